Source: an optimization exercise on an open RTL-to-GDS flow (aim: small area, a short achievable clock period and few clock cycles per item). Production flows keep margins and buffers that such runs may drop. At most, simulation tests tie the RTL to the original design; equivalence was not proved. The runs stand in the order in which they began. Some may have run side by side, so a run need not build on the results above it, and the first need not be the original design. The series may have gaps, and a smaller design here may also do less where the tests do not look. Only the layout flow was run in runs 3 to 8, 12 to 14, 16, 21 and 23; the RTL was not checked for function there.

### design/flow/config.mk
export PLATFORM = sky130hd
export DESIGN_NAME = axi_slave_mem
export DESIGN_NICKNAME = axi_slave_mem
export VERILOG_FILES = /design/flow/design.v
export SDC_FILE = /design/flow/constraint.sdc
export NUM_CORES = 4
export LEC_CHECK = 0
export CAP_MARGIN = 20
export CORE_MARGIN = 2
export CORE_UTILIZATION = 25
export PLACE_DENSITY = 0.35
export SLEW_MARGIN = 20
export SYNTH_MEMORY_MAX_BITS = 16384
### design/flow/constraint.sdc
create_clock -name core_clock -period 8.0 [get_ports {aclk}]
set_input_delay 1.6000 -clock core_clock [delete_from_list [all_inputs] [get_ports {aclk}]]
set_output_delay 1.6000 -clock core_clock [all_outputs]
set_load 0.01 [all_outputs]
### design/flow/design.v
module axi_slave_mem #(
    parameter int ADDR_WIDTH = 32,
    parameter int DATA_WIDTH = 32,
    parameter int MEM_DEPTH  = 64
) (
    input  logic                    aclk,
    input  logic                    arst,
    input  logic [3:0]              awid,
    input  logic [ADDR_WIDTH-1:0]   awaddr,
    input  logic [3:0]              awlen,
    input  logic [2:0]              awsize,
    input  logic [1:0]              awburst,
    input  logic [1:0]              awlock,
    input  logic [1:0]              awcache,
    input  logic [1:0]              awprot,
    input  logic                    awvalid,
    output logic                    awready,
    input  logic [3:0]              wid,
    input  logic [DATA_WIDTH-1:0]   wdata,
    input  logic [DATA_WIDTH/8-1:0] wstrb,
    input  logic                    wlast,
    input  logic                    wvalid,
    output logic                    wready,
    output logic [3:0]              bid,
    output logic [1:0]              bresp,
    output logic                    bvalid,
    input  logic                    bready,
    input  logic [3:0]              arid,
    input  logic [ADDR_WIDTH-1:0]   araddr,
    input  logic [3:0]              arlen,
    input  logic [2:0]              arsize,
    input  logic [1:0]              arburst,
    input  logic [1:0]              arlock,
    input  logic [1:0]              arcache,
    input  logic [1:0]              arprot,
    input  logic                    arvalid,
    output logic                    arready,
    output logic [3:0]              rid,
    output logic [DATA_WIDTH-1:0]   rdata,
    output logic [1:0]              rresp,
    output logic                    rlast,
    output logic                    rvalid,
    input  logic                    rready
);
    localparam int BYTES = DATA_WIDTH / 8;
    localparam int LSB   = $clog2(BYTES);
    localparam int IDX_W = (MEM_DEPTH > 1) ? $clog2(MEM_DEPTH) : 1;
    localparam int AW1   = ADDR_WIDTH + 1;
    localparam logic [AW1-1:0] LIMIT = AW1'(MEM_DEPTH * BYTES);
    typedef logic [ADDR_WIDTH-1:0] addr_t;
    function automatic addr_t next_addr(
        input addr_t      a,
        input logic [2:0] size,
        input logic [3:0] len,
        input logic [1:0] burst
    );
        addr_t inc;
        addr_t mask;
        inc  = ADDR_WIDTH'(1) << size;
        mask = (ADDR_WIDTH'({1'b0, len} + 5'd1) << size) - ADDR_WIDTH'(1);
        case (burst)
            2'b01:   next_addr = a + inc;
            2'b10:   next_addr = (a & ~mask) | ((a + inc) & mask);
            default: next_addr = a;
        endcase
    endfunction
    function automatic logic cfg_err(
        input logic [2:0] size,
        input logic [3:0] len,
        input logic [1:0] burst
    );
        logic bad_wrap;
        bad_wrap = (burst == 2'b10) &&
                   !(len == 4'd1 || len == 4'd3 ||
                     len == 4'd7 || len == 4'd15);
        cfg_err = (burst == 2'b11) || (int'(size) > LSB) || bad_wrap;
    endfunction
    function automatic logic oor(input addr_t a);
        oor = {1'b0, a} >= LIMIT;
    endfunction
    logic [DATA_WIDTH-1:0] mem [MEM_DEPTH];
    logic up;
    always_ff @(posedge aclk or negedge arst) begin
        if (!arst) up <= 1'b0;
        else       up <= 1'b1;
    end
    logic unused_ok;
    assign unused_ok = ^{awlock, awcache, awprot,
                         arlock, arcache, arprot};
    typedef enum logic [1:0] {W_IDLE, W_DATA, W_RESP} w_state_t;
    w_state_t w_state, w_next;
    logic [3:0]  w_id, w_len, w_cnt;
    addr_t       w_addr;
    logic [2:0]  w_size;
    logic [1:0]  w_burst;
    logic        w_err;
    logic [3:0]  b_id;
    logic [1:0]  b_resp;
    logic        aw_hs, w_hs, w_final, w_beat_err;
    logic [IDX_W-1:0] w_idx;
    assign aw_hs   = awvalid && awready;
    assign w_hs    = wvalid && wready;
    assign w_final = (w_cnt == w_len);
    assign w_idx   = w_addr[LSB +: IDX_W];
    assign w_beat_err = (wlast != w_final) ||
                        (wid != w_id) || oor(w_addr);
    always_ff @(posedge aclk or negedge arst) begin
        if (!arst) w_state <= W_IDLE;
        else       w_state <= w_next;
    end
    always_comb begin
        w_next      = w_state;
        awready = 1'b0;
        wready  = 1'b0;
        bvalid  = 1'b0;
        case (w_state)
            W_IDLE: begin
                awready = up;
                if (up && awvalid) w_next = W_DATA;
            end
            W_DATA: begin
                wready = 1'b1;
                if (wvalid && w_final) w_next = W_RESP;
            end
            W_RESP: begin
                bvalid = 1'b1;
                if (bready) w_next = W_IDLE;
            end
            default: w_next = W_IDLE;
        endcase
    end
    always_ff @(posedge aclk or negedge arst) begin
        if (!arst) begin
            w_id    <= '0;
            w_addr  <= '0;
            w_len   <= '0;
            w_size  <= '0;
            w_burst <= '0;
            w_cnt   <= '0;
            w_err   <= 1'b0;
            b_id    <= '0;
            b_resp  <= '0;
        end else if (aw_hs) begin
            w_id    <= awid;
            w_addr  <= awaddr;
            w_len   <= awlen;
            w_size  <= awsize;
            w_burst <= awburst;
            w_cnt   <= '0;
            w_err   <= cfg_err(awsize, awlen, awburst);
        end else if (w_hs) begin
            w_addr <= next_addr(w_addr, w_size, w_len, w_burst);
            w_cnt  <= w_cnt + 4'd1;
            w_err  <= w_err | w_beat_err;
            if (w_final) begin
                b_id   <= w_id;
                b_resp <= (w_err || w_beat_err) ? 2'b10 : 2'b00;
            end
        end
    end
    assign bid   = b_id;
    assign bresp = b_resp;
    always_ff @(posedge aclk or negedge arst) begin
        if (!arst) begin
            for (int i = 0; i < MEM_DEPTH; i++) mem[i] <= '0;
        end else if (w_hs && !oor(w_addr)) begin
            for (int b = 0; b < BYTES; b++)
                if (wstrb[b])
                    mem[w_idx][b*8 +: 8] <= wdata[b*8 +: 8];
        end
    end
    typedef enum logic {R_IDLE, R_DATA} r_state_t;
    r_state_t r_state, r_next;
    logic [3:0]  r_id, r_len, r_cnt;
    addr_t       r_addr;
    logic [2:0]  r_size;
    logic [1:0]  r_burst;
    logic        r_cfg_err;
    logic        ar_hs, r_hs, r_final, r_act;
    logic [IDX_W-1:0] r_idx;
    assign ar_hs   = arvalid && arready;
    assign r_hs    = rvalid && rready;
    assign r_final = (r_cnt == r_len);
    assign r_act   = (r_state == R_DATA);
    assign r_idx   = r_addr[LSB +: IDX_W];
    always_ff @(posedge aclk or negedge arst) begin
        if (!arst) r_state <= R_IDLE;
        else       r_state <= r_next;
    end
    always_comb begin
        r_next      = r_state;
        arready = 1'b0;
        rvalid  = 1'b0;
        case (r_state)
            R_IDLE: begin
                arready = up;
                if (up && arvalid) r_next = R_DATA;
            end
            R_DATA: begin
                rvalid = 1'b1;
                if (rready && r_final) r_next = R_IDLE;
            end
            default: r_next = R_IDLE;
        endcase
    end
    always_ff @(posedge aclk or negedge arst) begin
        if (!arst) begin
            r_id      <= '0;
            r_addr    <= '0;
            r_len     <= '0;
            r_size    <= '0;
            r_burst   <= '0;
            r_cnt     <= '0;
            r_cfg_err <= 1'b0;
        end else if (ar_hs) begin
            r_id      <= arid;
            r_addr    <= araddr;
            r_len     <= arlen;
            r_size    <= arsize;
            r_burst   <= arburst;
            r_cnt     <= '0;
            r_cfg_err <= cfg_err(arsize, arlen, arburst);
        end else if (r_hs) begin
            r_addr <= next_addr(r_addr, r_size, r_len, r_burst);
            r_cnt  <= r_cnt + 4'd1;
        end
    end
    assign rid   = r_id;
    assign rlast = r_act && r_final;
    assign rresp = (r_act && (r_cfg_err || oor(r_addr))) ?
                       2'b10 : 2'b00;
    assign rdata = (r_act && !oor(r_addr)) ? mem[r_idx] : '0;
endmodule
### design/flow/run.sh
#!/bin/bash
# synth_recipe.tcl (not shown) runs the flow's synth.tcl, then flattens the netlist and writes it again
# the make line also repeats each setting of config.mk as NAME=value (left out here)
make -C /OpenROAD-flow-scripts/flow DESIGN_CONFIG=/design/flow/config.mk WORK_HOME=/design/flow/orfs CLKGATE_MAP_FILE= SYNTH_SCRIPT=/design/flow/synth_recipe.tcl finish
==> results of run 1 <==
metal layers:
metal  routed length (um)  up-vias
li1                     -    28203
met1               226300    38594
met2               229900     2379
met3                25550      628
met4                17130        6
met5                   41        -
path summary, 6_finish.rpt:
kind                                           from                       to  slack (ps)  depth (start not counted)
worst max-delay path                      flip-flop                rdata[31]         600                         10
worst min-delay path            r_id[3]$_DFFE_PN0P_      r_id[3]$_DFFE_PN0P_         480                          2
worst max register to register            flip-flop  mem[48][22]$_DFFE_PN0P_        3230                          6
worst min register to register  r_id[3]$_DFFE_PN0P_      r_id[3]$_DFFE_PN0P_         480                          2
max in group asynchronous                      arst   mem[14][7]$_DFFE_PN0P_        5170                          3
min in group asynchronous                      arst  mem[50][19]$_DFFE_PN0P_         630                          1
metrics by stage:
stage	std cells	setup WS (ps)
floorplan	7369	4031
detailed placement	12377	1537
global route	12838	482.6
global placement	12363	1519
finish	12850	597.2
CTS	12835	524.9
registers in the layout, indices dropped and copies added, names as in the netlist, named ones only:
| signal | cells |
|---|---|
| r_cfg_err | 1 |
| w_err | 1 |
| r_cnt | 4 |
| w_len | 4 |
| mem | 2048 |
| b_id | 4 |
| r_size | 3 |
| r_state | 1 |
| w_cnt | 4 |
| r_len | 4 |
| up | 1 |
| r_id | 4 |
| w_state | 2 |
| w_size | 3 |
| w_burst | 2 |
| w_id | 4 |
| r_burst | 2 |
| b_resp | 1 |
logic make-up after synthesis:
group / Yosys count
flip-flops: 2157
XOR/XNOR: 69
AO/OA/AOI/OAI: 1339
AND/OR/NAND/NOR: 1156
adder cells (fa/ha/maj): 26
other: 2
buffers and inverters: 552
multiplexers: 2067
area by class of cell:
cell class,instances,share of cell area
flip-flops and latches,2157,0.4704
clock inverters,48,0.004874
inverters,28,0.0009159
clock buffers,410,0.06953
diodes,14,0.0003053
well taps,5060,0.05517
multi-input cells,4660,0.3586
repair buffers,473,0.04019
Yosys cell counts (5+ instances only):
master / count / share of area
mux2i_1: 9 / 0.00093
o21ai_0: 76 / 0.0039
nor3b_1: 7 / 0.00054
clkbuf_1: 384 / 0.015
buf_4: 5 / 0.00039
a211oi_1: 10 / 0.00078
a22oi_1: 478 / 0.037
buf_2: 13 / 0.00067
a21oi_1: 128 / 0.0066
nor4_1: 30 / 0.0019
xor2_1: 35 / 0.0032
o21ai_1: 15 / 0.00078
a31oi_1: 13 / 0.00084
a221oi_1: 262 / 0.024
nor2b_1: 21 / 0.0014
nand4_1: 205 / 0.013
ha_1: 24 / 0.0031
xnor2_1: 33 / 0.0030
nor3_1: 89 / 0.0046
a311oi_1: 6 / 0.00054
and2_1: 24 / 0.0016
mux2_2: 2057 / 0.24
nand2_1: 326 / 0.013
a2bb2oi_1: 5 / 0.00045
nor2_1: 179 / 0.0070
o211ai_1: 12 / 0.00093
nand2b_1: 26 / 0.0017
dfrtp_1: 2157 / 0.56
or4_1: 7 / 0.00054
o21a_1: 10 / 0.00078
buf_6: 9 / 0.0010
a22o_1: 260 / 0.024
nand3_1: 51 / 0.0026
a21o_1: 7 / 0.00054
and3_1: 22 / 0.0014
nor2_2: 120 / 0.0078
inv_1: 27 / 0.0010
nor4_2: 5 / 0.00065
or2_2: 8 / 0.00052
buf_1: 111 / 0.0043
critical path, stage by stage, from the launching register on:
cell,delay (ps)
dfrtp_1,520
or2_2,670
nor2_4,1020
buf_4,550
buf_4,270
a221oi_1,110
nand4_1,170
nor3_1,60
buf_4,170
a21oi_1,560
clkdlybuf4s50_1,670
==> results.json, run 1 <==
{
  "finalSetupTns_ps": 0,
  "dp_hpwl_um": 317200,
  "cts_root_buf": "clkbuf_16",
  "cts_tree": "done",
  "hold_class": "flip-flop to flip-flop",
  "fin_area_sq_um": 114800,
  "tightest_slew_ps": 1324,
  "synth_ff_type": "dfrtp_1",
  "drive_gt1_frac": 0.3868,
  "maxCapViolations": 0,
  "synth_edf_count": 0,
  "cts_buffer_depth": 4,
  "coreArea_sq_um": 385100,
  "finClkSkew_ps": 51.12,
  "hold_violations": 0,
  "post_dp_cell_area_sq_um": 106100,
  "synth.distinct_cells": 94,
  "grt_max_degree": 162,
  "wl_per_cell_um": 38.82,
  "ys_seq_area_frac": 0.5585,
  "grt_usage": 0.2504,
  "rsz0062_at_grt": "no",
  "fmax_ghz": 0.1351,
  "fin_util": 0.2980,
  "met2_usage": 0.4007,
  "ys_warn_count": 2,
  "viasPerCell": 5.433,
  "syn_area_per_cell_sq_um": 13.12,
  "synth_comb_area_leader": "multiplexers",
  "multi_input_area_sq_um": 41150,
  "clkSlewWorstSetupHoldPaths_ps": 60,
  "holdWs_ps": 477.5,
  "grt_use_met3": 0.03660,
  "num_vias": 69810,
  "arrival_ps": 5800,
  "first_pass_iters": 7,
  "seq_area_sq_um": 53980,
  "use_met1": 0.3478,
  "syn-cell-area_sq_um": 96640,
  "synth_mux_area_frac": 0.2407,
  "grt_pass1_wl_um": 664100,
  "dieArea_sq_um": 391600,
  "io_buffers": 185,
  "grt.overflow.total": 0,
  "critPathKind": "flip-flop to output port",
  "drc_errors": 0,
  "cts_resized": 0,
  "gp_congestion": 0.8297,
  "die_w_um": 625.8,
  "drtIter0Drc": 6667,
  "layout_commonest_cell": "dfrtp_1",
  "detail-route-antenna-nets": 0,
  "start_kind": "flip-flop",
  "htreeDepth": 5,
  "most-common-layout-cells": "dfrtp_1, mux2_2, a22oi_1",
  "cts_setup_buffers": 0,
  "status": "timing/DRC/antenna clean",
  "grt.busiest_layer": "met2",
  "synth_compound_area_frac": 0.1066,
  "ys_ff_latch": 2157,
  "start_util": 0.2509,
  "postSynth.asyncResetShare": 1.000,
  "crit_required_ps": 6400,
  "die_y_um": 625.8,
  "area_growth_syn_to_layout_pct": 18.74,
  "synthAdderAreaFrac": 0.003521,
  "std_cell_rows": 228,
  "synth_cells": 7368,
  "drv_slew": 0,
  "cts.sinks": 2157,
  "io_pins": 200,
  "cts_buffers": 268,
  "max_slew_margin": 0.1172,
  "cts_hold_buf": 0,
  "min_period_over_period": 0.9253,
  "setup_violations": 0,
  "cp_max_fo": 17,
  "synth_xor_xnor_area_share": 0.006447,
  "grt_pass1_vias": 70386,
  "synthSimpleGateAreaFrac": 0.06148,
  "clock_latency_ps": 930,
  "antenna_found_initial": 53,
  "filler_cell_count": 38896,
  "worst_setup_path_end_kind": "output port",
  "fin_nets": 7764,
  "wl_um": 498900,
  "layout_min_cycle_time_ps": 7403
}
Testbench counts, summed over its fixed seeds: cycles 24,550, beats 28,664.
Power of run 1 is not shown: the default activity estimate is doubtful for this run.
==> run 2: changes to the inputs <==
==> design/flow/design.v (replaced) <==
module axi_slave_mem #(
    parameter int ADDR_WIDTH = 32,
    parameter int DATA_WIDTH = 32,
    parameter int MEM_DEPTH  = 64
) (
    input  logic                    aclk,
    input  logic                    arst,
    input  logic [3:0]              awid,
    input  logic [ADDR_WIDTH-1:0]   awaddr,
    input  logic [3:0]              awlen,
    input  logic [2:0]              awsize,
    input  logic [1:0]              awburst,
    input  logic [1:0]              awlock,
    input  logic [1:0]              awcache,
    input  logic [1:0]              awprot,
    input  logic                    awvalid,
    output logic                    awready,
    input  logic [3:0]              wid,
    input  logic [DATA_WIDTH-1:0]   wdata,
    input  logic [DATA_WIDTH/8-1:0] wstrb,
    input  logic                    wlast,
    input  logic                    wvalid,
    output logic                    wready,
    output logic [3:0]              bid,
    output logic [1:0]              bresp,
    output logic                    bvalid,
    input  logic                    bready,
    input  logic [3:0]              arid,
    input  logic [ADDR_WIDTH-1:0]   araddr,
    input  logic [3:0]              arlen,
    input  logic [2:0]              arsize,
    input  logic [1:0]              arburst,
    input  logic [1:0]              arlock,
    input  logic [1:0]              arcache,
    input  logic [1:0]              arprot,
    input  logic                    arvalid,
    output logic                    arready,
    output logic [3:0]              rid,
    output logic [DATA_WIDTH-1:0]   rdata,
    output logic [1:0]              rresp,
    output logic                    rlast,
    output logic                    rvalid,
    input  logic                    rready
);
    localparam int BYTES = DATA_WIDTH / 8;
    localparam int LSB   = $clog2(BYTES);
    localparam int IDX_W = (MEM_DEPTH > 1) ? $clog2(MEM_DEPTH) : 1;
    typedef struct packed {
        logic [10:0] lo;      
        logic        hz;      
        logic        hn;      
        logic [3:0]  hx;      
        logic [3:0]  len;
        logic [2:0]  size;
        logic [1:0]  burst;
        logic [3:0]  id;
        logic [3:0]  cnt;     
        logic        err;     
    } bst_t;
    function automatic logic cfg_err(
        input logic [2:0] size,
        input logic [3:0] len,
        input logic [1:0] burst
    );
        logic bad_wrap;
        bad_wrap = (burst == 2'b10) &&
                   !(len == 4'd1 || len == 4'd3 ||
                     len == 4'd7 || len == 4'd15);
        cfg_err = (burst == 2'b11) || (int'(size) > LSB) || bad_wrap;
    endfunction
    function automatic bst_t load(
        input logic [ADDR_WIDTH-1:0] a,
        input logic [3:0]  len,
        input logic [2:0]  size,
        input logic [1:0]  burst,
        input logic [3:0]  id
    );
        bst_t s;
        s.lo    = a[10:0];
        s.hz    = (a[ADDR_WIDTH-1:11] == '0);
        s.hn    = (a[ADDR_WIDTH-1:15] == '1);
        s.hx    = a[14:11];
        s.len   = len;
        s.size  = size;
        s.burst = burst;
        s.id    = id;
        s.cnt   = 4'd0;
        s.err   = cfg_err(size, len, burst);
        load = s;
    endfunction
    function automatic logic oor(input bst_t s);
        oor = !s.hz || (s.lo[10:8] != 3'd0);
    endfunction
    function automatic logic last(input bst_t s);
        last = (s.cnt == s.len);
    endfunction
    function automatic bst_t advance(input bst_t s);
        bst_t        n;
        logic [11:0] sum;
        logic [10:0] inc;
        logic [10:0] mask;
        n    = s;
        inc  = 11'(1) << s.size;
        mask = (11'({1'b0, s.len} + 5'd1) << s.size) - 11'd1;
        sum  = {1'b0, s.lo} + {1'b0, inc};
        case (s.burst)
            2'b01: begin
                n.lo = sum[10:0];
                if (sum[11]) begin
                    n.hz = s.hn && (s.hx == 4'hf);
                    n.hn = s.hn && (s.hx != 4'hf);
                    n.hx = s.hx + 4'd1;
                end
            end
            2'b10:   n.lo = (s.lo & ~mask) | (sum[10:0] & mask);
            default: n.lo = s.lo;
        endcase
        n.cnt = s.cnt + 4'd1;
        advance = n;
    endfunction
    logic unused_ok;
    assign unused_ok = ^{awlock, awcache, awprot,
                         arlock, arcache, arprot};
    logic [MEM_DEPTH-1:0][DATA_WIDTH-1:0] mem;
    logic [MEM_DEPTH-1:0]  vld;
    logic                  m_we;         
    logic [IDX_W-1:0]      m_widx;
    logic [BYTES-1:0]      m_strb;
    logic [DATA_WIDTH-1:0] m_wdat;
    always_ff @(posedge aclk or negedge arst) begin
        if (!arst) vld <= '0;
        else if (m_we) vld[m_widx] <= 1'b1;
    end
    for (genvar g = 0; g < MEM_DEPTH; g++) begin : g_word
        for (genvar b = 0; b < BYTES; b++) begin : g_byte
            always_ff @(posedge aclk)
                if (m_we && m_widx == IDX_W'(g) && (m_strb[b] || !vld[g]))
                    mem[g][b*8 +: 8] <= m_wdat[b*8 +: 8];
        end
    end
    bst_t       wc, wp;          
    logic       wc_v, wp_v;
    logic       aw_rdy, w_rdy;
    logic       bq0_v, bq1_v;
    logic [3:0] bq0_id, bq1_id;
    logic       bq0_e, bq1_e;
    bst_t       aw_in, ws;       
    logic       aw_hs, w_hs, ws_last, w_berr, b_push, b_pop;
    assign aw_in  = load(awaddr, awlen, awsize, awburst, awid);
    assign aw_hs  = awvalid && aw_rdy;
    assign w_hs   = wvalid && w_rdy;
    assign ws      = wc_v ? wc : aw_in;
    assign ws_last = last(ws);
    assign w_berr  = (wlast != ws_last) || (wid != ws.id) || oor(ws);
    assign b_push  = w_hs && ws_last;
    assign b_pop   = bq0_v && bready;
    assign m_we   = w_hs && !oor(ws);
    assign m_widx = ws.lo[LSB +: IDX_W];
    assign m_strb = wstrb;
    for (genvar b = 0; b < BYTES; b++) begin : g_wdat
        assign m_wdat[b*8 +: 8] = wstrb[b] ? wdata[b*8 +: 8] : 8'd0;
    end
    bst_t wc_n, wp_n;
    logic wc_vn, wp_vn, bq0_vn, bq1_vn;
    logic [3:0] bq0_idn, bq1_idn;
    logic bq0_en, bq1_en;
    logic ws_err;
    always_comb begin
        wc_n  = wc;
        wc_vn = wc_v;
        wp_n  = wp;
        wp_vn = wp_v;
        ws_err = ws.err || w_berr;
        if (w_hs) begin
            if (ws_last) begin
                if (wp_v) begin
                    wc_n  = wp;
                    wc_vn = 1'b1;
                    wp_vn = 1'b0;
                end else if (aw_hs && wc_v) begin
                    wc_n  = aw_in;
                    wc_vn = 1'b1;
                end else begin
                    wc_vn = 1'b0;
                end
            end else begin
                wc_n     = advance(ws);
                wc_n.err = ws_err;
                wc_vn    = 1'b1;
            end
        end else if (aw_hs && !wc_v) begin
            wc_n  = aw_in;
            wc_vn = 1'b1;
        end
        if (aw_hs && wc_v && !(w_hs && ws_last)) begin
            wp_n  = aw_in;
            wp_vn = 1'b1;
        end
        bq0_vn  = bq0_v;
        bq0_idn = bq0_id;
        bq0_en  = bq0_e;
        bq1_vn  = bq1_v;
        bq1_idn = bq1_id;
        bq1_en  = bq1_e;
        if (b_pop) begin
            bq0_vn  = bq1_v;
            bq0_idn = bq1_id;
            bq0_en  = bq1_e;
            bq1_vn  = 1'b0;
        end
        if (b_push) begin
            if (!bq0_vn) begin
                bq0_vn  = 1'b1;
                bq0_idn = ws.id;
                bq0_en  = ws_err;
            end else begin
                bq1_vn  = 1'b1;
                bq1_idn = ws.id;
                bq1_en  = ws_err;
            end
        end
    end
    always_ff @(posedge aclk or negedge arst) begin
        if (!arst) begin
            wc_v   <= 1'b0;
            wp_v   <= 1'b0;
            bq0_v  <= 1'b0;
            bq1_v  <= 1'b0;
            aw_rdy <= 1'b0;
            w_rdy  <= 1'b0;
        end else begin
            wc_v   <= wc_vn;
            wp_v   <= wp_vn;
            bq0_v  <= bq0_vn;
            bq1_v  <= bq1_vn;
            aw_rdy <= !wp_vn;
            w_rdy  <= !(bq1_vn && (!wc_vn || last(wc_n)));
        end
    end
    always_ff @(posedge aclk) begin
        wc     <= wc_n;
        wp     <= wp_n;
        bq0_id <= bq0_idn;
        bq0_e  <= bq0_en;
        bq1_id <= bq1_idn;
        bq1_e  <= bq1_en;
    end
    assign awready = aw_rdy;
    assign wready  = w_rdy;
    assign bvalid  = bq0_v;
    assign bid     = bq0_id;
    assign bresp   = {bq0_e, 1'b0};
    bst_t       rc, rp;          
    logic       rc_v, rp_v, ar_rdy;
    logic       ar_hs, fetch, r_oor;
    bst_t       ar_in;
    logic                  o_v, o_last, o_err;
    logic [3:0]            o_id;
    logic [DATA_WIDTH-1:0] o_data;
    assign ar_in = load(araddr, arlen, arsize, arburst, arid);
    assign ar_hs = arvalid && ar_rdy;
    assign fetch = rc_v && (!o_v || rready);
    assign r_oor = oor(rc);
    bst_t rc_n, rp_n;
    logic rc_vn, rp_vn;
    always_comb begin
        rc_n  = rc;
        rc_vn = rc_v;
        rp_n  = rp;
        rp_vn = rp_v;
        if (fetch) begin
            if (last(rc)) begin
                if (rp_v) begin
                    rc_n  = rp;
                    rp_vn = 1'b0;
                end else if (ar_hs) begin
                    rc_n  = ar_in;
                end else begin
                    rc_vn = 1'b0;
                end
            end else begin
                rc_n = advance(rc);
            end
        end else if (ar_hs && !rc_v) begin
            rc_n  = ar_in;
            rc_vn = 1'b1;
        end
        if (ar_hs && rc_v && !(fetch && last(rc))) begin
            rp_n  = ar_in;
            rp_vn = 1'b1;
        end
    end
    always_ff @(posedge aclk or negedge arst) begin
        if (!arst) begin
            rc_v   <= 1'b0;
            rp_v   <= 1'b0;
            ar_rdy <= 1'b0;
            o_v    <= 1'b0;
        end else begin
            rc_v   <= rc_vn;
            rp_v   <= rp_vn;
            ar_rdy <= !rp_vn;
            if (fetch)       o_v <= 1'b1;
            else if (rready) o_v <= 1'b0;
        end
    end
    always_ff @(posedge aclk) begin
        rc <= rc_n;
        rp <= rp_n;
        if (fetch) begin
            o_id   <= rc.id;
            o_last <= last(rc);
            o_err  <= rc.err || r_oor;
            o_data <= (r_oor || !vld[rc.lo[LSB +: IDX_W]]) ? '0 :
                      mem[rc.lo[LSB +: IDX_W]];
        end
    end
    assign arready = ar_rdy;
    assign rvalid  = o_v;
    assign rid    = o_id;
    assign rlast  = o_last;
    assign rresp  = {o_err, 1'b0};
    assign rdata  = o_data;
endmodule
==> run 2 against run 1 <==
Flip-flop and latch count rose by 145; largest cell class unchanged; critical endpoint is now mem[106]$_DFFE_PP_; still clean; cell count fell by 20%; critical path depth did not move; highest routed layer unchanged.
==> results.json, run 2 <==
{
  "synth_top_area_cell": "edfxtp_1",
  "layout_commonest_cell": "edfxtp_1",
  "most-common-layout-cells": "edfxtp_1, mux4_2, buf_4",
  "ys_seq_area_frac": 0.7358,
  "worst_setup_path_end_kind": "flip-flop",
  "drtIter0Drc": 4277,
  "synth_ff_type": "edfxtp_1",
  "filler_cell_count": 36299,
  "setup_violations": 0,
  "die_w_um": 614.8,
  "cts_root_buf": "clkbuf_16",
  "htreeDepth": 5,
  "maxCapViolations": 0,
  "finalSetupTns_ps": 0,
  "layout_min_cycle_time_ps": 5481,
  "postSynth.asyncResetShare": 0.03215,
  "regMostFlops": "mem",
  "cts_buffers": 281,
  "syn-cell-area_sq_um": 93260,
  "hold_class": "flip-flop to flip-flop",
  "cts_resized": 0,
  "cts_setup_buffers": 0,
  "wl_um": 310900,
  "largest_reg_flops": 2048,
  "synth.distinct_cells": 83,
  "detail-route-antenna-nets": 0,
  "max_slew_margin": 0.2441,
  "synth_edf_count": 2215,
  "hold_violations": 0,
  "arrival_ps": 6080,
  "cts_buffer_depth": 4,
  "cp_max_fo": 9,
  "synth.area.top_cells": "edfxtp_1, mux4_2, dfrtp_1",
  "fin_util": 0.2999,
  "cts_tree": "done",
  "cts.sinks": 2302,
  "drive_gt1_frac": 0.2800,
  "gp_congestion": 0.8928,
  "finClkSkew_ps": 45.12,
  "syn_area_per_cell_sq_um": 20.55,
  "tightest_slew_ps": 1131,
  "fin_nets": 5278,
  "fmax_ghz": 0.1824,
  "grt_pass1_vias": 50124,
  "die_y_um": 614.8,
  "synth_top_cells_by_count": "edfxtp_1, mux4_2, a21oi_1, nand2_1, clkbuf_1",
  "dieArea_sq_um": 377900,
  "drv_slew": 0,
  "viasPerCell": 4.688,
  "io_buffers": 185,
  "wl_per_cell_um": 30.22,
  "holdWs_ps": 409.7,
  "num_vias": 48222,
  "min_period_over_period": 0.6852,
  "grt_usage": 0.1610,
  "netlist.area_leader.share": 0.7132,
  "crit_required_ps": 8600,
  "status": "timing/DRC/antenna clean",
  "synth_most_common_cell": "edfxtp_1",
  "area_growth_syn_to_layout_pct": 19.59,
  "reg_top3": "mem (2048), vld (64), wc (35)",
  "ys_ff_latch": 2302,
  "std_cell_rows": 224,
  "coreArea_sq_um": 371900,
  "dp_hpwl_um": 196400,
  "numPlacedInstances": 9780,
  "start_util": 0.2508,
  "stdcell_count": 10286,
  "start_kind": "primary input",
  "synth_cells": 4539,
  "drc_errors": 0,
  "io_pins": 200,
  "rsz0062_at_grt": "no",
  "clock_latency_ps": 900,
  "clkSlewWorstSetupHoldPaths_ps": 60,
  "grt_pass1_wl_um": 427000,
  "grt.overflow.total": 0,
  "critPathKind": "primary input to flip-flop",
  "grt_max_degree": 95,
  "ys_warn_count": 1,
  "first_pass_iters": 7,
  "cts_hold_buf": 0,
  "antenna_found_initial": 19
}
[run 2: cell count changes in the layout (fill, tap and decap cells not counted), moves of 239 or more]
cell | before | now
edfxtp_1 | 0 | 2215
dfrtp_1 | 2157 | 73
mux2_2 | 2057 | 21
mux4_2 | 0 | 689
a22oi_1 | 478 | 12
a221oi_1 | 262 | 5
a22o_1 | 260 | 21
[run 2: worst max-delay path, cell delays in order]
cell and delay (ps):
clkdlybuf4s50_1 440, nor4_1 380, nand2_1 150, o41ai_1 680
nand3_1 140, buf_4 230, nor4_2 780, nand3_1 870
a21oi_1 520, buf_4 270
[run 2: cell families after synthesis]
| family | after synthesis | share of synthesized area |
|---|---|---|
| flops | 2302 | 0.7358 |
| mux | 742 | 0.1725 |
| buf+inv | 305 | 0.01405 |
| simple gates | 496 | 0.02703 |
| xor+xnor | 58 | 0.005447 |
| compound gates | 600 | 0.04025 |
| fa+ha+maj | 35 | 0.004857 |
| other cells | 1 | 0.00004021 |
[run 2: path summary, 6_finish.rpt]
path,slack [ps],to,start,depth (start not counted)
setup reg to reg,3070,mem[106]$_DFFE_PP_,wc_v$_DFF_PN0_,8
setup / recovery,2520,mem[106]$_DFFE_PP_,awaddr[25],10
max in group asynchronous,6080,o_v$_DFFE_PN0P_,arst,2
min in group asynchronous,690,wc_v$_DFF_PN0_,arst,1
hold reg to reg,410,o_id[3]$_DFFE_PP_,rc[8]$_DFFE_PP_,0
hold / removal,410,o_id[3]$_DFFE_PP_,rc[8]$_DFFE_PP_,0
[run 2: per-stage QoR]
stage          worst slack (ps)  cell area (sq um)
2_1_floorplan              3484              93270
3_3_place_gp               1691             103000
3_5_place_dp               1737             103000
4_1_cts                    2723             111500
5_1_grt                    2452             111500
6_report                   2519             111500
[run 2: layer usage]
layer,wire length (um),share of wire,track usage
met5,172,0.00055,0.001010
met3,14720,0.047,0.02756
met1,138500,0.45,0.2193
met2,148500,0.48,0.2628
met4,8979,0.029,0.04737
[run 2: cell type report]
| cell class | count | area (sq um) | share of cell area |
|---|---|---|---|
| multi-input combinational | 1933 | 23470 | 0.2104 |
| clock buffer | 377 | 7644 | 0.06853 |
| inverter | 62 | 234.0 | 0.002098 |
| timing repair buffer | 513 | 4462 | 0.04000 |
| clock inverter | 113 | 840.8 | 0.007539 |
| antenna | 14 | 35.03 | 0.0003141 |
| tap | 4972 | 6221 | 0.05578 |
| sequential | 2302 | 68630 | 0.6153 |
Testbench counts for the RTL of run 2, summed over its fixed seeds: cycles 22,070, beats 28,664.
Power of run 2 is not shown: the default activity estimate is doubtful for this run.
==> run 3: changes to the inputs <==
--- a/design/flow/design.v
+++ b/design/flow/design.v
@@ -261,6 +261,15 @@
     assign ar_hs = arvalid && ar_rdy;
     assign fetch = rc_v && (!o_v || rready);
     assign r_oor = oor(rc);
+    logic [MEM_DEPTH-1:0]  r_sel;
+    logic [DATA_WIDTH-1:0] r_data;
+    always_comb begin
+        r_data = '0;
+        for (int i = 0; i < MEM_DEPTH; i++) begin
+            r_sel[i] = vld[i] && !r_oor && (rc.lo[LSB +: IDX_W] == IDX_W'(i));
+            r_data   = r_data | (mem[i] & {DATA_WIDTH{r_sel[i]}});
+        end
+    end
     bst_t rc_n, rp_n;
     logic rc_vn, rp_vn;
     always_comb begin
@@ -311,8 +320,7 @@
             o_id   <= rc.id;
             o_last <= last(rc);
             o_err  <= rc.err || r_oor;
-            o_data <= (r_oor || !vld[rc.lo[LSB +: IDX_W]]) ? '0 :
-                      mem[rc.lo[LSB +: IDX_W]];
+            o_data <= r_data;
         end
     end
     assign arready = ar_rdy;
--- a/design/flow/config.mk
+++ b/design/flow/config.mk
@@ -9,5 +9,6 @@
 export CORE_MARGIN = 2
 export CORE_UTILIZATION = 25
 export PLACE_DENSITY = 0.35
+export SETUP_SLACK_MARGIN = 4
 export SLEW_MARGIN = 20
 export SYNTH_MEMORY_MAX_BITS = 16384
==> run 3 against run 2 <==
Utilization is 2.0 points higher; maximum frequency is 35% higher; critical path type is now flip-flop to flip-flop; count of clock-buffer cells in the layout is 25 lower; cell count is 7.4% higher; synthesized cell count is 18% higher.
==> results.json, run 3 <==
{
  "worst-path-buf-inv": 4,
  "synth_cells": 5354,
  "antenna_found_initial": 43,
  "regMostFlops": "mem",
  "critPathSlowestCell": "or4_1",
  "area_growth_syn_to_layout_pct": 27.39,
  "grt_usage": 0.2602,
  "min_period_over_period": 0.5061,
  "path_cells": "buf_12 > buf_4 > nand2_1 > nor3_1 > buf_4 > and3_4 > buf_4 > a22o_1 > a221oi_1 > nand4_1 > or4_1",
  "htreeDepth": 5,
  "synth_top_area_cell": "edfxtp_1",
  "die_w_um": 599.4,
  "ys_ff_latch": 2302,
  "fin_nets": 6293,
  "cts_buffer_depth": 4,
  "most-common-layout-cells": "edfxtp_1, buf_4, a22oi_1",
  "cts_tree": "done",
  "dieArea_sq_um": 359200,
  "dp_hpwl_um": 298300,
  "synth_top_cells_by_count": "edfxtp_1, a22oi_1, a21oi_1, a221oi_1, a22o_1",
  "grt.overflow.total": 0,
  "status": "timing/DRC/antenna clean",
  "drive_gt1_frac": 0.2366,
  "detail-route-antenna-nets": 0,
  "drv_slew": 0,
  "fin_area_sq_um": 112900,
  "stdcell_count": 11049,
  "grt_pass1_vias": 57707,
  "finalSetupTns_ps": 0,
  "layout_min_cycle_time_ps": 4049,
  "layout_commonest_cell": "edfxtp_1",
  "clkSlewWorstSetupHoldPaths_ps": 60,
  "start_kind": "flip-flop",
  "cp_top_family": "simple AND/OR/NAND/NOR gates",
  "setup_violations": 0,
  "first_pass_iters": 6,
  "start_util": 0.2513,
  "tightest_slew_ps": 1212,
  "syn_area_per_cell_sq_um": 16.55,
  "cts.sinks": 2302,
  "hold_violations": 0,
  "crit_required_ps": 8570,
  "wl_per_cell_um": 43.27,
  "post_dp_cell_area_sq_um": 99440,
  "synth_ff_type": "edfxtp_1",
  "grt_pass1_wl_um": 608400,
  "io_pins": 200,
  "reg_top3": "mem (2048), vld (64), wc (35)",
  "io_buffers": 185,
  "synth.area.top_cells": "edfxtp_1, a22oi_1, a221oi_1",
  "grt_max_degree": 65,
  "max_slew_margin": 0.1919,
  "maxCapViolations": 0,
  "largest_reg_flops": 2048,
  "synth_most_common_cell": "edfxtp_1",
  "drtIter0Drc": 8150,
  "critPathKind": "flip-flop to flip-flop",
  "clock_latency_ps": 910,
  "drc_errors": 0,
  "synth.distinct_cells": 92,
  "netlist.area_leader.share": 0.7506,
  "wl_um": 478100,
  "die_y_um": 599.4,
  "ys_warn_count": 1,
  "ys_seq_area_frac": 0.7745,
  "hold_class": "flip-flop to flip-flop",
  "std_cell_rows": 218,
  "fmax_ghz": 0.2470,
  "syn-cell-area_sq_um": 88610,
  "finClkSkew_ps": 49.43,
  "cts_root_buf": "clkbuf_16",
  "cts_buffers": 275,
  "numPlacedInstances": 10359,
  "gp_congestion": 1.004,
  "viasPerCell": 5.501,
  "worst_setup_path_end_kind": "flip-flop",
  "num_vias": 60783,
  "path_common_cell": "buf_4",
  "arrival_ps": 4620,
  "cts_hold_buf": 0,
  "rsz0062_at_grt": "yes",
  "critPathMaxStageDelay_ps": 730,
  "synth_edf_count": 2215,
  "postSynth.asyncResetShare": 0.03215,
  "coreArea_sq_um": 352700,
  "cp_max_fo": 17
}
[run 3: changes by cell type after synthesis, sizes merged, moves of 23 or more]
| cell | delta |
|---|---|
| buf | +49 |
| nor2 | +53 |
| nor4 | +23 |
| mux4 | -689 |
| a32oi | +38 |
| a22o | +249 |
| a22oi | +401 |
| clkbuf | +26 |
| nand2 | +65 |
| a221oi | +290 |
| nand4 | +120 |
| nand3 | +68 |
[run 3: worst paths after layout]
check                                start                   end  slack, ps  cells after the start
max in group asynchronous             arst   vld[38]$_DFFE_PN0P_       6080                      2
min in group asynchronous             arst      aw_rdy$_DFF_PN0_        610                      1
max                              flip-flop  o_data[13]$_DFFE_PP_       3950                     11
max reg2reg                      flip-flop  o_data[13]$_DFFE_PP_       3950                     11
min reg2reg                rc[5]$_DFFE_PP_     o_id[0]$_DFFE_PP_        420                      0
min                        rc[5]$_DFFE_PP_     o_id[0]$_DFFE_PP_        420                      0
[run 3: through the flow]
step                      utilization  setup slack [ps]  hold slack [ps]
final                          0.3201              3951            419.3
after global routing           0.3200              3969            424.8
after CTS                      0.3177              3833            419.8
after detailed placement       0.2819              1600            417.1
after global placement         0.2817              1577            403.0
after floorplan                     -              3750            400.3
[run 3: kinds of logic (layout without fill, tap and decap cells)]
family                   Yosys count  in the layout  share of synthesized area
XOR/XNOR                          58             58                   0.005733
flip-flops                      2302           2302                     0.7745
AO/OA/AOI/OAI                   1660           1660                     0.1398
AND/OR/NAND/NOR                  877            879                    0.05127
buffers and inverters            374           1324                    0.01785
multiplexers                      47             47                   0.005719
adder cells (fa/ha/maj)           35             35                   0.005112
other                              1             14                 0.00004232
[run 3: worst register-to-register path: stages (launching register included)]
cell      delay, ps
edfxtp_1        410
buf_12          170
buf_4           160
nand2_1         120
nor3_1           60
buf_4           200
and3_4          390
buf_4           400
a22o_1          350
a221oi_1        500
nand4_1         230
or4_1           730
[run 3: repair_timing]
| item | 4_1_cts | 5_1_grt |
|---|---|---|
| setup endpoints to repair | 2196 | 1988 |
| setup buffers | 176 | 21 |
| gates resized for setup | 430 | 144 |
| pin swaps | 46 | 23 |
| gates cloned | 4 | 0 |
[run 3: layout make-up]
cell class | instances | area [sq um]
Fill cell | 34437 | 239800
Sequential cell | 2302 | 68630
Multi-Input combinational cell | 2681 | 21570
Timing Repair Buffer | 792 | 8147
Clock buffer | 352 | 7370
Tap cell | 4730 | 5918
Clock inverter | 124 | 988.4
Inverter | 56 | 230.2
Antenna cell | 12 | 30.03
[run 3: layer usage]
| layer | track usage | routed length [um] |
|---|---|---|
| met5 | 0.001471 | 106 |
| met4 | 0.08304 | 17310 |
| met3 | 0.04510 | 33740 |
| met2 | 0.4167 | 221100 |
| met1 | 0.3570 | 205900 |
Power of run 3 is not shown: the default activity estimate is doubtful for this run.
==> run 4: changes to the inputs <==
--- a/design/flow/config.mk
+++ b/design/flow/config.mk
@@ -9,6 +9,6 @@
 export CORE_MARGIN = 2
 export CORE_UTILIZATION = 25
 export PLACE_DENSITY = 0.35
-export SETUP_SLACK_MARGIN = 4
+export SETUP_SLACK_MARGIN = 5
 export SLEW_MARGIN = 20
 export SYNTH_MEMORY_MAX_BITS = 16384
==> run 4 against run 3 <==
Still clean; maximum frequency increased by 6.0%; critical path depth increased by 2; non-clock buffer count increased by 408; global-route usage increased by 1.0 points; highest routed layer unchanged; synthesized cell count unchanged; worst hold slack improved by 1.2 ps; clock skew increased by 14 ps; routed wire length increased by 4.3%.
==> results.json, run 4 <==
{
  "status": "timing/DRC/antenna clean",
  "most-common-layout-cells": "edfxtp_1, buf_4, buf_12",
  "fin_nets": 6710,
  "critPathMaxStageDelay_ps": 520,
  "grt_pass1_vias": 60108,
  "regMostFlops": "mem",
  "io_pins": 200,
  "largest_reg_flops": 2048,
  "num_vias": 63544,
  "drv_slew": 0,
  "wl_per_cell_um": 43.47,
  "syn-cell-area_sq_um": 88610,
  "clkSlewWorstSetupHoldPaths_ps": 60,
  "finClkSkew_ps": 63.33,
  "drive_gt1_frac": 0.3692,
  "layout_commonest_cell": "edfxtp_1",
  "std_cell_rows": 218,
  "synth_top_cells_by_count": "edfxtp_1, a22oi_1, a21oi_1, a221oi_1, a22o_1",
  "synth_ff_type": "edfxtp_1",
  "rsz0062_at_grt": "yes",
  "critPathSlowestCell": "clkdlybuf4s50_1",
  "die_y_um": 599.4,
  "cts.sinks": 2302,
  "worstHoldStart": "rc[5]$_DFFE_PP_",
  "arrival_ps": 4450,
  "layout_min_cycle_time_ps": 3819,
  "path_cells": "clkdlybuf4s50_1 > mux2_2 > inv_1 > nand4_1 > buf_6 > nor2_4 > buf_12 > buf_6 > and3_4 > nand2_8 > buf_6 > a21oi_4 > buf_12",
  "hold_class": "flip-flop to flip-flop",
  "startpoint": "awaddr[10]",
  "first_pass_iters": 6,
  "synth.area.top_cells": "edfxtp_1, a22oi_1, a221oi_1",
  "finalSetupTns_ps": 0,
  "grt_usage": 0.2701,
  "coreArea_sq_um": 352700,
  "htreeDepth": 5,
  "dieArea_sq_um": 359200,
  "die_w_um": 599.4,
  "drc_errors": 0,
  "cp_max_fo": 8,
  "ys_warn_count": 1,
  "grt_max_degree": 65,
  "worst_setup_path_end_kind": "flip-flop",
  "netlist.area_leader.share": 0.7506,
  "cts_root_buf": "clkbuf_16",
  "synth_top_area_cell": "edfxtp_1",
  "drtIter0Drc": 9099,
  "critPathKind": "primary input to flip-flop",
  "cts_tree": "done",
  "worstReg2RegStart": "rc[23]$_DFFE_PP_",
  "maxCapViolations": 0,
  "syn_area_per_cell_sq_um": 16.55,
  "io_buffers": 185,
  "setup_violations": 0,
  "grt.overflow.total": 0,
  "fmax_ghz": 0.2618,
  "holdWs_ps": 420.5,
  "hold_violations": 0,
  "crit_required_ps": 8630,
  "antenna_found_initial": 28,
  "start_util": 0.2513,
  "synth_most_common_cell": "edfxtp_1",
  "multi_input_area_sq_um": 27080,
  "reg_top3": "mem (2048), vld (64), wc (35)",
  "ys_ff_latch": 2302,
  "area_growth_syn_to_layout_pct": 42.50,
  "cts_buffer_depth": 4,
  "synth.distinct_cells": 92,
  "clock_latency_ps": 940,
  "gp_congestion": 1.009,
  "min_period_over_period": 0.4774,
  "wl_um": 498700,
  "tightest_slew_ps": 1104,
  "synth_edf_count": 2215,
  "detail-route-antenna-nets": 0,
  "grt_pass1_wl_um": 631600,
  "synth_cells": 5354,
  "viasPerCell": 5.539,
  "ys_seq_area_frac": 0.7745,
  "cts_buffers": 279,
  "filler_cell_count": 33194,
  "max_slew_margin": 0.2642,
  "dp_hpwl_um": 296300,
  "path_common_cell": "buf_6",
  "regToRegSetupSlack_ps": 4310,
  "postSynth.asyncResetShare": 0.03215,
  "start_kind": "primary input",
  "seq_area_sq_um": 68640
}
-- run 4: final cells by class --
class,instances,share of cell area
timing repair inverter,1,0.00006936
clock buffer,356,0.05901
tap,4730,0.04687
sequential,2302,0.5436
antenna,17,0.0003369
inverter,56,0.002477
clock inverter,125,0.008680
multi-input combinational,2685,0.2144
timing repair buffer,1200,0.1245
-- run 4: metrics by stage --
| step | std cells | area, sq um | setup slack [ps] | util |
|---|---|---|---|---|
| floorplan | 5355 | 90290 | 3760 | - |
| global placement | 10279 | 99650 | 1639 | 0.2826 |
| detailed placement | 10281 | 99730 | 1681 | 0.2828 |
| CTS | 11363 | 123800 | 4281 | 0.3511 |
| global route | 11459 | 126200 | 4155 | 0.3579 |
| finish | 11472 | 126300 | 4181 | 0.3580 |
-- run 4: worst paths after layout --
check / to / cells after the start
min in group asynchronous: w_rdy$_DFF_PN0_ / 1
worst min-delay path: o_id[0]$_DFFE_PP_ / 0
worst max register to register: o_data[31]$_DFFE_PP_ / 14
max in group asynchronous: vld[6]$_DFFE_PN0P_ / 2
worst max-delay path: mem[1348]$_DFFE_PP_ / 13
worst min register to register: o_id[0]$_DFFE_PP_ / 0
-- run 4: cells by family (layout without fill, tap and decap cells) --
logic type	Yosys count	in the layout	share of synthesized area
other cells	1	19	0.00004232
buf+inv	374	1738	0.01785
xor+xnor	58	58	0.005733
fa+ha+maj	35	35	0.005112
flops	2302	2302	0.7745
compound gates	1660	1662	0.1398
mux	47	47	0.005719
simple gates	877	881	0.05127
-- run 4: critical path, delay by kind of cell --
| kind | cells | cell delay (ps) |
|---|---|---|
| buffers and inverters | 7 | 1490 |
| AO/OA/AOI/OAI | 1 | 130 |
| AND/OR/NAND/NOR | 4 | 820 |
| multiplexers | 1 | 380 |
-- run 4: timing repair --
| item | 4_1_cts | 5_1_grt |
|---|---|---|
| hold buffers | 0 | 0 |
| gates cloned | 26 | 5 |
| setup buffers | 575 | 87 |
| setup endpoints to repair | 2400 | 2267 |
| gates resized for setup | 1894 | 291 |
| pin swaps | 271 | 189 |
-- run 4: routing by layer --
layer  share of wire  routed length [um]  track usage
met5        0.000058                  29            0
met1            0.43              212000       0.3711
met3           0.076               37960      0.04788
met4           0.045               22300      0.09682
met2            0.45              226400       0.4268
Power of run 4 is not shown: the default activity estimate is doubtful for this run.
==> run 5: changes to the inputs <==
--- a/design/flow/design.v
+++ b/design/flow/design.v
@@ -261,13 +261,15 @@
     assign ar_hs = arvalid && ar_rdy;
     assign fetch = rc_v && (!o_v || rready);
     assign r_oor = oor(rc);
-    logic [MEM_DEPTH-1:0]  r_sel;
+    logic [7:0] rs_a, rs_b;
     logic [DATA_WIDTH-1:0] r_data;
+    logic                  r_vld;
     always_comb begin
         r_data = '0;
+        r_vld  = 1'b0;
         for (int i = 0; i < MEM_DEPTH; i++) begin
-            r_sel[i] = vld[i] && !r_oor && (rc.lo[LSB +: IDX_W] == IDX_W'(i));
-            r_data   = r_data | (mem[i] & {DATA_WIDTH{r_sel[i]}});
+            r_data = r_data | (mem[i] & {DATA_WIDTH{rs_a[i/8] && rs_b[i%8]}});
+            r_vld  = r_vld | (vld[i] && rs_a[i/8] && rs_b[i%8]);
         end
     end
     bst_t rc_n, rp_n;
@@ -316,11 +318,15 @@
     always_ff @(posedge aclk) begin
         rc <= rc_n;
         rp <= rp_n;
+        for (int i = 0; i < 8; i++) begin
+            rs_a[i] <= !oor(rc_n) && (rc_n.lo[LSB+3 +: 3] == 3'(i));
+            rs_b[i] <= (rc_n.lo[LSB +: 3] == 3'(i));
+        end
         if (fetch) begin
             o_id   <= rc.id;
             o_last <= last(rc);
             o_err  <= rc.err || r_oor;
-            o_data <= r_data;
+            o_data <= r_data & {DATA_WIDTH{r_vld}};
         end
     end
     assign arready = ar_rdy;
--- a/design/flow/config.mk
+++ b/design/flow/config.mk
@@ -8,7 +8,9 @@
 export CAP_MARGIN = 20
 export CORE_MARGIN = 2
 export CORE_UTILIZATION = 25
+export CTS_CLUSTER_DIAMETER = 80
+export CTS_CLUSTER_SIZE = 30
 export PLACE_DENSITY = 0.35
-export SETUP_SLACK_MARGIN = 5
+export SETUP_SLACK_MARGIN = 4
 export SLEW_MARGIN = 20
 export SYNTH_MEMORY_MAX_BITS = 16384
==> run 5 against run 4 <==
Sequential share of layout area is 7.6 points higher; global-route usage is 2.5 points lower; clock skew is 17 ps higher; routed wire length is 8.4% lower; area after synthesis is 0.73% higher; critical path depth is 5 lower; maximum frequency is 9.2% lower.
==> results.json, run 5 <==
{
  "cts_buffer_depth": 4,
  "use_met1": 0.3332,
  "layout_commonest_cell": "edfxtp_1",
  "wl_per_cell_um": 42.19,
  "hold_violations": 0,
  "clkSlewWorstSetupHoldPaths_ps": 90,
  "synth.distinct_cells": 83,
  "tightest_slew_ps": 1180,
  "cts.sinks": 2318,
  "max_slew_margin": 0.2135,
  "grt_pass1_vias": 56599,
  "grt_pass1_wl_um": 585800,
  "std_cell_rows": 219,
  "coreArea_sq_um": 355700,
  "grt_use_met3": 0.05351,
  "grt_max_degree": 65,
  "viasPerCell": 5.493,
  "path_common_cell": "buf_4",
  "critPathMaxStageDelay_ps": 590,
  "dp_hpwl_um": 280400,
  "start_util": 0.2510,
  "min_period_over_period": 0.5260,
  "setup_violations": 0,
  "worst_setup_path_end_kind": "flip-flop",
  "ys_warn_count": 1,
  "synth_top_area_cell": "edfxtp_1",
  "io_buffers": 185,
  "antenna_found_initial": 38,
  "hold_class": "flip-flop to flip-flop",
  "first_pass_iters": 17,
  "met2_usage": 0.3969,
  "status": "timing/DRC/antenna clean",
  "wl_um": 456700,
  "fin_nets": 6138,
  "postSynth.asyncResetShare": 0.03192,
  "most-common-layout-cells": "edfxtp_1, a22oi_1, a22o_1",
  "maxCapViolations": 0,
  "drive_gt1_frac": 0.2162,
  "synth_most_common_cell": "edfxtp_1",
  "cp_max_fo": 23,
  "detail-route-antenna-nets": 0,
  "synth_ff_type": "edfxtp_1",
  "grt_usage": 0.2453,
  "die_w_um": 601.5,
  "area_growth_syn_to_layout_pct": 24.41,
  "arrival_ps": 4780,
  "cts_buffers": 144,
  "synth_edf_count": 2205,
  "layout_min_cycle_time_ps": 4208,
  "dieArea_sq_um": 361800,
  "synth_cells": 5424,
  "regToRegSetupSlack_ps": 3790,
  "drc_errors": 0,
  "worst-path-buf-inv": 3,
  "synth_top_cells_by_count": "edfxtp_1, a22oi_1, a21oi_1, a22o_1, a221oi_1",
  "regMostFlops": "mem",
  "drtIter0Drc": 7900,
  "netlist.area_leader.share": 0.7418,
  "largest_reg_flops": 2048,
  "cts_root_buf": "clkbuf_16",
  "clock_latency_ps": 930,
  "crit_required_ps": 8580,
  "htreeDepth": 4,
  "synth.area.top_cells": "edfxtp_1, a22oi_1, a22o_1",
  "cp_top_family": "simple AND/OR/NAND/NOR gates",
  "ys_ff_latch": 2318,
  "grt.overflow.total": 0,
  "grt.busiest_layer": "met2",
  "critPathSlowestCell": "a221oi_2",
  "critPathKind": "flip-flop to flip-flop",
  "die_y_um": 601.5,
  "path_cells": "and2_2 > buf_4 > buf_4 > a221oi_2 > nand4_1 > nor4_4 > buf_6 > a21oi_1",
  "finClkSkew_ps": 80.63,
  "fmax_ghz": 0.2376,
  "drv_slew": 0,
  "gp_congestion": 1.036,
  "num_vias": 59463,
  "io_pins": 200,
  "cts_tree": "done",
  "ys_seq_area_frac": 0.7713,
  "cts_hold_buf": 0,
  "rsz0062_at_grt": "yes",
  "syn_area_per_cell_sq_um": 16.46,
  "syn-cell-area_sq_um": 89260,
  "finalSetupTns_ps": 0,
  "start_kind": "flip-flop",
  "reg_top3": "mem (2048), vld (64)"
}
## run 5: cell types whose count changed after synthesis, moves of 22 or more
cell,change
a22oi_1,+50
nand3_1,+22
a22o_1,+68
clkbuf_1,+134
nand2_1,-70
a221oi_1,+23
and2_1,+44
dfxtp_1,+26
a32oi_1,-37
buf_2,-92
o22ai_1,-24
nor3_1,+43
nor2_1,-41
## run 5: final timing paths
path | start | end | depth (start not counted)
worst min-delay path | rc[7]$_DFFE_PP_ | o_id[2]$_DFFE_PP_ | 0
worst max register to register | rs_a[2]$_DFF_P_ | o_data[5]$_DFFE_PP_ | 8
worst min register to register | rc[7]$_DFFE_PP_ | o_id[2]$_DFFE_PP_ | 0
worst max-delay path | rs_a[2]$_DFF_P_ | o_data[5]$_DFFE_PP_ | 8
max in group asynchronous | arst | vld[17]$_DFFE_PN0P_ | 3
min in group asynchronous | arst | o_v$_DFFE_PN0P_ | 1
## run 5: cell type report
type / instances / area, sq um
multi-input combinational: 2709 / 22380
inverter: 49 / 210.2
timing repair buffer: 730 / 8456
timing repair inverter: 1 / 7.507
clock buffer: 155 / 3709
sequential: 2318 / 68850
antenna: 6 / 15.01
fill: 34890 / 244600
clock inverter: 106 / 1474
tap: 4751 / 5944
## run 5: per-layer routing
layer | vias to the layer above | part of all wire
li1 | 23547 | -
met1 | 32612 | 0.43
met2 | 2778 | 0.46
met3 | 512 | 0.078
met4 | 14 | 0.029
met5 | - | 0.00046
## run 5: repair_timing
action	CTS	global route
endpoints found under the hold margin	0	0
setup buffers	241	31
cloned	2	4
gates resized for setup	252	105
setup endpoints to repair	2172	920
pin swaps	14	15
## run 5: stage by stage
stage	instances	cell area, sq um	setup slack, ps	utilization	hold slack [ps]
3_5_place_dp	10278	99960	1502	0.2810	418.5
3_3_place_gp	10278	99900	1530	0.2809	400.9
4_1_cts	10782	110200	3929	0.3098	428.3
5_1_grt	10821	111000	3933	0.3122	444.9
6_report	10825	111000	3792	0.3122	430.5
2_1_floorplan	5425	91220	3401	-	400.3
## run 5: kinds of logic after synthesis
family | share of synthesized area
other cells | 0.00004201
flops | 0.7713
simple gates | 0.05139
buf+inv | 0.01717
xor+xnor | 0.006083
mux | 0.005971
compound gates | 0.1430
fa+ha+maj | 0.005074
## run 5: worst reg2reg max path: stages (launching register included)
cell and delay, ps:
dfxtp_1 420, and2_2 440, buf_4 390, buf_4 400
a221oi_2 600, nand4_1 260, nor4_4 500, buf_6 420
a21oi_1 490
Power of run 5 is not shown: the default activity estimate is doubtful for this run.
==> run 6: changes to the inputs <==
--- a/design/flow/config.mk
+++ b/design/flow/config.mk
@@ -8,8 +8,6 @@
 export CAP_MARGIN = 20
 export CORE_MARGIN = 2
 export CORE_UTILIZATION = 25
-export CTS_CLUSTER_DIAMETER = 80
-export CTS_CLUSTER_SIZE = 30
 export PLACE_DENSITY = 0.35
 export SETUP_SLACK_MARGIN = 4
 export SLEW_MARGIN = 20
==> run 6 against run 5 <==
Still clean; non-clock buffer count down 8; cell count up 1.9%; global-route usage grew 0.18 points; setup slack improved by 110 ps; die area did not move; count of clock-buffer cells in the layout grew 196; register-to-register slack improved by 110 ps; via count up 1.7%; highest routed layer unchanged.
==> results.json, run 6 <==
{
  "status": "timing/DRC/antenna clean",
  "wl_per_cell_um": 41.63,
  "finalSetupTns_ps": 0,
  "grt_pass1_vias": 58028,
  "cts_root_buf": "clkbuf_16",
  "synth_ff_type": "edfxtp_1",
  "die_w_um": 601.5,
  "fmax_ghz": 0.2443,
  "detail-route-antenna-nets": 0,
  "grt_max_degree": 65,
  "most-common-layout-cells": "edfxtp_1, a22oi_1, a22o_1",
  "num_vias": 60451,
  "fin_nets": 6260,
  "clock_latency_ps": 930,
  "synth_edf_count": 2205,
  "die_y_um": 601.5,
  "grt.overflow.total": 0,
  "synth_top_cells_by_count": "edfxtp_1, a22oi_1, a21oi_1, a22o_1, a221oi_1",
  "synthSimpleGateAreaFrac": 0.05139,
  "min_period_over_period": 0.5117,
  "coreArea_sq_um": 355700,
  "drive_gt1_frac": 0.2247,
  "ys_seq_area_frac": 0.7713,
  "ys_ff_latch": 2318,
  "layout_commonest_cell": "edfxtp_1",
  "cts_buffer_depth": 4,
  "synth.distinct_cells": 83,
  "largest_reg_flops": 2048,
  "synth_cells": 5424,
  "path_common_cell": "buf_4",
  "cp_max_fo": 23,
  "drc_errors": 0,
  "use_met1": 0.3335,
  "synth_top_area_cell": "edfxtp_1",
  "cts_tree": "done",
  "path_cells": "and2_2 > buf_4 > buf_4 > a221oi_2 > nand4_1 > nor4_4 > buf_6 > a21oi_1",
  "std_cell_rows": 219,
  "critPathSlowestCell": "a221oi_2",
  "grt_pass1_wl_um": 591600,
  "syn_area_per_cell_sq_um": 16.46,
  "first_pass_iters": 17,
  "grt_usage": 0.2471,
  "ys_warn_count": 1,
  "drv_slew": 0,
  "layout_min_cycle_time_ps": 4094,
  "fin_area_sq_um": 114100,
  "holdWs_ps": 427.1,
  "synth_comb_area_leader": "compound AO/OA/AOI/OAI gates",
  "netlist.area_leader.share": 0.7418,
  "io_buffers": 185,
  "wl_um": 459500,
  "worst_setup_path_end_kind": "flip-flop",
  "viasPerCell": 5.478,
  "rsz0062_at_grt": "yes",
  "dieArea_sq_um": 361800,
  "antenna_found_initial": 40,
  "grt_use_met3": 0.05448,
  "maxCapViolations": 0,
  "synth_xor_xnor_area_share": 0.006083,
  "clkSlewWorstSetupHoldPaths_ps": 60,
  "worstHoldStart": "rc[6]$_DFFE_PP_",
  "grt.busiest_layer": "met2",
  "synth_compound_area_frac": 0.1430,
  "reg_top3": "mem (2048), vld (64)",
  "synth_most_common_cell": "edfxtp_1",
  "start_kind": "flip-flop",
  "holdPathStages": 0,
  "worstReg2RegStart": "rs_a[2]$_DFF_P_",
  "regMostFlops": "mem",
  "postSynth.asyncResetShare": 0.03192,
  "hold_class": "flip-flop to flip-flop",
  "synthAdderAreaFrac": 0.005074,
  "area_growth_syn_to_layout_pct": 27.80,
  "io_pins": 200,
  "cts_buffers": 274,
  "setup_violations": 0,
  "syn-cell-area_sq_um": 89260,
  "met2_usage": 0.3970,
  "cts.sinks": 2318,
  "drtIter0Drc": 7978,
  "post_dp_cell_area_sq_um": 99960,
  "finClkSkew_ps": 66.27,
  "max_slew_margin": 0.2048,
  "r2r_cells": 8,
  "startpoint": "rs_a[2]$_DFF_P_",
  "htreeDepth": 5,
  "gp_congestion": 1.036,
  "arrival_ps": 4680,
  "tightest_slew_ps": 1193,
  "filler_cell_count": 34720,
  "synth_mux_area_frac": 0.005971,
  "dp_hpwl_um": 280400,
  "start_util": 0.2510,
  "critPathMaxStageDelay_ps": 530,
  "crit_required_ps": 8580,
  "synth.area.top_cells": "edfxtp_1, a22oi_1, a22o_1",
  "hold_violations": 0,
  "critPathKind": "flip-flop to flip-flop"
}
-- run 6: cell counts after synthesis --
No cell type changed its count.
-- run 6: timing repair --
action	in CTS	in global routing
gates resized for setup	244	78
endpoints found under the setup margin	2172	1052
hold buffers	0	0
pin swaps	14	15
gates cloned	2	2
setup buffers	239	27
-- run 6: area by class of cell --
type	count	area, sq um	area share
Antenna cell	6	15.01	0.0001316
Clock buffer	351	7337	0.06431
Clock inverter	129	1150	0.01008
Inverter	49	210.2	0.001843
Multi-Input combinational cell	2709	22290	0.1954
Sequential cell	2318	68850	0.6035
Tap cell	4751	5944	0.05211
Timing Repair Buffer	722	8279	0.07257
Timing Repair inverter	1	7.507	0.00006581
-- run 6: kinds of logic after synthesis --
group | count (synthesis)
xor gates and xnor gates | 62
muxes | 50
and+or+nand+nor | 850
other | 1
adders and majority gates | 35
AOI/OAI and AO/OA | 1709
DFF | 2318
buffers and inverters | 399
-- run 6: final timing paths --
check                                       to  slack (ps)
setup / recovery           o_data[5]$_DFFE_PP_        3910
hold / removal               o_id[1]$_DFFE_PP_         430
setup reg to reg           o_data[5]$_DFFE_PP_        3910
hold reg to reg              o_id[1]$_DFFE_PP_         430
max in group asynchronous  vld[50]$_DFFE_PN0P_        6460
min in group asynchronous      o_v$_DFFE_PN0P_         540
-- run 6: stage by stage --
stage          setup slack, ps    util  instances
3_3_place_gp              1530  0.2809      10278
5_1_grt                   3936  0.3207      11032
3_5_place_dp              1502  0.2810      10278
6_report                  3906  0.3208      11036
2_1_floorplan             3401       -       5425
4_1_cts                   3973  0.3190      10999
-- run 6: critical path, delay by kind of cell (launching register included) --
family / cells / cell delay, ps
compound gates: 2 / 840
buf+inv: 3 / 1130
flops: 1 / 410
simple gates: 3 / 1170
-- run 6: per-layer routing --
layer / up-vias / routed length, um
met4: 16 / 14670
met2: 3000 / 212500
met1: 32929 / 196000
met5: - / 185
li1: 23892 / -
met3: 614 / 36070
Power of run 6 is not shown: the default activity estimate is doubtful for this run.
==> run 7: changes to the inputs <==
--- a/design/flow/config.mk
+++ b/design/flow/config.mk
@@ -7,8 +7,10 @@
 export LEC_CHECK = 0
 export CAP_MARGIN = 20
 export CORE_MARGIN = 2
-export CORE_UTILIZATION = 25
-export PLACE_DENSITY = 0.35
+export CORE_UTILIZATION = 60
+export CTS_CLUSTER_DIAMETER = 50
+export CTS_CLUSTER_SIZE = 20
+export PLACE_DENSITY = 0.7
 export SETUP_SLACK_MARGIN = 4
 export SLEW_MARGIN = 20
 export SYNTH_MEMORY_MAX_BITS = 16384
==> run 7 against run 6 <==
Worst hold slack better by 0.73 ps; count of clock-buffer cells in the layout down 162; maximum frequency up 0.28%; flip-flop and latch count unchanged; first-iteration DRC count up 52%; register-to-register slack better by 170 ps; setup slack better by 11 ps; critical endpoint is now vld[31]$_DFFE_PN0P_; largest cell class unchanged.
==> results.json, run 7 <==
{
  "viasPerCell": 7.828,
  "cts_root_buf": "clkbuf_16",
  "start_kind": "primary input",
  "fmax_ghz": 0.2450,
  "regToRegSetupSlack_ps": 4080,
  "layout_min_cycle_time_ps": 4082,
  "die_w_um": 389.7,
  "ys_seq_area_frac": 0.7713,
  "largest_reg_flops": 2048,
  "clock_latency_ps": 870,
  "synth_top_area_cell": "edfxtp_1",
  "synth_ff_type": "edfxtp_1",
  "synth_most_common_cell": "edfxtp_1",
  "cts_tree": "done",
  "multi_input_area_sq_um": 22300,
  "critPathKind": "primary input to flip-flop",
  "rsz0062_at_grt": "yes",
  "grt_usage": 0.4735,
  "syn_area_per_cell_sq_um": 16.46,
  "arrival_ps": 4840,
  "worstReg2RegEnd": "o_data[4]$_DFFE_PP_",
  "detail-route-antenna-nets": 0,
  "most-common-layout-cells": "edfxtp_1, a22oi_1, a22o_1",
  "clkSlewWorstSetupHoldPaths_ps": 70,
  "grt.overflow.total": 0,
  "ys_warn_count": 1,
  "crit_required_ps": 8760,
  "r2r_cells": 8,
  "cts_buffers": 174,
  "filler_cell_count": 9120,
  "hold_violations": 0,
  "cts_buffer_depth": 3,
  "syn-cell-area_sq_um": 89260,
  "maxCapViolations": 0,
  "cts_hold_buf": 0,
  "cts.sinks": 2318,
  "grt_pass1_wl_um": 480600,
  "worst_setup_path_end_kind": "flip-flop",
  "io_pins": 200,
  "synth_edf_count": 2205,
  "ys_ff_latch": 2318,
  "std_cell_rows": 141,
  "worstReg2RegStart": "rs_a[2]$_DFF_P_",
  "setup_violations": 0,
  "drtIter0Drc": 12102,
  "synth_compound_area_frac": 0.1430,
  "regMostFlops": "mem",
  "synth_comb_area_leader": "compound AO/OA/AOI/OAI gates",
  "synth.distinct_cells": 83,
  "gp_congestion": 1.227,
  "num_vias": 62567,
  "synthSimpleGateAreaFrac": 0.05139,
  "start_util": 0.6045,
  "die_y_um": 389.7,
  "dp_hpwl_um": 217500,
  "synth_top_cells_by_count": "edfxtp_1, a22oi_1, a21oi_1, a22o_1, a221oi_1",
  "reg_top3": "mem (2048), vld (64)",
  "area_growth_syn_to_layout_pct": 20.45,
  "seq_area_sq_um": 68850,
  "coreArea_sq_um": 147700,
  "drv_slew": 0,
  "netlist.area_leader.share": 0.7418,
  "drc_errors": 0,
  "io_buffers": 185,
  "wl_per_cell_um": 45.21,
  "synth_xor_xnor_area_share": 0.006083,
  "htreeDepth": 4,
  "postSynth.asyncResetShare": 0.03192,
  "timing.final.ws_setup_ps": 3918,
  "cp_max_fo": 12,
  "status": "timing/DRC/antenna clean",
  "place_ws_ps": 1829,
  "finClkSkew_ps": 31.61,
  "drive_gt1_frac": 0.2090,
  "tightest_slew_ps": 1213,
  "max_slew_margin": 0.1911,
  "hold_class": "flip-flop to flip-flop",
  "synth.area.top_cells": "edfxtp_1, a22oi_1, a22o_1",
  "min_period_over_period": 0.5103,
  "holdPathStages": 0,
  "layout_commonest_cell": "edfxtp_1",
  "fin_nets": 6088,
  "wl_um": 361400,
  "first_pass_iters": 10,
  "min_to": "o_id[1]$_DFFE_PP_",
  "antenna_found_initial": 19,
  "finalSetupTns_ps": 0,
  "dieArea_sq_um": 151900,
  "synth_cells": 5424,
  "grt_max_degree": 65,
  "synth_mux_area_frac": 0.005971,
  "worstHoldStart": "rc[6]$_DFFE_PP_",
  "synthAdderAreaFrac": 0.005074,
  "grt_pass1_vias": 58076,
  "fin_util": 0.7281
}
==> run 7: changes by cell type in the layout (fill, tap and decap cells not counted), sizes merged <==
| cell | before | now |
|---|---|---|
| clkbuf | 357 | 197 |
| buf | 540 | 466 |
| clkinv | 109 | 56 |
| inv | 50 | 101 |
| clkinvlp | 7 | 15 |
| diode | 6 | 14 |
| dlygate4sd2 | 14 | 9 |
| dlymetal6s2s | 3 | 8 |
| bufinv | 13 | 10 |
| clkdlybuf4s15 | 4 | 5 |
| nor2 | 98 | 99 |
| o211ai | 9 | 8 |
==> run 7: cells by family (layout without fill, tap and decap cells) <==
group                    after synthesis  in the layout
buffers and inverters                399           1022
AO/OA/AOI/OAI                       1709           1709
flip-flops                          2318           2318
adder cells (fa/ha/maj)               35             35
XOR/XNOR                              62             62
multiplexers                          50             50
AND/OR/NAND/NOR                      850            851
other                                  1             16
==> run 7: timing repair <==
item                                    CTS  global route
setup buffers                           258            27
gates cloned                              1             1
setup endpoints to repair              2166          1660
pin swaps                                13            18
endpoints found under the hold margin     0             0
resized for setup                       250            65
==> run 7: per-layer routing <==
layer  wire length [um]  track usage  up-vias
li1                   -            -    23500
met1             115200       0.6067    30945
met2             152800       0.6816     6499
met3              62390       0.1821     1595
met4              30690       0.2992       28
met5                323     0.007018        -
==> run 7: area by class of cell <==
class | count | area share
repair buffers | 651 | 0.07217
diodes | 14 | 0.0003258
clock buffers | 189 | 0.04201
multi-input cells | 2709 | 0.2074
flip-flops and latches | 2318 | 0.6404
clock inverters | 133 | 0.01338
well taps | 1930 | 0.02246
inverters | 49 | 0.001897
==> run 7: worst max path at each step <==
stage                                endpoint       start  depth (start not counted)  slack (ps)
after detailed placement  mem[1692]$_DFFE_PP_  awaddr[13]                          9        1830
after global routing      vld[26]$_DFFE_PN0P_   awaddr[3]                          8        3920
after global placement    mem[1692]$_DFFE_PP_  awaddr[13]                          9        1790
final                     vld[31]$_DFFE_PN0P_   awaddr[3]                          8        3920
after CTS                   mem[24]$_DFFE_PP_   awaddr[3]                          9        4000
after floorplan               rs_a[7]$_DFF_P_      rready                         12        3400
==> run 7: through the flow <==
step           area, sq um  hold WS [ps]  std cells
6_report            107500         427.9       7993
5_1_grt             107500         436.5       7979
4_1_cts             107000         430.4       7951
3_5_place_dp         95640         410.8       7370
3_3_place_gp         95610         404.0       7369
2_1_floorplan        91220         400.3       5425
==> run 7: critical path, cell delays in order <==
cell,delay (ps)
clkdlybuf4s50_1,470
mux2_4,390
inv_1,130
ha_2,460
and3_2,440
xnor2_1,240
nand2_1,690
o21bai_1,390
Power of run 7 is not shown: the default activity estimate is doubtful for this run.
==> run 8: changes to the inputs <==
--- a/design/flow/config.mk
+++ b/design/flow/config.mk
@@ -7,10 +7,8 @@
 export LEC_CHECK = 0
 export CAP_MARGIN = 20
 export CORE_MARGIN = 2
-export CORE_UTILIZATION = 60
-export CTS_CLUSTER_DIAMETER = 50
-export CTS_CLUSTER_SIZE = 20
-export PLACE_DENSITY = 0.7
+export CORE_UTILIZATION = 50
+export PLACE_DENSITY = 0.6
 export SETUP_SLACK_MARGIN = 4
 export SLEW_MARGIN = 20
 export SYNTH_MEMORY_MAX_BITS = 16384
==> run 8 against run 7 <==
Still clean on timing, DRC and antenna; critical path type unchanged; count of clock-buffer cells in the layout increased by 103; critical path depth up 1; worst hold slack worse by 7.4 ps; die area up 20%; setup slack improved by 71 ps; highest routed layer unchanged; cell count is 7.0% higher; area after synthesis stayed put.
==> results.json, run 8 <==
{
  "status": "timing/DRC/antenna clean",
  "most-common-layout-cells": "edfxtp_1, a22oi_1, a22o_1",
  "hold_violations": 0,
  "synth_top_area_cell": "edfxtp_1",
  "synth.area.top_cells": "edfxtp_1, a22oi_1, a22o_1",
  "cts_buffer_depth": 3,
  "wl_um": 379500,
  "gp_congestion": 1.141,
  "use_met1": 0.5543,
  "std_cell_rows": 155,
  "grt_pass1_wl_um": 501600,
  "coreArea_sq_um": 177800,
  "ys_ff_latch": 2318,
  "grt_pass1_vias": 57081,
  "drtIter0Drc": 11156,
  "cp_max_fo": 13,
  "start_util": 0.5019,
  "dieArea_sq_um": 181900,
  "arrival_ps": 4600,
  "met2_usage": 0.6153,
  "clock_latency_ps": 910,
  "ys_warn_count": 1,
  "netlist.area_leader.share": 0.7418,
  "start_kind": "primary input",
  "antenna_found_initial": 19,
  "reg_top3": "mem (2048), vld (64)",
  "wl_per_cell_um": 44.36,
  "syn_area_per_cell_sq_um": 16.46,
  "synth_cells": 5424,
  "cts_root_buf": "clkbuf_16",
  "grt_use_met3": 0.1175,
  "fin_nets": 6195,
  "maxCapViolations": 0,
  "viasPerCell": 7.185,
  "cts.sinks": 2318,
  "syn-cell-area_sq_um": 89260,
  "worstReg2RegEnd": "o_data[5]$_DFFE_PP_",
  "die_y_um": 426.5,
  "tightest_slew_ps": 1234,
  "synth_ff_type": "edfxtp_1",
  "largest_reg_flops": 2048,
  "regToRegSetupSlack_ps": 4040,
  "hold_class": "flip-flop to flip-flop",
  "crit_required_ps": 8590,
  "fmax_ghz": 0.2493,
  "worst_setup_path_end_kind": "flip-flop",
  "grt.busiest_layer": "met2",
  "layout_min_cycle_time_ps": 4011,
  "cts_hold_buf": 0,
  "num_vias": 61460,
  "r2r_cells": 8,
  "io_buffers": 185,
  "first_pass_iters": 6,
  "startpoint": "awaddr[3]",
  "fin_area_sq_um": 109200,
  "cts_tree": "done",
  "die_w_um": 426.5,
  "cts_buffers": 226,
  "synth_top_cells_by_count": "edfxtp_1, a22oi_1, a21oi_1, a22o_1, a221oi_1",
  "grt_max_degree": 65,
  "post_dp_cell_area_sq_um": 96470,
  "drc_errors": 0,
  "rsz0062_at_grt": "yes",
  "finClkSkew_ps": 44.72,
  "detail-route-antenna-nets": 0,
  "area_growth_syn_to_layout_pct": 22.39,
  "ys_seq_area_frac": 0.7713,
  "layout_commonest_cell": "edfxtp_1",
  "synth_most_common_cell": "edfxtp_1",
  "synth.distinct_cells": 83,
  "critPathKind": "primary input to flip-flop",
  "postSynth.asyncResetShare": 0.03192,
  "grt.overflow.total": 0,
  "fin_util": 0.6143,
  "min_period_over_period": 0.5013,
  "drv_slew": 0,
  "grt_usage": 0.4150,
  "htreeDepth": 4,
  "cp-endpoint": "mem[1447]$_DFFE_PP_",
  "dp_hpwl_um": 229400,
  "drive_gt1_frac": 0.2130,
  "max_slew_margin": 0.1710,
  "finalSetupTns_ps": 0,
  "clkSlewWorstSetupHoldPaths_ps": 60,
  "synth_edf_count": 2205,
  "regMostFlops": "mem",
  "setup_violations": 0,
  "io_pins": 200,
  "worstReg2RegStart": "rs_a[6]$_DFF_P_"
}
==> run 8: cells by family (layout without fill, tap and decap cells) <==
group	after synthesis	count (layout)	synth area share
flip-flops	2318	2318	0.7713
AO/OA/AOI/OAI	1709	1709	0.1430
AND/OR/NAND/NOR	850	851	0.05139
buffers and inverters	399	1160	0.01717
XOR/XNOR	62	62	0.006083
multiplexers	50	50	0.005971
adder cells (fa/ha/maj)	35	35	0.005074
other	1	14	0.00004201
==> run 8: critical path: stages <==
cell	delay, ps
clkdlybuf4s50_1	480
mux2_2	430
inv_1	170
ha_1	370
buf_4	400
and3_1	300
nand2_2	330
a21oi_4	300
buf_12	190
==> run 8: worst min-delay path by stage <==
stage                         start                 to  slack [ps]  depth (start not counted)
floorplan           rc[5]$_DFFE_PP_  o_id[0]$_DFFE_PP_         400                          0
global placement    rc[6]$_DFFE_PP_  o_id[1]$_DFFE_PP_         400                          0
detailed placement  rc[5]$_DFFE_PP_  o_id[0]$_DFFE_PP_         420                          0
CTS                 rc[7]$_DFFE_PP_  o_id[2]$_DFFE_PP_         420                          0
global route        rc[7]$_DFFE_PP_  o_id[2]$_DFFE_PP_         430                          0
finish              rc[7]$_DFFE_PP_  o_id[2]$_DFFE_PP_         420                          0
==> run 8: through the flow <==
stage	cells	hold WS (ps)	setup slack, ps
final	8554	420.5	3989
after global routing	8542	430.5	3826
after CTS	8512	423.1	4002
after detailed placement	7838	418.0	1356
after global placement	7838	404.5	1347
after floorplan	5425	400.3	3401
==> run 8: metal layers <==
layer  vias to the layer above  wire length, um
met4                         6            26210
li1                      23710                -
met5                         -               68
met1                     31436           134500
met3                      1110            52900
met2                      5198           165800
==> run 8: layout make-up <==
type                    count  area, sq um
diodes                     12        30.03
clock inverters           113        897.1
inverters                  49        214.0
repair buffers            705         8050
clock buffers             292         6038
well taps                2355         2947
fillers                 13041        68600
repair inverters            1        5.005
multi-input cells        2709        22220
flip-flops and latches   2318        68850
==> run 8: what timing repair did <==
action | in CTS | in global routing
setup buffers | 265 | 28
endpoints found under the setup margin | 2135 | 1423
resized for setup | 244 | 74
gates cloned | 4 | 1
pin swaps | 11 | 14
Power of run 8 is not shown: the default activity estimate is doubtful for this run.
==> run 9: changes to the inputs <==
--- a/design/flow/design.v
+++ b/design/flow/design.v
@@ -123,7 +123,7 @@
                          arlock, arcache, arprot};
     logic [MEM_DEPTH-1:0][DATA_WIDTH-1:0] mem;
     logic [MEM_DEPTH-1:0]  vld;
-    logic                  m_we;         
+    logic                  m_we;
     logic [IDX_W-1:0]      m_widx;
     logic [BYTES-1:0]      m_strb;
     logic [DATA_WIDTH-1:0] m_wdat;
@@ -154,11 +154,15 @@
     assign w_berr  = (wlast != ws_last) || (wid != ws.id) || oor(ws);
     assign b_push  = w_hs && ws_last;
     assign b_pop   = bq0_v && bready;
-    assign m_we   = w_hs && !oor(ws);
-    assign m_widx = ws.lo[LSB +: IDX_W];
-    assign m_strb = wstrb;
-    for (genvar b = 0; b < BYTES; b++) begin : g_wdat
-        assign m_wdat[b*8 +: 8] = wstrb[b] ? wdata[b*8 +: 8] : 8'd0;
+    always_ff @(posedge aclk or negedge arst) begin
+        if (!arst) m_we <= 1'b0;
+        else       m_we <= w_hs && !oor(ws);
+    end
+    always_ff @(posedge aclk) begin
+        m_widx <= ws.lo[LSB +: IDX_W];
+        m_strb <= wstrb;
+        for (int b = 0; b < BYTES; b++)
+            m_wdat[b*8 +: 8] <= wstrb[b] ? wdata[b*8 +: 8] : 8'd0;
     end
     bst_t wc_n, wp_n;
     logic wc_vn, wp_vn, bq0_vn, bq1_vn;
@@ -261,16 +265,12 @@
     assign ar_hs = arvalid && ar_rdy;
     assign fetch = rc_v && (!o_v || rready);
     assign r_oor = oor(rc);
-    logic [7:0] rs_a, rs_b;
+    logic [MEM_DEPTH-1:0]  r_sel;
     logic [DATA_WIDTH-1:0] r_data;
-    logic                  r_vld;
     always_comb begin
         r_data = '0;
-        r_vld  = 1'b0;
-        for (int i = 0; i < MEM_DEPTH; i++) begin
-            r_data = r_data | (mem[i] & {DATA_WIDTH{rs_a[i/8] && rs_b[i%8]}});
-            r_vld  = r_vld | (vld[i] && rs_a[i/8] && rs_b[i%8]);
-        end
+        for (int i = 0; i < MEM_DEPTH; i++)
+            r_data = r_data | (mem[i] & {DATA_WIDTH{r_sel[i]}});
     end
     bst_t rc_n, rp_n;
     logic rc_vn, rp_vn;
@@ -318,15 +318,14 @@
     always_ff @(posedge aclk) begin
         rc <= rc_n;
         rp <= rp_n;
-        for (int i = 0; i < 8; i++) begin
-            rs_a[i] <= !oor(rc_n) && (rc_n.lo[LSB+3 +: 3] == 3'(i));
-            rs_b[i] <= (rc_n.lo[LSB +: 3] == 3'(i));
-        end
+        for (int i = 0; i < MEM_DEPTH; i++)
+            r_sel[i] <= vld[i] && !oor(rc_n) &&
+                        (rc_n.lo[LSB +: IDX_W] == IDX_W'(i));
         if (fetch) begin
             o_id   <= rc.id;
             o_last <= last(rc);
             o_err  <= rc.err || r_oor;
-            o_data <= r_data & {DATA_WIDTH{r_vld}};
+            o_data <= r_data;
         end
     end
     assign arready = ar_rdy;
--- a/design/flow/config.mk
+++ b/design/flow/config.mk
@@ -7,8 +7,8 @@
 export LEC_CHECK = 0
 export CAP_MARGIN = 20
 export CORE_MARGIN = 2
-export CORE_UTILIZATION = 50
-export PLACE_DENSITY = 0.6
+export CORE_UTILIZATION = 25
+export PLACE_DENSITY = 0.35
 export SETUP_SLACK_MARGIN = 4
 export SLEW_MARGIN = 20
 export SYNTH_MEMORY_MAX_BITS = 16384
==> run 9 against run 8 <==
Still clean on timing, DRC and antenna; via count is 2.0% lower; non-clock buffer count is 88 lower; die area is 100% higher; design area is 1.4% higher; critical path depth is 4 higher; worst hold slack worse by 7.9 ps; register-to-register slack better by 100 ps.
==> results.json, run 9 <==
{
  "clock_latency_ps": 930,
  "syn_area_per_cell_sq_um": 17.10,
  "num_vias": 60235,
  "synth.area.top_cells": "edfxtp_1, a22o_1, a221oi_1",
  "synth_edf_count": 2205,
  "synth_ff_type": "edfxtp_1",
  "holdWs_ps": 412.5,
  "ys_ff_latch": 2409,
  "max_slew_margin": 0.1461,
  "clkSlewWorstSetupHoldPaths_ps": 60,
  "dp_hpwl_um": 279400,
  "most-common-layout-cells": "edfxtp_1, a22o_1, a221oi_1",
  "filler_cell_count": 35595,
  "gp_congestion": 0.9947,
  "finalSetupTns_ps": 0,
  "layout_commonest_cell": "edfxtp_1",
  "startpoint": "awaddr[0]",
  "r2r_cells": 13,
  "finClkSkew_ps": 49.55,
  "netlist.area_leader.share": 0.7291,
  "synth_top_area_cell": "edfxtp_1",
  "postSynth.asyncResetShare": 0.03113,
  "detail-route-antenna-nets": 0,
  "hold_violations": 0,
  "die_y_um": 606.7,
  "first_pass_iters": 6,
  "io_pins": 200,
  "drv_slew": 0,
  "arrival_ps": 4630,
  "regToRegSetupSlack_ps": 4140,
  "htreeDepth": 5,
  "grt_pass1_wl_um": 593200,
  "drive_gt1_frac": 0.1806,
  "hold_class": "flip-flop to flip-flop",
  "antenna_found_initial": 39,
  "worstHoldStart": "rc[5]$_DFFE_PP_",
  "fin_util": 0.3061,
  "wl_per_cell_um": 42.23,
  "cts_hold_buf": 0,
  "layout_min_cycle_time_ps": 3915,
  "setup_violations": 0,
  "min_to": "o_id[0]$_DFFE_PP_",
  "synth_cells": 5312,
  "area_growth_syn_to_layout_pct": 21.99,
  "std_cell_rows": 221,
  "worst_setup_path_end_kind": "flip-flop",
  "cts_buffers": 287,
  "rsz0062_at_grt": "yes",
  "grt_max_degree": 65,
  "drtIter0Drc": 8679,
  "drc_errors": 0,
  "cts_root_buf": "clkbuf_16",
  "ys_warn_count": 1,
  "holdPathStages": 0,
  "fmax_ghz": 0.2554,
  "synth_most_common_cell": "edfxtp_1",
  "coreArea_sq_um": 362000,
  "maxCapViolations": 0,
  "cts_tree": "done",
  "critPathKind": "primary input to flip-flop",
  "viasPerCell": 5.508,
  "cts.sinks": 2409,
  "status": "timing/DRC/antenna clean",
  "crit_required_ps": 8720,
  "min_period_over_period": 0.4894,
  "largest_reg_flops": 2048,
  "ys_seq_area_frac": 0.7782,
  "worstReg2RegStart": "wc_v$_DFF_PN0_",
  "fin_nets": 6097,
  "start_kind": "primary input",
  "grt.overflow.total": 0,
  "syn-cell-area_sq_um": 90820,
  "grt_usage": 0.2454,
  "synth.distinct_cells": 85,
  "cts_buffer_depth": 4,
  "io_buffers": 185,
  "die_w_um": 606.7,
  "worstReg2RegEnd": "wc[32]$_DFFE_PP_",
  "grt_pass1_vias": 57413,
  "synth_top_cells_by_count": "edfxtp_1, a22o_1, a221oi_1, a21oi_1, clkbuf_1",
  "wl_um": 461800,
  "tightest_slew_ps": 1281,
  "cp_max_fo": 5,
  "reg_top3": "mem (2048), r_sel (64), vld (64)",
  "regMostFlops": "mem",
  "start_util": 0.2509,
  "dieArea_sq_um": 368100
}
## run 9: cell types whose count changed in the layout (fill, tap and decap cells not counted), sizes merged, moves of 30 or more
cell | before | now
nand2 | 142 | 172
nand3 | 122 | 33
and2 | 116 | 52
a221oi | 318 | 524
dfxtp | 39 | 129
a22o | 338 | 534
buf | 523 | 436
and4 | 3 | 64
nor3 | 77 | 28
clkbuf | 300 | 391
or4 | 6 | 37
a21oi | 339 | 309
a22oi | 463 | 23
## run 9: worst max-delay path by stage
stage	slack (ps)	depth (start not counted)	endpoint
after floorplan	3490	13	wc[34]$_DFFE_PP_
after CTS	3990	10	wc[34]$_DFFE_PP_
after global placement	1990	13	wc[32]$_DFFE_PP_
after global routing	3990	13	wc[32]$_DFFE_PP_
after detailed placement	2090	12	r_sel[43]$_DFF_P_
final	4080	13	wc[32]$_DFFE_PP_
## run 9: per-stage QoR
step / std cells / setup WS, ps / cell area [sq um]
after floorplan: 5313 / 3491 / 91300
after CTS: 10910 / 3992 / 110500
after detailed placement: 10365 / 2090 / 101100
after global placement: 10365 / 1993 / 101100
after global routing: 10925 / 3987 / 110800
final: 10936 / 4085 / 110800
## run 9: timing repair
item,CTS,global route
endpoints found under the setup margin,80,78
resized for setup,44,37
setup buffers,38,14
pin swaps,11,11
## run 9: layout make-up
type	instances	area [sq um]	share of cell area
sequential	2409	70800	0.6391
multi-input combinational	2536	19640	0.1773
clock buffer	388	7831	0.07069
tap	4794	5998	0.05414
timing repair buffer	617	5176	0.04672
clock inverter	119	1066	0.009622
inverter	61	236.5	0.002135
antenna	12	30.03	0.0002711
## run 9: critical path: stages
cell             delay (ps)
clkdlybuf4s50_1         470
mux2_2                  360
ha_4                    190
fa_1                    450
a21o_1                  190
a21oi_2                 190
o21ai_2                 120
o41ai_4                 280
buf_4                   190
nor2_1                   60
nor2b_1                 120
o21ai_0                 100
o31ai_1                 310
## run 9: cells by family (layout without fill, tap and decap cells)
| family | count (synthesis) | in the layout | synth area share |
|---|---|---|---|
| compound gates | 1660 | 1660 | 0.1427 |
| xor+xnor | 53 | 53 | 0.005111 |
| fa+ha+maj | 35 | 35 | 0.004987 |
| buf+inv | 368 | 1185 | 0.01591 |
| flops | 2409 | 2409 | 0.7782 |
| mux | 52 | 52 | 0.006089 |
| other cells | 1 | 14 | 0.00004129 |
| simple gates | 734 | 734 | 0.04694 |
## run 9: metal layers
metal,up-vias,part of all wire,GRT usage
met2,2861,0.47,0.3965
met3,608,0.070,0.04164
met4,8,0.033,0.07356
met1,33095,0.43,0.3362
li1,23663,-,-
met5,-,0.000089,0
Testbench counts for the RTL of run 9, summed over its fixed seeds: cycles 22,070, beats 28,664.
Power of run 9 is not shown: the default activity estimate is doubtful for this run.
==> run 10: changes to the inputs <==
--- a/design/flow/config.mk
+++ b/design/flow/config.mk
@@ -9,6 +9,6 @@
 export CORE_MARGIN = 2
 export CORE_UTILIZATION = 25
 export PLACE_DENSITY = 0.35
-export SETUP_SLACK_MARGIN = 4
+export SETUP_SLACK_MARGIN = 5
 export SLEW_MARGIN = 20
 export SYNTH_MEMORY_MAX_BITS = 16384
==> run 10 against run 9 <==
Still clean; first-iteration DRC count down 4.4%; worst hold slack improved by 1.2 ps; global-route usage grew 0.18 points; flip-flop and latch count is the same; largest cell class unchanged; highest routed layer unchanged.
==> results.json, run 10 <==
{
  "status": "timing/DRC/antenna clean",
  "finalSetupTns_ps": 0,
  "arrival_ps": 4390,
  "fmax_ghz": 0.2736,
  "dieArea_sq_um": 368100,
  "die_y_um": 606.7,
  "grt_usage": 0.2472,
  "drc_errors": 0,
  "filler_cell_count": 35309,
  "synth_top_cells_by_count": "edfxtp_1, a22o_1, a221oi_1, a21oi_1, clkbuf_1",
  "multi_input_area_sq_um": 21170,
  "cts_buffer_depth": 4,
  "fin_area_sq_um": 114400,
  "highest_layer": "met5",
  "min_period_over_period": 0.4569,
  "synth_ff_type": "edfxtp_1",
  "rsz0062_at_grt": "yes",
  "coreArea_sq_um": 362000,
  "netlist.area_leader.share": 0.7291,
  "ys_warn_count": 1,
  "seq_area_sq_um": 70880,
  "synth_top_area_cell": "edfxtp_1",
  "regMostFlops": "mem",
  "synth_edf_count": 2205,
  "reg_top3": "mem (2048), r_sel (64), vld (64)",
  "start_kind": "primary input",
  "critPathKind": "primary input to flip-flop",
  "worstReg2RegStart": "wc_v$_DFF_PN0_",
  "fin_nets": 6291,
  "cts_hold_buf": 0,
  "clock_latency_ps": 930,
  "worstHoldStart": "rc[7]$_DFFE_PP_",
  "synth_cells": 5312,
  "drive_gt1_frac": 0.2472,
  "first_pass_iters": 6,
  "setup_violations": 0,
  "synth.area.top_cells": "edfxtp_1, a22o_1, a221oi_1",
  "hold_violations": 0,
  "tightest_slew_ps": 1169,
  "die_w_um": 606.7,
  "ys_ff_latch": 2409,
  "layout_min_cycle_time_ps": 3655,
  "r2r_cells": 14,
  "cp_top_family": "compound AO/OA/AOI/OAI gates",
  "wl_um": 465800,
  "wl_per_cell_um": 41.91,
  "std_cell_rows": 221,
  "critPathMaxStageDelay_ps": 510,
  "dp_hpwl_um": 277200,
  "regToRegSetupSlack_ps": 4400,
  "maxCapViolations": 0,
  "hold_class": "flip-flop to flip-flop",
  "drtIter0Drc": 8293,
  "grt_max_degree": 65,
  "syn_area_per_cell_sq_um": 17.10,
  "start_util": 0.2509,
  "dr_wl_met2_um": 218700,
  "detail-route-antenna-nets": 0,
  "area_growth_syn_to_layout_pct": 26.00,
  "crit_required_ps": 8740,
  "viasPerCell": 5.516,
  "finClkSkew_ps": 44.42,
  "synth_most_common_cell": "edfxtp_1",
  "cts_buffers": 290,
  "route.met3.wl_um": 34050,
  "stdcell_count": 11116,
  "post_dp_cell_area_sq_um": 101200,
  "io_buffers": 185,
  "cts.sinks": 2409,
  "syn-cell-area_sq_um": 90820,
  "antenna_found_initial": 43,
  "worst-path-buf-inv": 3,
  "worst_setup_path_end_kind": "flip-flop",
  "grt.overflow.total": 0,
  "cts_root_buf": "clkbuf_16",
  "max_slew_margin": 0.2209,
  "ys_seq_area_frac": 0.7782,
  "numPlacedInstances": 10358,
  "cts_tree": "done",
  "worstReg2RegEnd": "wc[21]$_DFFE_PP_",
  "grt_pass1_vias": 58786,
  "largest_reg_flops": 2048,
  "drv_slew": 0,
  "clkSlewWorstSetupHoldPaths_ps": 60,
  "min_to": "o_id[2]$_DFFE_PP_",
  "grt_pass1_wl_um": 598600,
  "htreeDepth": 5,
  "cp_max_fo": 6,
  "gp_congestion": 0.9936,
  "holdPathStages": 0,
  "holdWs_ps": 413.7,
  "layout_commonest_cell": "edfxtp_1",
  "postSynth.asyncResetShare": 0.03113,
  "num_vias": 61319,
  "wl_met1_um": 196700,
  "io_pins": 200,
  "most-common-layout-cells": "edfxtp_1, a22o_1, buf_4",
  "path_cells": "buf_12 > mux2i_4 > inv_2 > ha_4 > mux2i_4 > or2_4 > ha_4 > inv_4 > o41ai_4 > o2111ai_2 > or4_4 > nand3_2 > mux2_4 > o31ai_2",
  "critPathSlowestCell": "or4_4",
  "synth.distinct_cells": 85
}
[run 10: cell counts after synthesis]
No cell type changed its count.
[run 10: worst max-delay path by stage]
| stage | start | end | slack, ps | cells after the start |
|---|---|---|---|---|
| after global placement | arvalid | r_sel[27]$_DFF_P_ | 2030 | 11 |
| after detailed placement | arvalid | r_sel[25]$_DFF_P_ | 1930 | 11 |
| after floorplan | awlen[0] | wc[34]$_DFFE_PP_ | 3490 | 13 |
| after global routing | wc_v$_DFF_PN0_ | wc[21]$_DFFE_PP_ | 4270 | 13 |
| final | awlen[0] | wc[34]$_DFFE_PP_ | 4350 | 14 |
| after CTS | awlen[1] | wc[34]$_DFFE_PP_ | 4240 | 12 |
[run 10: logic make-up (layout without fill, tap and decap cells)]
group                      count (synthesis)  after routing  share of synthesized area
muxes                                     52             52                   0.006089
DFF                                     2409           2409                     0.7782
other                                      1              8                 0.00004129
adders and majority gates                 35             35                   0.004987
and+or+nand+nor                          734            736                    0.04694
AOI/OAI and AO/OA                       1660           1664                     0.1427
buffers and inverters                    368           1365                    0.01591
xor gates and xnor gates                  53             53                   0.005111
[run 10: layout make-up]
class / instances / area share
repair inverters: 1 / 0.00006561
clock buffers: 382 / 0.06817
well taps: 4794 / 0.05242
repair buffers: 801 / 0.06377
multi-input cells: 2542 / 0.1850
diodes: 6 / 0.0001312
flip-flops and latches: 2409 / 0.6194
clock inverters: 120 / 0.008594
inverters: 61 / 0.002395
[run 10: routing by layer]
metal  global-route usage  vias to the layer above
met5                    0                        -
li1                     -                    24045
met3              0.04202                      643
met2               0.4039                     2976
met4              0.07778                        8
met1               0.3334                    33647
[run 10: timing repair]
item	4_1_cts	5_1_grt
gates resized for setup	658	165
cloned	15	2
endpoints found under the setup margin	442	277
pin swaps	98	105
setup buffers	174	59
[run 10: per-stage QoR]
step / worst slack, ps / util
after floorplan: 3491 / -
after global placement: 2035 / 0.2795
after detailed placement: 1930 / 0.2796
after CTS: 4242 / 0.3128
after global routing: 4268 / 0.3161
final: 4345 / 0.3161
Power of run 10 is not shown: the default activity estimate is doubtful for this run.
==> run 11: changes to the inputs <==
--- a/design/flow/config.mk
+++ b/design/flow/config.mk
@@ -7,8 +7,10 @@
 export LEC_CHECK = 0
 export CAP_MARGIN = 20
 export CORE_MARGIN = 2
-export CORE_UTILIZATION = 25
-export PLACE_DENSITY = 0.35
-export SETUP_SLACK_MARGIN = 5
+export CORE_UTILIZATION = 45
+export CTS_CLUSTER_DIAMETER = 80
+export CTS_CLUSTER_SIZE = 30
+export PLACE_DENSITY = 0.55
+export SETUP_SLACK_MARGIN = 4
 export SLEW_MARGIN = 20
 export SYNTH_MEMORY_MAX_BITS = 16384
==> run 11 against run 10 <==
Setup slack got worse by 250 ps; design area decreased by 10%; clock skew increased by 11 ps; first-iteration DRC count up 28%; non-clock buffer count decreased by 287; count of clock-buffer cells in the layout shrank 252; sequential share of layout area up 6.9 points; critical endpoint unchanged.
==> results.json, run 11 <==
{
  "die_w_um": 453.2,
  "dp_hpwl_um": 233800,
  "drive_gt1_frac": 0.1494,
  "synth.distinct_cells": 85,
  "synth_top_cells_by_count": "edfxtp_1, a22o_1, a221oi_1, a21oi_1, clkbuf_1",
  "fmax_ghz": 0.2561,
  "io_buffers": 185,
  "grt_pass1_wl_um": 506700,
  "cts_buffer_depth": 3,
  "finClkSkew_ps": 55.21,
  "path_common_cell": "ha_4",
  "hold_class": "flip-flop to flip-flop",
  "finalSetupTns_ps": 0,
  "postSynth.asyncResetShare": 0.03113,
  "coreArea_sq_um": 200100,
  "ys_ff_latch": 2409,
  "layout_min_cycle_time_ps": 3905,
  "cts_root_buf": "clkbuf_16",
  "clock_latency_ps": 850,
  "antenna_found_initial": 30,
  "reg_top3": "mem (2048), r_sel (64), vld (64)",
  "drv_slew": 0,
  "htreeDepth": 3,
  "detail-route-antenna-nets": 0,
  "grt_max_degree": 65,
  "io_pins": 200,
  "wl_per_cell_um": 46.05,
  "start_util": 0.4539,
  "min_period_over_period": 0.4881,
  "hold_violations": 0,
  "worst_setup_path_end_kind": "flip-flop",
  "start_kind": "primary input",
  "first_pass_iters": 6,
  "maxCapViolations": 0,
  "gp_congestion": 1.097,
  "most-common-layout-cells": "edfxtp_1, a22o_1, a221oi_1",
  "critPathKind": "primary input to flip-flop",
  "tightest_slew_ps": 1241,
  "synth.area.top_cells": "edfxtp_1, a22o_1, a221oi_1",
  "synth_ff_type": "edfxtp_1",
  "die_y_um": 453.2,
  "path_cells": "buf_2 > mux2_4 > ha_4 > mux2i_4 > or2_4 > ha_4 > inv_1 > o41ai_4 > o2111ai_4 > or4_1 > nand3_1 > mux2_2 > o31ai_1",
  "synth_cells": 5312,
  "grt_pass1_vias": 55159,
  "std_cell_rows": 164,
  "synth_most_common_cell": "edfxtp_1",
  "cts_buffers": 118,
  "area_growth_syn_to_layout_pct": 13.38,
  "netlist.area_leader.share": 0.7291,
  "syn_area_per_cell_sq_um": 17.10,
  "syn-cell-area_sq_um": 90820,
  "grt.overflow.total": 0,
  "drc_errors": 0,
  "layout_commonest_cell": "edfxtp_1",
  "largest_reg_flops": 2048,
  "critPathSlowestCell": "or4_1",
  "drtIter0Drc": 10634,
  "cts.sinks": 2409,
  "status": "timing/DRC/antenna clean",
  "clkSlewWorstSetupHoldPaths_ps": 100,
  "critPathMaxStageDelay_ps": 490,
  "setup_violations": 0,
  "fin_nets": 5826,
  "synth_edf_count": 2205,
  "cts_hold_buf": 0,
  "dieArea_sq_um": 205400,
  "cts_tree": "done",
  "max_slew_margin": 0.1725,
  "ys_seq_area_frac": 0.7782,
  "ys_warn_count": 1,
  "crit_required_ps": 8660,
  "wl_um": 387400,
  "synth_top_area_cell": "edfxtp_1",
  "num_vias": 60090,
  "cp_max_fo": 7,
  "rsz0062_at_grt": "no",
  "arrival_ps": 4570,
  "viasPerCell": 7.143,
  "grt_usage": 0.3713,
  "regMostFlops": "mem"
}
[run 11: cell counts after synthesis]
No cell type changed its count.
[run 11: what timing repair did]
item	CTS	global route
pin swaps	13	9
gates cloned	1	0
endpoints found under the setup margin	81	79
setup buffers	40	8
resized for setup	41	39
[run 11: logic make-up after synthesis]
| family | Yosys count | share of synthesized area |
|---|---|---|
| XOR/XNOR | 53 | 0.005111 |
| AO/OA/AOI/OAI | 1660 | 0.1427 |
| other | 1 | 0.00004129 |
| multiplexers | 52 | 0.006089 |
| flip-flops | 2409 | 0.7782 |
| adder cells (fa/ha/maj) | 35 | 0.004987 |
| buffers and inverters | 368 | 0.01591 |
| AND/OR/NAND/NOR | 734 | 0.04694 |
[run 11: cell type report]
| type | instances | area [sq um] |
|---|---|---|
| Timing Repair Buffer | 514 | 4424 |
| Clock buffer | 130 | 3093 |
| Sequential cell | 2409 | 70920 |
| Clock inverter | 93 | 1245 |
| Antenna cell | 13 | 32.53 |
| Fill cell | 16525 | 97100 |
| Timing Repair inverter | 1 | 7.507 |
| Tap cell | 2656 | 3323 |
| Inverter | 61 | 232.7 |
| Multi-Input combinational cell | 2536 | 19690 |
[run 11: worst paths after layout]
kind                                  start             endpoint  slack, ps  cells after the start
min                         rc[7]$_DFFE_PP_    o_id[2]$_DFFE_PP_        440                      0
min in group asynchronous              arst     aw_rdy$_DFF_PN0_        740                      1
max                                awlen[1]     wc[34]$_DFFE_PP_       4100                     13
max in group asynchronous              arst  vld[21]$_DFFE_PN0P_       6160                      2
max reg2reg                rc[15]$_DFFE_PP_     r_sel[9]$_DFF_P_       4170                     12
min reg2reg                 rc[7]$_DFFE_PP_    o_id[2]$_DFFE_PP_        440                      0
[run 11: critical path, delay by kind of cell]
family | cells | cell delay (ps)
multiplexers | 3 | 820
buffers and inverters | 2 | 220
AO/OA/AOI/OAI | 3 | 750
AND/OR/NAND/NOR | 3 | 750
adder cells (fa/ha/maj) | 2 | 400
[run 11: routing by layer]
| metal | GRT usage | vias to the layer above | part of all wire |
|---|---|---|---|
| met4 | 0.1531 | 12 | 0.051 |
| met1 | 0.5080 | 31736 | 0.38 |
| met5 | 0 | - | 0.00023 |
| met3 | 0.09293 | 805 | 0.12 |
| met2 | 0.5680 | 4547 | 0.45 |
| li1 | - | 22990 | - |
[run 11: through the flow]
| stage | cells | area, sq um | util | worst slack [ps] | hold WS, ps |
|---|---|---|---|---|---|
| finish | 8413 | 103000 | 0.5147 | 4095 | 438.4 |
| global route | 8401 | 102900 | 0.5145 | 3973 | 440.2 |
| CTS | 8392 | 102600 | 0.5131 | 4012 | 434.2 |
| detailed placement | 8128 | 97800 | 0.4888 | 1849 | 412.6 |
| global placement | 8124 | 97710 | 0.4884 | 1914 | 402.1 |
| floorplan | 5313 | 91300 | - | 3491 | 400.3 |
Power of run 11 is not shown: the default activity estimate is doubtful for this run.
==> run 12: changes to the inputs <==
--- a/design/flow/design.v
+++ b/design/flow/design.v
@@ -139,17 +139,19 @@
         end
     end
     bst_t       wc, wp;          
-    logic       wc_v, wp_v;
+    logic       wc_v, wp_v, wc_fr;
     logic       aw_rdy, w_rdy;
     logic       bq0_v, bq1_v;
     logic [3:0] bq0_id, bq1_id;
     logic       bq0_e, bq1_e;
     bst_t       aw_in, ws;       
+    bst_t       wcur;            
     logic       aw_hs, w_hs, ws_last, w_berr, b_push, b_pop;
     assign aw_in  = load(awaddr, awlen, awsize, awburst, awid);
     assign aw_hs  = awvalid && aw_rdy;
     assign w_hs   = wvalid && w_rdy;
-    assign ws      = wc_v ? wc : aw_in;
+    assign wcur    = wc_fr ? wc : advance(wc);
+    assign ws      = wc_v ? wcur : aw_in;
     assign ws_last = last(ws);
     assign w_berr  = (wlast != ws_last) || (wid != ws.id) || oor(ws);
     assign b_push  = w_hs && ws_last;
@@ -165,36 +167,41 @@
             m_wdat[b*8 +: 8] <= wstrb[b] ? wdata[b*8 +: 8] : 8'd0;
     end
     bst_t wc_n, wp_n;
-    logic wc_vn, wp_vn, bq0_vn, bq1_vn;
+    logic wc_vn, wp_vn, wc_frn, bq0_vn, bq1_vn;
     logic [3:0] bq0_idn, bq1_idn;
     logic bq0_en, bq1_en;
     logic ws_err;
     always_comb begin
-        wc_n  = wc;
-        wc_vn = wc_v;
+        wc_n   = wc;
+        wc_vn  = wc_v;
+        wc_frn = wc_fr;
         wp_n  = wp;
         wp_vn = wp_v;
         ws_err = ws.err || w_berr;
         if (w_hs) begin
             if (ws_last) begin
                 if (wp_v) begin
-                    wc_n  = wp;
-                    wc_vn = 1'b1;
-                    wp_vn = 1'b0;
+                    wc_n   = wp;
+                    wc_vn  = 1'b1;
+                    wc_frn = 1'b1;
+                    wp_vn  = 1'b0;
                 end else if (aw_hs && wc_v) begin
-                    wc_n  = aw_in;
-                    wc_vn = 1'b1;
+                    wc_n   = aw_in;
+                    wc_vn  = 1'b1;
+                    wc_frn = 1'b1;
                 end else begin
                     wc_vn = 1'b0;
                 end
             end else begin
-                wc_n     = advance(ws);
+                wc_n     = ws;
                 wc_n.err = ws_err;
                 wc_vn    = 1'b1;
+                wc_frn   = 1'b0;
             end
         end else if (aw_hs && !wc_v) begin
-            wc_n  = aw_in;
-            wc_vn = 1'b1;
+            wc_n   = aw_in;
+            wc_vn  = 1'b1;
+            wc_frn = 1'b1;
         end
         if (aw_hs && wc_v && !(w_hs && ws_last)) begin
             wp_n  = aw_in;
@@ -238,11 +245,13 @@
             bq0_v  <= bq0_vn;
             bq1_v  <= bq1_vn;
             aw_rdy <= !wp_vn;
-            w_rdy  <= !(bq1_vn && (!wc_vn || last(wc_n)));
+            w_rdy  <= !(bq1_vn && (!wc_vn ||
+                        (wc_frn ? wc_n.cnt : wc_n.cnt + 4'd1) == wc_n.len));
         end
     end
     always_ff @(posedge aclk) begin
         wc     <= wc_n;
+        wc_fr  <= wc_frn;
         wp     <= wp_n;
         bq0_id <= bq0_idn;
         bq0_e  <= bq0_en;
--- a/design/flow/config.mk
+++ b/design/flow/config.mk
@@ -11,6 +11,6 @@
 export CTS_CLUSTER_DIAMETER = 80
 export CTS_CLUSTER_SIZE = 30
 export PLACE_DENSITY = 0.55
-export SETUP_SLACK_MARGIN = 4
+export SETUP_SLACK_MARGIN = 5
 export SLEW_MARGIN = 20
 export SYNTH_MEMORY_MAX_BITS = 16384
==> run 12 against run 11 <==
Non-clock buffer count grew 146; die area shrank 0.24%; sequential share of layout area is 1.3 points lower; maximum frequency rose by 2.4%; global-route usage rose by 0.46 points; design area increased by 2.0%; setup slack improved by 92 ps; register-to-register slack improved by 20 ps; via count grew 1.4%; count of clock-buffer cells in the layout increased by 15; synthesized cell count is 0.41% lower; cell count up 1.6%; critical endpoint is now r_sel[23]$_DFF_P_; largest cell class unchanged; highest routed layer unchanged.
==> results.json, run 12 <==
{
  "status": "timing/DRC/antenna clean",
  "min_period_over_period": 0.4766,
  "ys_ff_latch": 2410,
  "cts_root_buf": "clkbuf_16",
  "cts.sinks": 2410,
  "synth_edf_count": 2205,
  "wl_um": 392400,
  "largest_reg_flops": 2048,
  "rsz0062_at_grt": "yes",
  "netlist.area_leader.share": 0.7308,
  "path_cells": "buf_6 > buf_6 > and3_1 > ha_4 > o21a_4 > nand2_4 > a211oi_4 > a31oi_4 > or4_1 > and4_4 > a2111oi_4 > buf_4 > o211a_4 > buf_6 > and4_1",
  "grt_max_degree": 65,
  "io_buffers": 185,
  "path_common_cell": "buf_6",
  "viasPerCell": 7.125,
  "max_slew_margin": 0.1783,
  "finClkSkew_ps": 41.87,
  "seq_area_sq_um": 70950,
  "maxCapViolations": 0,
  "synth.area.top_cells": "edfxtp_1, a22o_1, a221oi_1",
  "synth_most_common_cell": "edfxtp_1",
  "fmax_ghz": 0.2623,
  "most-common-layout-cells": "edfxtp_1, a22o_1, a221oi_1",
  "grt_pass1_wl_um": 511100,
  "layout_min_cycle_time_ps": 3813,
  "reg_top3": "mem (2048), r_sel (64), vld (64)",
  "die_y_um": 452.7,
  "regMostFlops": "mem",
  "tightest_slew_ps": 1233,
  "synth_top_area_cell": "edfxtp_1",
  "synth.distinct_cells": 94,
  "fin_area_sq_um": 105000,
  "fin_nets": 5972,
  "coreArea_sq_um": 199900,
  "synth_ff_type": "edfxtp_1",
  "hold_violations": 0,
  "num_vias": 60930,
  "area_growth_syn_to_layout_pct": 15.94,
  "drv_slew": 0,
  "numPlacedInstances": 8135,
  "io_pins": 200,
  "crit_required_ps": 8770,
  "drtIter0Drc": 10862,
  "filler_cell_count": 16345,
  "syn_area_per_cell_sq_um": 17.13,
  "synth_top_cells_by_count": "edfxtp_1, a22o_1, a221oi_1, a21oi_1, clkbuf_1",
  "arrival_ps": 4590,
  "place_ws_ps": 1924,
  "ys_seq_area_frac": 0.7803,
  "critPathMaxStageDelay_ps": 550,
  "synth_cells": 5290,
  "drc_errors": 0,
  "hold_class": "flip-flop to flip-flop",
  "detail-route-antenna-nets": 0,
  "stdcell_count": 8551,
  "wl_per_cell_um": 45.89,
  "htreeDepth": 4,
  "setup_violations": 0,
  "antenna_found_initial": 18,
  "gp_congestion": 1.115,
  "multi_input_area_sq_um": 20430,
  "cp_top_family": "simple AND/OR/NAND/NOR gates",
  "worst_setup_path_end_kind": "flip-flop",
  "start_kind": "flip-flop",
  "syn-cell-area_sq_um": 90600,
  "drive_gt1_frac": 0.1971,
  "clkSlewWorstSetupHoldPaths_ps": 100,
  "cp_max_fo": 6,
  "layout_commonest_cell": "edfxtp_1",
  "start_util": 0.4533,
  "post_dp_cell_area_sq_um": 97640,
  "dp_hpwl_um": 234300,
  "std_cell_rows": 164,
  "finalSetupTns_ps": 0,
  "grt.overflow.total": 0,
  "cts_buffers": 130,
  "dieArea_sq_um": 204900,
  "ys_warn_count": 1,
  "postSynth.asyncResetShare": 0.03112,
  "grt_pass1_vias": 55808,
  "grt_usage": 0.3758,
  "die_w_um": 452.7,
  "timing.final.ws_setup_ps": 4187,
  "cts_buffer_depth": 3,
  "critPathKind": "flip-flop to flip-flop",
  "cts_tree": "done",
  "critPathSlowestCell": "or4_1",
  "worst-path-buf-inv": 4,
  "first_pass_iters": 7,
  "clock_latency_ps": 850
}
## run 12: worst paths after layout
path	slack, ps	depth (start not counted)	end	from
worst max-delay path	4190	15	r_sel[23]$_DFF_P_	rc[12]$_DFFE_PP_
worst min-delay path	430	0	o_id[3]$_DFFE_PP_	rc[8]$_DFFE_PP_
worst max register to register	4190	15	r_sel[23]$_DFF_P_	rc[12]$_DFFE_PP_
worst min register to register	430	0	o_id[3]$_DFFE_PP_	rc[8]$_DFFE_PP_
max in group asynchronous	6110	2	vld[34]$_DFFE_PN0P_	arst
min in group asynchronous	660	1	o_v$_DFFE_PN0P_	arst
## run 12: what timing repair did
item | CTS | global route
cloned | 8 | 2
setup buffers | 134 | 30
hold buffers | 0 | 0
pin swaps | 79 | 63
endpoints found under the hold margin | 0 | 0
setup endpoints to repair | 653 | 193
resized for setup | 448 | 93
## run 12: layout make-up
cell class	instances	area share
Timing Repair Buffer	660	0.05201
Sequential cell	2410	0.6755
Inverter	60	0.002358
Clock buffer	145	0.03272
Multi-Input combinational cell	2524	0.1945
Clock inverter	86	0.01105
Tap cell	2656	0.03164
Antenna cell	10	0.0002382
## run 12: metal layers
metal / track usage / vias to the layer above / routed length (um)
met4: 0.1681 / 14 / 22740
li1: - / 23174 / -
met1: 0.5067 / 31932 / 143100
met2: 0.5787 / 4867 / 175900
met3: 0.09296 / 943 / 50650
met5: 0 / - / 78
## run 12: cells by family after synthesis
logic type	after synthesis	synth area share
simple gates	764	0.04770
flops	2410	0.7803
mux	30	0.003411
fa+ha+maj	36	0.005137
compound gates	1627	0.1419
other cells	1	0.00004139
buf+inv	363	0.01572
xor+xnor	59	0.005856
## run 12: worst register-to-register path: stages, from the launching register on
cell	delay (ps)
edfxtp_1	460
buf_6	170
buf_6	120
and3_1	220
ha_4	300
o21a_4	140
nand2_4	80
a211oi_4	270
a31oi_4	80
or4_1	550
and4_4	180
a2111oi_4	360
buf_4	180
o211a_4	280
buf_6	180
and4_1	190
## run 12: per-stage QoR
step | hold slack [ps] | util
after floorplan | 400.3 | -
after global placement | 403.1 | 0.4882
after detailed placement | 411.3 | 0.4886
after CTS | 431.6 | 0.5212
after global routing | 442.4 | 0.5254
final | 430.7 | 0.5256
Power of run 12 is not shown: the default activity estimate is doubtful for this run.
==> run 13: changes to the inputs <==
--- a/design/flow/design.v
+++ b/design/flow/design.v
@@ -96,23 +96,32 @@
     endfunction
     function automatic bst_t advance(input bst_t s);
         bst_t        n;
-        logic [11:0] sum;
-        logic [10:0] inc;
-        logic [10:0] mask;
-        n    = s;
-        inc  = 11'(1) << s.size;
-        mask = (11'({1'b0, s.len} + 5'd1) << s.size) - 11'd1;
-        sum  = {1'b0, s.lo} + {1'b0, inc};
+        logic [10:0] below;      
+        logic [10:0] g;          
+        logic [10:0] cin;        
+        logic [10:0] inc;        
+        logic        cout;       
+        logic [10:0] mask;       
+        n = s;
+        for (int j = 0; j < 11; j++) below[j] = (j < int'(s.size));
+        g = s.lo | below;
+        for (int j = 0; j < 11; j++) begin
+            cin[j] = 1'b1;
+            for (int k = 0; k < j; k++) cin[j] = cin[j] & g[k];
+        end
+        cout = &g;
+        inc  = s.lo ^ (cin & ~below);
+        mask = (11'(s.len) << s.size) | below;
         case (s.burst)
             2'b01: begin
-                n.lo = sum[10:0];
-                if (sum[11]) begin
+                n.lo = inc;
+                if (cout) begin
                     n.hz = s.hn && (s.hx == 4'hf);
                     n.hn = s.hn && (s.hx != 4'hf);
                     n.hx = s.hx + 4'd1;
                 end
             end
-            2'b10:   n.lo = (s.lo & ~mask) | (sum[10:0] & mask);
+            2'b10:   n.lo = (s.lo & ~mask) | (inc & mask);
             default: n.lo = s.lo;
         endcase
         n.cnt = s.cnt + 4'd1;
==> run 13 against run 12 <==
Still clean on timing, DRC and antenna; setup slack lost 170 ps; non-clock buffer count shrank 114; design area shrank 2.9%; first-iteration DRC count shrank 4.4%; highest routed layer unchanged.
==> results.json, run 13 <==
{
  "status": "timing/DRC/antenna clean",
  "htreeDepth": 3,
  "cp-endpoint": "r_sel[12]$_DFF_P_",
  "wl_um": 379600,
  "start_util": 0.4528,
  "synth_top_cells_by_count": "edfxtp_1, a22o_1, a221oi_1, a21oi_1, clkbuf_1",
  "crit_required_ps": 8790,
  "hold_class": "flip-flop to flip-flop",
  "die_w_um": 449.5,
  "synth_top_area_cell": "edfxtp_1",
  "viasPerCell": 7.118,
  "tightest_slew_ps": 1329,
  "io_pins": 200,
  "cts_tree": "done",
  "syn_area_per_cell_sq_um": 17.55,
  "grt_max_degree": 65,
  "largest_reg_flops": 2048,
  "netlist.area_leader.share": 0.7415,
  "max_slew_margin": 0.1143,
  "area_growth_syn_to_layout_pct": 14.25,
  "synth_most_common_cell": "edfxtp_1",
  "drive_gt1_frac": 0.1735,
  "grt_pass1_wl_um": 494200,
  "most-common-layout-cells": "edfxtp_1, a22o_1, a221oi_1",
  "finalSetupTns_ps": 0,
  "drtIter0Drc": 10381,
  "regMostFlops": "mem",
  "antenna_found_initial": 22,
  "regToRegSetupSlack_ps": 4020,
  "io_buffers": 185,
  "finClkSkew_ps": 48.83,
  "r2r_cells": 18,
  "ys_warn_count": 1,
  "cts_root_buf": "clkbuf_16",
  "cp_max_fo": 8,
  "arrival_ps": 4770,
  "cts_hold_buf": 0,
  "layout_min_cycle_time_ps": 3979,
  "gp_congestion": 1.106,
  "die_y_um": 449.5,
  "synth.area.top_cells": "edfxtp_1, a22o_1, a221oi_1",
  "layout_commonest_cell": "edfxtp_1",
  "worstReg2RegEnd": "r_sel[12]$_DFF_P_",
  "drv_slew": 0,
  "rsz0062_at_grt": "yes",
  "critPathKind": "flip-flop to flip-flop",
  "synth.distinct_cells": 99,
  "min_period_over_period": 0.4974,
  "fin_nets": 5651,
  "detail-route-antenna-nets": 0,
  "cts_buffer_depth": 3,
  "clock_latency_ps": 850,
  "wl_per_cell_um": 46.10,
  "syn-cell-area_sq_um": 89290,
  "worst_setup_path_end_kind": "flip-flop",
  "grt_usage": 0.3664,
  "ys_ff_latch": 2410,
  "ys_seq_area_frac": 0.7917,
  "grt_pass1_vias": 53543,
  "reg_top3": "mem (2048), r_sel (64), vld (64)",
  "std_cell_rows": 163,
  "dieArea_sq_um": 202000,
  "dp_hpwl_um": 224400,
  "hold_violations": 0,
  "synth_ff_type": "edfxtp_1",
  "postSynth.asyncResetShare": 0.03112,
  "start_kind": "flip-flop",
  "fmax_ghz": 0.2513,
  "synth_edf_count": 2205,
  "maxCapViolations": 0,
  "first_pass_iters": 6,
  "cts.sinks": 2410,
  "coreArea_sq_um": 197200,
  "worstReg2RegStart": "rc[12]$_DFFE_PP_",
  "setup_violations": 0,
  "startpoint": "rc[12]$_DFFE_PP_",
  "grt.overflow.total": 0,
  "drc_errors": 0,
  "fin_util": 0.5173,
  "synth_cells": 5089,
  "cts_buffers": 120,
  "num_vias": 58601,
  "clkSlewWorstSetupHoldPaths_ps": 120
}
-- run 13: cell count changes after synthesis, sizes merged, moves of 8 or more --
cell / previous run / this run
nor2: 98 / 68
xor2: 27 / 12
nor4: 29 / 17
mux2i: 23 / 15
a21oi: 305 / 294
buf: 55 / 37
and3: 27 / 83
and4: 56 / 3
nand2: 162 / 133
ha: 34 / 22
nand3: 52 / 40
xnor2: 31 / 15
-- run 13: through the flow --
step / area [sq um] / instances / worst slack, ps / hold WS, ps
2_1_floorplan: 89540 / 5090 / 3665 / 400.3
3_3_place_gp: 96060 / 7912 / 2430 / 402.9
3_5_place_dp: 96140 / 7914 / 2393 / 408.8
4_1_cts: 101500 / 8204 / 3971 / 429.4
5_1_grt: 102000 / 8225 / 3865 / 438.9
6_report: 102000 / 8233 / 4021 / 429.1
-- run 13: what timing repair did --
item	CTS	global route
setup endpoints to repair	618	300
pin swaps	62	26
gates resized for setup	354	63
setup buffers	62	21
-- run 13: how the worst min path moves through the flow --
stage,depth (start not counted),to,startpoint
final,0,o_id[2]$_DFFE_PP_,rc[7]$_DFFE_PP_
after global routing,0,o_id[2]$_DFFE_PP_,rc[7]$_DFFE_PP_
after CTS,0,o_id[1]$_DFFE_PP_,rc[6]$_DFFE_PP_
after detailed placement,0,o_id[2]$_DFFE_PP_,rc[7]$_DFFE_PP_
after global placement,0,o_id[0]$_DFFE_PP_,rc[5]$_DFFE_PP_
after floorplan,0,o_id[0]$_DFFE_PP_,rc[5]$_DFFE_PP_
-- run 13: cells by family (layout without fill, tap and decap cells) --
logic type / count (synthesis) / after routing / synth area share
compound gates: 1605 / 1605 / 0.1430
xor+xnor: 28 / 28 / 0.003013
fa+ha+maj: 22 / 22 / 0.003083
buf+inv: 340 / 835 / 0.01489
flops: 2410 / 2410 / 0.7917
mux: 24 / 24 / 0.002900
other cells: 1 / 10 / 0.00004200
simple gates: 659 / 659 / 0.04134
-- run 13: layout make-up --
cell class / instances / area (sq um)
Antenna cell: 8 / 20.02
Clock buffer: 135 / 3206
Clock inverter: 93 / 1170
Fill cell: 16157 / 95200
Inverter: 61 / 244.0
Multi-Input combinational cell: 2340 / 18570
Sequential cell: 2410 / 70960
Tap cell: 2640 / 3303
Timing Repair Buffer: 546 / 4539
-- run 13: routing by layer --
metal / GRT usage / vias to the layer above / wire [um]
met4: 0.1799 / 10 / 23280
met1: 0.4932 / 30848 / 139500
li1: - / 22205 / -
met3: 0.08843 / 962 / 47200
met2: 0.5595 / 4576 / 169500
met5: 0 / - / 65
-- run 13: worst max-delay path, stage by stage, from the launching register on --
cell and delay (ps):
edfxtp_1 520, nor2_1 80, o21ba_2 230, or4_4 550
nor2_4 120, ha_4 140, ha_4 130, ha_4 180
nor2b_4 120, and3_4 190, o21ai_2 120, a21oi_2 80
a211o_1 330, a2111oi_4 220, buf_6 190, buf_4 130
nand4bb_4 160, nor2_4 250, and3_1 190
Power of run 13 is not shown: the default activity estimate is doubtful for this run.
==> run 14: changes to the inputs <==
--- a/design/flow/design.v
+++ b/design/flow/design.v
@@ -148,42 +148,47 @@
         end
     end
     bst_t       wc, wp;          
-    logic       wc_v, wp_v, wc_fr;
+    logic       wc_v, wp_v;
+    logic [IDX_W-1:0] wk_idx;
+    logic             wk_oor;
     logic       aw_rdy, w_rdy;
     logic       bq0_v, bq1_v;
     logic [3:0] bq0_id, bq1_id;
     logic       bq0_e, bq1_e;
     bst_t       aw_in, ws;       
-    bst_t       wcur;            
+    bst_t       ws_nx;           
+    logic [IDX_W-1:0] ws_idx;
+    logic       ws_oor;
     logic       aw_hs, w_hs, ws_last, w_berr, b_push, b_pop;
     assign aw_in  = load(awaddr, awlen, awsize, awburst, awid);
     assign aw_hs  = awvalid && aw_rdy;
     assign w_hs   = wvalid && w_rdy;
-    assign wcur    = wc_fr ? wc : advance(wc);
-    assign ws      = wc_v ? wcur : aw_in;
+    assign ws      = wc_v ? wc : aw_in;
+    assign ws_idx  = wc_v ? wk_idx : aw_in.lo[LSB +: IDX_W];
+    assign ws_oor  = wc_v ? wk_oor : oor(aw_in);
+    assign ws_nx   = advance(ws);
     assign ws_last = last(ws);
-    assign w_berr  = (wlast != ws_last) || (wid != ws.id) || oor(ws);
+    assign w_berr  = (wlast != ws_last) || (wid != ws.id) || ws_oor;
     assign b_push  = w_hs && ws_last;
     assign b_pop   = bq0_v && bready;
     always_ff @(posedge aclk or negedge arst) begin
         if (!arst) m_we <= 1'b0;
-        else       m_we <= w_hs && !oor(ws);
+        else       m_we <= w_hs && !ws_oor;
     end
     always_ff @(posedge aclk) begin
-        m_widx <= ws.lo[LSB +: IDX_W];
+        m_widx <= ws_idx;
         m_strb <= wstrb;
         for (int b = 0; b < BYTES; b++)
             m_wdat[b*8 +: 8] <= wstrb[b] ? wdata[b*8 +: 8] : 8'd0;
     end
     bst_t wc_n, wp_n;
-    logic wc_vn, wp_vn, wc_frn, bq0_vn, bq1_vn;
+    logic wc_vn, wp_vn, bq0_vn, bq1_vn;
     logic [3:0] bq0_idn, bq1_idn;
     logic bq0_en, bq1_en;
     logic ws_err;
     always_comb begin
         wc_n   = wc;
         wc_vn  = wc_v;
-        wc_frn = wc_fr;
         wp_n  = wp;
         wp_vn = wp_v;
         ws_err = ws.err || w_berr;
@@ -192,25 +197,21 @@
                 if (wp_v) begin
                     wc_n   = wp;
                     wc_vn  = 1'b1;
-                    wc_frn = 1'b1;
                     wp_vn  = 1'b0;
                 end else if (aw_hs && wc_v) begin
                     wc_n   = aw_in;
                     wc_vn  = 1'b1;
-                    wc_frn = 1'b1;
                 end else begin
                     wc_vn = 1'b0;
                 end
             end else begin
-                wc_n     = ws;
+                wc_n     = ws_nx;
                 wc_n.err = ws_err;
                 wc_vn    = 1'b1;
-                wc_frn   = 1'b0;
             end
         end else if (aw_hs && !wc_v) begin
             wc_n   = aw_in;
             wc_vn  = 1'b1;
-            wc_frn = 1'b1;
         end
         if (aw_hs && wc_v && !(w_hs && ws_last)) begin
             wp_n  = aw_in;
@@ -254,13 +255,13 @@
             bq0_v  <= bq0_vn;
             bq1_v  <= bq1_vn;
             aw_rdy <= !wp_vn;
-            w_rdy  <= !(bq1_vn && (!wc_vn ||
-                        (wc_frn ? wc_n.cnt : wc_n.cnt + 4'd1) == wc_n.len));
+            w_rdy  <= !(bq1_vn && (!wc_vn || last(wc_n)));
         end
     end
     always_ff @(posedge aclk) begin
         wc     <= wc_n;
-        wc_fr  <= wc_frn;
+        wk_idx <= wc_n.lo[LSB +: IDX_W];
+        wk_oor <= oor(wc_n);
         wp     <= wp_n;
         bq0_id <= bq0_idn;
         bq0_e  <= bq0_en;
@@ -274,15 +275,16 @@
     assign bresp   = {bq0_e, 1'b0};
     bst_t       rc, rp;          
     logic       rc_v, rp_v, ar_rdy;
-    logic       ar_hs, fetch, r_oor;
+    logic       ar_hs, fetch;
     bst_t       ar_in;
+    logic [IDX_W-1:0] k_idx;
+    logic             k_oor;
     logic                  o_v, o_last, o_err;
     logic [3:0]            o_id;
     logic [DATA_WIDTH-1:0] o_data;
     assign ar_in = load(araddr, arlen, arsize, arburst, arid);
     assign ar_hs = arvalid && ar_rdy;
     assign fetch = rc_v && (!o_v || rready);
-    assign r_oor = oor(rc);
     logic [MEM_DEPTH-1:0]  r_sel;
     logic [DATA_WIDTH-1:0] r_data;
     always_comb begin
@@ -290,29 +292,43 @@
         for (int i = 0; i < MEM_DEPTH; i++)
             r_data = r_data | (mem[i] & {DATA_WIDTH{r_sel[i]}});
     end
-    bst_t rc_n, rp_n;
-    logic rc_vn, rp_vn;
+    bst_t rc_n, rp_n, r_src;
+    logic rc_vn, rp_vn, r_load;
+    logic [IDX_W-1:0] k_idxn;
+    logic             k_oorn;
     always_comb begin
-        rc_n  = rc;
-        rc_vn = rc_v;
-        rp_n  = rp;
-        rp_vn = rp_v;
+        rc_n   = rc;
+        rc_vn  = rc_v;
+        rp_n   = rp;
+        rp_vn  = rp_v;
+        k_idxn = k_idx;
+        k_oorn = k_oor;
+        r_load = 1'b0;
+        r_src  = rp_v ? rp : ar_in;
         if (fetch) begin
             if (last(rc)) begin
                 if (rp_v) begin
-                    rc_n  = rp;
-                    rp_vn = 1'b0;
+                    r_load = 1'b1;
+                    rp_vn  = 1'b0;
                 end else if (ar_hs) begin
-                    rc_n  = ar_in;
+                    r_load = 1'b1;
                 end else begin
                     rc_vn = 1'b0;
                 end
             end else begin
-                rc_n = advance(rc);
+                k_idxn = rc.lo[LSB +: IDX_W];
+                k_oorn = oor(rc);
+                rc_n   = advance(rc);
             end
         end else if (ar_hs && !rc_v) begin
-            rc_n  = ar_in;
-            rc_vn = 1'b1;
+            r_load = 1'b1;
+        end
+        if (r_load) begin
+            rc_vn     = 1'b1;
+            k_idxn    = r_src.lo[LSB +: IDX_W];
+            k_oorn    = oor(r_src);
+            rc_n      = advance(r_src);
+            rc_n.cnt  = 4'd0;
         end
         if (ar_hs && rc_v && !(fetch && last(rc))) begin
             rp_n  = ar_in;
@@ -334,15 +350,16 @@
         end
     end
     always_ff @(posedge aclk) begin
-        rc <= rc_n;
-        rp <= rp_n;
+        rc    <= rc_n;
+        rp    <= rp_n;
+        k_idx <= k_idxn;
+        k_oor <= k_oorn;
         for (int i = 0; i < MEM_DEPTH; i++)
-            r_sel[i] <= vld[i] && !oor(rc_n) &&
-                        (rc_n.lo[LSB +: IDX_W] == IDX_W'(i));
+            r_sel[i] <= vld[i] && !k_oorn && (k_idxn == IDX_W'(i));
         if (fetch) begin
             o_id   <= rc.id;
             o_last <= last(rc);
-            o_err  <= rc.err || r_oor;
+            o_err  <= rc.err || k_oor;
             o_data <= r_data;
         end
     end
==> run 14 against run 13 <==
Still clean; routed wire length increased by 0.43%; sequential share of layout area down 1.6 points; area after synthesis rose by 1.2%; utilization is 0.73 points higher; first-iteration DRC count down 2.1%; maximum frequency rose by 17%; non-clock buffer count rose by 72; count of clock-buffer cells in the layout up 16; synthesized cell count grew 2.6%; register-to-register slack better by 630 ps; highest routed layer unchanged.
==> results.json, run 14 <==
{
  "status": "timing/DRC/antenna clean",
  "cts_buffers": 132,
  "start_util": 0.4525,
  "cts_buffer_depth": 3,
  "hold_class": "flip-flop to flip-flop",
  "detail-route-antenna-nets": 0,
  "synthAdderAreaFrac": 0.003601,
  "coreArea_sq_um": 199700,
  "cp-endpoint": "wk_oor$_DFF_P_",
  "startpoint": "awsize[1]",
  "synth.area.top_cells": "edfxtp_1, a221oi_1, a22o_1",
  "synth.distinct_cells": 87,
  "reg_top3": "mem (2048), r_sel (64), vld (64)",
  "io_buffers": 185,
  "worstReg2RegEnd": "wk_oor$_DFF_P_",
  "first_pass_iters": 8,
  "cts_tree": "done",
  "clkSlewWorstSetupHoldPaths_ps": 100,
  "worstReg2RegStart": "wc_v$_DFF_PN0_",
  "htreeDepth": 4,
  "rsz0062_at_grt": "yes",
  "most-common-layout-cells": "edfxtp_1, a22o_1, a221oi_1",
  "min_period_over_period": 0.4266,
  "ys_warn_count": 1,
  "die_y_um": 452.1,
  "drive_gt1_frac": 0.1938,
  "layout_commonest_cell": "edfxtp_1",
  "critPathKind": "primary input to flip-flop",
  "clock_latency_ps": 840,
  "setup_violations": 0,
  "synth_most_common_cell": "edfxtp_1",
  "finClkSkew_ps": 41.82,
  "grt_pass1_vias": 54523,
  "cp_max_fo": 5,
  "path_common_cell": "ha_4",
  "grt_pass1_wl_um": 498000,
  "synth_ff_type": "edfxtp_1",
  "viasPerCell": 7.047,
  "finalSetupTns_ps": 0,
  "dp_hpwl_um": 223500,
  "ys_ff_latch": 2417,
  "synthSimpleGateAreaFrac": 0.04181,
  "r2r_cells": 17,
  "num_vias": 59593,
  "synth_edf_count": 2207,
  "fmax_ghz": 0.2930,
  "die_w_um": 452.1,
  "synth_compound_area_frac": 0.1395,
  "worstHoldStart": "rc[8]$_DFFE_PP_",
  "drv_slew": 0,
  "synth_xor_xnor_area_share": 0.003878,
  "synth_top_area_cell": "edfxtp_1",
  "worst_setup_path_end_kind": "flip-flop",
  "gp_congestion": 1.153,
  "wl_per_cell_um": 45.07,
  "layout_min_cycle_time_ps": 3413,
  "largest_reg_flops": 2048,
  "antenna_found_initial": 20,
  "drtIter0Drc": 10166,
  "netlist.area_leader.share": 0.7336,
  "grt_max_degree": 65,
  "max_slew_margin": 0.1913,
  "cts.sinks": 2417,
  "syn_area_per_cell_sq_um": 17.30,
  "area_growth_syn_to_layout_pct": 15.92,
  "postSynth.asyncResetShare": 0.03103,
  "ys_seq_area_frac": 0.7843,
  "syn-cell-area_sq_um": 90340,
  "hold_violations": 0,
  "regToRegSetupSlack_ps": 4650,
  "wl_um": 381200,
  "dieArea_sq_um": 204400,
  "holdWs_ps": 428.4,
  "io_pins": 200,
  "tightest_slew_ps": 1213,
  "cts_root_buf": "clkbuf_16",
  "regMostFlops": "mem",
  "critPathSlowestCell": "or4b_1",
  "synth_cells": 5223,
  "synth_comb_area_leader": "compound AO/OA/AOI/OAI gates",
  "std_cell_rows": 164,
  "path_cells": "buf_12 > mux2i_4 > and3_4 > ha_4 > o21bai_4 > or2_4 > nor2_4 > ha_4 > ha_4 > ha_4 > inv_2 > o21ai_1 > a22o_1 > a221oi_2 > a211oi_1 > a21oi_1 > or4b_1",
  "grt.overflow.total": 0,
  "drc_errors": 0,
  "maxCapViolations": 0,
  "start_kind": "primary input",
  "critPathMaxStageDelay_ps": 450,
  "grt_usage": 0.3660,
  "synth_mux_area_frac": 0.01111,
  "crit_required_ps": 8710,
  "fin_nets": 5863,
  "synth_top_cells_by_count": "edfxtp_1, a221oi_1, a22o_1, a21oi_1, clkbuf_1",
  "arrival_ps": 4120,
  "filler_cell_count": 16207
}
==> run 14: repair_timing <==
item / CTS / global route
hold buffers: 0 / 0
setup buffers: 108 / 47
endpoints found under the setup margin: 674 / 346
gates cloned: 11 / 1
pin swaps: 56 / 43
gates resized for setup: 448 / 119
==> run 14: area by class of cell <==
| cell class | count | area [sq um] | share of cell area |
|---|---|---|---|
| Antenna cell | 12 | 30.03 | 0.0002867 |
| Tap cell | 2656 | 3323 | 0.03173 |
| Clock inverter | 85 | 1049 | 0.01001 |
| Multi-Input combinational cell | 2458 | 20010 | 0.1911 |
| Sequential cell | 2417 | 71120 | 0.6791 |
| Clock buffer | 151 | 3501 | 0.03343 |
| Timing Repair Buffer | 618 | 5361 | 0.05120 |
| Timing Repair inverter | 1 | 8.758 | 0.00008363 |
| Inverter | 59 | 317.8 | 0.003035 |
==> run 14: worst min-delay path by stage <==
stage	end	slack, ps	cells after the start
final	o_id[3]$_DFFE_PP_	430	0
after global routing	o_id[3]$_DFFE_PP_	440	0
after CTS	o_id[3]$_DFFE_PP_	430	0
after detailed placement	o_id[3]$_DFFE_PP_	420	0
after global placement	o_id[3]$_DFFE_PP_	400	0
after floorplan	o_id[0]$_DFFE_PP_	400	0
==> run 14: logic make-up after synthesis <==
group / count (synthesis)
muxes: 95
DFF: 2417
adders and majority gates: 26
AOI/OAI and AO/OA: 1615
and+or+nand+nor: 676
xor gates and xnor gates: 40
other: 1
buffers and inverters: 353
==> run 14: through the flow <==
step,std cells,util,setup WS [ps],instance area [sq um]
after global placement,8041,0.4885,2762,97540
after floorplan,5224,-,3782,91230
final,8457,0.5245,4587,104700
after detailed placement,8042,0.4889,2712,97620
after CTS,8397,0.5200,4510,103800
after global routing,8446,0.5244,4471,104700
==> run 14: per-layer routing <==
metal  GRT usage  part of all wire  up-vias
li1            -                 -    22840
met1      0.4864              0.36    31274
met2      0.5593              0.45     4500
met3      0.1022              0.13      961
met4      0.1709             0.060       18
met5           0           0.00081        -
==> run 14: worst max-delay path: cells and delay by family <==
kind / cells / cell delay, ps
buffers and inverters: 2 / 120
AND/OR/NAND/NOR: 4 / 1000
adder cells (fa/ha/maj): 4 / 560
multiplexers: 1 / 70
AO/OA/AOI/OAI: 6 / 760
Power of run 14 is not shown: the default activity estimate is doubtful for this run.
==> run 15: changes to the inputs <==
--- a/design/flow/design.v
+++ b/design/flow/design.v
@@ -148,47 +148,42 @@
         end
     end
     bst_t       wc, wp;          
-    logic       wc_v, wp_v;
-    logic [IDX_W-1:0] wk_idx;
-    logic             wk_oor;
+    logic       wc_v, wp_v, wc_fr;
     logic       aw_rdy, w_rdy;
     logic       bq0_v, bq1_v;
     logic [3:0] bq0_id, bq1_id;
     logic       bq0_e, bq1_e;
     bst_t       aw_in, ws;       
-    bst_t       ws_nx;           
-    logic [IDX_W-1:0] ws_idx;
-    logic       ws_oor;
+    bst_t       wcur;            
     logic       aw_hs, w_hs, ws_last, w_berr, b_push, b_pop;
     assign aw_in  = load(awaddr, awlen, awsize, awburst, awid);
     assign aw_hs  = awvalid && aw_rdy;
     assign w_hs   = wvalid && w_rdy;
-    assign ws      = wc_v ? wc : aw_in;
-    assign ws_idx  = wc_v ? wk_idx : aw_in.lo[LSB +: IDX_W];
-    assign ws_oor  = wc_v ? wk_oor : oor(aw_in);
-    assign ws_nx   = advance(ws);
+    assign wcur    = wc_fr ? wc : advance(wc);
+    assign ws      = wc_v ? wcur : aw_in;
     assign ws_last = last(ws);
-    assign w_berr  = (wlast != ws_last) || (wid != ws.id) || ws_oor;
+    assign w_berr  = (wlast != ws_last) || (wid != ws.id) || oor(ws);
     assign b_push  = w_hs && ws_last;
     assign b_pop   = bq0_v && bready;
     always_ff @(posedge aclk or negedge arst) begin
         if (!arst) m_we <= 1'b0;
-        else       m_we <= w_hs && !ws_oor;
+        else       m_we <= w_hs && !oor(ws);
     end
     always_ff @(posedge aclk) begin
-        m_widx <= ws_idx;
+        m_widx <= ws.lo[LSB +: IDX_W];
         m_strb <= wstrb;
         for (int b = 0; b < BYTES; b++)
             m_wdat[b*8 +: 8] <= wstrb[b] ? wdata[b*8 +: 8] : 8'd0;
     end
     bst_t wc_n, wp_n;
-    logic wc_vn, wp_vn, bq0_vn, bq1_vn;
+    logic wc_vn, wp_vn, wc_frn, bq0_vn, bq1_vn;
     logic [3:0] bq0_idn, bq1_idn;
     logic bq0_en, bq1_en;
     logic ws_err;
     always_comb begin
         wc_n   = wc;
         wc_vn  = wc_v;
+        wc_frn = wc_fr;
         wp_n  = wp;
         wp_vn = wp_v;
         ws_err = ws.err || w_berr;
@@ -197,21 +192,25 @@
                 if (wp_v) begin
                     wc_n   = wp;
                     wc_vn  = 1'b1;
+                    wc_frn = 1'b1;
                     wp_vn  = 1'b0;
                 end else if (aw_hs && wc_v) begin
                     wc_n   = aw_in;
                     wc_vn  = 1'b1;
+                    wc_frn = 1'b1;
                 end else begin
                     wc_vn = 1'b0;
                 end
             end else begin
-                wc_n     = ws_nx;
+                wc_n     = ws;
                 wc_n.err = ws_err;
                 wc_vn    = 1'b1;
+                wc_frn   = 1'b0;
             end
         end else if (aw_hs && !wc_v) begin
             wc_n   = aw_in;
             wc_vn  = 1'b1;
+            wc_frn = 1'b1;
         end
         if (aw_hs && wc_v && !(w_hs && ws_last)) begin
             wp_n  = aw_in;
@@ -255,13 +254,13 @@
             bq0_v  <= bq0_vn;
             bq1_v  <= bq1_vn;
             aw_rdy <= !wp_vn;
-            w_rdy  <= !(bq1_vn && (!wc_vn || last(wc_n)));
+            w_rdy  <= !(bq1_vn && (!wc_vn ||
+                        (wc_frn ? wc_n.cnt : wc_n.cnt + 4'd1) == wc_n.len));
         end
     end
     always_ff @(posedge aclk) begin
         wc     <= wc_n;
-        wk_idx <= wc_n.lo[LSB +: IDX_W];
-        wk_oor <= oor(wc_n);
+        wc_fr  <= wc_frn;
         wp     <= wp_n;
         bq0_id <= bq0_idn;
         bq0_e  <= bq0_en;
==> run 15 against run 14 <==
Critical path depth shrank 8; worst hold slack gained 0.82 ps; still clean; non-clock buffer count shrank 47.
==> results.json, run 15 <==
{
  "wl_per_cell_um": 44.00,
  "cts_buffer_depth": 3,
  "cp_max_fo": 2,
  "start_util": 0.4518,
  "cts_hold_buf": 0,
  "area_growth_syn_to_layout_pct": 15.04,
  "postSynth.asyncResetShare": 0.03103,
  "wl_um": 369300,
  "gp_congestion": 1.138,
  "cts_tree": "done",
  "drtIter0Drc": 10572,
  "critPathKind": "primary input to flip-flop",
  "grt_usage": 0.3548,
  "netlist.area_leader.share": 0.7375,
  "min_period_over_period": 0.4315,
  "synth_most_common_cell": "edfxtp_1",
  "syn_area_per_cell_sq_um": 17.27,
  "synth.area.top_cells": "edfxtp_1, a22o_1, a221oi_1",
  "synth_top_cells_by_count": "edfxtp_1, a22o_1, a221oi_1, a21oi_1, clkbuf_1",
  "hold_class": "flip-flop to flip-flop",
  "htreeDepth": 3,
  "clkSlewWorstSetupHoldPaths_ps": 100,
  "maxCapViolations": 0,
  "grt_max_degree": 66,
  "cts_buffers": 120,
  "setup_violations": 0,
  "drc_errors": 0,
  "synth_cells": 5213,
  "grt.overflow.total": 0,
  "rsz0062_at_grt": "yes",
  "reg_top3": "mem (2048), r_sel (64), vld (64)",
  "most-common-layout-cells": "edfxtp_1, a22o_1, a221oi_1",
  "largest_reg_flops": 2048,
  "crit_required_ps": 8570,
  "io_pins": 200,
  "start_kind": "primary input",
  "antenna_found_initial": 16,
  "layout_min_cycle_time_ps": 3452,
  "detail-route-antenna-nets": 0,
  "synth_edf_count": 2211,
  "syn-cell-area_sq_um": 90030,
  "drv_slew": 0,
  "grt_pass1_vias": 54096,
  "viasPerCell": 7.032,
  "synth.distinct_cells": 85,
  "first_pass_iters": 6,
  "die_w_um": 451.3,
  "dp_hpwl_um": 216000,
  "regMostFlops": "mem",
  "arrival_ps": 4020,
  "drive_gt1_frac": 0.1868,
  "fmax_ghz": 0.2897,
  "coreArea_sq_um": 199200,
  "layout_commonest_cell": "edfxtp_1",
  "die_y_um": 451.3,
  "num_vias": 59021,
  "dieArea_sq_um": 203700,
  "grt_pass1_wl_um": 484700,
  "status": "timing/DRC/antenna clean",
  "std_cell_rows": 164,
  "worst_setup_path_end_kind": "flip-flop",
  "synth_top_area_cell": "edfxtp_1",
  "io_buffers": 185,
  "cts_root_buf": "clkbuf_16",
  "ys_seq_area_frac": 0.7875,
  "max_slew_margin": 0.1745,
  "fin_nets": 5803,
  "finClkSkew_ps": 58.29,
  "hold_violations": 0,
  "finalSetupTns_ps": 0,
  "ys_warn_count": 1,
  "tightest_slew_ps": 1238,
  "cts.sinks": 2417,
  "clock_latency_ps": 850,
  "synth_ff_type": "edfxtp_1",
  "ys_ff_latch": 2417
}
[run 15: repair_timing]
| action | CTS | global route |
|---|---|---|
| setup endpoints to repair | 547 | 361 |
| pin swaps | 60 | 44 |
| setup buffers | 87 | 25 |
| cloned | 4 | 2 |
| gates resized for setup | 440 | 68 |
[run 15: area by class of cell]
type / count / area (sq um)
antenna: 9 / 22.52
clock buffer: 128 / 3107
clock inverter: 96 / 1346
fill: 16234 / 95680
inverter: 57 / 235.2
multi-input combinational: 2458 / 19680
sequential: 2417 / 71160
tap: 2656 / 3323
timing repair buffer: 571 / 4691
timing repair inverter: 1 / 7.507
[run 15: metal layers]
layer,vias to the layer above,GRT usage,wire (um)
li1,22611,-,-
met1,30897,0.4775,135000
met2,4614,0.5444,165700
met4,8,0.1553,20590
met5,-,0.004498,61
met3,891,0.09306,48030
[run 15: cells by family (layout without fill, tap and decap cells)]
| family | after synthesis | count (layout) | share of synthesized area |
|---|---|---|---|
| multiplexers | 70 | 70 | 0.008367 |
| flip-flops | 2417 | 2417 | 0.7875 |
| other | 1 | 11 | 0.00004165 |
| adder cells (fa/ha/maj) | 27 | 27 | 0.003752 |
| buffers and inverters | 342 | 853 | 0.01463 |
| AND/OR/NAND/NOR | 717 | 720 | 0.04256 |
| AO/OA/AOI/OAI | 1595 | 1595 | 0.1385 |
| XOR/XNOR | 44 | 44 | 0.004670 |
[run 15: worst max-delay path: stages]
cell and delay [ps]:
clkdlybuf4s50_1 420, or4_4 500, nor4_4 370, nor2_1 90
a31oi_2 230, nor4bb_4 280, nand4_1 160, a222oi_1 310
inv_1 60
[run 15: through the flow]
step / instances / util / area, sq um / hold slack (ps) / setup WS (ps)
floorplan: 5214 / - / 90830 / 400.3 / 3981
global placement: 8041 / 0.4883 / 97290 / 400.8 / 2646
detailed placement: 8042 / 0.4884 / 97320 / 420.0 / 2563
CTS: 8357 / 0.5166 / 102900 / 431.8 / 4625
global route: 8386 / 0.5197 / 103600 / 439.9 / 4487
finish: 8393 / 0.5198 / 103600 / 429.2 / 4548
[run 15: worst paths after layout]
path	start	to	slack [ps]	cells after the start
max reg2reg	wc[11]$_DFFE_PP_	wc[0]$_DFFE_PP_	4640	16
max	awaddr[15]	wc[0]$_DFFE_PP_	4550	9
min reg2reg	rc[5]$_DFFE_PP_	o_id[0]$_DFFE_PP_	430	0
min in group asynchronous	arst	bq0_v$_DFF_PN0_	620	1
min	rc[5]$_DFFE_PP_	o_id[0]$_DFFE_PP_	430	0
max in group asynchronous	arst	vld[11]$_DFFE_PN0P_	6190	2
Testbench counts for the RTL of run 15, summed over its fixed seeds: cycles 22,070, beats 28,664.
Power of run 15 is not shown: the default activity estimate is doubtful for this run.
==> run 16: changes to the inputs <==
--- a/design/flow/design.v
+++ b/design/flow/design.v
@@ -127,6 +127,26 @@
         n.cnt = s.cnt + 4'd1;
         advance = n;
     endfunction
+    function automatic logic oor_adv(input bst_t s);
+        logic [10:0] below;
+        logic [10:0] g;
+        logic [10:0] mask;
+        logic [2:0]  hi3;        
+        logic        c8;         
+        for (int j = 0; j < 11; j++) below[j] = (j < int'(s.size));
+        g    = s.lo | below;
+        c8   = &g[7:0];
+        mask = (11'(s.len) << s.size) | below;
+        hi3[0] = mask[8]  ? (s.lo[8]  ^ c8)               : s.lo[8];
+        hi3[1] = mask[9]  ? (s.lo[9]  ^ (c8 && g[8]))     : s.lo[9];
+        hi3[2] = mask[10] ? (s.lo[10] ^ (c8 && (&g[9:8]))) : s.lo[10];
+        case (s.burst)
+            2'b01:   oor_adv = s.hz ? ((s.lo[10:8] != 3'd0) || c8) :
+                               !(s.hn && (s.hx == 4'hf) && (&g));
+            2'b10:   oor_adv = !s.hz || (hi3 != 3'd0);
+            default: oor_adv = oor(s);
+        endcase
+    endfunction
     logic unused_ok;
     assign unused_ok = ^{awlock, awcache, awprot,
                          arlock, arcache, arprot};
@@ -148,69 +168,72 @@
         end
     end
     bst_t       wc, wp;          
-    logic       wc_v, wp_v, wc_fr;
+    logic       wc_v, wp_v;
+    logic [IDX_W-1:0] wk_idx;
+    logic             wk_oor;
     logic       aw_rdy, w_rdy;
     logic       bq0_v, bq1_v;
     logic [3:0] bq0_id, bq1_id;
     logic       bq0_e, bq1_e;
     bst_t       aw_in, ws;       
-    bst_t       wcur;            
+    bst_t       ws_nx;           
+    logic [IDX_W-1:0] ws_idx;
+    logic       ws_oor;
     logic       aw_hs, w_hs, ws_last, w_berr, b_push, b_pop;
     assign aw_in  = load(awaddr, awlen, awsize, awburst, awid);
     assign aw_hs  = awvalid && aw_rdy;
     assign w_hs   = wvalid && w_rdy;
-    assign wcur    = wc_fr ? wc : advance(wc);
-    assign ws      = wc_v ? wcur : aw_in;
+    assign ws      = wc_v ? wc : aw_in;
+    assign ws_idx  = wc_v ? wk_idx : aw_in.lo[LSB +: IDX_W];
+    assign ws_oor  = wc_v ? wk_oor : oor(aw_in);
+    assign ws_nx   = advance(ws);
     assign ws_last = last(ws);
-    assign w_berr  = (wlast != ws_last) || (wid != ws.id) || oor(ws);
+    assign w_berr  = (wlast != ws_last) || (wid != ws.id) || ws_oor;
     assign b_push  = w_hs && ws_last;
     assign b_pop   = bq0_v && bready;
-    always_ff @(posedge aclk or negedge arst) begin
-        if (!arst) m_we <= 1'b0;
-        else       m_we <= w_hs && !oor(ws);
-    end
-    always_ff @(posedge aclk) begin
-        m_widx <= ws.lo[LSB +: IDX_W];
-        m_strb <= wstrb;
-        for (int b = 0; b < BYTES; b++)
-            m_wdat[b*8 +: 8] <= wstrb[b] ? wdata[b*8 +: 8] : 8'd0;
+    assign m_we   = w_hs && !ws_oor;
+    assign m_widx = ws_idx;
+    assign m_strb = wstrb;
+    for (genvar b = 0; b < BYTES; b++) begin : g_wdat
+        assign m_wdat[b*8 +: 8] = wstrb[b] ? wdata[b*8 +: 8] : 8'd0;
     end
     bst_t wc_n, wp_n;
-    logic wc_vn, wp_vn, wc_frn, bq0_vn, bq1_vn;
+    logic wc_vn, wp_vn, bq0_vn, bq1_vn;
     logic [3:0] bq0_idn, bq1_idn;
     logic bq0_en, bq1_en;
     logic ws_err;
+    logic wk_oorn;
     always_comb begin
-        wc_n   = wc;
-        wc_vn  = wc_v;
-        wc_frn = wc_fr;
+        wc_n    = wc;
+        wc_vn   = wc_v;
+        wk_oorn = wk_oor;
         wp_n  = wp;
         wp_vn = wp_v;
         ws_err = ws.err || w_berr;
         if (w_hs) begin
             if (ws_last) begin
                 if (wp_v) begin
-                    wc_n   = wp;
-                    wc_vn  = 1'b1;
-                    wc_frn = 1'b1;
-                    wp_vn  = 1'b0;
+                    wc_n    = wp;
+                    wc_vn   = 1'b1;
+                    wk_oorn = oor(wp);
+                    wp_vn   = 1'b0;
                 end else if (aw_hs && wc_v) begin
-                    wc_n   = aw_in;
-                    wc_vn  = 1'b1;
-                    wc_frn = 1'b1;
+                    wc_n    = aw_in;
+                    wc_vn   = 1'b1;
+                    wk_oorn = oor(aw_in);
                 end else begin
                     wc_vn = 1'b0;
                 end
             end else begin
-                wc_n     = ws;
+                wc_n     = ws_nx;
                 wc_n.err = ws_err;
                 wc_vn    = 1'b1;
-                wc_frn   = 1'b0;
+                wk_oorn  = oor_adv(ws);
             end
         end else if (aw_hs && !wc_v) begin
-            wc_n   = aw_in;
-            wc_vn  = 1'b1;
-            wc_frn = 1'b1;
+            wc_n    = aw_in;
+            wc_vn   = 1'b1;
+            wk_oorn = oor(aw_in);
         end
         if (aw_hs && wc_v && !(w_hs && ws_last)) begin
             wp_n  = aw_in;
@@ -254,13 +277,13 @@
             bq0_v  <= bq0_vn;
             bq1_v  <= bq1_vn;
             aw_rdy <= !wp_vn;
-            w_rdy  <= !(bq1_vn && (!wc_vn ||
-                        (wc_frn ? wc_n.cnt : wc_n.cnt + 4'd1) == wc_n.len));
+            w_rdy  <= !bq1_vn;
         end
     end
     always_ff @(posedge aclk) begin
         wc     <= wc_n;
-        wc_fr  <= wc_frn;
+        wk_idx <= wc_n.lo[LSB +: IDX_W];
+        wk_oor <= wk_oorn;
         wp     <= wp_n;
         bq0_id <= bq0_idn;
         bq0_e  <= bq0_en;
==> run 16 against run 15 <==
Still clean; global-route usage up 2.8 points; routed wire length up 7.8%; flip-flop and latch count down 43; setup slack worse by 180 ps; clock skew down 13 ps; worst hold slack worse by 14 ps; design area up 8.2%; utilization up 4.3 points; die area down 0.11%; sequential share of layout area down 6.0 points; critical path depth up 5; critical endpoint is now rc[33]$_DFFE_PP_.
==> results.json, run 16 <==
{
  "grt_usage": 0.3831,
  "grt.overflow.total": 0,
  "synth_top_area_cell": "edfxtp_1",
  "num_vias": 61755,
  "tightest_slew_ps": 1216,
  "filler_cell_count": 15215,
  "critPathKind": "primary input to flip-flop",
  "drive_gt1_frac": 0.2667,
  "min_to": "o_id[3]$_DFFE_PP_",
  "synth.area.top_cells": "edfxtp_1, a22o_1, a221oi_1",
  "maxCapViolations": 0,
  "status": "timing/DRC/antenna clean",
  "coreArea_sq_um": 199200,
  "holdPathStages": 0,
  "arrival_ps": 4170,
  "syn-cell-area_sq_um": 89930,
  "grt_pass1_vias": 56133,
  "io_pins": 200,
  "synth_edf_count": 2220,
  "synth_most_common_cell": "edfxtp_1",
  "antenna_found_initial": 29,
  "start_util": 0.4514,
  "grt_max_degree": 65,
  "synth.distinct_cells": 88,
  "cts_buffer_depth": 3,
  "synthAdderAreaFrac": 0.003757,
  "detail-route-antenna-nets": 0,
  "viasPerCell": 7.204,
  "clkSlewWorstSetupHoldPaths_ps": 90,
  "cp_max_fo": 4,
  "synth_top_cells_by_count": "edfxtp_1, a22o_1, a221oi_1, a21oi_1, clkbuf_1",
  "synthSimpleGateAreaFrac": 0.04374,
  "finalSetupTns_ps": 0,
  "ys_warn_count": 1,
  "die_w_um": 451.0,
  "die_y_um": 451.0,
  "regMostFlops": "mem",
  "ys_ff_latch": 2374,
  "worst_setup_path_end_kind": "flip-flop",
  "cts_tree": "done",
  "min_period_over_period": 0.4542,
  "std_cell_rows": 164,
  "io_buffers": 185,
  "hold_violations": 0,
  "postSynth.asyncResetShare": 0.03117,
  "drc_errors": 0,
  "r2r_cells": 14,
  "drv_slew": 0,
  "clock_latency_ps": 840,
  "max_slew_margin": 0.1891,
  "hold_class": "flip-flop to flip-flop",
  "cp_top_family": "adder cells",
  "synth_ff_type": "edfxtp_1",
  "most-common-layout-cells": "edfxtp_1, a22o_1, a221oi_1",
  "path_common_cell": "ha_4",
  "wl_um": 398100,
  "area_growth_syn_to_layout_pct": 24.66,
  "synth_mux_area_frac": 0.01177,
  "wl_per_cell_um": 46.44,
  "critPathSlowestCell": "a222oi_1",
  "cts_root_buf": "clkbuf_16",
  "fin_nets": 5991,
  "seq_area_sq_um": 70280,
  "htreeDepth": 3,
  "critPathMaxStageDelay_ps": 310,
  "rsz0062_at_grt": "yes",
  "gp_congestion": 1.071,
  "cts.sinks": 2374,
  "netlist.area_leader.share": 0.7413,
  "synth_comb_area_leader": "compound AO/OA/AOI/OAI gates",
  "largest_reg_flops": 2048,
  "reg_top3": "mem (2048), r_sel (64), vld (64)",
  "synth_cells": 5207,
  "dp_hpwl_um": 228900,
  "worstHoldStart": "rc[8]$_DFFE_PP_",
  "path_cells": "buf_8 > mux2_4 > nor3_4 > ha_4 > a211o_1 > a31oi_4 > and3_4 > ha_4 > ha_4 > ha_4 > nor2b_1 > mux2_4 > a222oi_1 > o22ai_1",
  "dieArea_sq_um": 203400,
  "synth_compound_area_frac": 0.1417,
  "layout_commonest_cell": "edfxtp_1",
  "layout_min_cycle_time_ps": 3634,
  "worstReg2RegEnd": "rc[33]$_DFFE_PP_",
  "synth_xor_xnor_area_share": 0.003492,
  "start_kind": "primary input",
  "cts_buffers": 116,
  "syn_area_per_cell_sq_um": 17.27,
  "worst-path-buf-inv": 1,
  "grt_pass1_wl_um": 519100,
  "regToRegSetupSlack_ps": 4440,
  "first_pass_iters": 6,
  "fmax_ghz": 0.2752,
  "worstReg2RegStart": "rp_v$_DFF_PN0_",
  "crit_required_ps": 8540,
  "drtIter0Drc": 11303,
  "multi_input_area_sq_um": 23750,
  "finClkSkew_ps": 45.08,
  "ys_seq_area_frac": 0.7797,
  "setup_violations": 0
}
[run 16: cell types whose count changed after synthesis, sizes merged, moves of 24 or more]
cell   before  now
dfxtp     131   80
a22oi       3   27
mux2i      49   73
o21ai      51   95
nand2     154   85
nor3       20   59
nor2      118   74
nand3      38   81
a21oi     312  274
[run 16: worst max-delay path by stage]
stage | startpoint | to | slack [ps] | depth (start not counted)
after floorplan | awaddr[21] | mem[1488]$_DFFE_PP_ | 3730 | 6
after global placement | rready | r_sel[35]$_DFF_P_ | 2210 | 11
after detailed placement | rready | r_sel[35]$_DFF_P_ | 2210 | 11
after CTS | arsize[2] | rc[33]$_DFFE_PP_ | 4390 | 14
after global routing | arsize[2] | rc[33]$_DFFE_PP_ | 4240 | 14
final | arsize[2] | rc[33]$_DFFE_PP_ | 4370 | 14
[run 16: repair_timing]
| action | in CTS | in global routing |
|---|---|---|
| hold buffers | 0 | 0 |
| setup endpoints to repair | 2390 | 2263 |
| setup buffers | 425 | 51 |
| pin swaps | 93 | 88 |
| gates resized for setup | 628 | 155 |
| gates cloned | 16 | 5 |
[run 16: layer usage]
metal,track usage,share of wire,up-vias
met2,0.5748,0.44,5052
met4,0.1796,0.058,18
met3,0.09593,0.13,961
met1,0.5259,0.37,32524
met5,0,0.00044,-
li1,-,-,23200
[run 16: stage by stage]
stage          instances  utilization  worst slack [ps]  area (sq um)  hold slack [ps]
2_1_floorplan       5208            -              3725         94610            400.3
3_3_place_gp        7852       0.4980              2209         99230            407.4
3_5_place_dp        7854       0.4982              2213         99260            405.4
4_1_cts             8508       0.5580              4393        111200            413.2
5_1_grt             8565       0.5626              4242        112100            430.7
6_report            8572       0.5627              4366        112100            415.4
[run 16: logic make-up after synthesis]
kind of cell / count (synthesis)
flops: 2374
simple gates: 689
buf+inv: 355
compound gates: 1625
mux: 101
xor+xnor: 35
fa+ha+maj: 27
other cells: 1
[run 16: cell type report]
type | instances | area share
clock buffer | 125 | 0.02675
clock inverter | 88 | 0.009554
antenna | 7 | 0.0001563
sequential | 2374 | 0.6269
inverter | 51 | 0.002634
timing repair inverter | 3 | 0.0002344
multi-input combinational | 2481 | 0.2118
tap | 2656 | 0.02964
timing repair buffer | 787 | 0.09228
Power of run 16 is not shown: the default activity estimate is doubtful for this run.
==> run 17: changes to the inputs <==
--- a/design/flow/design.v
+++ b/design/flow/design.v
@@ -191,11 +191,15 @@
     assign w_berr  = (wlast != ws_last) || (wid != ws.id) || ws_oor;
     assign b_push  = w_hs && ws_last;
     assign b_pop   = bq0_v && bready;
-    assign m_we   = w_hs && !ws_oor;
-    assign m_widx = ws_idx;
-    assign m_strb = wstrb;
-    for (genvar b = 0; b < BYTES; b++) begin : g_wdat
-        assign m_wdat[b*8 +: 8] = wstrb[b] ? wdata[b*8 +: 8] : 8'd0;
+    always_ff @(posedge aclk or negedge arst) begin
+        if (!arst) m_we <= 1'b0;
+        else       m_we <= w_hs && !ws_oor;
+    end
+    always_ff @(posedge aclk) begin
+        m_widx <= ws_idx;
+        m_strb <= wstrb;
+        for (int b = 0; b < BYTES; b++)
+            m_wdat[b*8 +: 8] <= wstrb[b] ? wdata[b*8 +: 8] : 8'd0;
     end
     bst_t wc_n, wp_n;
     logic wc_vn, wp_vn, bq0_vn, bq1_vn;
==> run 17 against run 16 <==
Via count is 3.2% lower; non-clock buffer count is 214 lower; maximum frequency rose by 11%; setup slack better by 360 ps; global-route usage decreased by 1.9 points; design area down 7.3%; area after synthesis grew 0.58%.
==> results.json, run 17 <==
{
  "std_cell_rows": 164,
  "layout_min_cycle_time_ps": 3274,
  "fmax_ghz": 0.3055,
  "fin_nets": 5809,
  "synth.distinct_cells": 92,
  "detail-route-antenna-nets": 0,
  "num_vias": 59758,
  "wl_um": 379900,
  "multi_input_area_sq_um": 19640,
  "regMostFlops": "mem",
  "startpoint": "arsize[2]",
  "worstReg2RegEnd": "mem[645]$_DFFE_PP_",
  "setup_violations": 0,
  "largest_reg_flops": 2048,
  "ys_warn_count": 1,
  "synth_cells": 5221,
  "coreArea_sq_um": 199900,
  "stdcell_count": 8407,
  "postSynth.asyncResetShare": 0.03103,
  "netlist.area_leader.share": 0.7370,
  "ys_seq_area_frac": 0.7847,
  "synth_top_area_cell": "edfxtp_1",
  "worst_setup_path_end_kind": "flip-flop",
  "filler_cell_count": 16358,
  "viasPerCell": 7.108,
  "cp_max_fo": 3,
  "syn_area_per_cell_sq_um": 17.33,
  "regToRegSetupSlack_ps": 4840,
  "grt_max_degree": 65,
  "drtIter0Drc": 11486,
  "hold_violations": 0,
  "layout_commonest_cell": "edfxtp_1",
  "maxCapViolations": 0,
  "io_buffers": 185,
  "tightest_slew_ps": 1239,
  "htreeDepth": 3,
  "cts_root_buf": "clkbuf_16",
  "synth.area.top_cells": "edfxtp_1, a221oi_1, a22o_1",
  "grt_pass1_vias": 54394,
  "r2r_cells": 4,
  "syn-cell-area_sq_um": 90450,
  "cts_buffers": 121,
  "area_growth_syn_to_layout_pct": 14.91,
  "cts_tree": "done",
  "critPathKind": "primary input to flip-flop",
  "max_slew_margin": 0.1740,
  "gp_congestion": 1.107,
  "start_kind": "primary input",
  "most-common-layout-cells": "edfxtp_1, a22o_1, a221oi_1",
  "status": "timing/DRC/antenna clean",
  "numPlacedInstances": 8052,
  "dp_hpwl_um": 221000,
  "grt_pass1_wl_um": 496800,
  "start_util": 0.4526,
  "cts.sinks": 2417,
  "clkSlewWorstSetupHoldPaths_ps": 100,
  "clock_latency_ps": 850,
  "reg_top3": "mem (2048), r_sel (64), vld (64)",
  "finalSetupTns_ps": 0,
  "drv_slew": 0,
  "die_w_um": 452.3,
  "antenna_found_initial": 15,
  "drive_gt1_frac": 0.1826,
  "synth_top_cells_by_count": "edfxtp_1, a221oi_1, a22o_1, a21oi_1, clkbuf_1",
  "drc_errors": 0,
  "synth_most_common_cell": "edfxtp_1",
  "min_period_over_period": 0.4092,
  "crit_required_ps": 8560,
  "cp-endpoint": "rc[33]$_DFFE_PP_",
  "synth_ff_type": "edfxtp_1",
  "synth_edf_count": 2220,
  "die_y_um": 452.3,
  "ys_ff_latch": 2417,
  "arrival_ps": 3830,
  "dieArea_sq_um": 204600,
  "worstReg2RegStart": "m_widx[2]$_DFF_P_",
  "rsz0062_at_grt": "yes",
  "grt.overflow.total": 0,
  "io_pins": 200,
  "grt_usage": 0.3640,
  "hold_class": "flip-flop to flip-flop",
  "first_pass_iters": 6,
  "wl_per_cell_um": 45.19,
  "cts_hold_buf": 0,
  "finClkSkew_ps": 62.12,
  "cts_buffer_depth": 3,
  "seq_area_sq_um": 71250,
  "holdWs_ps": 434.0
}
run 17: stage by stage:
step	utilization	instance area [sq um]	setup WS, ps
global route	0.5199	103900	4619
floorplan	-	90910	4017
finish	0.5201	103900	4726
detailed placement	0.4874	97420	2837
global placement	0.4872	97380	2863
CTS	0.5166	103300	4774
run 17: final cells by class:
| cell class | count | share of cell area |
|---|---|---|
| flip-flops and latches | 2417 | 0.6855 |
| multi-input cells | 2466 | 0.1890 |
| repair buffers | 573 | 0.04690 |
| well taps | 2656 | 0.03197 |
| clock buffers | 135 | 0.03055 |
| clock inverters | 95 | 0.01348 |
| inverters | 50 | 0.002107 |
| diodes | 12 | 0.0002889 |
| repair inverters | 3 | 0.0002287 |
run 17: timing repair:
item	in CTS	in global routing
endpoints found under the hold margin	0	0
setup buffers	85	18
endpoints found under the setup margin	422	340
gates cloned	7	2
resized for setup	422	100
pin swaps	47	32
run 17: per-layer routing:
metal / GRT usage / vias up / share of wire
met2: 0.5522 / 4685 / 0.44
met5: 0 / - / 0.00012
met3: 0.1044 / 927 / 0.13
met4: 0.1595 / 8 / 0.056
met1: 0.4900 / 31454 / 0.37
li1: - / 22684 / -
run 17: cells by family after synthesis:
family | after synthesis | synth area share
flops | 2417 | 0.7847
compound gates | 1589 | 0.1380
buf+inv | 340 | 0.01533
simple gates | 709 | 0.04280
fa+ha+maj | 27 | 0.003735
mux | 99 | 0.01163
xor+xnor | 39 | 0.003776
other cells | 1 | 0.00004146
run 17: worst min-delay path by stage:
stage	from	to	slack [ps]	depth (start not counted)
after detailed placement	rc[5]$_DFFE_PP_	o_id[0]$_DFFE_PP_	420	0
after CTS	rc[5]$_DFFE_PP_	o_id[0]$_DFFE_PP_	430	0
final	rc[5]$_DFFE_PP_	o_id[0]$_DFFE_PP_	430	0
after global routing	rc[6]$_DFFE_PP_	o_id[1]$_DFFE_PP_	440	0
after floorplan	rc[5]$_DFFE_PP_	o_id[0]$_DFFE_PP_	400	0
after global placement	rc[7]$_DFFE_PP_	o_id[2]$_DFFE_PP_	400	0
run 17: critical path, stage by stage:
cell and delay (ps):
buf_8 100, mux2_4 280, nor3_4 240, ha_4 200
a211oi_4 50, o31ai_4 90, nor2b_1 80, ha_2 190
ha_4 160, ha_4 210, a32o_1 210, a222oi_1 280
o22ai_1 130
Testbench counts for the RTL of run 17, summed over its fixed seeds: cycles 22,070, beats 28,664.
Power of run 17 is not shown: the default activity estimate is doubtful for this run.
==> run 18: changes to the inputs <==
==> design/flow/flow/run.sh (new file) <==
#!/bin/bash
set -e
export CTS_ARGS="-sink_clustering_enable -repair_clock_nets -sink_clustering_size 30 -sink_clustering_max_diameter 80 -dont_use_dummy_load"
bash standard.sh > standard.log 2>&1
==> design/flow/standard.sh (new file) <==
#!/bin/bash
# synth_recipe.tcl (not shown) runs the flow's synth.tcl, then flattens the netlist and writes it again
# the make line also repeats each setting of config.mk as NAME=value (left out here)
make -C /OpenROAD-flow-scripts/flow DESIGN_CONFIG=/design/flow/config.mk WORK_HOME=/design/flow/orfs CLKGATE_MAP_FILE= SYNTH_SCRIPT=/design/flow/synth_recipe.tcl "${@:-finish}"
removed: design/flow/run.sh
==> run 18 against run 17 <==
Register-to-register slack better by 20 ps; critical path depth stayed put; design area is 1.5% lower; flip-flop and latch count stayed put; clock skew is 75 ps higher; synthesized cell count stayed put; global-route usage is 0.058 points lower; cell count is 1.4% lower.
==> results.json, run 18 <==
{
  "layout_min_cycle_time_ps": 3337,
  "numPlacedInstances": 8052,
  "clkSlewWorstSetupHoldPaths_ps": 90,
  "path_common_cell": "ha_4",
  "antenna_found_initial": 17,
  "io_pins": 200,
  "grt_max_degree": 65,
  "grt_pass1_wl_um": 495600,
  "arrival_ps": 3840,
  "worstReg2RegEnd": "rc[33]$_DFFE_PP_",
  "wl_per_cell_um": 45.74,
  "grt_usage": 0.3634,
  "ys_seq_area_frac": 0.7847,
  "most-common-layout-cells": "edfxtp_1, a22o_1, a221oi_1",
  "ys_warn_count": 1,
  "drv_slew": 0,
  "met2_usage": 0.5480,
  "use_met1": 0.4881,
  "synth.distinct_cells": 92,
  "netlist.area_leader.share": 0.7370,
  "hold_class": "flip-flop to flip-flop",
  "cts_buffers": 121,
  "holdPathStages": 0,
  "worst_setup_path_end_kind": "flip-flop",
  "dieArea_sq_um": 204600,
  "synth_edf_count": 2220,
  "fin_util": 0.5124,
  "stdcell_count": 8288,
  "grt_use_met3": 0.1042,
  "synth_top_cells_by_count": "edfxtp_1, a221oi_1, a22o_1, a21oi_1, clkbuf_1",
  "cts_hold_buf": 0,
  "die_y_um": 452.3,
  "viasPerCell": 7.166,
  "grt.busiest_layer": "met2",
  "syn-cell-area_sq_um": 90450,
  "synth_ff_type": "edfxtp_1",
  "cp_max_fo": 3,
  "fmax_ghz": 0.2997,
  "regMostFlops": "mem",
  "wl_um": 379100,
  "min_period_over_period": 0.4171,
  "hold_violations": 0,
  "syn_area_per_cell_sq_um": 17.33,
  "crit_required_ps": 8500,
  "setup_violations": 0,
  "cts_root_buf": "clkbuf_16",
  "area_growth_syn_to_layout_pct": 13.22,
  "dp_hpwl_um": 221000,
  "status": "timing/DRC/antenna clean",
  "fin_nets": 5806,
  "layout_commonest_cell": "edfxtp_1",
  "startpoint": "arsize[2]",
  "die_w_um": 452.3,
  "first_pass_iters": 6,
  "reg_top3": "mem (2048), r_sel (64), vld (64)",
  "maxCapViolations": 0,
  "htreeDepth": 3,
  "start_kind": "primary input",
  "max_slew_margin": 0.1674,
  "path_cells": "buf_8 > mux2_4 > nor3_4 > ha_4 > a211oi_4 > o31ai_4 > nor2b_1 > ha_2 > ha_4 > ha_4 > a32o_1 > a222oi_1 > o22ai_1",
  "start_util": 0.4526,
  "drc_errors": 0,
  "gp_congestion": 1.107,
  "synth.area.top_cells": "edfxtp_1, a221oi_1, a22o_1",
  "regToRegSetupSlack_ps": 4860,
  "std_cell_rows": 164,
  "drtIter0Drc": 10912,
  "finClkSkew_ps": 137.0,
  "cts_tree": "done",
  "r2r_cells": 13,
  "io_buffers": 185,
  "critPathSlowestCell": "mux2_4",
  "ys_ff_latch": 2417,
  "cts.sinks": 2417,
  "num_vias": 59390,
  "critPathMaxStageDelay_ps": 290,
  "critPathKind": "primary input to flip-flop",
  "synth_most_common_cell": "edfxtp_1",
  "grt_pass1_vias": 54283,
  "rsz0062_at_grt": "yes",
  "worstReg2RegStart": "rp_v$_DFF_PN0_",
  "finalSetupTns_ps": 0,
  "grt.overflow.total": 0,
  "worstHoldStart": "rc[5]$_DFFE_PP_",
  "clock_latency_ps": 860,
  "postSynth.asyncResetShare": 0.03103,
  "synth_top_area_cell": "edfxtp_1",
  "synth_cells": 5221,
  "cts_buffer_depth": 3,
  "largest_reg_flops": 2048,
  "holdWs_ps": 429.7,
  "drive_gt1_frac": 0.1719,
  "min_to": "o_id[0]$_DFFE_PP_",
  "tightest_slew_ps": 1249,
  "coreArea_sq_um": 199900,
  "detail-route-antenna-nets": 0
}
[run 18: cell counts after synthesis]
No cell type changed its count.
[run 18: cell type report]
type,count,area [sq um]
timing repair inverter,3,23.77
multi-input combinational,2466,19800
tap,2656,3323
clock buffer,121,3028
timing repair buffer,570,4752
sequential,2417,71250
antenna,5,12.51
inverter,50,219.0
fill,16502,97450
[run 18: critical path, delay by kind of cell]
| family | cells | cell delay, ps |
|---|---|---|
| mux | 1 | 290 |
| fa+ha+maj | 4 | 760 |
| simple gates | 2 | 330 |
| compound gates | 5 | 750 |
| buf+inv | 1 | 90 |
[run 18: stage by stage]
| step | cell area, sq um | setup slack, ps |
|---|---|---|
| 6_report | 102400 | 4663 |
| 5_1_grt | 102400 | 4540 |
| 4_1_cts | 101700 | 4710 |
| 3_5_place_dp | 97420 | 2837 |
| 3_3_place_gp | 97380 | 2863 |
| 2_1_floorplan | 90910 | 4017 |
[run 18: how the worst max path moves through the flow]
stage                       endpoint  depth (start not counted)
floorplan           rc[33]$_DFFE_PP_                         13
finish              rc[33]$_DFFE_PP_                         13
detailed placement  wc[32]$_DFFE_PP_                         11
global route        rc[33]$_DFFE_PP_                         13
global placement    wc[32]$_DFFE_PP_                         11
CTS                 rc[33]$_DFFE_PP_                         13
[run 18: cells by family (layout without fill, tap and decap cells)]
| family | count (synthesis) | after routing | share of synthesized area |
|---|---|---|---|
| buf+inv | 340 | 744 | 0.01533 |
| other cells | 1 | 7 | 0.00004146 |
| flops | 2417 | 2417 | 0.7847 |
| mux | 99 | 99 | 0.01163 |
| fa+ha+maj | 27 | 27 | 0.003735 |
| compound gates | 1589 | 1589 | 0.1380 |
| simple gates | 709 | 710 | 0.04280 |
| xor+xnor | 39 | 39 | 0.003776 |
[run 18: metal layers]
layer	wire length, um	up-vias
met5	56	-
met4	23180	10
met3	51490	951
met2	166600	4667
met1	137700	31226
li1	-	22536
[run 18: what timing repair did]
| action | 4_1_cts | 5_1_grt |
|---|---|---|
| setup buffers | 87 | 16 |
| pin swaps | 54 | 45 |
| setup endpoints to repair | 415 | 322 |
| resized for setup | 440 | 106 |
| cloned | 6 | 1 |
Power of run 18 is not shown: the default activity estimate is doubtful for this run.
==> run 19: changes to the inputs <==
==> design/flow/run.sh (new file) <==
#!/bin/bash
# synth_recipe.tcl (not shown) runs the flow's synth.tcl, then flattens the netlist and writes it again
# the make line also repeats each setting of config.mk as NAME=value (left out here)
make -C /OpenROAD-flow-scripts/flow DESIGN_CONFIG=/design/flow/config.mk WORK_HOME=/design/flow/orfs CLKGATE_MAP_FILE= SYNTH_SCRIPT=/design/flow/synth_recipe.tcl finish
--- a/design/flow/config.mk
+++ b/design/flow/config.mk
@@ -14,3 +14,4 @@
 export SETUP_SLACK_MARGIN = 5
 export SLEW_MARGIN = 20
 export SYNTH_MEMORY_MAX_BITS = 16384
+export TNS_END_PERCENT = 10
removed: design/flow/flow/run.sh
removed: design/flow/standard.sh
==> run 19 against run 18 <==
Cell count grew 1.2%; critical path depth is 10 lower; utilization is 0.37 points higher; critical endpoint is now mem[1665]$_DFFE_PP_.
==> results.json, run 19 <==
{
  "arrival_ps": 3920,
  "wl_per_cell_um": 45.10,
  "holdWs_ps": 427.1,
  "io_buffers": 185,
  "r2r_cells": 3,
  "ys_warn_count": 1,
  "most-common-layout-cells": "edfxtp_1, a221oi_1, a22o_1",
  "startpoint": "m_we$_DFF_PN0_",
  "num_vias": 59764,
  "ys_seq_area_frac": 0.7847,
  "area_growth_syn_to_layout_pct": 14.03,
  "crit_required_ps": 8470,
  "io_pins": 200,
  "ys_ff_latch": 2417,
  "synth_top_cells_by_count": "edfxtp_1, a221oi_1, a22o_1, a21oi_1, clkbuf_1",
  "synth_compound_area_frac": 0.1380,
  "grt_pass1_wl_um": 496600,
  "grt_pass1_vias": 54817,
  "cp-endpoint": "mem[1665]$_DFFE_PP_",
  "coreArea_sq_um": 199900,
  "clock_latency_ps": 850,
  "worstReg2RegEnd": "mem[1665]$_DFFE_PP_",
  "synth_xor_xnor_area_share": 0.003776,
  "detail-route-antenna-nets": 0,
  "postSynth.asyncResetShare": 0.03103,
  "regToRegSetupSlack_ps": 4550,
  "critPathKind": "flip-flop to flip-flop",
  "path_cells": "and3_1 > nand2_1 > a21oi_2",
  "synth.distinct_cells": 92,
  "reg_top3": "mem (2048), r_sel (64), vld (64)",
  "synth_most_common_cell": "edfxtp_1",
  "hold_class": "flip-flop to flip-flop",
  "first_pass_iters": 6,
  "layout_min_cycle_time_ps": 3447,
  "synth_edf_count": 2220,
  "min_period_over_period": 0.4309,
  "layout_commonest_cell": "edfxtp_1",
  "cts_tree": "done",
  "status": "timing/DRC/antenna clean",
  "holdPathStages": 0,
  "critPathSlowestCell": "a21oi_2",
  "maxCapViolations": 0,
  "synthSimpleGateAreaFrac": 0.04280,
  "synth_top_area_cell": "edfxtp_1",
  "cts_buffer_depth": 3,
  "hold_violations": 0,
  "grt_usage": 0.3630,
  "synth_cells": 5221,
  "syn_area_per_cell_sq_um": 17.33,
  "drv_slew": 0,
  "dp_hpwl_um": 222800,
  "drc_errors": 0,
  "multi_input_area_sq_um": 19140,
  "worst_setup_path_end_kind": "flip-flop",
  "synth_ff_type": "edfxtp_1",
  "grt.overflow.total": 0,
  "start_util": 0.4526,
  "grt_max_degree": 68,
  "htreeDepth": 3,
  "clkSlewWorstSetupHoldPaths_ps": 110,
  "drtIter0Drc": 10987,
  "drive_gt1_frac": 0.1636,
  "cts_root_buf": "clkbuf_16",
  "largest_reg_flops": 2048,
  "synthAdderAreaFrac": 0.003735,
  "setup_violations": 0,
  "dieArea_sq_um": 204600,
  "max_slew_margin": 0.1450,
  "tightest_slew_ps": 1283,
  "cts.sinks": 2417,
  "fmax_ghz": 0.2901,
  "critPathMaxStageDelay_ps": 1050,
  "regMostFlops": "mem",
  "die_w_um": 452.3,
  "seq_area_sq_um": 71210,
  "syn-cell-area_sq_um": 90450,
  "synth.area.top_cells": "edfxtp_1, a221oi_1, a22o_1",
  "netlist.area_leader.share": 0.7370,
  "viasPerCell": 7.124,
  "start_kind": "flip-flop",
  "rsz0062_at_grt": "yes",
  "antenna_found_initial": 16,
  "wl_um": 378300,
  "fin_nets": 5794,
  "synth_comb_area_leader": "compound AO/OA/AOI/OAI gates",
  "worstReg2RegStart": "m_we$_DFF_PN0_",
  "synth_mux_area_frac": 0.01163,
  "cp_max_fo": 16,
  "cts_hold_buf": 0,
  "gp_congestion": 1.151,
  "finClkSkew_ps": 73.26,
  "std_cell_rows": 164,
  "cts_buffers": 120,
  "finalSetupTns_ps": 0,
  "die_y_um": 452.3,
  "filler_cell_count": 16419
}
run 19: cell counts after synthesis:
Identical to the previous run, type by type.
run 19: logic make-up after synthesis:
logic type | Yosys count
muxes | 99
adders and majority gates | 27
buffers and inverters | 340
other | 1
DFF | 2417
xor gates and xnor gates | 39
AOI/OAI and AO/OA | 1589
and+or+nand+nor | 709
run 19: through the flow:
step                setup slack [ps]  std cells  utilization  cell area (sq um)
floorplan                       3995       5222            -              90620
global placement                2746       8069       0.4865              97230
detailed placement              2732       8070       0.4867              97270
CTS                             4714       8363       0.5142             102800
global route                    4689       8379       0.5160             103100
finish                          4553       8389       0.5161             103100
run 19: critical path, delay by kind of cell (launching register included):
kind | cells | cell delay, ps
simple gates | 2 | 1420
compound gates | 1 | 1050
flops | 1 | 600
run 19: layer usage:
metal	track usage	up-vias	share of wire
met3	0.09797	941	0.13
met1	0.4919	31374	0.37
li1	-	22643	-
met2	0.5494	4792	0.44
met5	0	-	0.00024
met4	0.1647	14	0.058
run 19: final cells by class:
| type | count | share of cell area |
|---|---|---|
| flip-flops and latches | 2417 | 0.6904 |
| multi-input cells | 2466 | 0.1856 |
| repair buffers | 561 | 0.04611 |
| well taps | 2656 | 0.03222 |
| clock buffers | 129 | 0.03006 |
| clock inverters | 98 | 0.01332 |
| inverters | 50 | 0.001977 |
| diodes | 11 | 0.0002669 |
| repair inverters | 1 | 0.00006065 |
run 19: worst min path at each step:
stage	start	endpoint	slack, ps
2_1_floorplan	rc[5]$_DFFE_PP_	o_id[0]$_DFFE_PP_	400
3_3_place_gp	rc[6]$_DFFE_PP_	o_id[1]$_DFFE_PP_	400
3_5_place_dp	rc[8]$_DFFE_PP_	o_id[3]$_DFFE_PP_	410
4_1_cts	rc[5]$_DFFE_PP_	o_id[0]$_DFFE_PP_	430
5_1_grt	rc[5]$_DFFE_PP_	o_id[0]$_DFFE_PP_	440
6_report	rc[5]$_DFFE_PP_	o_id[0]$_DFFE_PP_	430
run 19: what timing repair did:
action	4_1_cts	5_1_grt
pin swaps	41	11
endpoints found under the setup margin	381	572
resized for setup	239	45
gates cloned	4	0
setup buffers	62	14
Power of run 19 is not shown: the default activity estimate is doubtful for this run.
==> run 20: changes to the inputs <==
--- a/design/flow/config.mk
+++ b/design/flow/config.mk
@@ -7,11 +7,10 @@
 export LEC_CHECK = 0
 export CAP_MARGIN = 20
 export CORE_MARGIN = 2
-export CORE_UTILIZATION = 45
+export CORE_UTILIZATION = 62
 export CTS_CLUSTER_DIAMETER = 80
 export CTS_CLUSTER_SIZE = 30
-export PLACE_DENSITY = 0.55
+export PLACE_DENSITY = 0.72
 export SETUP_SLACK_MARGIN = 5
 export SLEW_MARGIN = 20
 export SYNTH_MEMORY_MAX_BITS = 16384
-export TNS_END_PERCENT = 10
==> run 20 against run 19 <==
Still clean on timing, DRC and antenna; clock skew shrank 13 ps; critical path depth up 10; routed wire length shrank 7.9%; cell count down 10%; critical endpoint is now rc[33]$_DFFE_PP_.
==> results.json, run 20 <==
{
  "critPathMaxStageDelay_ps": 290,
  "die_y_um": 386.0,
  "layout_commonest_cell": "edfxtp_1",
  "grt_pass1_wl_um": 460800,
  "cts.sinks": 2417,
  "htreeDepth": 3,
  "synth_most_common_cell": "edfxtp_1",
  "worstReg2RegStart": "m_widx[0]$_DFF_P_",
  "viasPerCell": 7.953,
  "synth_top_cells_by_count": "edfxtp_1, a221oi_1, a22o_1, a21oi_1, clkbuf_1",
  "r2r_cells": 4,
  "syn_area_per_cell_sq_um": 17.33,
  "netlist.area_leader.share": 0.7370,
  "area_growth_syn_to_layout_pct": 12.46,
  "postSynth.asyncResetShare": 0.03103,
  "finalSetupTns_ps": 0,
  "path_common_cell": "ha_4",
  "worstReg2RegEnd": "mem[1450]$_DFFE_PP_",
  "cp_max_fo": 3,
  "start_util": 0.6229,
  "cts_buffer_depth": 3,
  "max_slew_margin": 0.1113,
  "drive_gt1_frac": 0.1728,
  "wl_um": 348600,
  "status": "timing/DRC/antenna clean",
  "synth_edf_count": 2220,
  "ys_seq_area_frac": 0.7847,
  "first_pass_iters": 6,
  "worstHoldStart": "rc[6]$_DFFE_PP_",
  "synth.area.top_cells": "edfxtp_1, a221oi_1, a22o_1",
  "reg_top3": "mem (2048), r_sel (64), vld (64)",
  "hold_violations": 0,
  "fmax_ghz": 0.3056,
  "holdWs_ps": 414.7,
  "cts_hold_buf": 0,
  "cts_tree": "done",
  "worst-path-buf-inv": 1,
  "dp_hpwl_um": 197900,
  "setup_violations": 0,
  "syn-cell-area_sq_um": 90450,
  "drtIter0Drc": 11369,
  "synth_cells": 5221,
  "holdPathStages": 0,
  "critPathSlowestCell": "mux2_4",
  "most-common-layout-cells": "edfxtp_1, a22o_1, a221oi_1",
  "clock_latency_ps": 840,
  "synth.distinct_cells": 92,
  "critPathKind": "primary input to flip-flop",
  "antenna_found_initial": 18,
  "clkSlewWorstSetupHoldPaths_ps": 100,
  "die_w_um": 386.0,
  "regToRegSetupSlack_ps": 4750,
  "grt.overflow.total": 0,
  "hold_class": "flip-flop to flip-flop",
  "critical_path_depth": 13,
  "finClkSkew_ps": 60.29,
  "largest_reg_flops": 2048,
  "detail-route-antenna-nets": 0,
  "worst_setup_path_end_kind": "flip-flop",
  "fin_nets": 5711,
  "ys_ff_latch": 2417,
  "layout_min_cycle_time_ps": 3272,
  "io_buffers": 185,
  "arrival_ps": 3820,
  "cp-endpoint": "rc[33]$_DFFE_PP_",
  "cts_buffers": 106,
  "std_cell_rows": 140,
  "maxCapViolations": 0,
  "start_kind": "primary input",
  "cp_top_family": "adder cells",
  "cts_root_buf": "clkbuf_16",
  "grt_max_degree": 65,
  "dieArea_sq_um": 149000,
  "wl_per_cell_um": 46.25,
  "io_pins": 200,
  "regMostFlops": "mem",
  "drv_slew": 0,
  "min_period_over_period": 0.4090,
  "num_vias": 59943,
  "crit_required_ps": 8540,
  "rsz0062_at_grt": "yes",
  "coreArea_sq_um": 145200,
  "synth_top_area_cell": "edfxtp_1",
  "grt_pass1_vias": 54719,
  "path_cells": "buf_8 > mux2_4 > nor3_4 > ha_4 > a211oi_4 > o31ai_4 > nor2b_2 > ha_2 > ha_4 > ha_4 > a32o_1 > a222oi_1 > o22ai_1",
  "synth_ff_type": "edfxtp_1",
  "tightest_slew_ps": 1333,
  "startpoint": "arsize[0]",
  "gp_congestion": 1.202,
  "ys_warn_count": 1,
  "grt_usage": 0.4664,
  "drc_errors": 0
}
==> run 20: layout make-up <==
type                    count  area, sq um
flip-flops and latches   2417        71290
fillers                  9287        43490
multi-input cells        2465        20020
repair buffers            491         4223
clock buffers             139         2872
well taps                1917         2399
clock inverters            50        655.6
inverters                  50        234.0
repair inverters            3        23.77
diodes                      5        12.51
==> run 20: cells by family (layout without fill, tap and decap cells) <==
family / after synthesis / count (layout) / synth area share
flip-flops: 2417 / 2417 / 0.7847
AO/OA/AOI/OAI: 1589 / 1589 / 0.1380
AND/OR/NAND/NOR: 709 / 709 / 0.04280
buffers and inverters: 340 / 733 / 0.01533
multiplexers: 99 / 99 / 0.01163
XOR/XNOR: 39 / 39 / 0.003776
adder cells (fa/ha/maj): 27 / 27 / 0.003735
other: 1 / 7 / 0.00004146
==> run 20: metrics by stage <==
stage | cells | setup WS, ps | area (sq um) | util
6_report | 7537 | 4728 | 101700 | 0.7005
5_1_grt | 7532 | 4683 | 101700 | 0.7004
4_1_cts | 7500 | 4691 | 101000 | 0.6956
3_5_place_dp | 7213 | 2928 | 96060 | 0.6615
3_3_place_gp | 7211 | 2951 | 95960 | 0.6608
2_1_floorplan | 5222 | 4017 | 90910 | -
==> run 20: how the worst min path moves through the flow <==
stage / to / slack, ps
6_report: o_id[1]$_DFFE_PP_ / 410
5_1_grt: o_id[1]$_DFFE_PP_ / 430
4_1_cts: o_id[1]$_DFFE_PP_ / 420
3_5_place_dp: o_id[0]$_DFFE_PP_ / 400
3_3_place_gp: o_id[3]$_DFFE_PP_ / 400
2_1_floorplan: o_id[0]$_DFFE_PP_ / 400
==> run 20: per-layer routing <==
layer  GRT usage  routed length (um)  up-vias
met4      0.2549               27520       30
met5    0.003899                 559        -
li1            -                   -    22433
met3      0.1670               60080     1445
met1      0.6092              111200    29920
met2      0.6870              149200     6115
==> run 20: what timing repair did <==
action	CTS	global route
endpoints found under the setup margin	738	348
setup buffers	91	32
gates cloned	7	0
pin swaps	49	50
gates resized for setup	425	98
Power of run 20 is not shown: the default activity estimate is doubtful for this run.
==> run 21: changes to the inputs <==
--- a/design/flow/design.v
+++ b/design/flow/design.v
@@ -105,11 +105,19 @@
         n = s;
         for (int j = 0; j < 11; j++) below[j] = (j < int'(s.size));
         g = s.lo | below;
-        for (int j = 0; j < 11; j++) begin
+        for (int j = 0; j < 7; j++) begin
             cin[j] = 1'b1;
             for (int k = 0; k < j; k++) cin[j] = cin[j] & g[k];
         end
-        cout = &g;
+        cin[7]  = (g[0] & g[1]) & ((g[2] & g[3]) & ((g[4] & g[5]) & g[6]));
+        cin[8]  = (g[0] & g[1]) & ((g[2] & g[3]) & ((g[4] & g[5]) &
+                  (g[6] & s.lo[7])));
+        cin[9]  = (g[0] & g[1]) & ((g[2] & g[3]) & (((g[4] & g[5]) & g[6]) &
+                  (s.lo[7] & s.lo[8])));
+        cin[10] = (g[0] & g[1]) & ((g[2] & g[3]) & (((g[4] & g[5]) & g[6]) &
+                  ((s.lo[7] & s.lo[8]) & s.lo[9])));
+        cout    = (g[0] & g[1]) & ((g[2] & g[3]) & (((g[4] & g[5]) & g[6]) &
+                  ((s.lo[7] & s.lo[8]) & (s.lo[9] & s.lo[10]))));
         inc  = s.lo ^ (cin & ~below);
         mask = (11'(s.len) << s.size) | below;
         case (s.burst)
--- a/design/flow/config.mk
+++ b/design/flow/config.mk
@@ -7,10 +7,10 @@
 export LEC_CHECK = 0
 export CAP_MARGIN = 20
 export CORE_MARGIN = 2
-export CORE_UTILIZATION = 62
+export CORE_UTILIZATION = 55
 export CTS_CLUSTER_DIAMETER = 80
 export CTS_CLUSTER_SIZE = 30
-export PLACE_DENSITY = 0.72
-export SETUP_SLACK_MARGIN = 5
+export PLACE_DENSITY = 0.65
+export SETUP_SLACK_MARGIN = 4.75
 export SLEW_MARGIN = 20
 export SYNTH_MEMORY_MAX_BITS = 16384
==> run 21 against run 20 <==
Register-to-register slack worse by 200 ps; cell count is 3.5% higher; maximum frequency is 5.1% lower; setup slack got worse by 180 ps; die area grew 12%; critical path depth decreased by 10; via count shrank 1.3%; routed wire length is 2.1% higher; global-route usage decreased by 4.7 points; synthesized cell count grew 0.59%.
==> results.json, run 21 <==
{
  "worstHoldStart": "rc[7]$_DFFE_PP_",
  "cts_root_buf": "clkbuf_16",
  "drtIter0Drc": 11209,
  "synth_mux_area_frac": 0.01057,
  "synth_cells": 5252,
  "syn-cell-area_sq_um": 90290,
  "io_buffers": 185,
  "cp_max_fo": 16,
  "status": "timing/DRC/antenna clean",
  "maxCapViolations": 0,
  "drv_slew": 0,
  "wl_per_cell_um": 45.62,
  "antenna_found_initial": 12,
  "clkSlewWorstSetupHoldPaths_ps": 110,
  "synthSimpleGateAreaFrac": 0.04423,
  "clock_latency_ps": 830,
  "cts_tree": "done",
  "r2r_cells": 3,
  "cts_buffers": 110,
  "synth_ff_type": "edfxtp_1",
  "regToRegSetupSlack_ps": 4550,
  "dieArea_sq_um": 167400,
  "area_growth_syn_to_layout_pct": 12.15,
  "synth_xor_xnor_area_share": 0.004365,
  "hold_violations": 0,
  "most-common-layout-cells": "edfxtp_1, a221oi_1, a22o_1",
  "first_pass_iters": 6,
  "drc_errors": 0,
  "hold_class": "flip-flop to flip-flop",
  "detail-route-antenna-nets": 0,
  "grt_pass1_vias": 54046,
  "critPathKind": "flip-flop to flip-flop",
  "cts.sinks": 2417,
  "start_util": 0.5541,
  "synth.area.top_cells": "edfxtp_1, a221oi_1, a22o_1",
  "netlist.area_leader.share": 0.7383,
  "fmax_ghz": 0.2901,
  "largest_reg_flops": 2048,
  "crit_required_ps": 8430,
  "htreeDepth": 3,
  "synthAdderAreaFrac": 0.002494,
  "synth_compound_area_frac": 0.1370,
  "holdPathStages": 0,
  "synth.distinct_cells": 79,
  "reg_top3": "mem (2048), r_sel (64), vld (64)",
  "std_cell_rows": 148,
  "syn_area_per_cell_sq_um": 17.19,
  "min_to": "o_id[2]$_DFFE_PP_",
  "die_y_um": 409.2,
  "fin_nets": 5691,
  "synth_comb_area_leader": "compound AO/OA/AOI/OAI gates",
  "finClkSkew_ps": 54.21,
  "ys_warn_count": 1,
  "rsz0062_at_grt": "yes",
  "grt_usage": 0.4193,
  "tightest_slew_ps": 1319,
  "grt.overflow.total": 0,
  "worstReg2RegEnd": "mem[1352]$_DFFE_PP_",
  "worstReg2RegStart": "m_we$_DFF_PN0_",
  "synth_top_cells_by_count": "edfxtp_1, a221oi_1, a22o_1, a21oi_1, clkbuf_1",
  "finalSetupTns_ps": 0,
  "arrival_ps": 3880,
  "postSynth.asyncResetShare": 0.03103,
  "grt_pass1_wl_um": 470000,
  "drive_gt1_frac": 0.1478,
  "layout_min_cycle_time_ps": 3447,
  "layout_commonest_cell": "edfxtp_1",
  "cts_buffer_depth": 3,
  "coreArea_sq_um": 163000,
  "worst_setup_path_end_kind": "flip-flop",
  "setup_violations": 0,
  "num_vias": 59158,
  "ys_seq_area_frac": 0.7862,
  "gp_congestion": 1.156,
  "max_slew_margin": 0.1206,
  "start_kind": "flip-flop",
  "min_period_over_period": 0.4309,
  "dp_hpwl_um": 208100,
  "viasPerCell": 7.582,
  "grt_max_degree": 66,
  "io_pins": 200,
  "regMostFlops": "mem",
  "synth_top_area_cell": "edfxtp_1",
  "ys_ff_latch": 2417,
  "synth_most_common_cell": "edfxtp_1",
  "synth_edf_count": 2220,
  "wl_um": 355900,
  "die_w_um": 409.2
}
-- run 21: cell types whose count changed after synthesis, moves of 10 or more --
cell      delta
o21ai_0     +20
nand2_1     +11
o21bai_1    -18
nor2_1      -17
inv_1       +15
nor3_1      +24
and3_1      -18
nor4_1      +10
a221o_1     -16
nand2b_1    +15
-- run 21: logic make-up after synthesis --
| group | count (synthesis) |
|---|---|
| flip-flops | 2417 |
| AO/OA/AOI/OAI | 1586 |
| AND/OR/NAND/NOR | 737 |
| buffers and inverters | 356 |
| multiplexers | 92 |
| XOR/XNOR | 45 |
| adder cells (fa/ha/maj) | 18 |
| other | 1 |
-- run 21: worst max-delay path by stage --
stage / from / end / slack [ps]
after global routing: arburst[0] / rc[24]$_DFFE_PP_ / 4640
after floorplan: rready / r_sel[31]$_DFF_P_ / 3850
after CTS: awaddr[6] / wk_oor$_DFFE_PP_ / 4750
final: m_we$_DFF_PN0_ / mem[1352]$_DFFE_PP_ / 4550
after global placement: rready / r_sel[19]$_DFF_P_ / 2170
after detailed placement: rready / r_sel[19]$_DFF_P_ / 2170
-- run 21: worst max-delay path: stages (launching register included) --
cell and delay (ps):
dfrtp_1 580, and3_1 820, nand2_1 590, a21oi_2 1070
-- run 21: layout make-up --
cell class	instances	area, sq um
Fill cell	11942	61700
Multi-Input combinational cell	2481	19210
Tap cell	2175	2721
Antenna cell	12	30.03
Timing Repair Buffer	447	3877
Sequential cell	2417	71280
Clock inverter	75	927.1
Inverter	65	262.8
Timing Repair inverter	1	5.005
Clock buffer	129	2950
-- run 21: through the flow --
step / cells / util / hold slack, ps / worst slack, ps / cell area, sq um
finish: 7802 / 0.6214 / 433.8 / 4553 / 101300
CTS: 7771 / 0.6180 / 438.3 / 4751 / 100700
global placement: 7534 / 0.5906 / 400.8 / 2170 / 96240
global route: 7790 / 0.6212 / 443.8 / 4640 / 101200
detailed placement: 7534 / 0.5909 / 425.4 / 2172 / 96290
floorplan: 5253 / - / 400.3 / 3846 / 90570
-- run 21: metal layers --
metal,track usage,part of all wire,up-vias
li1,-,-,22459
met1,0.5681,0.35,30430
met2,0.6221,0.44,5249
met3,0.1285,0.15,1012
met4,0.2031,0.063,8
met5,0,0.00013,-
-- run 21: repair_timing --
item | in CTS | in global routing
setup endpoints to repair | 212 | 136
cloned | 2 | 1
pin swaps | 32 | 30
setup buffers | 31 | 15
hold buffers | 0 | 0
resized for setup | 163 | 83
hold endpoints to repair | 0 | 0
Power of run 21 is not shown: the default activity estimate is doubtful for this run.
==> run 22: changes to the inputs <==
--- a/design/flow/design.v
+++ b/design/flow/design.v
@@ -105,19 +105,11 @@
         n = s;
         for (int j = 0; j < 11; j++) below[j] = (j < int'(s.size));
         g = s.lo | below;
-        for (int j = 0; j < 7; j++) begin
+        for (int j = 0; j < 11; j++) begin
             cin[j] = 1'b1;
             for (int k = 0; k < j; k++) cin[j] = cin[j] & g[k];
         end
-        cin[7]  = (g[0] & g[1]) & ((g[2] & g[3]) & ((g[4] & g[5]) & g[6]));
-        cin[8]  = (g[0] & g[1]) & ((g[2] & g[3]) & ((g[4] & g[5]) &
-                  (g[6] & s.lo[7])));
-        cin[9]  = (g[0] & g[1]) & ((g[2] & g[3]) & (((g[4] & g[5]) & g[6]) &
-                  (s.lo[7] & s.lo[8])));
-        cin[10] = (g[0] & g[1]) & ((g[2] & g[3]) & (((g[4] & g[5]) & g[6]) &
-                  ((s.lo[7] & s.lo[8]) & s.lo[9])));
-        cout    = (g[0] & g[1]) & ((g[2] & g[3]) & (((g[4] & g[5]) & g[6]) &
-                  ((s.lo[7] & s.lo[8]) & (s.lo[9] & s.lo[10]))));
+        cout = &g;
         inc  = s.lo ^ (cin & ~below);
         mask = (11'(s.len) << s.size) | below;
         case (s.burst)
--- a/design/flow/config.mk
+++ b/design/flow/config.mk
@@ -11,6 +11,6 @@
 export CTS_CLUSTER_DIAMETER = 80
 export CTS_CLUSTER_SIZE = 30
 export PLACE_DENSITY = 0.65
-export SETUP_SLACK_MARGIN = 4.75
+export SETUP_SLACK_MARGIN = 5
 export SLEW_MARGIN = 20
 export SYNTH_MEMORY_MAX_BITS = 16384
==> run 22 against run 21 <==
Still clean on timing, DRC and antenna; global-route usage is 0.44 points lower; cell count is 0.72% higher; utilization is 0.88 points higher; worst hold slack better by 2.5 ps; via count is 1.5% higher; flip-flop and latch count stayed put; area after synthesis is 0.18% higher; design area is 1.4% higher; non-clock buffer count is 91 higher.
==> results.json, run 22 <==
{
  "maxCapViolations": 0,
  "synth_ff_type": "edfxtp_1",
  "cp_max_fo": 2,
  "synth_most_common_cell": "edfxtp_1",
  "timing.final.ws_setup_ps": 4744,
  "place_ws_ps": 2852,
  "area_growth_syn_to_layout_pct": 13.52,
  "reg_top3": "mem (2048), r_sel (64), vld (64)",
  "first_pass_iters": 9,
  "die_w_um": 409.5,
  "synth.area.top_cells": "edfxtp_1, a221oi_1, a22o_1",
  "hold_violations": 0,
  "synth_edf_count": 2220,
  "synth_cells": 5221,
  "viasPerCell": 7.638,
  "grt_usage": 0.4149,
  "netlist.area_leader.share": 0.7370,
  "critPathKind": "primary input to flip-flop",
  "max_slew_margin": 0.1396,
  "regMostFlops": "mem",
  "rsz0062_at_grt": "yes",
  "min_to": "o_id[3]$_DFFE_PP_",
  "status": "timing/DRC/antenna clean",
  "grt_pass1_wl_um": 467300,
  "ys_seq_area_frac": 0.7847,
  "most-common-layout-cells": "edfxtp_1, a22o_1, a221oi_1",
  "min_period_over_period": 0.4070,
  "layout_commonest_cell": "edfxtp_1",
  "finalSetupTns_ps": 0,
  "postSynth.asyncResetShare": 0.03103,
  "synth_comb_area_leader": "compound AO/OA/AOI/OAI gates",
  "crit_required_ps": 8540,
  "synth_mux_area_frac": 0.01163,
  "drc_errors": 0,
  "largest_reg_flops": 2048,
  "worstHoldStart": "rc[8]$_DFFE_PP_",
  "synthAdderAreaFrac": 0.003735,
  "setup_violations": 0,
  "drtIter0Drc": 11661,
  "grt.overflow.total": 0,
  "finClkSkew_ps": 69.52,
  "regToRegSetupSlack_ps": 4870,
  "syn-cell-area_sq_um": 90450,
  "io_pins": 200,
  "cts_tree": "done",
  "ys_ff_latch": 2417,
  "start_kind": "primary input",
  "numPlacedInstances": 7515,
  "clock_latency_ps": 820,
  "start_util": 0.5551,
  "r2r_cells": 4,
  "io_buffers": 185,
  "num_vias": 60016,
  "clkSlewWorstSetupHoldPaths_ps": 100,
  "startpoint": "araddr[1]",
  "cts_buffers": 113,
  "htreeDepth": 3,
  "layout_min_cycle_time_ps": 3256,
  "synth.distinct_cells": 92,
  "holdPathStages": 0,
  "synth_top_cells_by_count": "edfxtp_1, a221oi_1, a22o_1, a21oi_1, clkbuf_1",
  "cts_buffer_depth": 3,
  "cts_root_buf": "clkbuf_16",
  "wl_um": 354300,
  "ys_warn_count": 1,
  "grt_max_degree": 72,
  "stdcell_count": 7858,
  "arrival_ps": 3790,
  "drive_gt1_frac": 0.1825,
  "wl_per_cell_um": 45.09,
  "worst_setup_path_end_kind": "flip-flop",
  "gp_congestion": 1.099,
  "hold_class": "flip-flop to flip-flop",
  "die_y_um": 409.5,
  "drv_slew": 0,
  "detail-route-antenna-nets": 0,
  "dp_hpwl_um": 202300,
  "tightest_slew_ps": 1291,
  "fin_nets": 5766,
  "antenna_found_initial": 18,
  "synth_top_area_cell": "edfxtp_1",
  "worstReg2RegStart": "m_widx[0]$_DFF_P_",
  "dieArea_sq_um": 167700,
  "worstReg2RegEnd": "mem[1327]$_DFFE_PP_",
  "fmax_ghz": 0.3071,
  "grt_pass1_vias": 54632,
  "cts_hold_buf": 0,
  "synth_compound_area_frac": 0.1380,
  "coreArea_sq_um": 163000,
  "synthSimpleGateAreaFrac": 0.04280,
  "synth_xor_xnor_area_share": 0.003776,
  "std_cell_rows": 148,
  "syn_area_per_cell_sq_um": 17.33,
  "cts.sinks": 2417
}
-- run 22: cell types whose count changed after synthesis, moves of 10 or more --
cell      delta
inv_1       -15
nor3_1      -24
nand2b_1    -15
o21ai_0     -20
nor4_1      -10
a221o_1     +16
and3_1      +18
nor2_1      +17
o21bai_1    +18
nand2_1     -11
-- run 22: final cells by class --
cell class              count  area, sq um
flip-flops and latches   2417        71290
fillers                 11715        60270
multi-input cells        2466        19920
repair buffers            538         4557
clock buffers             119         2893
well taps                2175         2721
clock inverters            83         1055
inverters                  50        215.2
repair inverters            3        23.77
diodes                      7        17.52
-- run 22: cell families after synthesis --
family | count (synthesis)
xor gates and xnor gates | 39
other | 1
and+or+nand+nor | 709
muxes | 99
buffers and inverters | 340
DFF | 2417
adders and majority gates | 27
AOI/OAI and AO/OA | 1589
-- run 22: per-stage QoR --
| stage | instance area [sq um] | utilization | hold slack [ps] |
|---|---|---|---|
| 5_1_grt | 102700 | 0.6301 | 465.6 |
| 3_5_place_dp | 96600 | 0.5928 | 422.2 |
| 2_1_floorplan | 90910 | - | 400.3 |
| 3_3_place_gp | 96510 | 0.5923 | 402.5 |
| 6_report | 102700 | 0.6301 | 436.3 |
| 4_1_cts | 102000 | 0.6259 | 434.6 |
-- run 22: worst max path at each step --
stage	endpoint
final	rc[33]$_DFFE_PP_
after global routing	rc[33]$_DFFE_PP_
after CTS	rc[33]$_DFFE_PP_
after detailed placement	rc[33]$_DFFE_PP_
after global placement	rc[33]$_DFFE_PP_
after floorplan	rc[33]$_DFFE_PP_
-- run 22: layer usage --
metal / vias to the layer above / GRT usage / wire, um
met3: 1262 / 0.1378 / 56920
met1: 30379 / 0.5481 / 118700
met5: - / 0.006034 / 248
met4: 18 / 0.2442 / 28050
li1: 22575 / - / -
met2: 5782 / 0.6016 / 150400
-- run 22: repair_timing --
action	CTS	global route
endpoints found under the setup margin	601	380
gates resized for setup	477	69
setup buffers	90	36
cloned	7	1
pin swaps	49	33
-- run 22: worst max-delay path, cell delays in order --
cell and delay [ps]:
clkdlybuf4s15_1 180, mux2_4 290, o21ba_4 230, o31ai_4 280, nor2b_4 70, ha_4 170
ha_4 160, ha_4 200, a32o_1 210, a222oi_1 260, o22ai_1 140
Testbench counts for the RTL of run 22, summed over its fixed seeds: cycles 22,070, beats 28,664.
Power of run 22 is not shown: the default activity estimate is doubtful for this run.
==> run 23: changes to the inputs <==
--- a/design/flow/design.v
+++ b/design/flow/design.v
@@ -105,11 +105,19 @@
         n = s;
         for (int j = 0; j < 11; j++) below[j] = (j < int'(s.size));
         g = s.lo | below;
-        for (int j = 0; j < 11; j++) begin
+        for (int j = 0; j < 7; j++) begin
             cin[j] = 1'b1;
             for (int k = 0; k < j; k++) cin[j] = cin[j] & g[k];
         end
-        cout = &g;
+        cin[7]  = (g[0] & g[1]) & ((g[2] & g[3]) & ((g[4] & g[5]) & g[6]));
+        cin[8]  = (g[0] & g[1]) & ((g[2] & g[3]) & ((g[4] & g[5]) &
+                  (g[6] & s.lo[7])));
+        cin[9]  = (g[0] & g[1]) & ((g[2] & g[3]) & (((g[4] & g[5]) & g[6]) &
+                  (s.lo[7] & s.lo[8])));
+        cin[10] = (g[0] & g[1]) & ((g[2] & g[3]) & (((g[4] & g[5]) & g[6]) &
+                  ((s.lo[7] & s.lo[8]) & s.lo[9])));
+        cout    = (g[0] & g[1]) & ((g[2] & g[3]) & (((g[4] & g[5]) & g[6]) &
+                  ((s.lo[7] & s.lo[8]) & (s.lo[9] & s.lo[10]))));
         inc  = s.lo ^ (cin & ~below);
         mask = (11'(s.len) << s.size) | below;
         case (s.burst)
--- a/design/flow/config.mk
+++ b/design/flow/config.mk
@@ -8,8 +8,8 @@
 export CAP_MARGIN = 20
 export CORE_MARGIN = 2
 export CORE_UTILIZATION = 55
-export CTS_CLUSTER_DIAMETER = 80
-export CTS_CLUSTER_SIZE = 30
+export CTS_CLUSTER_DIAMETER = 70
+export CTS_CLUSTER_SIZE = 24
 export PLACE_DENSITY = 0.65
 export SETUP_SLACK_MARGIN = 5
 export SLEW_MARGIN = 20
==> run 23 against run 22 <==
Area after synthesis is 0.18% lower; count of clock-buffer cells in the layout is 47 higher; sequential share of layout area is 0.32 points lower; critical endpoint is now mem[1542]$_DFFE_PP_; highest routed layer unchanged.
==> results.json, run 23 <==
{
  "reg_top3": "mem (2048), r_sel (64), vld (64)",
  "syn_area_per_cell_sq_um": 17.19,
  "rsz0062_at_grt": "yes",
  "wl_per_cell_um": 46.78,
  "area_growth_syn_to_layout_pct": 14.25,
  "regToRegSetupSlack_ps": 4750,
  "clock_latency_ps": 810,
  "worstReg2RegStart": "m_widx[3]$_DFF_P_",
  "place_ws_ps": 2185,
  "cts_root_buf": "clkbuf_16",
  "postSynth.asyncResetShare": 0.03103,
  "antenna_found_initial": 21,
  "critPathSlowestCell": "a21oi_2",
  "critPathKind": "flip-flop to flip-flop",
  "critPathMaxStageDelay_ps": 960,
  "drive_gt1_frac": 0.1838,
  "gp_congestion": 1.125,
  "synth.area.top_cells": "edfxtp_1, a221oi_1, a22o_1",
  "io_buffers": 185,
  "detail-route-antenna-nets": 0,
  "netlist.area_leader.share": 0.7383,
  "grt_usage": 0.4362,
  "drv_slew": 0,
  "grt_pass1_vias": 55033,
  "finClkSkew_ps": 40.38,
  "hold_violations": 0,
  "hold_class": "flip-flop to flip-flop",
  "most-common-layout-cells": "edfxtp_1, a22o_1, a221oi_1",
  "ys_seq_area_frac": 0.7862,
  "start_util": 0.5541,
  "synth_ff_type": "edfxtp_1",
  "drc_errors": 0,
  "num_vias": 59844,
  "syn-cell-area_sq_um": 90290,
  "worst-path-buf-inv": 0,
  "regMostFlops": "mem",
  "worst_setup_path_end_kind": "flip-flop",
  "startpoint": "m_widx[3]$_DFF_P_",
  "synth_top_area_cell": "edfxtp_1",
  "synth_most_common_cell": "edfxtp_1",
  "ys_ff_latch": 2417,
  "std_cell_rows": 148,
  "dieArea_sq_um": 167400,
  "cp_top_family": "simple AND/OR/NAND/NOR gates",
  "worstReg2RegEnd": "mem[1542]$_DFFE_PP_",
  "cts_buffer_depth": 3,
  "setup_violations": 0,
  "largest_reg_flops": 2048,
  "start_kind": "flip-flop",
  "ys_warn_count": 1,
  "holdPathStages": 0,
  "arrival_ps": 3670,
  "grt.overflow.total": 0,
  "cts_buffers": 136,
  "path_cells": "nor2_1 > and2_1 > nand2_1 > a21oi_2",
  "cts.sinks": 2417,
  "min_to": "o_id[0]$_DFFE_PP_",
  "first_pass_iters": 9,
  "synth.distinct_cells": 79,
  "max_slew_margin": 0.1253,
  "tightest_slew_ps": 1312,
  "grt_max_degree": 65,
  "layout_min_cycle_time_ps": 3253,
  "synth_edf_count": 2220,
  "cts_tree": "done",
  "grt_pass1_wl_um": 485100,
  "worstHoldStart": "rc[5]$_DFFE_PP_",
  "synth_top_cells_by_count": "edfxtp_1, a221oi_1, a22o_1, a21oi_1, clkbuf_1",
  "cp_max_fo": 12,
  "fmax_ghz": 0.3074,
  "coreArea_sq_um": 163000,
  "clkSlewWorstSetupHoldPaths_ps": 90,
  "layout_commonest_cell": "edfxtp_1",
  "viasPerCell": 7.577,
  "status": "timing/DRC/antenna clean",
  "timing.final.ws_setup_ps": 4747,
  "holdWs_ps": 418.9,
  "crit_required_ps": 8410,
  "wl_um": 369500,
  "fin_util": 0.6330,
  "fin_nets": 5790,
  "dp_hpwl_um": 217400,
  "die_w_um": 409.2,
  "finalSetupTns_ps": 0,
  "synth_cells": 5252,
  "htreeDepth": 4,
  "min_period_over_period": 0.4067,
  "maxCapViolations": 0,
  "r2r_cells": 4,
  "die_y_um": 409.2,
  "io_pins": 200,
  "drtIter0Drc": 11589
}
-- run 23: cell count changes after synthesis, moves of 9 or more --
cell	delta
nor4_1	+10
nand2_1	+11
a221o_1	-16
clkbuf_1	+9
nor2_1	-17
xor2_1	+9
o21bai_1	-18
and3_1	-18
nand2b_1	+15
inv_1	+15
nor3_1	+24
o21ai_0	+20
ha_1	-9
-- run 23: routing by layer --
metal  track usage  part of all wire  vias up
met5             0           0.00026        -
met2        0.6481              0.44     5522
li1              -                 -    22679
met1        0.5837              0.35    30460
met4        0.2216             0.064       14
met3        0.1366              0.15     1169
-- run 23: cell type report --
type                            instances  area (sq um)
Clock buffer                          166          3621
Timing Repair inverter                  1         6.256
Clock inverter                         58         626.9
Fill cell                           11665         59800
Antenna cell                           15         37.54
Sequential cell                      2417         71290
Tap cell                             2175          2721
Timing Repair Buffer                  518          4447
Inverter                               65         275.3
Multi-Input combinational cell       2483         20130
-- run 23: logic make-up (layout without fill, tap and decap cells) --
group,after synthesis,count (layout),share of synthesized area
buffers and inverters,356,808,0.01513
AND/OR/NAND/NOR,737,738,0.04423
adder cells (fa/ha/maj),18,18,0.002494
multiplexers,92,92,0.01057
flip-flops,2417,2417,0.7862
other,1,17,0.00004153
AO/OA/AOI/OAI,1586,1588,0.1370
XOR/XNOR,45,45,0.004365
-- run 23: through the flow --
| stage | instance area [sq um] | std cells |
|---|---|---|
| final | 103200 | 7898 |
| after global routing | 103100 | 7883 |
| after CTS | 102300 | 7859 |
| after detailed placement | 96450 | 7542 |
| after global placement | 96390 | 7540 |
| after floorplan | 90690 | 5253 |
-- run 23: repair_timing --
action	CTS	global route
cloned	5	0
hold buffers	0	0
setup buffers	88	24
gates resized for setup	511	117
setup endpoints to repair	850	425
pin swaps	57	52
-- run 23: worst max-delay path by stage --
stage | endpoint | slack (ps) | cells after the start
2_1_floorplan | r_sel[31]$_DFF_P_ | 3850 | 9
3_3_place_gp | r_sel[51]$_DFF_P_ | 2260 | 9
3_5_place_dp | r_sel[35]$_DFF_P_ | 2190 | 9
4_1_cts | r_sel[28]$_DFF_P_ | 4820 | 12
5_1_grt | r_sel[50]$_DFF_P_ | 4740 | 13
6_report | mem[1542]$_DFFE_PP_ | 4750 | 4
Power of run 23 is not shown: the default activity estimate is doubtful for this run.
==> run 24: changes to the inputs <==
--- a/design/flow/design.v
+++ b/design/flow/design.v
@@ -175,8 +175,8 @@
                     mem[g][b*8 +: 8] <= m_wdat[b*8 +: 8];
         end
     end
-    bst_t       wc, wp;          
-    logic       wc_v, wp_v;
+    bst_t       wc;              
+    logic       wc_v;
     logic [IDX_W-1:0] wk_idx;
     logic             wk_oor;
     logic       aw_rdy, w_rdy;
@@ -209,8 +209,8 @@
         for (int b = 0; b < BYTES; b++)
             m_wdat[b*8 +: 8] <= wstrb[b] ? wdata[b*8 +: 8] : 8'd0;
     end
-    bst_t wc_n, wp_n;
-    logic wc_vn, wp_vn, bq0_vn, bq1_vn;
+    bst_t wc_n;
+    logic wc_vn, bq0_vn, bq1_vn;
     logic [3:0] bq0_idn, bq1_idn;
     logic bq0_en, bq1_en;
     logic ws_err;
@@ -219,38 +219,21 @@
         wc_n    = wc;
         wc_vn   = wc_v;
         wk_oorn = wk_oor;
-        wp_n  = wp;
-        wp_vn = wp_v;
         ws_err = ws.err || w_berr;
         if (w_hs) begin
             if (ws_last) begin
-                if (wp_v) begin
-                    wc_n    = wp;
-                    wc_vn   = 1'b1;
-                    wk_oorn = oor(wp);
-                    wp_vn   = 1'b0;
-                end else if (aw_hs && wc_v) begin
-                    wc_n    = aw_in;
-                    wc_vn   = 1'b1;
-                    wk_oorn = oor(aw_in);
-                end else begin
-                    wc_vn = 1'b0;
-                end
+                wc_vn = 1'b0;
             end else begin
                 wc_n     = ws_nx;
                 wc_n.err = ws_err;
                 wc_vn    = 1'b1;
                 wk_oorn  = oor_adv(ws);
             end
-        end else if (aw_hs && !wc_v) begin
+        end else if (aw_hs) begin
             wc_n    = aw_in;
             wc_vn   = 1'b1;
             wk_oorn = oor(aw_in);
         end
-        if (aw_hs && wc_v && !(w_hs && ws_last)) begin
-            wp_n  = aw_in;
-            wp_vn = 1'b1;
-        end
         bq0_vn  = bq0_v;
         bq0_idn = bq0_id;
         bq0_en  = bq0_e;
@@ -278,17 +261,15 @@
     always_ff @(posedge aclk or negedge arst) begin
         if (!arst) begin
             wc_v   <= 1'b0;
-            wp_v   <= 1'b0;
             bq0_v  <= 1'b0;
             bq1_v  <= 1'b0;
             aw_rdy <= 1'b0;
             w_rdy  <= 1'b0;
         end else begin
             wc_v   <= wc_vn;
-            wp_v   <= wp_vn;
             bq0_v  <= bq0_vn;
             bq1_v  <= bq1_vn;
-            aw_rdy <= !wp_vn;
+            aw_rdy <= !wc_vn;
             w_rdy  <= !bq1_vn;
         end
     end
@@ -296,7 +277,6 @@
         wc     <= wc_n;
         wk_idx <= wc_n.lo[LSB +: IDX_W];
         wk_oor <= wk_oorn;
-        wp     <= wp_n;
         bq0_id <= bq0_idn;
         bq0_e  <= bq0_en;
         bq1_id <= bq1_idn;
--- a/design/flow/config.mk
+++ b/design/flow/config.mk
@@ -8,8 +8,8 @@
 export CAP_MARGIN = 20
 export CORE_MARGIN = 2
 export CORE_UTILIZATION = 55
-export CTS_CLUSTER_DIAMETER = 70
-export CTS_CLUSTER_SIZE = 24
+export CTS_CLUSTER_DIAMETER = 80
+export CTS_CLUSTER_SIZE = 30
 export PLACE_DENSITY = 0.65
 export SETUP_SLACK_MARGIN = 5
 export SLEW_MARGIN = 20
==> run 24 against run 23 <==
Still clean; sequential share of layout area grew 0.29 points; area after synthesis shrank 1.1%; worst hold slack improved by 8.4 ps; clock skew up 13 ps; largest cell class unchanged.
==> results.json, run 24 <==
{
  "grt_max_degree": 70,
  "min_period_over_period": 0.4033,
  "filler_cell_count": 11430,
  "synth_most_common_cell": "edfxtp_1",
  "grt_pass1_wl_um": 468600,
  "multi_input_area_sq_um": 20050,
  "cts_root_buf": "clkbuf_16",
  "numPlacedInstances": 7457,
  "drc_errors": 0,
  "setup_violations": 0,
  "synth_edf_count": 2189,
  "htreeDepth": 3,
  "drv_slew": 0,
  "coreArea_sq_um": 160900,
  "arrival_ps": 3770,
  "holdPathStages": 0,
  "ys_ff_latch": 2385,
  "clkSlewWorstSetupHoldPaths_ps": 100,
  "max_slew_margin": 0.1483,
  "die_y_um": 406.9,
  "maxCapViolations": 0,
  "netlist.area_leader.share": 0.7362,
  "start_util": 0.5548,
  "io_pins": 200,
  "io_buffers": 185,
  "highest_layer": "met5",
  "synth_cells": 5198,
  "worstReg2RegEnd": "mem[378]$_DFFE_PP_",
  "wl_um": 355900,
  "grt_pass1_vias": 54030,
  "fmax_ghz": 0.3099,
  "tightest_slew_ps": 1278,
  "regMostFlops": "mem",
  "largest_reg_flops": 2048,
  "synth_top_cells_by_count": "edfxtp_1, a22o_1, a221oi_1, a21oi_1, clkbuf_1",
  "cts.sinks": 2385,
  "syn-cell-area_sq_um": 89280,
  "grt_usage": 0.4273,
  "fin_nets": 5679,
  "wl_met1_um": 121500,
  "cp_max_fo": 3,
  "first_pass_iters": 6,
  "cts_buffer_depth": 3,
  "clock_latency_ps": 840,
  "most-common-layout-cells": "edfxtp_1, a22o_1, a221oi_1",
  "gp_congestion": 1.213,
  "grt.overflow.total": 0,
  "route.met3.wl_um": 56890,
  "synth_top_area_cell": "edfxtp_1",
  "drive_gt1_frac": 0.1807,
  "die_w_um": 406.9,
  "stdcell_count": 7779,
  "antenna_found_initial": 16,
  "ys_warn_count": 1,
  "cts_hold_buf": 0,
  "wl_per_cell_um": 45.75,
  "holdWs_ps": 427.3,
  "num_vias": 59376,
  "synth.distinct_cells": 88,
  "regToRegSetupSlack_ps": 4840,
  "status": "timing/DRC/antenna clean",
  "hold_violations": 0,
  "r2r_cells": 4,
  "detail-route-antenna-nets": 0,
  "crit_required_ps": 8550,
  "worstReg2RegStart": "m_widx[5]$_DFF_P_",
  "min_to": "o_id[1]$_DFFE_PP_",
  "viasPerCell": 7.633,
  "layout_commonest_cell": "edfxtp_1",
  "dp_hpwl_um": 202900,
  "syn_area_per_cell_sq_um": 17.18,
  "finalSetupTns_ps": 0,
  "hold_class": "flip-flop to flip-flop",
  "finClkSkew_ps": 52.95,
  "seq_area_sq_um": 70350,
  "layout_min_cycle_time_ps": 3227,
  "postSynth.asyncResetShare": 0.03103,
  "rsz0062_at_grt": "yes",
  "cts_tree": "done",
  "synth_ff_type": "edfxtp_1",
  "dieArea_sq_um": 165600,
  "ys_seq_area_frac": 0.7843,
  "area_growth_syn_to_layout_pct": 13.54,
  "worstHoldStart": "rc[6]$_DFFE_PP_",
  "cts_buffers": 113,
  "worst_setup_path_end_kind": "flip-flop",
  "std_cell_rows": 147,
  "critPathKind": "primary input to flip-flop",
  "synth.area.top_cells": "edfxtp_1, a22o_1, a221oi_1",
  "drtIter0Drc": 11088,
  "start_kind": "primary input",
  "dr_wl_met2_um": 152100,
  "timing.final.ws_setup_ps": 4773,
  "place_ws_ps": 2540,
  "reg_top3": "mem (2048), r_sel (64), vld (64)"
}
-- run 24: worst max path at each step --
stage	start	to	slack [ps]	cells past startpoint
finish	awaddr[14]	wc[0]$_DFFE_PP_	4770	7
CTS	awaddr[14]	wc[0]$_DFFE_PP_	4700	7
global placement	rready	r_sel[29]$_DFF_P_	2600	10
floorplan	rready	r_sel[31]$_DFF_P_	4020	9
global route	awaddr[14]	wc[0]$_DFFE_PP_	4760	7
detailed placement	rready	r_sel[45]$_DFF_P_	2540	10
-- run 24: metrics by stage --
stage	utilization	cell area, sq um
detailed placement	0.5919	95260
floorplan	-	89770
global placement	0.5915	95200
finish	0.6299	101400
CTS	0.6241	100400
global route	0.6297	101300
-- run 24: layer usage --
| layer | vias up | global-route usage |
|---|---|---|
| met5 | - | 0.006244 |
| li1 | 22347 | - |
| met1 | 30317 | 0.5668 |
| met2 | 5513 | 0.6191 |
| met3 | 1192 | 0.1504 |
| met4 | 7 | 0.2324 |
-- run 24: repair_timing --
| action | CTS | global route |
|---|---|---|
| gates resized for setup | 529 | 124 |
| setup endpoints to repair | 436 | 456 |
| gates cloned | 5 | 0 |
| setup buffers | 59 | 33 |
| pin swaps | 55 | 47 |
-- run 24: layout make-up --
class | instances | share of cell area
well taps | 2160 | 0.02666
diodes | 13 | 0.0003209
multi-input cells | 2476 | 0.1978
repair buffers | 479 | 0.03943
flip-flops and latches | 2385 | 0.6940
inverters | 56 | 0.002209
clock inverters | 79 | 0.01002
clock buffers | 131 | 0.02960
-- run 24: cell families (layout without fill, tap and decap cells) --
kind of cell    count (synthesis)  in the layout  share of synthesized area
compound gates               1586           1586                     0.1381
flops                        2385           2385                     0.7843
other cells                     1             15                 0.00004200
xor+xnor                       38             38                   0.003728
buf+inv                       339            745                    0.01491
fa+ha+maj                      18             18                   0.002523
mux                           104            104                    0.01226
simple gates                  727            728                    0.04409
-- run 24: critical path, cell delays in order --
cell and delay, ps:
buf_6 90, or4_4 510, or4_4 480, or4_4 480, mux2i_4 210, nand4_4 130
a22o_2 270
Testbench counts for the RTL of run 24, summed over its fixed seeds: cycles 22,070, beats 28,664.
Power of run 24 is not shown: the default activity estimate is doubtful for this run.
==> run 25: changes to the inputs <==
--- a/design/flow/config.mk
+++ b/design/flow/config.mk
@@ -8,8 +8,8 @@
 export CAP_MARGIN = 20
 export CORE_MARGIN = 2
 export CORE_UTILIZATION = 55
-export CTS_CLUSTER_DIAMETER = 80
-export CTS_CLUSTER_SIZE = 30
+export CTS_CLUSTER_DIAMETER = 75
+export CTS_CLUSTER_SIZE = 26
 export PLACE_DENSITY = 0.65
 export SETUP_SLACK_MARGIN = 5
 export SLEW_MARGIN = 20
==> run 25 against run 24 <==
Still clean; design area up 0.43%; clock skew down 19 ps; worst hold slack worse by 2.0 ps; die area unchanged; critical path depth unchanged; critical endpoint unchanged.
==> results.json, run 25 <==
{
  "status": "timing/DRC/antenna clean",
  "layout_commonest_cell": "edfxtp_1",
  "seq_area_sq_um": 70350,
  "die_y_um": 406.9,
  "area_growth_syn_to_layout_pct": 14.03,
  "grt_max_degree": 70,
  "cts_buffer_depth": 3,
  "dp_hpwl_um": 202900,
  "dieArea_sq_um": 165600,
  "synth_top_area_cell": "edfxtp_1",
  "drc_errors": 0,
  "synth_cells": 5198,
  "synth_edf_count": 2189,
  "syn_area_per_cell_sq_um": 17.18,
  "io_pins": 200,
  "path_cells": "buf_6 > or4_4 > or4_4 > or4_4 > mux2i_4 > nand4_4 > a22o_2",
  "min_period_over_period": 0.4003,
  "cts.sinks": 2385,
  "fmax_ghz": 0.3123,
  "gp_congestion": 1.213,
  "die_w_um": 406.9,
  "grt_pass1_wl_um": 469000,
  "fin_nets": 5697,
  "path_common_cell": "or4_4",
  "cts_buffers": 121,
  "most-common-layout-cells": "edfxtp_1, a22o_1, a221oi_1",
  "drtIter0Drc": 11084,
  "detail-route-antenna-nets": 0,
  "io_buffers": 185,
  "tightest_slew_ps": 1302,
  "synth.area.top_cells": "edfxtp_1, a22o_1, a221oi_1",
  "grt_usage": 0.4274,
  "start_util": 0.5548,
  "largest_reg_flops": 2048,
  "wl_per_cell_um": 45.61,
  "cts_root_buf": "clkbuf_16",
  "std_cell_rows": 147,
  "finClkSkew_ps": 34.41,
  "max_slew_margin": 0.1322,
  "rsz0062_at_grt": "yes",
  "coreArea_sq_um": 160900,
  "synth_top_cells_by_count": "edfxtp_1, a22o_1, a221oi_1, a21oi_1, clkbuf_1",
  "cts_tree": "done",
  "viasPerCell": 7.642,
  "critPathSlowestCell": "or4_4",
  "drive_gt1_frac": 0.1824,
  "cts_hold_buf": 0,
  "antenna_found_initial": 16,
  "reg_top3": "mem (2048), r_sel (64), vld (64)",
  "maxCapViolations": 0,
  "first_pass_iters": 8,
  "start_kind": "primary input",
  "synth_ff_type": "edfxtp_1",
  "ys_ff_latch": 2385,
  "arrival_ps": 3770,
  "critPathMaxStageDelay_ps": 510,
  "crit_required_ps": 8560,
  "wl_um": 356200,
  "clock_latency_ps": 830,
  "critPathKind": "primary input to flip-flop",
  "setup_violations": 0,
  "worst-path-buf-inv": 1,
  "grt.overflow.total": 0,
  "hold_class": "flip-flop to flip-flop",
  "cp_top_family": "simple AND/OR/NAND/NOR gates",
  "ys_warn_count": 1,
  "worst_setup_path_end_kind": "flip-flop",
  "clkSlewWorstSetupHoldPaths_ps": 90,
  "layout_min_cycle_time_ps": 3202,
  "hold_violations": 0,
  "htreeDepth": 3,
  "num_vias": 59680,
  "drv_slew": 0,
  "grt_pass1_vias": 54143,
  "filler_cell_count": 11354,
  "synth_most_common_cell": "edfxtp_1",
  "netlist.area_leader.share": 0.7362,
  "postSynth.asyncResetShare": 0.03103,
  "regMostFlops": "mem",
  "multi_input_area_sq_um": 20110,
  "cp_max_fo": 3,
  "syn-cell-area_sq_um": 89280,
  "ys_seq_area_frac": 0.7843,
  "synth.distinct_cells": 88,
  "finalSetupTns_ps": 0
}
run 25: through the flow:
stage	hold slack (ps)	cells	area, sq um	setup WS [ps]	util
after floorplan	400.3	5199	89770	4020	-
after global placement	401.3	7455	95200	2600	0.5915
after detailed placement	420.0	7457	95260	2540	0.5919
after CTS	428.4	7746	100700	4726	0.6257
after global routing	452.8	7790	101800	4775	0.6324
final	425.4	7809	101800	4798	0.6326
run 25: final cells by class:
cell class                      instances  share of cell area
Multi-Input combinational cell       2476              0.1975
Timing Repair Buffer                  489             0.04023
Inverter                               56            0.002261
Clock inverter                         67            0.008946
Clock buffer                          157             0.03314
Antenna cell                           19           0.0004670
Sequential cell                      2385              0.6909
Tap cell                             2160             0.02654
run 25: cell families (layout without fill, tap and decap cells):
kind of cell / count (synthesis) / after routing / synth area share
fa+ha+maj: 18 / 18 / 0.002523
mux: 104 / 104 / 0.01226
compound gates: 1586 / 1586 / 0.1381
simple gates: 727 / 728 / 0.04409
xor+xnor: 38 / 38 / 0.003728
flops: 2385 / 2385 / 0.7843
buf+inv: 339 / 769 / 0.01491
other cells: 1 / 21 / 0.00004200
run 25: path summary, 6_finish.rpt:
kind	cells past startpoint	startpoint	endpoint	slack (ps)
max	7	awaddr[14]	wc[0]$_DFFE_PP_	4800
min reg2reg	0	rc[6]$_DFFE_PP_	o_id[1]$_DFFE_PP_	430
max in group asynchronous	3	arst	vld[60]$_DFFE_PN0P_	6500
min in group asynchronous	1	arst	aw_rdy$_DFF_PN0_	580
max reg2reg	4	m_widx[4]$_DFF_P_	mem[378]$_DFFE_PP_	4850
min	0	rc[6]$_DFFE_PP_	o_id[1]$_DFFE_PP_	430
run 25: timing repair:
action                                  in CTS  in global routing
pin swaps                                   53                 53
gates resized for setup                    521                147
endpoints found under the setup margin     460                428
setup buffers                               60                 43
gates cloned                                 5                  0
run 25: metal layers:
metal | GRT usage | wire [um]
met5 | 0 | 82
met1 | 0.5683 | 121300
met4 | 0.2324 | 25120
met2 | 0.6200 | 151900
met3 | 0.1482 | 57700
Power of run 25 is not shown: the default activity estimate is doubtful for this run.

## what the ideal ports hide
How much do the figures lean on ideal ports? The routed layouts below were timed once more, with nothing changed but the port constraints. Step 1: set_driving_cell puts a clkbuf_16 on aclk and a buf_2 on each other input, an assumption about the parent block. Step 2 also shifts input and output timing later by t, the mid clock arrival at the registers, as if the neighbouring blocks saw the same clock. Three values: ideal, step 1, step 2; two values: the first two.
| run | t, ns | slack for setup (ns) | latest minus earliest clock arrival (ns) |
|---|---|---|---|
| run 1 | 1.004 | 0.597 / 0.494 / 1.498 | 0.054 / 0.054 |
| run 2 | 0.988 | 2.519 / 2.600 / 1.612 | 0.048 / 0.048 |
| run 3 | 0.988 | 3.951 / 3.951 / 3.077 | 0.056 / 0.056 |
| run 4 | 1.014 | 4.181 / 4.256 / 3.242 | 0.066 / 0.066 |
| run 5 | 0.990 | 3.792 / 3.792 / 3.002 | 0.082 / 0.083 |
| run 6 | 1.001 | 3.906 / 3.906 / 3.050 | 0.071 / 0.072 |
| run 7 | 0.941 | 3.918 / 3.972 / 3.032 | 0.039 / 0.039 |
| run 8 | 0.974 | 3.989 / 4.039 / 3.073 | 0.045 / 0.045 |
| run 9 | 1.010 | 4.085 / 4.135 / 3.156 | 0.050 / 0.050 |
| run 10 | 1.024 | 4.345 / 4.397 / 3.389 | 0.051 / 0.051 |
| run 11 | 0.911 | 4.095 / 4.163 / 3.251 | 0.064 / 0.063 |
| run 12 | 0.922 | 4.187 / 4.187 / 3.425 | 0.047 / 0.046 |
| run 13 | 0.916 | 4.021 / 4.021 / 3.290 | 0.053 / 0.053 |
| run 14 | 0.907 | 4.587 / 4.608 / 3.701 | 0.052 / 0.051 |
| run 15 | 0.911 | 4.548 / 4.624 / 3.713 | 0.066 / 0.066 |
| run 16 | 0.913 | 4.366 / 4.424 / 3.511 | 0.049 / 0.050 |
| run 17 | 0.921 | 4.726 / 4.781 / 3.859 | 0.072 / 0.073 |
| run 18 | 0.884 | 4.663 / 4.717 / 3.833 | 0.139 / 0.139 |
| run 19 | 0.901 | 4.553 / 4.553 / 3.871 | 0.080 / 0.080 |
| run 20 | 0.891 | 4.728 / 4.745 / 3.881 | 0.064 / 0.064 |
| run 21 | 0.899 | 4.553 / 4.553 / 3.873 | 0.057 / 0.057 |
| run 22 | 0.869 | 4.744 / 4.786 / 3.917 | 0.070 / 0.070 |
| run 23 | 0.880 | 4.747 / 4.747 / 3.944 | 0.044 / 0.044 |
| run 24 | 0.894 | 4.773 / 4.821 / 3.927 | 0.058 / 0.058 |
| run 25 | 0.901 | 4.798 / 4.849 / 3.949 | 0.037 / 0.037 |
After both steps setup and hold are still met in every run listed. The setup slack of run 10, which loses most, moves by +0.052 ns with the drivers and by -0.956 ns with both steps.
